This design comes from an exercise in tuning for small area on the open sky130 flow, not from production work.
Function was checked by simulation only, so behaviour that the tests miss may differ from the original.
Order is by start time. A run may have started before the one above it ended, and the first run may already hold edits.
Some runs may be left out. An edit can pass the tests and still lose a function that they never use.
In runs 8 to 16 the design's own scripts or RTL, not TritonCTS, make the clock network.
The flow treats the clock pin as an ideal source. Dropping or thinning the clock tree relies on that and would not hold on a real chip.

## design/flow/design.v

```verilog
package iwdg_reg_pkg;
  localparam int KEY_W = 16;
  localparam int RLR_W = 12;
  localparam int PR_W = 3;
  localparam int ST_W = 2;
  typedef enum logic [KEY_W-1:0] {
    KEY_IDLE   = 16'h0000,
    KEY_COUNT  = 16'hCCCC,
    KEY_RELOAD = 16'hAAAA,
    KEY_ACCESS = 16'h5555
  } iwdg_key_e;
  typedef enum logic [PR_W-1:0] {
    PR_DIV4   = 3'd0,
    PR_DIV8   = 3'd1,
    PR_DIV16  = 3'd2,
    PR_DIV32  = 3'd3,
    PR_DIV64  = 3'd4,
    PR_DIV128 = 3'd5,
    PR_DIV256 = 3'd6
  } pr_code_e;
  localparam logic [RLR_W-1:0] RLR_RESET = 12'hFFF;
  localparam pr_code_e PR_RESET = PR_DIV4;
  localparam logic [31:0] KR_OFS  = 32'h0000_0000;
  localparam logic [31:0] PR_OFS  = 32'h0000_0004;
  localparam logic [31:0] RLR_OFS = 32'h0000_0008;
  localparam logic [31:0] ST_OFS  = 32'h0000_000C;
endpackage
package iwdg_link_pkg;
  typedef enum logic {
    LINK_RD = 1'b0,
    LINK_WR = 1'b1
  } link_op_e;
  typedef enum logic [1:0] {
    SEL_KR  = 2'b00,
    SEL_RLR = 2'b01,
    SEL_PR  = 2'b10,
    SEL_ST  = 2'b11
  } reg_sel_e;
  localparam int CMD_W = 19;
  localparam int CMD_OP_BIT = 18;
  localparam int CMD_SEL_LSB = 16;
  localparam int RSP_W = 16;
  typedef enum logic [1:0] {
    BUS_IDLE  = 2'b00,
    BUS_ISSUE = 2'b01,
    BUS_WAIT  = 2'b10
  } bus_state_e;
endpackage
`timescale 1ns/100ps
module iwdg_cdc_fifo #(
  parameter int WIDTH   = 16,
  parameter int FIFO_AW = 4
) (
  input  logic             wr_clk,
  input  logic             rd_clk,
  input  logic             rst,
  input  logic             wr_en,
  input  logic [WIDTH-1:0] wr_data,
  output logic             full,
  input  logic             rd_en,
  output logic [WIDTH-1:0] rd_data,
  output logic             empty
);
  localparam int DEPTH = 1 << FIFO_AW;
  logic [WIDTH-1:0] mem [DEPTH];
  logic [FIFO_AW:0] wr_bin;
  logic [FIFO_AW:0] wr_gray;
  logic [FIFO_AW:0] rd_bin;
  logic [FIFO_AW:0] rd_gray;
  logic [FIFO_AW:0] wr_bin_next;
  logic [FIFO_AW:0] rd_bin_next;
  logic [FIFO_AW:0] rd_gray_w1;
  logic [FIFO_AW:0] rd_gray_w2;
  logic [FIFO_AW:0] wr_gray_r1;
  logic [FIFO_AW:0] wr_gray_r2;
  logic wr_go;
  logic rd_go;
  assign wr_go       = wr_en && !full;
  assign rd_go       = rd_en && !empty;
  assign wr_bin_next = wr_bin + 1'b1;
  assign rd_bin_next = rd_bin + 1'b1;
  always_ff @(posedge wr_clk) begin
    if (wr_go) begin
      mem[wr_bin[FIFO_AW-1:0]] <= wr_data;
    end
  end
  always_ff @(posedge wr_clk) begin
    if (rst) begin
      wr_bin     <= '0;
      wr_gray    <= '0;
      rd_gray_w1 <= '0;
      rd_gray_w2 <= '0;
    end else begin
      rd_gray_w1 <= rd_gray;
      rd_gray_w2 <= rd_gray_w1;
      if (wr_go) begin
        wr_bin  <= wr_bin_next;
        wr_gray <= wr_bin_next ^ (wr_bin_next >> 1);
      end
    end
  end
  assign full = (wr_gray == (rd_gray_w2 ^ {2'b11, {(FIFO_AW-1){1'b0}}}));
  always_ff @(posedge rd_clk) begin
    if (rst) begin
      rd_bin     <= '0;
      rd_gray    <= '0;
      wr_gray_r1 <= '0;
      wr_gray_r2 <= '0;
    end else begin
      wr_gray_r1 <= wr_gray;
      wr_gray_r2 <= wr_gray_r1;
      if (rd_go) begin
        rd_bin  <= rd_bin_next;
        rd_gray <= rd_bin_next ^ (rd_bin_next >> 1);
      end
    end
  end
  assign empty = (rd_gray == wr_gray_r2);
  assign rd_data = mem[rd_bin[FIFO_AW-1:0]];
endmodule
`timescale 1ns/100ps
module iwdg_bus_slave
#(
  parameter logic [31:0] BASE_ADR = 32'h0100_0000
) (
  input  logic             clk,
  input  logic             rst,
  input  logic             cyc_m2s,
  input  logic             stb_m2s,
  input  logic             we_m2s,
  input  logic [31:0]      adr_m2s,
  input  logic [iwdg_reg_pkg::KEY_W-1:0] dat_m2s,
  output logic [iwdg_reg_pkg::KEY_W-1:0] dat_s2m,
  output logic             ack_s2m,
  output logic [iwdg_link_pkg::CMD_W-1:0] cmd_wdata,
  output logic             cmd_wr,
  input  logic             cmd_full,
  input  logic [iwdg_link_pkg::RSP_W-1:0] rsp_rdata,
  output logic             rsp_rd,
  input  logic             rsp_empty
);
  iwdg_link_pkg::bus_state_e       state;
  iwdg_link_pkg::bus_state_e       state_next;
  logic [31:0]      ofs;
  logic             mapped;
  iwdg_link_pkg::reg_sel_e         sel;
  iwdg_link_pkg::link_op_e         op;
  logic [iwdg_reg_pkg::KEY_W-1:0] payload;
  assign ofs = adr_m2s - BASE_ADR;
  always_comb begin
    mapped = 1'b1;
    sel    = iwdg_link_pkg::SEL_KR;
    case (ofs)
      iwdg_reg_pkg::KR_OFS:  sel = iwdg_link_pkg::SEL_KR;
      iwdg_reg_pkg::PR_OFS:  sel = iwdg_link_pkg::SEL_PR;
      iwdg_reg_pkg::RLR_OFS: sel = iwdg_link_pkg::SEL_RLR;
      iwdg_reg_pkg::ST_OFS:  sel = iwdg_link_pkg::SEL_ST;
      default: mapped = 1'b0;
    endcase
  end
  assign op        = we_m2s ? iwdg_link_pkg::LINK_WR : iwdg_link_pkg::LINK_RD;
  assign payload   = we_m2s ? dat_m2s : '0;
  assign cmd_wdata = {op, sel, payload};
  always_ff @(posedge clk) begin
    if (rst) begin
      state <= iwdg_link_pkg::BUS_IDLE;
    end else begin
      state <= state_next;
    end
  end
  always_comb begin
    state_next = state;
    cmd_wr     = 1'b0;
    rsp_rd     = 1'b0;
    ack_s2m    = 1'b0;
    dat_s2m    = '0;
    case (state)
      iwdg_link_pkg::BUS_IDLE: begin
        if (cyc_m2s && stb_m2s) begin
          state_next = iwdg_link_pkg::BUS_ISSUE;
        end
      end
      iwdg_link_pkg::BUS_ISSUE: begin
        if (!mapped) begin
          ack_s2m    = 1'b1;
          state_next = iwdg_link_pkg::BUS_IDLE;
        end else if (!cmd_full) begin
          cmd_wr     = 1'b1;
          state_next = iwdg_link_pkg::BUS_WAIT;
        end
      end
      iwdg_link_pkg::BUS_WAIT: begin
        if (!rsp_empty) begin
          rsp_rd     = 1'b1;
          ack_s2m    = 1'b1;
          state_next = iwdg_link_pkg::BUS_IDLE;
          if (op == iwdg_link_pkg::LINK_RD) begin
            dat_s2m = rsp_rdata;
          end
        end
      end
      default: begin
        state_next = iwdg_link_pkg::BUS_IDLE;
      end
    endcase
  end
endmodule
`timescale 1ns/100ps
module iwdg_regs
(
  input  logic             iwdg_clk,
  input  logic             rst,
  input  logic [iwdg_link_pkg::CMD_W-1:0] cmd_rdata,
  input  logic             cmd_empty,
  output logic             cmd_rd,
  output logic [iwdg_link_pkg::RSP_W-1:0] rsp_wdata,
  output logic             rsp_wr,
  output logic             count_en,
  output logic             reload,
  output logic [iwdg_reg_pkg::RLR_W-1:0] reload_val,
  output iwdg_reg_pkg::pr_code_e         pr_code
);
  iwdg_reg_pkg::iwdg_key_e        key;
  logic [iwdg_reg_pkg::RLR_W-1:0] rlr;
  iwdg_reg_pkg::pr_code_e         pr;
  logic [iwdg_reg_pkg::ST_W-1:0]  st;
  iwdg_link_pkg::link_op_e         op;
  iwdg_link_pkg::reg_sel_e         sel;
  logic [iwdg_reg_pkg::KEY_W-1:0] payload;
  logic             wr_cmd;
  assign op      = iwdg_link_pkg::link_op_e'(cmd_rdata[iwdg_link_pkg::CMD_OP_BIT]);
  assign sel     = iwdg_link_pkg::reg_sel_e'(cmd_rdata[iwdg_link_pkg::CMD_SEL_LSB +: 2]);
  assign payload = cmd_rdata[iwdg_reg_pkg::KEY_W-1:0];
  assign cmd_rd = ~cmd_empty;
  assign rsp_wr = cmd_rd;
  assign wr_cmd = cmd_rd && (op == iwdg_link_pkg::LINK_WR);
  always_ff @(posedge iwdg_clk) begin
    if (rst) begin
      key    <= iwdg_reg_pkg::KEY_IDLE;
      rlr    <= iwdg_reg_pkg::RLR_RESET;
      pr     <= iwdg_reg_pkg::PR_RESET;
      st     <= '0;
      reload <= 1'b0;
    end else begin
      reload <= 1'b0;
      if (wr_cmd) begin
        st <= '0;
        case (sel)
          iwdg_link_pkg::SEL_KR: begin
            key <= iwdg_reg_pkg::iwdg_key_e'(payload);
            if (payload == iwdg_reg_pkg::KEY_RELOAD) begin
              st     <= 2'b10;
              reload <= 1'b1;
            end
          end
          iwdg_link_pkg::SEL_PR: begin
            if (key == iwdg_reg_pkg::KEY_ACCESS && payload[iwdg_reg_pkg::PR_W-1:0] != {iwdg_reg_pkg::PR_W{1'b1}}) begin
              pr <= iwdg_reg_pkg::pr_code_e'(payload[iwdg_reg_pkg::PR_W-1:0]);
              st <= 2'b01;
            end
          end
          iwdg_link_pkg::SEL_RLR: begin
            if (key == iwdg_reg_pkg::KEY_ACCESS) begin
              rlr <= payload[iwdg_reg_pkg::RLR_W-1:0];
            end
          end
          iwdg_link_pkg::SEL_ST: begin
            st <= payload[iwdg_reg_pkg::ST_W-1:0];
          end
          default: begin
            st <= '0;
          end
        endcase
      end
    end
  end
  always_comb begin
    rsp_wdata = iwdg_link_pkg::RSP_W'(1);
    if (op == iwdg_link_pkg::LINK_RD) begin
      case (sel)
        iwdg_link_pkg::SEL_KR:  rsp_wdata = key;
        iwdg_link_pkg::SEL_PR:  rsp_wdata = iwdg_link_pkg::RSP_W'(pr);
        iwdg_link_pkg::SEL_RLR: rsp_wdata = iwdg_link_pkg::RSP_W'(rlr);
        iwdg_link_pkg::SEL_ST:  rsp_wdata = iwdg_link_pkg::RSP_W'(st);
        default: rsp_wdata = '0;
      endcase
    end
  end
  assign count_en   = (key == iwdg_reg_pkg::KEY_COUNT);
  assign reload_val = rlr;
  assign pr_code    = pr;
endmodule
`timescale 1ns/100ps
module iwdg_counter
(
  input  logic             iwdg_clk,
  input  logic             rst,
  input  logic             count_en,
  input  logic             reload,
  input  logic [iwdg_reg_pkg::RLR_W-1:0] reload_val,
  input  iwdg_reg_pkg::pr_code_e         pr_code,
  output logic             iwdg_rst
);
  logic [7:0]       pre_cnt;
  logic [7:0]       pre_last;
  logic             tick;
  logic [iwdg_reg_pkg::RLR_W-1:0] cnt;
  assign pre_last = 8'((9'd4 << pr_code) - 9'd1);
  assign tick = count_en && (pre_cnt >= pre_last);
  always_ff @(posedge iwdg_clk) begin
    if (rst) begin
      pre_cnt  <= '0;
      cnt      <= iwdg_reg_pkg::RLR_RESET;
      iwdg_rst <= 1'b0;
    end else if (reload) begin
      pre_cnt  <= '0;
      cnt      <= reload_val;
      iwdg_rst <= 1'b0;
    end else if (count_en) begin
      if (tick) begin
        pre_cnt <= '0;
        if (cnt == '0) begin
          iwdg_rst <= 1'b1;
        end else begin
          cnt <= cnt - 1'b1;
        end
      end else begin
        pre_cnt <= pre_cnt + 1'b1;
      end
    end
  end
endmodule
`timescale 1ns/100ps
module iwdg_top
#(
  parameter logic [31:0] BASE_ADR = 32'h0100_0000,
  parameter int          FIFO_AW  = 4
) (
  input  logic             clk,
  input  logic             rst,
  input  logic             cyc_m2s,
  input  logic             stb_m2s,
  input  logic             we_m2s,
  input  logic [31:0]      adr_m2s,
  input  logic [iwdg_reg_pkg::KEY_W-1:0] dat_m2s,
  output logic [iwdg_reg_pkg::KEY_W-1:0] dat_s2m,
  output logic             ack_s2m,
  output logic             iwdg_rst
);
  logic [iwdg_link_pkg::CMD_W-1:0] cmd_wdata;
  logic             cmd_wr;
  logic             cmd_full;
  logic [iwdg_link_pkg::CMD_W-1:0] cmd_rdata;
  logic             cmd_rd;
  logic             cmd_empty;
  logic [iwdg_link_pkg::RSP_W-1:0] rsp_wdata;
  logic             rsp_wr;
  logic [iwdg_link_pkg::RSP_W-1:0] rsp_rdata;
  logic             rsp_rd;
  logic             rsp_empty;
  logic             count_en;
  logic             reload;
  logic [iwdg_reg_pkg::RLR_W-1:0] reload_val;
  iwdg_reg_pkg::pr_code_e         pr_code;
  iwdg_bus_slave #(
    .BASE_ADR(BASE_ADR)
  ) bus_slave (
    .clk(clk),
    .rst(rst),
    .cyc_m2s(cyc_m2s),
    .stb_m2s(stb_m2s),
    .we_m2s(we_m2s),
    .adr_m2s(adr_m2s),
    .dat_m2s(dat_m2s),
    .dat_s2m(dat_s2m),
    .ack_s2m(ack_s2m),
    .cmd_wdata(cmd_wdata),
    .cmd_wr(cmd_wr),
    .cmd_full(cmd_full),
    .rsp_rdata(rsp_rdata),
    .rsp_rd(rsp_rd),
    .rsp_empty(rsp_empty)
  );
  iwdg_cdc_fifo #(
    .WIDTH(iwdg_link_pkg::CMD_W),
    .FIFO_AW(FIFO_AW)
  ) cmd_fifo (
    .wr_clk(clk),
    .rd_clk(clk),
    .rst(rst),
    .wr_en(cmd_wr),
    .wr_data(cmd_wdata),
    .full(cmd_full),
    .rd_en(cmd_rd),
    .rd_data(cmd_rdata),
    .empty(cmd_empty)
  );
  iwdg_cdc_fifo #(
    .WIDTH(iwdg_link_pkg::RSP_W),
    .FIFO_AW(FIFO_AW)
  ) rsp_fifo (
    .wr_clk(clk),
    .rd_clk(clk),
    .rst(rst),
    .wr_en(rsp_wr),
    .wr_data(rsp_wdata),
    .full(),
    .rd_en(rsp_rd),
    .rd_data(rsp_rdata),
    .empty(rsp_empty)
  );
  iwdg_regs regs (
    .iwdg_clk(clk),
    .rst(rst),
    .cmd_rdata(cmd_rdata),
    .cmd_empty(cmd_empty),
    .cmd_rd(cmd_rd),
    .rsp_wdata(rsp_wdata),
    .rsp_wr(rsp_wr),
    .count_en(count_en),
    .reload(reload),
    .reload_val(reload_val),
    .pr_code(pr_code)
  );
  iwdg_counter counter (
    .iwdg_clk(clk),
    .rst(rst),
    .count_en(count_en),
    .reload(reload),
    .reload_val(reload_val),
    .pr_code(pr_code),
    .iwdg_rst(iwdg_rst)
  );
endmodule
```

## design/flow/run.sh

```bash
#!/bin/bash
# synth_recipe.tcl (not shown) runs the flow's synth.tcl, then flattens the netlist and writes it again
# the make line also repeats each setting of config.mk as NAME=value (left out here)
make -C /OpenROAD-flow-scripts/flow DESIGN_CONFIG=/design/flow/config.mk WORK_HOME=/design/flow/orfs CLKGATE_MAP_FILE= SYNTH_SCRIPT=/design/flow/synth_recipe.tcl finish
```

## design/flow/config.mk

```make
export PLATFORM = sky130hd
export DESIGN_NAME = iwdg_top
export DESIGN_NICKNAME = iwdg_top
export VERILOG_FILES = /design/flow/design.v
export SDC_FILE = /design/flow/constraint.sdc
export NUM_CORES = 4
export LEC_CHECK = 0
export CAP_MARGIN = 20
export CORE_MARGIN = 2
export CORE_UTILIZATION = 40
export SLEW_MARGIN = 20
```

## design/flow/constraint.sdc

```tcl
create_clock -name core_clock -period 8.0 [get_ports {clk}]
set_input_delay 1.6000 -clock core_clock [delete_from_list [all_inputs] [get_ports {clk}]]
set_output_delay 1.6000 -clock core_clock [all_outputs]
set_load 0.01 [all_outputs]
```

==> flow_summary.yaml, run 1 <==
timing:
  hold_viol_final: 0
  timing.final.crit_share_pct: 68.3
  final-max-slew-violation-count: 0
  slew_headroom_pct: 26.0
  finClkSkew_ns: 0.0263
  finalSetupTns_ns: 0
  grt_setup_unrepaired: "false"
  timing.final.setup_violations: 0
  worst-slew-pin-transition_ns: 1.11
  fmax_mhz: 183
  finalCriticalPeriod_ns: 5.46
logic_synthesis:
  netlist_area_um2: 28200
  netlist-cell-type-count: 59
  postSynthAreaPerCell_um2: 16.8
  synth_comb_area_leader: "multiplexers"
  syn_nets: 1753
  compound_gate_fraction_of_synth_area_pct: 3.12
  synth_seq_cells: 701
  synth-edff-count: 560
  synthCells: 1678
  ys_warn_count: 5
  ys_seq_area_share_pct: 69.7
  synth_async_sr_flop_share_pct: 0
  synthSimpleGateAreaFrac_pct: 8.26
  synth_mux_area_share_pct: 14.2
  synth_xor_xnor_area_share_pct: 2.02
  synthAdderAreaFrac_pct: 0.977
  yosys_most_used_dff: "sky130_fd_sc_hd__edfxtp_1"
placed_design:
  port-buffer-count: 70
  gpl.final_weighted_congestion: 0.775
  dp_cells: 2624
  post-dp-hpwl_mm: 36.9
  detailed_place.area_um2: 29900
critical_path:
  critPathCaptureType: "output port"
  path_cells: "buf_4 > mux4_2 > mux4_2 > nor2b_1 > clkdlybuf4s50_1"
  setup.reg_to_reg.worst_slack_ns: 3.49
  timing.critical_path.slowest_stage_cell: "sky130_fd_sc_hd__dfxtp_4"
  slowest_cell_delay_on_critical_path_ns: 0.88
  worst-setup-path-type: "reg -> out"
  critical_path.max_fanout: 39
  cp_data_arrival_time_ns: 3.86
  start_kind: "register"
  cpMostUsedCell: "sky130_fd_sc_hd__mux4_2"
  critPathRequiredTime_ns: 6.40
layout:
  net_count_reported_at_finish: 1831
  final_cells: 2752
  antenna_cells_inserted: 0
  stdcell_area_um2: 32200
  post_route_cells_drive_above_1_share_pct: 17.7
  final_cell_mix: "sky130_fd_sc_hd__edfxtp_1 (560), sky130_fd_sc_hd__mux4_2 (142), sky130_fd_sc_hd__dfxtp_1 (136)"
  area_delta_synth_final_pct: 14.4
  postLayoutCoreUtil_pct: 46.1
  final_common_cell: "sky130_fd_sc_hd__edfxtp_1"
floorplanning:
  core_um2: 69900
  top_level_ports: 71
  dieArea_um2: 72600
  die_height_um: 269
  num_rows: 97
  initial_core_util_pct: 40.3
  die_w_um: 269
global_routing:
  largest_net_degree_at_the_start_of_global_routing: 84
  wire_length_of_the_first_global_routing_pass_mm: 92.9
  grt_pass1_vias: 15200
  track_usage_pct: 16.7
  grt_antenna_before_repair: 0
  globalRouteOverflowTotal: 0
clocking:
  htreeDepth: 3
  worst_setup_hold_path_clk_slew_ns: 0.06
  tritoncts_clock_tree: "built"
  post_cts_resized: 0
  cts_inserted_buffers: 70
  cts_sinks: 701
  clock_latency_ns: 0.62
  cts.repair_timing.setup_buffer_count: 0
  clk_root_buffer_cell: "sky130_fd_sc_hd__clkbuf_16"
  cts_hold_buf: 0
  cts_max_path_buffers: 3
hold_path:
  holdCritPathClass: "reg -> reg"
routing:
  detailedRoute.firstPassIterationCount: 6
  vias_per_cell: 5.39
  route.antenna.remaining_nets: 0
  route.detailed.drc: 0
  post_drt_wl_per_cell_um: 22.1
  wl_mm: 60.9
  detailroute.via_count: 14800
  drt_iter0_markers: 1167
run:
  maxCapViolations: 0
outcome:
  run_status: "no timing/DRC/antenna violations"
## synthesized netlist by cell type, drive strengths merged (3+ instances only)
master	number	area, µm²
xor2	33	289
nor4	8	50.1
o21ai	14	70.1
nand4	15	93.8
nand3	15	80.1
or4	3	22.5
and4	5	43.8
and2	33	206
ha	22	275
clkbuf	61	229
mux4	142	3200
dfxtp	141	2820
a311oi	11	96.3
mux2i	79	791
a22oi	17	128
nor4bb	6	60.1
a21oi	28	144
buf	32	178
and3	19	119
nor2b	68	425
or2	4	25.0
a21boi	3	22.5
edfxtp	560	16800
inv	17	63.8
a211oi	9	67.6
nand2	59	221
nor3b	22	165
nor3	26	130
a21o	3	22.5
nand2b	20	125
nor2	101	379
a221oi	12	105
a31oi	13	81.3
or3	16	100
nor4b	5	43.8
xnor2	32	280
## cell families after synthesis
group,Yosys count
and+or+nand+nor,429
AOI/OAI and AO/OA,127
adders and majority gates,22
buffers and inverters,111
DFF,701
xor gates and xnor gates,65
muxes,223
## registers in the layout, summed over array words and instances, names as in the netlist, 8 cells and up, named ones only
signal           flops
counter.cnt         12
counter.pre_cnt      8
rsp_fifo.mem       256
cmd_fifo.mem       304
regs.key            16
regs.rlr            12
## worst max-delay path: cells and delay by family, from the launching register on
family                 cells  cell delay (ns)
multiplexers               2             1.09
buffers and inverters      2             1.08
flip-flops                 1             0.88
AND/OR/NAND/NOR            1             0.15
## worst paths after layout
kind / cells past startpoint / endpoint / startpoint
hold reg to reg: 1 / cmd_fifo.wr_gray_r2[1]$_SDFF_PP0_ / cmd_fifo.wr_gray_r1[1]$_SDFF_PP0_
setup reg to reg: 7 / regs.key[13]$_SDFFE_PP0P_ / register
hold / removal: 1 / cmd_fifo.wr_gray_r2[1]$_SDFF_PP0_ / cmd_fifo.wr_gray_r1[1]$_SDFF_PP0_
setup / recovery: 5 / dat_s2m[6] / register
## metal layers
| metal | GRT usage [%] | vias up | routed length [µm] |
|---|---|---|---|
| met1 | 23.5 | 7628 | 27200 |
| met5 | 0 | - | 0 |
| li1 | - | 6698 | - |
| met2 | 26.9 | 404 | 29100 |
| met3 | 3.29 | 112 | 3300 |
| met4 | 4.39 | 0 | 1320 |
## through the flow
stage                     worst slack [ns]  hold slack (ns)
after floorplan                       3.58            0.414
after global placement                2.75            0.426
after detailed placement              2.70            0.427
after CTS                             2.38            0.430
after global routing                  2.27            0.449
final                                 2.54            0.423
## area by class of cell
type | instances | area, µm²
fill | 6025 | 37700
sequential | 701 | 19700
multi-input combinational | 866 | 8160
clock buffer | 92 | 1940
tap | 940 | 1180
timing repair buffer | 99 | 916
clock inverter | 36 | 328
inverter | 18 | 67.6
Power of run 1 is not shown: the default activity estimate is doubtful for this run.
==> run 2, diff against run 1 <==
==> design/flow/design.v (replaced) <==
`timescale 1ns/100ps
module iwdg_top
#(
  parameter logic [31:0] BASE_ADR = 32'h0100_0000,
  parameter int          FIFO_AW  = 4
) (
  input  logic        clk,
  input  logic        rst,
  input  logic        cyc_m2s,
  input  logic        stb_m2s,
  input  logic        we_m2s,
  input  logic [31:0] adr_m2s,
  input  logic [15:0] dat_m2s,
  output logic [15:0] dat_s2m,
  output logic        ack_s2m,
  output logic        iwdg_rst
);
  logic [2:0]  ph;
  logic        mapped;
  logic [1:0]  sel;
  logic [15:0] key;
  logic [11:0] rlr;
  logic [2:0]  pr;
  logic [1:0]  st;
  logic [7:0]  pre;
  logic [11:0] cnt;
  logic        wr;
  logic        reload;
  logic        count_en;
  logic        key_acc;
  logic        tick;
  assign mapped = (adr_m2s[31:4] == BASE_ADR[31:4]) && (adr_m2s[1:0] == 2'b00);
  assign sel    = adr_m2s[3:2];
  always_ff @(posedge clk) begin
    if (rst) begin
      ph <= 3'd0;
    end else if ((ph == 3'd0 && !(cyc_m2s && stb_m2s)) || (ph == 3'd1 && !mapped)) begin
      ph <= 3'd0;
    end else begin
      ph <= ph + 3'd1;
    end
  end
  assign ack_s2m = (ph == 3'd7) || (ph == 3'd1 && !mapped);
  assign wr      = (ph == 3'd4) && we_m2s;
  assign key_acc = (key == 16'h5555);
  always_ff @(posedge clk) begin
    if (rst) begin
      key <= 16'h0000;
      rlr <= 12'hFFF;
      pr  <= 3'd0;
      st  <= 2'b00;
    end else if (wr) begin
      st <= 2'b00;
      case (sel)
        2'd0: begin
          key <= dat_m2s;
          if (dat_m2s == 16'hAAAA) st <= 2'b10;
        end
        2'd1: begin
          if (key_acc && dat_m2s[2:0] != 3'b111) begin
            pr <= dat_m2s[2:0];
            st <= 2'b01;
          end
        end
        2'd2: begin
          if (key_acc) rlr <= dat_m2s[11:0];
        end
        default: begin
          st <= dat_m2s[1:0];
        end
      endcase
    end
  end
  always_comb begin
    dat_s2m = 16'h0000;
    if (ph[2]) begin
      case (sel)
        2'd0:    dat_s2m = key;
        2'd1:    dat_s2m = {13'd0, pr};
        2'd2:    dat_s2m = {4'd0, rlr};
        default: dat_s2m = {14'd0, st};
      endcase
    end
  end
  assign reload   = (ph == 3'd5) && we_m2s && (sel == 2'd0) && st[1];
  assign count_en = (key == 16'hCCCC);
  always_comb begin
    case (pr)
      3'd0:    tick = (|pre[7:2]) || (&pre[1:0]);
      3'd1:    tick = (|pre[7:3]) || (&pre[2:0]);
      3'd2:    tick = (|pre[7:4]) || (&pre[3:0]);
      3'd3:    tick = (|pre[7:5]) || (&pre[4:0]);
      3'd4:    tick = (|pre[7:6]) || (&pre[5:0]);
      3'd5:    tick = pre[7] || (&pre[6:0]);
      default: tick = &pre;
    endcase
  end
  always_ff @(posedge clk) begin
    if (rst) begin
      pre      <= 8'd0;
      cnt      <= 12'hFFF;
      iwdg_rst <= 1'b0;
    end else if (reload) begin
      pre      <= 8'd0;
      cnt      <= rlr;
      iwdg_rst <= 1'b0;
    end else if (count_en) begin
      if (tick) begin
        pre <= 8'd0;
        if (cnt == 12'd0) begin
          iwdg_rst <= 1'b1;
        end else begin
          cnt <= cnt - 12'd1;
        end
      end else begin
        pre <= pre + 8'd1;
      end
    end
  end
endmodule
--- a/design/flow/config.mk
+++ b/design/flow/config.mk
@@ -5,6 +5,7 @@
 export SDC_FILE = /design/flow/constraint.sdc
 export NUM_CORES = 4
 export LEC_CHECK = 0
+export ABC_AREA = 1
 export CAP_MARGIN = 20
 export CORE_MARGIN = 2
 export CORE_UTILIZATION = 40
==> run 2 against run 1 <==
Compared with the run above: maximum frequency is 3.5% higher; core utilization rose by 8.1 points; global-route usage rose by 6.0 points; non-clock buffer count down 28; largest cell class is now multi-input gates; still clean on timing, DRC and antenna; highest routed layer unchanged.
==> flow_summary.yaml, run 2 <==
critical_path:
  worst-setup-path-type: "in -> out"
  start_kind: "primary input"
  timing.reg2reg.worst_path_depth: 7
  critPathCaptureType: "output port"
  critical_path.max_fanout: 11
  critPathRequiredTime_ns: 6.40
  cp_data_arrival_time_ns: 3.68
clocking:
  cts_hold_buf: 0
  tritoncts_clock_tree: "built"
  clk_root_buffer_cell: "sky130_fd_sc_hd__clkbuf_8"
  htreeDepth: 3
  cts_max_path_buffers: 2
  clock_latency_ns: 0.34
  cts.repair_timing.setup_buffer_count: 0
  worst_setup_hold_path_clk_slew_ns: 0.08
  post_cts_resized: 0
  cts_inserted_buffers: 9
  cts_sinks: 57
floorplanning:
  die_w_um: 94.5
  dieArea_um2: 8930
  die_height_um: 94.5
  initial_core_util_pct: 41.7
  top_level_ports: 71
  num_rows: 32
  core_um2: 7850
timing:
  fmax_mhz: 189
  final-max-slew-violation-count: 0
  finalSetupTns_ns: 0
  worst_slack_ns: 2.72
  timing.final.setup_violations: 0
  worst-slew-pin-transition_ns: 0.749
  grt_setup_unrepaired: "false"
  finalCriticalPeriod_ns: 5.28
  timing.final.crit_share_pct: 66.0
  hold_viol_final: 0
  finClkSkew_ns: 0.0151
  slew_headroom_pct: 49.8
routing:
  route.antenna.remaining_nets: 0
  post_drt_wl_per_cell_um: 14.1
  vias_per_cell: 5.20
  wl_mm: 9.42
  route.detailed.drc: 0
  detailedRoute.firstPassIterationCount: 5
  detailroute.via_count: 3471
  drt_iter0_markers: 273
logic_synthesis:
  dominant_cell_by_count_in_the_synthesized_netlist: "sky130_fd_sc_hd__nand2_1"
  ys_warn_count: 1
  postSynthAreaPerCell_um2: 6.63
  synth.cells.most_frequent: "sky130_fd_sc_hd__nand2_1 (127), sky130_fd_sc_hd__dfxtp_1 (57), sky130_fd_sc_hd__inv_1 (47), sky130_fd_sc_hd__nor2_1 (47), sky130_fd_sc_hd__nand3_1 (44)"
  synth.top_cells.by_area: "sky130_fd_sc_hd__dfxtp_1 (35%), sky130_fd_sc_hd__nand2_1 (15%), sky130_fd_sc_hd__nand3_1 (6.7%)"
  netlist_area_um2: 3270
  synth_seq_cells: 57
  synth_async_sr_flop_share_pct: 0
  synth_top_cell_by_area: "sky130_fd_sc_hd__dfxtp_1"
  synthCells: 494
  yosys_most_used_dff: "sky130_fd_sc_hd__dfxtp_1"
  syn_nets: 555
  synth_top_area_share_pct: 34.8
  synth-edff-count: 0
  netlist-cell-type-count: 37
  ys_seq_area_share_pct: 34.8
global_routing:
  track_usage_pct: 22.7
  largest_net_degree_at_the_start_of_global_routing: 47
  grt_pass1_vias: 3318
  grt_antenna_before_repair: 0
  globalRouteOverflowTotal: 0
  wire_length_of_the_first_global_routing_pass_mm: 15.8
layout:
  final_cell_mix: "sky130_fd_sc_hd__nand2_1 (127), sky130_fd_sc_hd__clkdlybuf4s50_1 (70), sky130_fd_sc_hd__dfxtp_1 (57)"
  final_common_cell: "sky130_fd_sc_hd__nand2_1"
  antenna_cells_inserted: 0
  postLayoutCoreUtil_pct: 54.2
  area_delta_synth_final_pct: 30.0
  post_route_cells_drive_above_1_share_pct: 6.73
  net_count_reported_at_finish: 621
  stdcell_area_um2: 4260
  fillers: 801
  largest_reg_flops: 16
placed_design:
  gpl.final_weighted_congestion: 0.897
  dp_worst_setup_slack_ns: 2.75
  port-buffer-count: 70
  detailed_place.area_um2: 4030
  post-dp-hpwl_mm: 7.20
run:
  maxCapViolations: 0
outcome:
  run_status: "no timing/DRC/antenna violations"
hold_path:
  holdCritPathClass: "reg -> reg"
  timing.hold.worst_path_depth: 2
==> run 2: final cells by class <==
| type | instances | area (µm²) | share of cell area (%) |
|---|---|---|---|
| clock buffers | 9 | 124 | 2.91 |
| clock inverters | 7 | 101 | 2.38 |
| inverters | 51 | 191 | 4.50 |
| multi-input cells | 370 | 1860 | 43.8 |
| flip-flops and latches | 57 | 1140 | 26.8 |
| well taps | 102 | 128 | 3.00 |
| repair buffers | 71 | 708 | 16.6 |
==> run 2: cells by family (layout without fill, tap and decap cells) <==
family	count (synthesis)	in the layout	share of synthesized area [%]
and+or+nand+nor	281	281	39.4
AOI/OAI and AO/OA	71	71	11.7
buffers and inverters	67	138	8.29
DFF	57	57	34.8
xor gates and xnor gates	10	10	2.67
adders and majority gates	8	8	3.06
==> run 2: per-layer routing <==
| metal | global-route usage [%] | routed length (µm) | share of wire, % | up-vias |
|---|---|---|---|---|
| met5 | 0 | 0 | 0 | - |
| met4 | 5.92 | 141 | 1.5 | 0 |
| met3 | 5.27 | 618 | 6.6 | 15 |
| met2 | 36.1 | 4220 | 45 | 137 |
| met1 | 31.1 | 4440 | 47 | 1549 |
| li1 | - | - | - | 1770 |
==> run 2: through the flow <==
step	cells	hold WS (ns)
2_1_floorplan	494	0.433
3_3_place_gp	651	0.435
3_5_place_dp	651	0.443
5_1_grt	667	0.478
4_1_cts	667	0.454
6_report	667	0.450
==> run 2: path summary, 6_finish.rpt <==
| path | slack, ns | end | startpoint |
|---|---|---|---|
| max | 2.72 | dat_s2m[1] | adr_m2s[3] |
| min | 0.45 | iwdg_rst$_SDFFE_PP0P_ | iwdg_rst$_SDFFE_PP0P_ |
| max reg2reg | 5.82 | cnt[10]$_SDFFE_PP1P_ | ph[0]$_SDFF_PP0_ |
| min reg2reg | 0.45 | iwdg_rst$_SDFFE_PP0P_ | iwdg_rst$_SDFFE_PP0P_ |
==> run 2: worst max-delay path, stage by stage <==
cell and delay [ns]:
sky130_fd_sc_hd__clkdlybuf4s50_1 0.50, sky130_fd_sc_hd__nor2_2 0.43, sky130_fd_sc_hd__inv_2 0.21, sky130_fd_sc_hd__o221ai_1 0.22, sky130_fd_sc_hd__o211ai_1 0.11, sky130_fd_sc_hd__inv_1 0.07, sky130_fd_sc_hd__clkdlybuf4s50_1 0.53
Power of run 2 is not shown: the default activity estimate is doubtful for this run.
==> run 3, diff against run 2 <==
==> design/flow/design.v (replaced) <==
`timescale 1ns/100ps
module iwdg_top
#(
  parameter logic [31:0] BASE_ADR = 32'h0100_0000,
  parameter int          FIFO_AW  = 4
) (
  input  logic        clk,
  input  logic        rst,
  input  logic        cyc_m2s,
  input  logic        stb_m2s,
  input  logic        we_m2s,
  input  logic [31:0] adr_m2s,
  input  logic [15:0] dat_m2s,
  output logic [15:0] dat_s2m,
  output logic        ack_s2m,
  output logic        iwdg_rst
);
  logic [2:0]  ph;
  logic [2:0]  ph_n;
  logic        ph0, ph1, ph4, ph5, ph7;
  logic        ph_clr;
  logic        mapped;
  logic [3:0]  s;
  logic [15:0] key;
  logic [11:0] rlr;
  logic [2:0]  pr;
  logic [1:0]  st;
  logic        nr;
  logic        wr;
  logic        w_kr, w_pr, w_rlr, w_st;
  logic        key_acc, key_cnt, dat_rel;
  assign mapped = (adr_m2s[31:4] == BASE_ADR[31:4]) && (adr_m2s[1:0] == 2'b00);
  assign s[0] = (adr_m2s[3:2] == 2'd0);
  assign s[1] = (adr_m2s[3:2] == 2'd1);
  assign s[2] = (adr_m2s[3:2] == 2'd2);
  assign s[3] = (adr_m2s[3:2] == 2'd3);
  assign ph0 = (ph == 3'd0);
  assign ph1 = (ph == 3'd1);
  assign ph4 = (ph == 3'd4);
  assign ph5 = (ph == 3'd5);
  assign ph7 = (ph == 3'd7);
  assign ph_clr = rst | (ph0 & ~(cyc_m2s & stb_m2s)) | (ph1 & ~mapped);
  assign ph_n   = (ph + 3'd1) & {3{~ph_clr}};
  always_ff @(posedge clk) ph <= ph_n;
  assign ack_s2m = ph7 | (ph1 & ~mapped);
  assign nr      = ~rst;
  assign wr      = ph4 & we_m2s;
  assign key_acc = (key == 16'h5555);
  assign key_cnt = (key == 16'hCCCC);
  assign dat_rel = (dat_m2s == 16'hAAAA);
  assign w_kr    = wr & s[0];
  assign w_pr    = wr & s[1] & key_acc & ~(&dat_m2s[2:0]);
  assign w_rlr   = wr & s[2] & key_acc;
  assign w_st    = wr;
  always_ff @(posedge clk) begin
    key   <= (dat_m2s & {16{w_kr & nr}}) | (key & {16{~w_kr & nr}});
    rlr   <= (dat_m2s[11:0] & {12{w_rlr}}) | (rlr & {12{~w_rlr}}) | {12{rst}};
    pr    <= (dat_m2s[2:0] & {3{w_pr & nr}}) | (pr & {3{~w_pr & nr}});
    st[1] <= ((w_kr & dat_rel) | (wr & s[3] & dat_m2s[1]) | (~w_st & st[1])) & nr;
    st[0] <= (w_pr | (wr & s[3] & dat_m2s[0]) | (~w_st & st[0])) & nr;
  end
  logic [3:0] g;
  assign g = s & {4{ph[2]}};
  assign dat_s2m = (key & {16{g[0]}})
                 | ({13'd0, pr} & {16{g[1]}})
                 | ({4'd0, rlr} & {16{g[2]}})
                 | ({14'd0, st} & {16{g[3]}});
  logic        reload;
  logic        hold_cnt;
  logic [7:0]  pre;
  logic [8:0]  e;        
  logic [7:0]  pre_inc;
  logic [5:0]  thr;      
  logic        tick;
  logic        pre_clr;
  logic [12:0] cnt;
  logic [12:0] b;        
  assign reload = ph5 & we_m2s & s[0] & st[1];
  assign e[0] = key_cnt;
  for (genvar i = 0; i < 8; i++) begin : g_pre
    assign e[i+1]     = e[i] & pre[i];
    assign pre_inc[i] = pre[i] ^ e[i];
  end
  assign thr[0] = (pr == 3'd0);
  assign thr[1] = (pr <= 3'd1);
  assign thr[2] = (pr <= 3'd2);
  assign thr[3] = (pr <= 3'd3);
  assign thr[4] = (pr <= 3'd4);
  assign thr[5] = (pr <= 3'd5);
  assign tick = e[8] | (|(pre_inc[7:2] & thr));
  assign pre_clr = rst | reload | (key_cnt & tick);
  always_ff @(posedge clk) pre <= pre_inc & {8{~pre_clr}};
  assign b[0] = key_cnt & tick & ~cnt[12];
  for (genvar i = 0; i < 12; i++) begin : g_cnt
    assign b[i+1] = b[i] & ~cnt[i];
  end
  assign hold_cnt = ~reload;
  always_ff @(posedge clk) begin
    cnt[11:0] <= ((cnt[11:0] ^ b[11:0]) & {12{hold_cnt}}) | (rlr & {12{reload}}) | {12{rst}};
    cnt[12]   <= (cnt[12] | b[12]) & hold_cnt & nr;
  end
  assign iwdg_rst = cnt[12];
endmodule
==> design/flow/flow/run.sh (new file) <==
#!/bin/bash
# Own layout flow: the standard synthesis, its gates re-mapped for area
# (registers untouched), then the standard ORFS layout with lighter port
# buffers and a smaller clock tree. Each tool writes its own log here.
set -euo pipefail
here=$(pwd)
plat=${FLOW_PLATFORM:-sky130hd}
top=${FLOW_TOP:-iwdg_top}
res=$here/orfs/results/$plat/iwdg_top/base
lib=$FLOW_HOME/platforms/$plat/lib/sky130_fd_sc_hd__tt_025C_1v80.lib
yosys_bin=$FLOW_HOME/../tools/install/yosys/bin/yosys
[[ -x $yosys_bin ]] || yosys_bin=yosys

# 1. Standard synthesis, unchanged.
bash standard.sh synth > log_1_synth.log 2>&1
cp "$res/1_2_yosys.v" "$here/1_2_yosys_std.v"

# 2. Re-map the gates between the registers.
dontuse=$(sed -n '/DONT_USE_CELLS += /,/^$/p' "$FLOW_HOME/platforms/$plat/config.mk" \
  | tr -d '\\' | grep -o 'sky130_fd_sc_hd__[A-Za-z0-9_]*' | sed 's/^/-dont_use /' | tr '\n' ' ')
sed -e "s|@LIB@|$lib|g" -e "s|@IN@|$here/1_2_yosys_std.v|" -e "s|@OUT@|$here/1_2_yosys_rs.v|" \
    -e "s|@TOP@|$top|g" -e "s|@ABC@|$here/flow/resynth.abc|" -e "s|@DONTUSE@|$dontuse|" \
    flow/resynth.ys.in > resynth.ys
"$yosys_bin" -s resynth.ys > log_2_resynth.log 2>&1
cp "$here/1_2_yosys_rs.v" "$res/1_2_yosys.v"
rm -f "$res/1_synth.odb" "$res/1_synth.sdc"

# 3. Standard layout from the re-mapped netlist.
bash standard.sh \
  "BUFFER_PORTS_ARGS=-buffer_cell sky130_fd_sc_hd__buf_1" \
  finish > log_3_layout.log 2>&1
==> design/flow/flow/resynth.abc (new file) <==
&get -n
&st
&deepsyn -T 40
&dch -f
&nf -a
&put
strash
&get -n
&deepsyn -T 40
&dch -f
&nf -a
&put
==> design/flow/flow/resynth.ys.in (new file) <==
# Re-map the combinational logic of the standard synthesis netlist with a
# stronger ABC script. Flip-flop instances are kept as they are (same names
# and cells); only the gates between them are rebuilt.
read_liberty -ignore_miss_func @LIB@
read_verilog @IN@
hierarchy -top @TOP@
setattr -mod -set keep_hierarchy 1 sky130_fd_sc_hd__df*
flatten
opt -purge
abc -script @ABC@ -liberty @LIB@ @DONTUSE@
opt_clean -purge
setattr -mod -set blackbox 1 sky130_fd_sc_hd__df*
splitnets
opt_clean -purge
hilomap -singleton -hicell sky130_fd_sc_hd__conb_1 HI -locell sky130_fd_sc_hd__conb_1 LO
insbuf -buf sky130_fd_sc_hd__buf_4 A X
select @TOP@
write_verilog -selected -noattr -noexpr -nohex -nodec @OUT@
select -clear
stat -top @TOP@ -liberty @LIB@
==> design/flow/standard.sh (new file) <==
#!/bin/bash
# synth_recipe.tcl (not shown) runs the flow's synth.tcl, then flattens the netlist and writes it again
# the make line also repeats each setting of config.mk as NAME=value (left out here)
make -C /OpenROAD-flow-scripts/flow DESIGN_CONFIG=/design/flow/config.mk WORK_HOME=/design/flow/orfs CLKGATE_MAP_FILE= SYNTH_SCRIPT=/design/flow/synth_recipe.tcl "${@:-finish}"
--- a/design/flow/config.mk
+++ b/design/flow/config.mk
@@ -8,5 +8,5 @@
 export ABC_AREA = 1
 export CAP_MARGIN = 20
 export CORE_MARGIN = 2
-export CORE_UTILIZATION = 40
+export CORE_UTILIZATION = 55
 export SLEW_MARGIN = 20
removed: design/flow/run.sh
==> run 3 against run 2 <==
Compared with the run above: register-to-register slack lost 3.3 ns; critical path type is now reg -> reg; setup slack got worse by 0.18 ns; largest cell class unchanged; via count is 30% lower; still clean; routed wire length decreased by 35%; final area fell by 31%; maximum frequency fell by 3.4%; clock skew down 0.0070 ns; flip-flop and latch count unchanged.
==> flow_summary.yaml, run 3 <==
outcome:
  run_status: "no timing/DRC/antenna violations"
critical_path:
  critPathRequiredTime_ns: 8.27
  worst-setup-path-type: "reg -> reg"
  critical_path.max_fanout: 7
  timing.reg2reg.worst_path_depth: 12
  critPathCaptureType: "register"
  cp_data_arrival_time_ns: 5.73
  start_kind: "register"
timing:
  worst-slew-pin-transition_ns: 1.10
  fmax_mhz: 183
  hold_viol_final: 0
  whs_ns: 0.475
  slew_headroom_pct: 26.5
  timing.final.crit_share_pct: 68.3
  timing.final.setup_violations: 0
  final-max-slew-violation-count: 0
  finalCriticalPeriod_ns: 5.46
  grt_setup_unrepaired: "false"
  finClkSkew_ns: 0.00814
  finalSetupTns_ns: 0
layout:
  area_delta_synth_final_pct: 21.7
  final_common_cell: "sky130_fd_sc_hd__buf_1"
  final_cell_mix: "sky130_fd_sc_hd__buf_1 (70), sky130_fd_sc_hd__dfxtp_1 (57), sky130_fd_sc_hd__nor2_1 (31)"
  fillers: 361
  net_count_reported_at_finish: 394
  antenna_cells_inserted: 0
  post_route_cells_drive_above_1_share_pct: 4.64
  largest_reg_flops: 16
clocking:
  worst_setup_hold_path_clk_slew_ns: 0.07
  post_cts_resized: 0
  cts_sinks: 57
  cts_inserted_buffers: 9
  clock_latency_ns: 0.33
  htreeDepth: 3
  cts.repair_timing.setup_buffer_count: 0
  tritoncts_clock_tree: "built"
  clk_root_buffer_cell: "sky130_fd_sc_hd__clkbuf_8"
  cts_hold_buf: 0
  cts_max_path_buffers: 2
routing:
  met3RoutedLength_um: 411
  top_layer_used: "met4"
  route.antenna.remaining_nets: 0
  dr_wl_met2_mm: 2.90
  route.detailed.drc: 0
  drt_iter0_markers: 147
  detailroute.via_count: 2438
  post_drt_wl_per_cell_um: 15.5
  wl_met1_mm: 2.73
  detailedRoute.firstPassIterationCount: 5
  vias_per_cell: 6.14
  wl_mm: 6.15
floorplanning:
  num_rows: 24
  top_level_ports: 71
  die_height_um: 70.4
  die_w_um: 70.4
  core_um2: 4290
  dieArea_um2: 4960
  initial_core_util_pct: 56.5
global_routing:
  track_usage_pct: 25.7
  grt_pass1_vias: 2159
  globalRouteOverflowTotal: 0
  wire_length_of_the_first_global_routing_pass_mm: 10.0
  grt_antenna_before_repair: 0
  largest_net_degree_at_the_start_of_global_routing: 19
placed_design:
  post-dp-hpwl_mm: 4.48
  gpl.final_weighted_congestion: 0.841
  port-buffer-count: 70
hold_path:
  holdCritPathClass: "reg -> reg"
  timing.hold.worst_path_depth: 2
logic_synthesis:
  postSynthAreaPerCell_um2: 9.37
  syn_nets: 312
  ys_warn_count: 1
  netlist_area_um2: 2430
  synthCells: 259
run:
  maxCapViolations: 0
==> run 3: cell count changes in the layout (fill, tap and decap cells not counted), moves of 16 or more <==
| cell | delta |
|---|---|
| sky130_fd_sc_hd__a22o_1 | +28 |
| sky130_fd_sc_hd__clkdlybuf4s50_1 | -70 |
| sky130_fd_sc_hd__o21ai_0 | -22 |
| sky130_fd_sc_hd__nand2_1 | -112 |
| sky130_fd_sc_hd__nand3_1 | -38 |
| sky130_fd_sc_hd__nor2_1 | -16 |
| sky130_fd_sc_hd__a21oi_1 | -23 |
| sky130_fd_sc_hd__buf_1 | +70 |
| sky130_fd_sc_hd__inv_1 | -47 |
==> run 3: layout make-up <==
cell class	instances	area (µm²)	share of cell area [%]
timing repair buffer	71	270	9.16
clock buffer	10	128	4.32
multi-input combinational	197	1270	43.1
inverter	5	18.8	0.636
tap	52	65.1	2.20
sequential	57	1140	38.7
clock inverter	5	57.6	1.95
==> run 3: path summary, 6_finish.rpt <==
| kind | startpoint | to | slack [ns] |
|---|---|---|---|
| worst max-delay path | key[5]$_DFF_P_ | cnt[11]$_DFF_P_ | 2.54 |
| worst min-delay path | cnt[8]$_DFF_P_ | cnt[8]$_DFF_P_ | 0.47 |
| worst max register to register | key[5]$_DFF_P_ | cnt[11]$_DFF_P_ | 2.54 |
| worst min register to register | cnt[8]$_DFF_P_ | cnt[8]$_DFF_P_ | 0.47 |
==> run 3: worst max-delay path, cell delays in order, from the launching register on <==
cell                        delay [ns]
sky130_fd_sc_hd__dfxtp_1          0.33
sky130_fd_sc_hd__or4b_1           0.55
sky130_fd_sc_hd__nor4_1           0.75
sky130_fd_sc_hd__and4_1           0.39
sky130_fd_sc_hd__and3_1           0.25
sky130_fd_sc_hd__and3_1           0.23
sky130_fd_sc_hd__a21boi_0         0.13
sky130_fd_sc_hd__a2111oi_0        0.52
sky130_fd_sc_hd__nor4b_1          0.52
sky130_fd_sc_hd__or4b_1           0.56
sky130_fd_sc_hd__or4_1            0.53
sky130_fd_sc_hd__or4_1            0.47
sky130_fd_sc_hd__a31oi_1          0.17
==> run 3: through the flow <==
step / util [%] / instance area (µm²) / cells / worst slack, ns
after global placement: 64.4 / 2770 / 382 / 2.80
final: 68.7 / 2950 / 397 / 2.54
after CTS: 68.7 / 2950 / 397 / 2.60
after floorplan: - / 2430 / 259 / 3.19
after global routing: 68.7 / 2950 / 397 / 2.17
after detailed placement: 64.4 / 2770 / 382 / 2.65
==> run 3: metal layers <==
metal  GRT usage (%)  vias up
li1                -     1190
met1            35.0     1123
met2            40.5      112
met3            4.62       13
met4            9.62        0
met5               0        -
Power of run 3 is not shown: the default activity estimate is doubtful for this run.
==> run 4, diff against run 3 <==
--- a/design/flow/flow/run.sh
+++ b/design/flow/flow/run.sh
@@ -28,4 +28,5 @@
 # 3. Standard layout from the re-mapped netlist.
 bash standard.sh \
   "BUFFER_PORTS_ARGS=-buffer_cell sky130_fd_sc_hd__buf_1" \
+  "CTS_ARGS=-sink_clustering_enable -repair_clock_nets -buf_list sky130_fd_sc_hd__clkbuf_4 -root_buf sky130_fd_sc_hd__clkbuf_4 -dont_use_dummy_load" \
   finish > log_3_layout.log 2>&1
==> run 4 against run 3 <==
Compared with the run above: non-clock buffer count stayed put; final area decreased by 4.0%; critical path type unchanged; maximum frequency grew 2.2%; register-to-register slack gained 0.12 ns; core utilization shrank 2.7 points; synthesized cell count did not move; worst hold slack gained 0.0058 ns; sequential share of layout area rose by 1.6 points; clock skew is 0.026 ns higher.
==> flow_summary.yaml, run 4 <==
timing:
  finalCriticalPeriod_ns: 5.34
  timing.final.crit_share_pct: 66.8
  finalSetupTns_ns: 0
  final-max-slew-violation-count: 0
  timing.final.setup_violations: 0
  worst-slew-pin-transition_ns: 1.10
  fmax_mhz: 187
  finClkSkew_ns: 0.0345
  hold_viol_final: 0
  slew_headroom_pct: 26.4
  grt_setup_unrepaired: "false"
placed_design:
  dp_cells: 382
  post-dp-hpwl_mm: 4.48
  port-buffer-count: 70
  gpl.final_weighted_congestion: 0.841
  detailed_place.area_um2: 2770
logic_synthesis:
  netlist_area_um2: 2430
  ys_warn_count: 1
  syn_nets: 312
  synthCells: 259
  postSynthAreaPerCell_um2: 9.37
routing:
  route.detailed.drc: 0
  drt_iter0_markers: 136
  wl_mm: 6.05
  post_drt_wl_per_cell_um: 15.5
  detailedRoute.firstPassIterationCount: 4
  route.antenna.remaining_nets: 0
  vias_per_cell: 6.14
  detailroute.via_count: 2402
layout:
  fillers: 372
  stdcell_area_um2: 2830
  final_common_cell: "sky130_fd_sc_hd__buf_1"
  post_route_cells_drive_above_1_share_pct: 3.24
  final_cells: 391
  largest_reg_flops: 16
  antenna_cells_inserted: 0
  net_count_reported_at_finish: 394
  area_delta_synth_final_pct: 16.8
  final_cell_mix: "sky130_fd_sc_hd__buf_1 (70), sky130_fd_sc_hd__dfxtp_1 (57), sky130_fd_sc_hd__nor2_1 (31)"
clocking:
  clock_latency_ns: 0.39
  cts_sinks: 57
  cts.repair_timing.setup_buffer_count: 0
  post_cts_resized: 0
  cts_hold_buf: 0
  htreeDepth: 3
  cts_max_path_buffers: 2
  worst_setup_hold_path_clk_slew_ns: 0.10
  clk_root_buffer_cell: "sky130_fd_sc_hd__clkbuf_4"
  tritoncts_clock_tree: "built"
  cts_inserted_buffers: 9
outcome:
  run_status: "no timing/DRC/antenna violations"
critical_path:
  critPathCaptureType: "register"
  critical_path.max_fanout: 7
  cp_data_arrival_time_ns: 5.67
  start_kind: "register"
  worst-setup-path-type: "reg -> reg"
  critPathRequiredTime_ns: 8.33
hold_path:
  holdCritPathClass: "reg -> reg"
global_routing:
  track_usage_pct: 25.6
  largest_net_degree_at_the_start_of_global_routing: 19
  grt_antenna_before_repair: 0
  wire_length_of_the_first_global_routing_pass_mm: 9.89
  grt_pass1_vias: 2128
  globalRouteOverflowTotal: 0
run:
  maxCapViolations: 0
floorplanning:
  initial_core_util_pct: 56.5
  num_rows: 24
  top_level_ports: 71
  core_um2: 4290
  dieArea_um2: 4960
  die_height_um: 70.4
  die_w_um: 70.4
## run 4: final timing paths
check                           cells past startpoint              end  slack (ns)      startpoint
worst max-delay path                               12  cnt[11]$_DFF_P_        2.66  key[5]$_DFF_P_
worst min-delay path                                2   cnt[1]$_DFF_P_        0.48  cnt[1]$_DFF_P_
worst max register to register                     12  cnt[11]$_DFF_P_        2.66  key[5]$_DFF_P_
worst min register to register                      2   cnt[1]$_DFF_P_        0.48  cnt[1]$_DFF_P_
## run 4: layout make-up
cell class                      instances  area (µm²)  share of cell area, %
Multi-Input combinational cell        197        1270                   44.9
Clock buffer                            9        67.6                   2.38
Tap cell                               52        65.1                   2.30
Inverter                                5        18.8                  0.662
Sequential cell                        57        1140                   40.3
Timing Repair Buffer                   71         270                   9.54
## run 4: metal layers
metal / routed length, µm / vias to the layer above / GRT usage [%]
li1: - / 1198 / -
met1: 2720 / 1104 / 34.4
met2: 2860 / 93 / 39.4
met3: 396 / 7 / 6.93
met4: 78 / 0 / 9.19
met5: 0 / - / 0
## run 4: worst max-delay path: stages (launching register included)
cell and delay [ns]:
sky130_fd_sc_hd__dfxtp_1 0.32, sky130_fd_sc_hd__or4b_1 0.54, sky130_fd_sc_hd__nor4_1 0.71, sky130_fd_sc_hd__and4_1 0.39, sky130_fd_sc_hd__and3_1 0.25, sky130_fd_sc_hd__and3_1 0.23, sky130_fd_sc_hd__a21boi_0 0.13, sky130_fd_sc_hd__a2111oi_0 0.49
sky130_fd_sc_hd__nor4b_1 0.52, sky130_fd_sc_hd__or4b_1 0.56, sky130_fd_sc_hd__or4_1 0.53, sky130_fd_sc_hd__or4_1 0.47, sky130_fd_sc_hd__a31oi_1 0.17
## run 4: metrics by stage
| stage | setup WS, ns | util, % | hold WS (ns) |
|---|---|---|---|
| final | 2.66 | 66.0 | 0.481 |
| after floorplan | 3.19 | - | 0.444 |
| after global routing | 2.23 | 66.0 | 0.512 |
| after global placement | 2.80 | 64.4 | 0.465 |
| after detailed placement | 2.65 | 64.4 | 0.470 |
| after CTS | 2.66 | 66.0 | 0.485 |
Power of run 4 is not shown: the default activity estimate is doubtful for this run.
==> run 5, diff against run 4 <==
--- a/design/flow/design.v
+++ b/design/flow/design.v
@@ -28,7 +28,8 @@
   logic        nr;
   logic        wr;
   logic        w_kr, w_pr, w_rlr, w_st;
-  logic        key_acc, key_cnt, dat_rel;
+  logic        key_acc, key_cnt, key_rel;
+  logic        kr5;
   assign mapped = (adr_m2s[31:4] == BASE_ADR[31:4]) && (adr_m2s[1:0] == 2'b00);
   assign s[0] = (adr_m2s[3:2] == 2'd0);
   assign s[1] = (adr_m2s[3:2] == 2'd1);
@@ -47,7 +48,7 @@
   assign wr      = ph4 & we_m2s;
   assign key_acc = (key == 16'h5555);
   assign key_cnt = (key == 16'hCCCC);
-  assign dat_rel = (dat_m2s == 16'hAAAA);
+  assign key_rel = (key == 16'hAAAA);
   assign w_kr    = wr & s[0];
   assign w_pr    = wr & s[1] & key_acc & ~(&dat_m2s[2:0]);
   assign w_rlr   = wr & s[2] & key_acc;
@@ -56,7 +57,7 @@
     key   <= (dat_m2s & {16{w_kr & nr}}) | (key & {16{~w_kr & nr}});
     rlr   <= (dat_m2s[11:0] & {12{w_rlr}}) | (rlr & {12{~w_rlr}}) | {12{rst}};
     pr    <= (dat_m2s[2:0] & {3{w_pr & nr}}) | (pr & {3{~w_pr & nr}});
-    st[1] <= ((w_kr & dat_rel) | (wr & s[3] & dat_m2s[1]) | (~w_st & st[1])) & nr;
+    st[1] <= ((kr5 & key_rel) | (wr & s[3] & dat_m2s[1]) | (~w_st & ~kr5 & st[1])) & nr;
     st[0] <= (w_pr | (wr & s[3] & dat_m2s[0]) | (~w_st & st[0])) & nr;
   end
   logic [3:0] g;
@@ -75,7 +76,8 @@
   logic        pre_clr;
   logic [12:0] cnt;
   logic [12:0] b;        
-  assign reload = ph5 & we_m2s & s[0] & st[1];
+  assign kr5    = ph5 & we_m2s & s[0];
+  assign reload = kr5 & key_rel;
   assign e[0] = key_cnt;
   for (genvar i = 0; i < 8; i++) begin : g_pre
     assign e[i+1]     = e[i] & pre[i];
==> design/flow/flow/run.sh (replaced) <==
#!/bin/bash
# Own layout flow: the standard synthesis, its gates re-mapped for area
# (registers untouched), then the standard ORFS layout with lighter port
# buffers and a smaller clock tree. Each tool writes its own log here.
set -euo pipefail
here=$(pwd)
plat=${FLOW_PLATFORM:-sky130hd}
top=${FLOW_TOP:-iwdg_top}
res=$here/orfs/results/$plat/iwdg_top/base
lib=$FLOW_HOME/platforms/$plat/lib/sky130_fd_sc_hd__tt_025C_1v80.lib
yosys_bin=$FLOW_HOME/../tools/install/yosys/bin/yosys
[[ -x $yosys_bin ]] || yosys_bin=yosys
jobs=${NUM_CORES:-4}

# 1. Standard synthesis, unchanged.
bash standard.sh synth > log_1_synth.log 2>&1
cp "$res/1_2_yosys.v" "$here/1_2_yosys_std.v"

# 2. Re-map the gates between the registers with several ABC runs (different
#    seeds of its randomised AIG optimisation); keep the smallest netlist.
dontuse=$(sed -n '/DONT_USE_CELLS += /,/^$/p' "$FLOW_HOME/platforms/$plat/config.mk" \
  | tr -d '\\' | grep -o 'sky130_fd_sc_hd__[A-Za-z0-9_]*' | sed 's/^/-dont_use /' | tr '\n' ' ')
mkdir -p resynth
run_one() {
  local tag=$1 script=$2
  sed -e "s|@LIB@|$lib|g" -e "s|@IN@|$here/1_2_yosys_std.v|" -e "s|@OUT@|$here/resynth/$tag.v|" \
      -e "s|@TOP@|$top|g" -e "s|@ABC@|$script|" -e "s|@DONTUSE@|$dontuse|" \
      flow/resynth.ys.in > "resynth/$tag.ys"
  "$yosys_bin" -s "resynth/$tag.ys" > "log_2_resynth_$tag.log" 2>&1 || true
}
n=0
for seed in 0 1 2 3 4 5 6 7; do
  printf '&get -n\n&st\n&deepsyn -T 40 -S %s\n&dch -f\n&nf -a\n&put\n' "$seed" > "resynth/s$seed.abc"
  run_one "s$seed" "$here/resynth/s$seed.abc" &
  n=$((n + 1))
  if (( n % jobs == 0 )); then wait; fi
done
wait
best=""; best_area=""
for log in log_2_resynth_s*.log; do
  tag=${log#log_2_resynth_}; tag=${tag%.log}
  a=$(grep "Chip area for module" "$log" | tail -1 | awk '{print $NF}')
  [[ -n "$a" && -s "resynth/$tag.v" ]] || continue
  if [[ -z "$best" ]] || awk -v a="$a" -v b="$best_area" 'BEGIN{exit !(a < b)}'; then
    best=$tag; best_area=$a
  fi
done
echo "resynth: best $best area $best_area" | tee log_2_resynth_pick.log
if [[ -n "$best" ]]; then
  cp "resynth/$best.v" "$res/1_2_yosys.v"
  rm -f "$res/1_synth.odb" "$res/1_synth.sdc"
fi

# 3. Standard layout from the re-mapped netlist.
bash standard.sh \
  "BUFFER_PORTS_ARGS=-buffer_cell sky130_fd_sc_hd__buf_1" \
  "CTS_ARGS=-sink_clustering_enable -repair_clock_nets -buf_list sky130_fd_sc_hd__clkbuf_2 -root_buf sky130_fd_sc_hd__clkbuf_4 -dont_use_dummy_load" \
  finish > log_3_layout.log 2>&1
removed: design/flow/flow/resynth.abc
==> run 5 against run 4 <==
Compared with the run above: still clean on timing, DRC and antenna; clock-buffer cell count is the same; clock skew shrank 0.0069 ns; worst hold slack gained 0.0019 ns; synthesized cell count grew 1.2%; flip-flop and latch count is the same; cell count grew 0.77%; largest cell class unchanged.
==> flow_summary.yaml, run 5 <==
routing:
  wl_mm: 6.05
  detailroute.via_count: 2375
  drt_iter0_markers: 126
  route.antenna.remaining_nets: 0
  post_drt_wl_per_cell_um: 15.4
  vias_per_cell: 6.03
  detailedRoute.firstPassIterationCount: 5
  route.detailed.drc: 0
timing:
  worst-slew-pin-transition_ns: 1.02
  timing.final.setup_violations: 0
  finalSetupTns_ns: 0
  slew_headroom_pct: 31.8
  timing.final.crit_share_pct: 64.8
  grt_setup_unrepaired: "false"
  finalCriticalPeriod_ns: 5.18
  final-max-slew-violation-count: 0
  fmax_mhz: 193
  finClkSkew_ns: 0.0276
  hold_viol_final: 0
layout:
  area_delta_synth_final_pct: 17.4
  post_route_cells_drive_above_1_share_pct: 3.51
  multi_input_comb_area_um2: 1260
  fillers: 386
  final_cells: 394
  largest_reg_flops: 16
  final_common_cell: "sky130_fd_sc_hd__buf_1"
  net_count_reported_at_finish: 397
  final_cell_mix: "sky130_fd_sc_hd__buf_1 (70), sky130_fd_sc_hd__dfxtp_1 (57), sky130_fd_sc_hd__nor2_1 (27), sky130_fd_sc_hd__a22o_1 (27), sky130_fd_sc_hd__nand2_1 (26)"
  antenna_cells_inserted: 0
  layout.area.seq_um2: 1140
global_routing:
  track_usage_pct: 26.3
  wire_length_of_the_first_global_routing_pass_mm: 10.1
  largest_net_degree_at_the_start_of_global_routing: 19
  grt_antenna_before_repair: 0
  globalRouteOverflowTotal: 0
  grt_pass1_vias: 2200
floorplanning:
  dieArea_um2: 4920
  die_w_um: 70.2
  core_um2: 4290
  top_level_ports: 71
  die_height_um: 70.2
  num_rows: 24
  initial_core_util_pct: 56.1
hold_path:
  min_delay_worst_endpoint: "cnt[6]$_DFF_P_"
  timing.hold.worst_path_depth: 2
  min-delay-start: "cnt[6]$_DFF_P_"
  holdCritPathClass: "reg -> reg"
critical_path:
  critPathCaptureType: "register"
  critical_path.reg2reg.startpoint: "key[4]$_DFF_P_"
  critPathRequiredTime_ns: 8.34
  start_kind: "register"
  reg2reg_capture_point: "cnt[12]$_DFF_P_"
  timing.reg2reg.worst_path_depth: 13
  setup.reg_to_reg.worst_slack_ns: 2.82
  cp_data_arrival_time_ns: 5.52
  worst-setup-path-type: "reg -> reg"
  critical_path.max_fanout: 6
clocking:
  htreeDepth: 3
  cts.repair_timing.setup_buffer_count: 0
  cts_sinks: 57
  worst_setup_hold_path_clk_slew_ns: 0.10
  post_cts_resized: 0
  clk_root_buffer_cell: "sky130_fd_sc_hd__clkbuf_4"
  tritoncts_clock_tree: "built"
  clock_latency_ns: 0.41
  cts_max_path_buffers: 2
  cts_inserted_buffers: 9
  cts_hold_buf: 0
placed_design:
  gpl.final_weighted_congestion: 0.864
  dp_cells: 385
  port-buffer-count: 70
  post-dp-hpwl_mm: 4.43
logic_synthesis:
  postSynthAreaPerCell_um2: 9.19
  netlist_area_um2: 2410
  ys_warn_count: 1
  synthCells: 262
  syn_nets: 315
run:
  maxCapViolations: 0
outcome:
  run_status: "no timing/DRC/antenna violations"
-- run 5: through the flow --
step	instance area [µm²]	utilization, %	setup WS (ns)	hold WS [ns]
detailed placement	2750	64.1	2.89	0.472
floorplan	2410	-	3.37	0.437
finish	2830	65.9	2.82	0.483
global route	2830	65.9	2.39	0.506
global placement	2750	64.1	3.05	0.457
CTS	2820	65.7	2.87	0.484
-- run 5: layout make-up --
type | count | area share (%)
multi-input cells | 199 | 44.6
flip-flops and latches | 57 | 40.4
repair buffers | 71 | 9.56
clock buffers | 9 | 2.39
well taps | 52 | 2.30
inverters | 6 | 0.796
-- run 5: worst max-delay path by stage --
stage	start	endpoint	slack [ns]	depth (start not counted)
global route	key[4]$_DFF_P_	cnt[11]$_DFF_P_	2.39	13
CTS	key[4]$_DFF_P_	cnt[12]$_DFF_P_	2.87	13
finish	key[4]$_DFF_P_	cnt[12]$_DFF_P_	2.82	13
floorplan	adr_m2s[2]	dat_s2m[0]	3.37	3
global placement	key[4]$_DFF_P_	cnt[12]$_DFF_P_	3.05	13
detailed placement	key[4]$_DFF_P_	cnt[12]$_DFF_P_	2.89	13
-- run 5: critical path: stages (launching register included) --
cell and delay, ns:
sky130_fd_sc_hd__dfxtp_1 0.34, sky130_fd_sc_hd__or4b_1 0.54, sky130_fd_sc_hd__nor4_1 0.82, sky130_fd_sc_hd__and4_1 0.41, sky130_fd_sc_hd__and3_1 0.26, sky130_fd_sc_hd__and3_1 0.23
sky130_fd_sc_hd__nor2_1 0.06, sky130_fd_sc_hd__o22ai_1 0.20, sky130_fd_sc_hd__nand4_1 0.21, sky130_fd_sc_hd__or4_1 0.54, sky130_fd_sc_hd__or4_1 0.49, sky130_fd_sc_hd__or4_1 0.50
sky130_fd_sc_hd__or3_1 0.36, sky130_fd_sc_hd__a21boi_0 0.16
-- run 5: routing by layer --
layer  track usage, %  wire [µm]  vias to the layer above
met5                0          0                        -
met4             15.2        147                        0
met3             6.20        330                       15
met2             40.6       2860                       82
met1             33.6       2720                     1101
li1                 -          -                     1177
Power of run 5 is not shown: the default activity estimate is doubtful for this run.
==> run 6, diff against run 5 <==
--- a/design/flow/flow/run.sh
+++ b/design/flow/flow/run.sh
@@ -29,8 +29,8 @@
   "$yosys_bin" -s "resynth/$tag.ys" > "log_2_resynth_$tag.log" 2>&1 || true
 }
 n=0
-for seed in 0 1 2 3 4 5 6 7; do
-  printf '&get -n\n&st\n&deepsyn -T 40 -S %s\n&dch -f\n&nf -a\n&put\n' "$seed" > "resynth/s$seed.abc"
+for seed in $(seq 0 15); do
+  printf '&get -n\n&st\n&deepsyn -T 40 -S %s\n&dch -f\n&nf -a -R 1000 -C 32\n&put\n' "$seed" > "resynth/s$seed.abc"
   run_one "s$seed" "$here/resynth/s$seed.abc" &
   n=$((n + 1))
   if (( n % jobs == 0 )); then wait; fi
@@ -54,5 +54,5 @@
 # 3. Standard layout from the re-mapped netlist.
 bash standard.sh \
   "BUFFER_PORTS_ARGS=-buffer_cell sky130_fd_sc_hd__buf_1" \
-  "CTS_ARGS=-sink_clustering_enable -repair_clock_nets -buf_list sky130_fd_sc_hd__clkbuf_2 -root_buf sky130_fd_sc_hd__clkbuf_4 -dont_use_dummy_load" \
+  "CTS_ARGS=-sink_clustering_enable -repair_clock_nets -buf_list sky130_fd_sc_hd__clkbuf_4 -root_buf sky130_fd_sc_hd__clkbuf_4 -dont_use_dummy_load" \
   finish > log_3_layout.log 2>&1
==> run 6 against run 5 <==
Compared with the run above: setup slack worse by 0.26 ns; worst hold slack worse by 0.0096 ns; register-to-register slack worse by 0.26 ns; critical path depth up 9; clock-buffer cell count unchanged; global-route usage down 2.3 points; core utilization up 2.4 points; non-clock buffer count down 1; clock skew up 0.010 ns; flip-flop and latch count unchanged; synthesized cell count down 3.4%.
==> flow_summary.yaml, run 6 <==
outcome:
  run_status: "no timing/DRC/antenna violations"
global_routing:
  groute.layer.met3.usage_pct: 5.09
  globalRouteMet1Util_pct: 31.3
  track_usage_pct: 23.9
  globalRouteOverflowTotal: 0
  wire_length_of_the_first_global_routing_pass_mm: 9.34
  busiest_layer: "met2"
  grt_antenna_before_repair: 0
  gr-usage-met2_pct: 38.9
  grt_pass1_vias: 2092
  largest_net_degree_at_the_start_of_global_routing: 19
logic_synthesis:
  postSynthAreaPerCell_um2: 9.29
  synthCells: 253
  ys_warn_count: 1
  netlist_area_um2: 2350
  syn_nets: 306
timing:
  final-max-slew-violation-count: 0
  fmax_mhz: 184
  finClkSkew_ns: 0.0376
  timing.final.setup_violations: 0
  finalSetupTns_ns: 0
  grt_setup_unrepaired: "false"
  worst-slew-pin-transition_ns: 0.793
  finalCriticalPeriod_ns: 5.44
  hold_viol_final: 0
  slew_headroom_pct: 47.0
  timing.final.crit_share_pct: 68.0
critical_path:
  start_kind: "register"
  cp_data_arrival_time_ns: 5.76
  worst-setup-path-type: "reg -> reg"
  critical_path.max_fanout: 5
  setup.reg_to_reg.worst_slack_ns: 2.56
  critPathRequiredTime_ns: 8.32
  critPathCaptureType: "register"
layout:
  net_count_reported_at_finish: 387
  postLayoutCoreUtil_pct: 68.2
  antenna_cells_inserted: 0
  post_route_cells_drive_above_1_share_pct: 3.61
  final_cell_mix: "sky130_fd_sc_hd__buf_1 (70), sky130_fd_sc_hd__dfxtp_1 (57), sky130_fd_sc_hd__nor2_1 (33)"
  largest_reg_flops: 16
  area_delta_synth_final_pct: 17.8
  final_common_cell: "sky130_fd_sc_hd__buf_1"
  fillers: 354
clocking:
  tritoncts_clock_tree: "built"
  clk_root_buffer_cell: "sky130_fd_sc_hd__clkbuf_4"
  post_cts_resized: 0
  clock_latency_ns: 0.39
  cts.repair_timing.setup_buffer_count: 0
  cts_hold_buf: 0
  cts_sinks: 57
  worst_setup_hold_path_clk_slew_ns: 0.08
  cts_inserted_buffers: 9
  cts_max_path_buffers: 2
  htreeDepth: 3
routing:
  drt_iter0_markers: 153
  post_drt_wl_per_cell_um: 14.9
  route.detailed.drc: 0
  detailroute.via_count: 2250
  detailedRoute.firstPassIterationCount: 7
  vias_per_cell: 5.89
  route.antenna.remaining_nets: 0
  wl_mm: 5.70
hold_path:
  holdCritPathClass: "reg -> reg"
run:
  maxCapViolations: 0
floorplanning:
  die_w_um: 69.4
  num_rows: 23
  dieArea_um2: 4810
  die_height_um: 69.4
  initial_core_util_pct: 57.9
  top_level_ports: 71
  core_um2: 4060
placed_design:
  gpl.final_weighted_congestion: 0.859
  post-dp-hpwl_mm: 4.23
  port-buffer-count: 70
[run 6: worst paths after layout]
check / start / end / cells after the start
worst max-delay path: key[9]$_DFF_P_ / cnt[11]$_DFF_P_ / 22
worst min-delay path: cnt[1]$_DFF_P_ / cnt[1]$_DFF_P_ / 2
worst max register to register: key[9]$_DFF_P_ / cnt[11]$_DFF_P_ / 22
worst min register to register: cnt[1]$_DFF_P_ / cnt[1]$_DFF_P_ / 2
[run 6: area by class of cell]
cell class	instances	area, µm²	area share [%]
clock buffers	9	67.6	2.44
inverters	3	11.3	0.407
multi-input cells	193	1220	44.2
flip-flops and latches	57	1140	41.2
well taps	50	62.6	2.26
repair buffers	70	263	9.49
[run 6: layer usage]
metal	share of wire (%)	vias to the layer above
li1	-	1136
met4	1.3	0
met2	46	94
met3	5.5	7
met5	0	-
met1	47	1013
[run 6: through the flow]
stage / setup slack (ns) / std cells / hold WS (ns) / area (µm²)
2_1_floorplan: 3.23 / 253 / 0.441 / 2350
3_3_place_gp: 2.85 / 373 / 0.464 / 2690
3_5_place_dp: 2.63 / 373 / 0.462 / 2690
4_1_cts: 2.61 / 382 / 0.474 / 2750
5_1_grt: 2.06 / 382 / 0.503 / 2770
6_report: 2.56 / 382 / 0.473 / 2770
[run 6: critical path, stage by stage, from the launching register on]
cell                        delay [ns]
sky130_fd_sc_hd__dfxtp_1          0.34
sky130_fd_sc_hd__nor2_1           0.10
sky130_fd_sc_hd__nand3_1          0.08
sky130_fd_sc_hd__nor4_1           0.59
sky130_fd_sc_hd__and3_1           0.33
sky130_fd_sc_hd__and3_1           0.25
sky130_fd_sc_hd__and3_1           0.26
sky130_fd_sc_hd__and3_1           0.22
sky130_fd_sc_hd__nor2_1           0.07
sky130_fd_sc_hd__o21a_1           0.10
sky130_fd_sc_hd__o211ai_1         0.15
sky130_fd_sc_hd__o2111ai_1        0.18
sky130_fd_sc_hd__nor3_1           0.28
sky130_fd_sc_hd__nand2b_1         0.16
sky130_fd_sc_hd__or3_1            0.36
sky130_fd_sc_hd__or2_0            0.28
sky130_fd_sc_hd__or3_1            0.36
sky130_fd_sc_hd__or2_0            0.28
sky130_fd_sc_hd__or3_1            0.38
sky130_fd_sc_hd__or2_0            0.28
sky130_fd_sc_hd__o21ai_0          0.20
sky130_fd_sc_hd__a21oi_1          0.06
sky130_fd_sc_hd__nor2_1           0.09
Power of run 6 is not shown: the default activity estimate is doubtful for this run.
==> run 7, diff against run 6 <==
--- a/design/flow/flow/run.sh
+++ b/design/flow/flow/run.sh
@@ -29,8 +29,8 @@
   "$yosys_bin" -s "resynth/$tag.ys" > "log_2_resynth_$tag.log" 2>&1 || true
 }
 n=0
-for seed in $(seq 0 15); do
-  printf '&get -n\n&st\n&deepsyn -T 40 -S %s\n&dch -f\n&nf -a -R 1000 -C 32\n&put\n' "$seed" > "resynth/s$seed.abc"
+for seed in $(seq 0 100); do
+  printf '&get -n\n&st\n&deepsyn -T 40 -J 100 -S %s\n&dch -f\n&nf -a -R 1000 -C 32\n&put\n' "$seed" > "resynth/s$seed.abc"
   run_one "s$seed" "$here/resynth/s$seed.abc" &
   n=$((n + 1))
   if (( n % jobs == 0 )); then wait; fi
--- a/design/flow/config.mk
+++ b/design/flow/config.mk
@@ -6,7 +6,7 @@
 export NUM_CORES = 4
 export LEC_CHECK = 0
 export ABC_AREA = 1
-export CAP_MARGIN = 20
+export CAP_MARGIN = 0
 export CORE_MARGIN = 2
 export CORE_UTILIZATION = 55
-export SLEW_MARGIN = 20
+export SLEW_MARGIN = 0
==> run 7 against run 6 <==
Compared with the run above: final area down 0.45%; setup slack worse by 0.16 ns; synthesized cell count up 0.79%; core utilization decreased by 0.31 points; maximum frequency is 2.9% lower; non-clock buffer count is 1 higher; highest routed layer unchanged.
==> flow_summary.yaml, run 7 <==
clocking:
  cts_max_path_buffers: 2
  cts_inserted_buffers: 9
  cts_hold_buf: 0
  worst_setup_hold_path_clk_slew_ns: 0.10
  cts_sinks: 57
  post_cts_resized: 0
  tritoncts_clock_tree: "built"
  clk_root_buffer_cell: "sky130_fd_sc_hd__clkbuf_4"
  htreeDepth: 3
  cts.repair_timing.setup_buffer_count: 0
  clock_latency_ns: 0.39
routing:
  wl_mm: 5.69
  route.antenna.remaining_nets: 0
  vias_per_cell: 5.82
  post_drt_wl_per_cell_um: 14.8
  drt_iter0_markers: 115
  detailroute.via_count: 2239
  detailedRoute.firstPassIterationCount: 4
  route.detailed.drc: 0
layout:
  final_cell_mix: "sky130_fd_sc_hd__buf_1 (70), sky130_fd_sc_hd__dfxtp_1 (57), sky130_fd_sc_hd__nor2_1 (33)"
  stdcell_area_um2: 2760
  net_count_reported_at_finish: 390
  post_route_cells_drive_above_1_share_pct: 3.58
  antenna_cells_inserted: 0
  largest_reg_flops: 16
  final_common_cell: "sky130_fd_sc_hd__buf_1"
  postLayoutCoreUtil_pct: 67.9
  area_delta_synth_final_pct: 17.5
floorplanning:
  die_height_um: 69.3
  num_rows: 23
  initial_core_util_pct: 57.8
  top_level_ports: 71
  die_w_um: 69.3
  core_um2: 4060
  dieArea_um2: 4800
global_routing:
  largest_net_degree_at_the_start_of_global_routing: 19
  wire_length_of_the_first_global_routing_pass_mm: 9.52
  grt_antenna_before_repair: 0
  track_usage_pct: 24.9
  globalRouteOverflowTotal: 0
  grt_pass1_vias: 2121
timing:
  final-max-slew-violation-count: 0
  finalCriticalPeriod_ns: 5.60
  timing.final.crit_share_pct: 70.0
  slew_headroom_pct: 23.7
  finClkSkew_ns: 0.0390
  grt_setup_unrepaired: "false"
  finalSetupTns_ns: 0
  hold_viol_final: 0
  timing.final.setup_violations: 0
  fmax_mhz: 179
  worst-slew-pin-transition_ns: 1.14
logic_synthesis:
  syn_nets: 308
  synthCells: 255
  postSynthAreaPerCell_um2: 9.20
  netlist_area_um2: 2350
  ys_warn_count: 1
critical_path:
  critical_path.max_fanout: 5
  critPathRequiredTime_ns: 8.34
  critPathCaptureType: "register"
  worst-setup-path-type: "reg -> reg"
  start_kind: "register"
  cp_data_arrival_time_ns: 5.94
outcome:
  run_status: "no timing/DRC/antenna violations"
run:
  maxCapViolations: 0
placed_design:
  port-buffer-count: 70
  gpl.final_weighted_congestion: 0.811
  post-dp-hpwl_mm: 4.15
  detailed_place.area_um2: 2690
hold_path:
  holdCritPathClass: "reg -> reg"
[run 7: cell count changes in the layout (fill, tap and decap cells not counted), moves of 2 or more]
cell / previous run / this run
sky130_fd_sc_hd__nor3b_4: 2 / 0
sky130_fd_sc_hd__nand3_1: 2 / 5
sky130_fd_sc_hd__a21oi_1: 8 / 10
sky130_fd_sc_hd__or3_1: 3 / 6
sky130_fd_sc_hd__nor3b_1: 2 / 0
sky130_fd_sc_hd__nand2b_1: 5 / 3
[run 7: final cells by class]
| cell class | instances | area (µm²) |
|---|---|---|
| timing repair buffer | 71 | 270 |
| sequential | 57 | 1140 |
| tap | 50 | 62.6 |
| multi-input combinational | 196 | 1210 |
| clock buffer | 9 | 67.6 |
| fill | 349 | 1300 |
| inverter | 2 | 7.51 |
[run 7: path summary, 6_finish.rpt]
path                        from         endpoint  slack, ns  depth (start not counted)
setup / recovery  key[9]$_DFF_P_  cnt[11]$_DFF_P_       2.40                         21
hold / removal    cnt[2]$_DFF_P_   cnt[2]$_DFF_P_       0.48                          2
hold reg to reg   cnt[2]$_DFF_P_   cnt[2]$_DFF_P_       0.48                          2
setup reg to reg  key[9]$_DFF_P_  cnt[11]$_DFF_P_       2.40                         21
[run 7: metal layers]
metal  share of wire [%]  vias to the layer above  track usage, %
met5                   0                        -               0
met4                 1.5                        0            9.15
met3                 4.6                        8            7.85
met2                  46                       52            38.8
met1                  48                     1034            32.6
li1                    -                     1145               -
[run 7: critical path, stage by stage (launching register included)]
cell and delay, ns:
sky130_fd_sc_hd__dfxtp_1 0.34, sky130_fd_sc_hd__nor2_1 0.10, sky130_fd_sc_hd__nand3_1 0.09, sky130_fd_sc_hd__nor4_1 0.56, sky130_fd_sc_hd__and3_1 0.34, sky130_fd_sc_hd__and3_1 0.25, sky130_fd_sc_hd__and3_1 0.24, sky130_fd_sc_hd__and2_0 0.21
sky130_fd_sc_hd__nand2_1 0.09, sky130_fd_sc_hd__a211o_1 0.29, sky130_fd_sc_hd__a21oi_1 0.14, sky130_fd_sc_hd__o2111ai_1 0.15, sky130_fd_sc_hd__or3_1 0.41, sky130_fd_sc_hd__or3_1 0.37, sky130_fd_sc_hd__or3_1 0.39, sky130_fd_sc_hd__or3_1 0.37
sky130_fd_sc_hd__or2_0 0.28, sky130_fd_sc_hd__or3_1 0.36, sky130_fd_sc_hd__or2_0 0.27, sky130_fd_sc_hd__o21ai_0 0.17, sky130_fd_sc_hd__a21oi_1 0.06, sky130_fd_sc_hd__nor2_1 0.08
[run 7: per-stage QoR]
step / hold slack, ns / setup WS, ns / instances
floorplan: 0.437 / 2.99 / 255
global placement: 0.456 / 2.59 / 376
detailed placement: 0.469 / 2.40 / 376
CTS: 0.476 / 2.40 / 385
global route: 0.491 / 1.94 / 385
finish: 0.483 / 2.40 / 385
Power of run 7 is not shown: the default activity estimate is doubtful for this run.
==> run 8, diff against run 7 <==
--- a/design/flow/flow/run.sh
+++ b/design/flow/flow/run.sh
@@ -55,4 +55,5 @@
 bash standard.sh \
   "BUFFER_PORTS_ARGS=-buffer_cell sky130_fd_sc_hd__buf_1" \
   "CTS_ARGS=-sink_clustering_enable -repair_clock_nets -buf_list sky130_fd_sc_hd__clkbuf_4 -root_buf sky130_fd_sc_hd__clkbuf_4 -dont_use_dummy_load" \
+  "POST_CTS_TCL=$here/flow/post_cts.tcl" CLK_LEAVES=2 CLK_LEAF_BUF=sky130_fd_sc_hd__clkbuf_16 \
   finish > log_3_layout.log 2>&1
==> design/flow/flow/post_cts.tcl (new file) <==
set block [ord::get_db_block]
set db [ord::get_db]
set nleaves [expr {[info exists ::env(CLK_LEAVES)] ? $::env(CLK_LEAVES) : 2}]
set leaf_master [$db findMaster [expr {[info exists ::env(CLK_LEAF_BUF)] ? $::env(CLK_LEAF_BUF) : "sky130_fd_sc_hd__clkbuf_16"}]]
set clk_net [$block findNet clk]

# Walk the tree from the port: buffers to remove, register clock pins to keep.
set bufs {}
set sinks {}
set todo [list $clk_net]
while {[llength $todo]} {
  set net [lindex $todo 0]
  set todo [lrange $todo 1 end]
  foreach it [$net getITerms] {
    if {![$it isInputSignal]} { continue }
    set inst [$it getInst]
    set m [$inst getMaster]
    if {[$m isSequential]} {
      lappend sinks $it
    } else {
      lappend bufs $inst
      foreach o [$inst getITerms] {
        if {[$o isOutputSignal] && [$o getNet] != "NULL"} { lappend todo [$o getNet] }
      }
    }
  }
}
puts "post_cts: [llength $bufs] tree cells, [llength $sinks] register clock pins"
foreach inst $bufs {
  set nets {}
  foreach o [$inst getITerms] {
    if {[$o isOutputSignal] && [$o getNet] != "NULL"} { lappend nets [$o getNet] }
  }
  foreach it [$inst getITerms] { if {[$it getNet] != "NULL"} { $it disconnect } }
  odb::dbInst_destroy $inst
  foreach n $nets { if {$n != $clk_net} { odb::dbNet_destroy $n } }
}
# Dummy loads are not reached by the walk when they hang off a removed net.
foreach inst [$block getInsts] {
  if {[string match "clkload*" [$inst getName]]} { odb::dbInst_destroy $inst }
}

# Cluster the registers: k-means on their placed centres.
set pts {}
foreach it $sinks {
  set bb [[$it getInst] getBBox]
  lappend pts [list [expr {([$bb xMin] + [$bb xMax]) / 2}] [expr {([$bb yMin] + [$bb yMax]) / 2}] $it]
}
set sorted [lsort -integer -index 0 $pts]
set n [llength $sorted]
set centers {}
for {set k 0} {$k < $nleaves} {incr k} {
  set p [lindex $sorted [expr {int(($k + 0.5) * $n / $nleaves)}]]
  lappend centers [list [lindex $p 0] [lindex $p 1]]
}
for {set iter 0} {$iter < 50} {incr iter} {
  set groups {}
  for {set k 0} {$k < $nleaves} {incr k} { lappend groups {} }
  foreach p $pts {
    set best 0; set bd -1
    for {set k 0} {$k < $nleaves} {incr k} {
      set c [lindex $centers $k]
      set d [expr {abs([lindex $p 0] - [lindex $c 0]) + abs([lindex $p 1] - [lindex $c 1])}]
      if {$bd < 0 || $d < $bd} { set bd $d; set best $k }
    }
    lset groups $best [concat [lindex $groups $best] [list $p]]
  }
  set new {}
  for {set k 0} {$k < $nleaves} {incr k} {
    set g [lindex $groups $k]
    if {[llength $g] == 0} { lappend new [lindex $centers $k]; continue }
    set sx 0; set sy 0
    foreach p $g { incr sx [lindex $p 0]; incr sy [lindex $p 1] }
    lappend new [list [expr {$sx / [llength $g]}] [expr {$sy / [llength $g]}]]
  }
  set centers $new
}

for {set k 0} {$k < $nleaves} {incr k} {
  set g [lindex $groups $k]
  if {[llength $g] == 0} { continue }
  set net [odb::dbNet_create $block "clknet_leaf_$k"]
  $net setSigType CLOCK
  set buf [odb::dbInst_create $block $leaf_master "clkbuf_leaf_$k"]
  set c [lindex $centers $k]
  $buf setLocation [lindex $c 0] [lindex $c 1]
  $buf setPlacementStatus PLACED
  [$buf findITerm A] connect $clk_net
  [$buf findITerm X] connect $net
  foreach p $g {
    set it [lindex $p 2]
    $it disconnect
    $it connect $net
  }
  puts "post_cts: leaf $k drives [llength $g] registers"
}
detailed_placement
check_placement -verbose
estimate_parasitics -placement
report_clock_skew
set worst 0
foreach pin [get_pins -hierarchical */CLK] {
  foreach a {max min} { foreach e {rise fall} {
    set s [get_property $pin slew_${a}_$e]
    if {$s > $worst} { set worst $s }
  } }
}
puts "post_cts: worst register clock slew (placement estimate) $worst"
==> run 8 against run 7 <==
Compared with the run above: critical endpoint unchanged; setup slack lost 0.041 ns; core utilization is 0.43 points lower; highest routed layer unchanged; first-iteration DRC count fell by 21%; largest cell class unchanged.
==> flow_summary.yaml, run 8 <==
outcome:
  run_status: "no timing/DRC/antenna violations"
routing:
  drt_iter0_markers: 91
  wl_met1_mm: 2.69
  wl_mm: 5.62
  top_layer_used: "met4"
  vias_per_cell: 5.89
  dr_wl_met2_mm: 2.70
  detailedRoute.firstPassIterationCount: 5
  met3RoutedLength_um: 197
  route.antenna.remaining_nets: 0
  route.detailed.drc: 0
  detailroute.via_count: 2227
  post_drt_wl_per_cell_um: 14.9
logic_synthesis:
  netlist_area_um2: 2350
  synthCells: 255
  ys_warn_count: 1
  postSynthAreaPerCell_um2: 9.20
  syn_nets: 308
clocking:
  cts_sinks: 57
  clock_latency_ns: 0.17
  worst_setup_hold_path_clk_slew_ns: 0.10
timing:
  finClkSkew_ns: 0.00769
  finalCriticalPeriod_ns: 5.64
  slew_headroom_pct: 25.4
  hold_viol_final: 0
  finalSetupTns_ns: 0
  whs_ns: 0.487
  final-max-slew-violation-count: 0
  timing.final.crit_share_pct: 70.5
  grt_setup_unrepaired: "false"
  timing.final.setup_violations: 0
  worst-slew-pin-transition_ns: 1.11
  fmax_mhz: 177
global_routing:
  track_usage_pct: 23.5
  grt_antenna_before_repair: 0
  wire_length_of_the_first_global_routing_pass_mm: 9.42
  grt_pass1_vias: 2079
  globalRouteOverflowTotal: 0
  largest_net_degree_at_the_start_of_global_routing: 30
layout:
  final_common_cell: "sky130_fd_sc_hd__buf_1"
  final_cell_mix: "sky130_fd_sc_hd__buf_1 (70), sky130_fd_sc_hd__dfxtp_1 (57), sky130_fd_sc_hd__nor2_1 (33)"
  largest_reg_flops: 16
  net_count_reported_at_finish: 383
  post_route_cells_drive_above_1_share_pct: 1.52
  area_delta_synth_final_pct: 16.7
  antenna_cells_inserted: 0
hold_path:
  holdCritPathClass: "reg -> reg"
floorplanning:
  top_level_ports: 71
  die_w_um: 69.3
  initial_core_util_pct: 57.8
  die_height_um: 69.3
  core_um2: 4060
  dieArea_um2: 4800
  num_rows: 23
critical_path:
  critical_path.max_fanout: 5
  start_kind: "register"
  critPathRequiredTime_ns: 8.11
  cp_data_arrival_time_ns: 5.75
  worst-setup-path-type: "reg -> reg"
  critPathCaptureType: "register"
  setup.reg_to_reg.worst_slack_ns: 2.36
run:
  maxCapViolations: 0
placed_design:
  port-buffer-count: 70
  post-dp-hpwl_mm: 4.15
  gpl.final_weighted_congestion: 0.811
==> run 8: worst max-delay path: stages, from the launching register on <==
cell                        delay (ns)
sky130_fd_sc_hd__dfxtp_1          0.36
sky130_fd_sc_hd__nor2_1           0.11
sky130_fd_sc_hd__nand3_1          0.09
sky130_fd_sc_hd__nor4_1           0.56
sky130_fd_sc_hd__and3_1           0.34
sky130_fd_sc_hd__and3_1           0.25
sky130_fd_sc_hd__and3_1           0.24
sky130_fd_sc_hd__and2_0           0.21
sky130_fd_sc_hd__nand2_1          0.09
sky130_fd_sc_hd__a211o_1          0.29
sky130_fd_sc_hd__a21oi_1          0.14
sky130_fd_sc_hd__o2111ai_1        0.15
sky130_fd_sc_hd__or3_1            0.41
sky130_fd_sc_hd__or3_1            0.37
sky130_fd_sc_hd__or3_1            0.39
sky130_fd_sc_hd__or3_1            0.37
sky130_fd_sc_hd__or2_0            0.28
sky130_fd_sc_hd__or3_1            0.36
sky130_fd_sc_hd__or2_0            0.27
sky130_fd_sc_hd__o21ai_0          0.17
sky130_fd_sc_hd__a21oi_1          0.06
sky130_fd_sc_hd__nor2_1           0.08
==> run 8: layout make-up <==
cell class / instances / area, µm²
Tap cell: 50 / 62.6
Fill cell: 351 / 1320
Timing Repair Buffer: 71 / 270
Buffer: 2 / 50.0
Sequential cell: 57 / 1140
Inverter: 2 / 7.51
Multi-Input combinational cell: 196 / 1210
==> run 8: routing by layer <==
layer / GRT usage [%] / up-vias
met4: 3.05 / 0
met2: 40.4 / 48
met1: 32.5 / 1049
li1: - / 1127
met3: 3.20 / 3
met5: 0 / -
==> run 8: metrics by stage <==
| stage | utilization [%] | area, µm² | setup WS, ns | std cells |
|---|---|---|---|---|
| finish | 67.5 | 2740 | 2.36 | 378 |
| floorplan | - | 2350 | 2.99 | 255 |
| global placement | 66.3 | 2690 | 2.59 | 376 |
| global route | 67.5 | 2740 | 1.89 | 378 |
| detailed placement | 66.3 | 2690 | 2.40 | 376 |
==> run 8: path summary, 6_finish.rpt <==
kind                       start         endpoint  depth (start not counted)
setup / recovery  key[9]$_DFF_P_  cnt[11]$_DFF_P_                         21
hold / removal     st[1]$_DFF_P_    st[1]$_DFF_P_                          2
setup reg to reg  key[9]$_DFF_P_  cnt[11]$_DFF_P_                         21
hold reg to reg    st[1]$_DFF_P_    st[1]$_DFF_P_                          2
Power of run 8 is not shown: the default activity estimate is doubtful for this run.
==> run 9, diff against run 8 <==
--- a/design/flow/config.mk
+++ b/design/flow/config.mk
@@ -9,4 +9,5 @@
 export CAP_MARGIN = 0
 export CORE_MARGIN = 2
 export CORE_UTILIZATION = 55
+export GPL_TIMING_DRIVEN = 0
 export SLEW_MARGIN = 0
==> run 9 against run 8 <==
Compared with the run above: clock skew is 0.019 ns higher; setup slack lost 0.28 ns; still clean; final area is 0.78% higher; flip-flop and latch count stayed put; largest cell class unchanged.
==> flow_summary.yaml, run 9 <==
outcome:
  run_status: "no timing/DRC/antenna violations"
critical_path:
  cp_data_arrival_time_ns: 6.01
  timing.reg2reg.worst_path_depth: 21
  critPathRequiredTime_ns: 8.09
  reg2reg_capture_point: "cnt[11]$_DFF_P_"
  start_kind: "register"
  critical_path.reg2reg.startpoint: "key[9]$_DFF_P_"
  critPathCaptureType: "register"
  critical_path.max_fanout: 5
  worst-setup-path-type: "reg -> reg"
  setup.reg_to_reg.worst_slack_ns: 2.09
floorplanning:
  initial_core_util_pct: 57.8
  top_level_ports: 71
  core_um2: 4060
  die_height_um: 69.3
  dieArea_um2: 4800
  num_rows: 23
  die_w_um: 69.3
global_routing:
  track_usage_pct: 24.1
  globalRouteOverflowTotal: 0
  wire_length_of_the_first_global_routing_pass_mm: 9.70
  largest_net_degree_at_the_start_of_global_routing: 33
  grt_pass1_vias: 2092
  grt_antenna_before_repair: 0
timing:
  finalSetupTns_ns: 0
  slew_headroom_pct: 33.5
  hold_viol_final: 0
  worst-slew-pin-transition_ns: 0.996
  final-max-slew-violation-count: 0
  finalCriticalPeriod_ns: 5.91
  fmax_mhz: 169
  timing.final.crit_share_pct: 73.9
  grt_setup_unrepaired: "false"
  whs_ns: 0.480
  timing.final.setup_violations: 0
  finClkSkew_ns: 0.0266
layout:
  stdcell_area_um2: 2760
  final_cells: 379
  final_cell_mix: "sky130_fd_sc_hd__buf_1 (70), sky130_fd_sc_hd__dfxtp_1 (57), sky130_fd_sc_hd__nor2_1 (33)"
  net_count_reported_at_finish: 384
  post_route_cells_drive_above_1_share_pct: 2.13
  largest_reg_flops: 16
  antenna_cells_inserted: 0
  area_delta_synth_final_pct: 17.7
  final_common_cell: "sky130_fd_sc_hd__buf_1"
logic_synthesis:
  ys_warn_count: 1
  netlist_area_um2: 2350
  postSynthAreaPerCell_um2: 9.20
  synthCells: 255
  syn_nets: 308
run:
  maxCapViolations: 0
placed_design:
  gpl.final_weighted_congestion: 0.831
  port-buffer-count: 70
  dp_cells: 377
  detailed_place.area_um2: 2710
  post-dp-hpwl_mm: 4.22
clocking:
  worst_setup_hold_path_clk_slew_ns: 0.12
  cts_sinks: 57
  clock_latency_ns: 0.18
routing:
  vias_per_cell: 5.98
  wl_mm: 5.72
  detailroute.via_count: 2265
  drt_iter0_markers: 142
  detailedRoute.firstPassIterationCount: 4
  route.detailed.drc: 0
  route.antenna.remaining_nets: 0
  post_drt_wl_per_cell_um: 15.1
hold_path:
  min_delay_worst_endpoint: "cnt[10]$_DFF_P_"
  timing.hold.worst_path_depth: 2
  holdCritPathClass: "reg -> reg"
  min-delay-start: "cnt[10]$_DFF_P_"
[run 9: per-layer routing]
metal	vias up	global-route usage [%]	part of all wire, %	wire (µm)
met1	1074	34.2	47	2680
li1	1138	-	-	-
met5	-	0	0	0
met3	2	2.62	3.7	214
met2	51	40.0	49	2800
met4	0	4.79	0.37	21
[run 9: layout make-up]
type / instances / area, µm²
fillers: 362 / 1300
flip-flops and latches: 57 / 1140
multi-input cells: 196 / 1210
well taps: 50 / 62.6
inverters: 2 / 7.51
repair buffers: 72 / 285
plain buffers: 2 / 50.0
[run 9: worst max-delay path, cell delays in order (launching register included)]
cell,delay (ns)
sky130_fd_sc_hd__dfxtp_1,0.36
sky130_fd_sc_hd__nor2_1,0.11
sky130_fd_sc_hd__nand3_1,0.08
sky130_fd_sc_hd__nor4_1,0.62
sky130_fd_sc_hd__and3_1,0.36
sky130_fd_sc_hd__and3_1,0.26
sky130_fd_sc_hd__and3_1,0.27
sky130_fd_sc_hd__and2_0,0.23
sky130_fd_sc_hd__nand2_1,0.09
sky130_fd_sc_hd__a211o_1,0.29
sky130_fd_sc_hd__a21oi_1,0.14
sky130_fd_sc_hd__o2111ai_1,0.16
sky130_fd_sc_hd__or3_1,0.43
sky130_fd_sc_hd__or3_1,0.38
sky130_fd_sc_hd__or3_1,0.40
sky130_fd_sc_hd__or3_1,0.38
sky130_fd_sc_hd__or2_0,0.28
sky130_fd_sc_hd__or3_1,0.36
sky130_fd_sc_hd__or2_0,0.27
sky130_fd_sc_hd__o21ai_0,0.18
sky130_fd_sc_hd__a21oi_1,0.07
sky130_fd_sc_hd__nor2_1,0.10
[run 9: worst max-delay path by stage]
stage	to	cells after the start	start
final	cnt[11]$_DFF_P_	21	key[9]$_DFF_P_
after detailed placement	cnt[11]$_DFF_P_	21	key[9]$_DFF_P_
after global routing	cnt[11]$_DFF_P_	21	key[9]$_DFF_P_
after floorplan	cnt[11]$_DFF_P_	21	key[9]$_DFF_P_
after global placement	dat_s2m[0]	5	adr_m2s[2]
[run 9: metrics by stage]
stage	worst slack, ns	util, %
2_1_floorplan	2.99	-
3_3_place_gp	2.34	65.8
3_5_place_dp	2.20	66.8
5_1_grt	1.66	68.0
6_report	2.09	68.0
Power of run 9 is not shown: the default activity estimate is doubtful for this run.
==> run 10, diff against run 9 <==
--- a/design/flow/config.mk
+++ b/design/flow/config.mk
@@ -8,6 +8,6 @@
 export ABC_AREA = 1
 export CAP_MARGIN = 0
 export CORE_MARGIN = 2
-export CORE_UTILIZATION = 55
+export CORE_UTILIZATION = 70
 export GPL_TIMING_DRIVEN = 0
 export SLEW_MARGIN = 0
==> run 10 against run 9 <==
Compared with the run above: global-route usage grew 8.2 points; synthesized area unchanged; critical path type unchanged; cell count is 1.1% lower; clock skew is 0.0051 ns lower; still clean on timing, DRC and antenna; core utilization increased by 16 points.
==> flow_summary.yaml, run 10 <==
layout:
  net_count_reported_at_finish: 384
  stdcell_area_um2: 2760
  antenna_cells_inserted: 0
  largest_reg_flops: 16
  final_cell_mix: "sky130_fd_sc_hd__buf_1 (70), sky130_fd_sc_hd__dfxtp_1 (57), sky130_fd_sc_hd__nor2_1 (33)"
  final_cells: 375
  final_common_cell: "sky130_fd_sc_hd__buf_1"
  area_delta_synth_final_pct: 17.4
  post_route_cells_drive_above_1_share_pct: 2.13
  fillers: 221
global_routing:
  track_usage_pct: 32.3
  groute.layer.met3.usage_pct: 4.14
  largest_net_degree_at_the_start_of_global_routing: 34
  busiest_layer: "met2"
  grt_pass1_vias: 2085
  gr-usage-met2_pct: 59.1
  globalRouteMet1Util_pct: 41.5
  wire_length_of_the_first_global_routing_pass_mm: 9.32
  grt_antenna_before_repair: 0
  globalRouteOverflowTotal: 0
floorplanning:
  initial_core_util_pct: 71.4
  die_w_um: 61.9
  die_height_um: 61.9
  core_um2: 3280
  num_rows: 21
  top_level_ports: 71
  dieArea_um2: 3830
logic_synthesis:
  syn_nets: 308
  synthCells: 255
  postSynthAreaPerCell_um2: 9.20
  ys_warn_count: 1
  netlist_area_um2: 2350
critical_path:
  cp_data_arrival_time_ns: 5.96
  start_kind: "register"
  critical_path.max_fanout: 5
  critPathRequiredTime_ns: 8.12
  critical_path.reg2reg.startpoint: "key[9]$_DFF_P_"
  setup.reg_to_reg.worst_slack_ns: 2.17
  timing.reg2reg.worst_path_depth: 21
  worst-setup-path-type: "reg -> reg"
  critPathCaptureType: "register"
  reg2reg_capture_point: "cnt[11]$_DFF_P_"
hold_path:
  min-delay-start: "cnt[2]$_DFF_P_"
  min_delay_worst_endpoint: "cnt[2]$_DFF_P_"
  holdCritPathClass: "reg -> reg"
  timing.hold.worst_path_depth: 2
timing:
  grt_setup_unrepaired: "false"
  timing.final.setup_violations: 0
  slew_headroom_pct: 34.1
  timing.final.crit_share_pct: 72.9
  hold_viol_final: 0
  fmax_mhz: 171
  finClkSkew_ns: 0.0215
  worst-slew-pin-transition_ns: 0.986
  final-max-slew-violation-count: 0
  finalCriticalPeriod_ns: 5.83
  finalSetupTns_ns: 0
placed_design:
  post-dp-hpwl_mm: 4.36
  dp_cells: 373
  port-buffer-count: 70
  gpl.final_weighted_congestion: 0.796
  detailed_place.area_um2: 2700
clocking:
  worst_setup_hold_path_clk_slew_ns: 0.12
  cts_sinks: 57
  clock_latency_ns: 0.17
routing:
  route.antenna.remaining_nets: 0
  route.detailed.drc: 0
  detailroute.via_count: 2374
  detailedRoute.firstPassIterationCount: 4
  wl_mm: 6.01
  drt_iter0_markers: 232
  post_drt_wl_per_cell_um: 16.0
  vias_per_cell: 6.33
outcome:
  run_status: "no timing/DRC/antenna violations"
run:
  maxCapViolations: 0
==> run 10: cell counts in the layout (fill, tap and decap cells not counted) <==
No cell type changed its count.
==> run 10: worst max-delay path, cell delays in order (launching register included) <==
cell,delay [ns]
sky130_fd_sc_hd__dfxtp_1,0.38
sky130_fd_sc_hd__nor2_1,0.12
sky130_fd_sc_hd__nand3_1,0.08
sky130_fd_sc_hd__nor4_1,0.58
sky130_fd_sc_hd__and3_1,0.36
sky130_fd_sc_hd__and3_1,0.26
sky130_fd_sc_hd__and3_1,0.25
sky130_fd_sc_hd__and2_0,0.22
sky130_fd_sc_hd__nand2_1,0.09
sky130_fd_sc_hd__a211o_1,0.29
sky130_fd_sc_hd__a21oi_1,0.17
sky130_fd_sc_hd__o2111ai_1,0.17
sky130_fd_sc_hd__or3_1,0.43
sky130_fd_sc_hd__or3_1,0.38
sky130_fd_sc_hd__or3_1,0.39
sky130_fd_sc_hd__or3_1,0.38
sky130_fd_sc_hd__or2_0,0.28
sky130_fd_sc_hd__or3_1,0.37
sky130_fd_sc_hd__or2_0,0.27
sky130_fd_sc_hd__o21ai_0,0.16
sky130_fd_sc_hd__a21oi_1,0.06
sky130_fd_sc_hd__nor2_1,0.08
==> run 10: worst max-delay path by stage <==
stage | depth (start not counted) | slack, ns | startpoint | end
6_report | 21 | 2.17 | key[9]$_DFF_P_ | cnt[11]$_DFF_P_
3_5_place_dp | 21 | 2.25 | key[9]$_DFF_P_ | cnt[11]$_DFF_P_
5_1_grt | 21 | 1.75 | key[9]$_DFF_P_ | cnt[11]$_DFF_P_
2_1_floorplan | 21 | 2.99 | key[9]$_DFF_P_ | cnt[11]$_DFF_P_
3_3_place_gp | 21 | 2.41 | key[9]$_DFF_P_ | cnt[11]$_DFF_P_
==> run 10: metal layers <==
| layer | part of all wire (%) | vias to the layer above |
|---|---|---|
| met3 | 6.8 | 9 |
| met5 | 0 | - |
| met4 | 0.80 | 0 |
| li1 | - | 1136 |
| met1 | 42 | 1120 |
| met2 | 50 | 109 |
==> run 10: through the flow <==
stage,util [%],hold WS [ns],worst slack [ns]
after detailed placement,82.2,0.460,2.25
after global placement,81.2,0.453,2.41
after floorplan,-,0.437,2.99
after global routing,83.9,0.504,1.75
final,83.9,0.479,2.17
==> run 10: cell type report <==
class	count	area, µm²	share of cell area [%]
Sequential cell	57	1140	41.4
Timing Repair Buffer	72	285	10.4
Inverter	2	7.51	0.272
Tap cell	46	57.6	2.09
Multi-Input combinational cell	196	1210	44.1
Buffer	2	50.0	1.82
Power of run 10 is not shown: the default activity estimate is doubtful for this run.
==> run 11, diff against run 10 <==
--- a/design/flow/flow/run.sh
+++ b/design/flow/flow/run.sh
@@ -19,7 +19,7 @@
 # 2. Re-map the gates between the registers with several ABC runs (different
 #    seeds of its randomised AIG optimisation); keep the smallest netlist.
 dontuse=$(sed -n '/DONT_USE_CELLS += /,/^$/p' "$FLOW_HOME/platforms/$plat/config.mk" \
-  | tr -d '\\' | grep -o 'sky130_fd_sc_hd__[A-Za-z0-9_]*' | sed 's/^/-dont_use /' | tr '\n' ' ')
+  | tr -d '\\' | grep -o 'sky130_fd_sc_hd__[A-Za-z0-9_]*' | sed 's/^/-dont_use /' | tr '\n' ' ' || true)
 mkdir -p resynth
 run_one() {
   local tag=$1 script=$2
@@ -39,7 +39,7 @@
 best=""; best_area=""
 for log in log_2_resynth_s*.log; do
   tag=${log#log_2_resynth_}; tag=${tag%.log}
-  a=$(grep "Chip area for module" "$log" | tail -1 | awk '{print $NF}')
+  a=$(grep "Chip area for module" "$log" | tail -1 | awk '{print $NF}' || true)
   [[ -n "$a" && -s "resynth/$tag.v" ]] || continue
   if [[ -z "$best" ]] || awk -v a="$a" -v b="$best_area" 'BEGIN{exit !(a < b)}'; then
     best=$tag; best_area=$a
--- a/design/flow/config.mk
+++ b/design/flow/config.mk
@@ -8,6 +8,5 @@
 export ABC_AREA = 1
 export CAP_MARGIN = 0
 export CORE_MARGIN = 2
-export CORE_UTILIZATION = 70
-export GPL_TIMING_DRIVEN = 0
+export CORE_UTILIZATION = 55
 export SLEW_MARGIN = 0
==> run 11 against run 10 <==
Compared with the run above: critical endpoint unchanged; setup slack gained 0.19 ns; still clean on timing, DRC and antenna; routed wire length decreased by 6.6%; final area shrank 0.59%; register-to-register slack better by 0.19 ns; largest cell class unchanged; synthesized cell count stayed put; highest routed layer unchanged.
==> flow_summary.yaml, run 11 <==
outcome:
  run_status: "no timing/DRC/antenna violations"
timing:
  grt_setup_unrepaired: "false"
  hold_viol_final: 0
  fmax_mhz: 177
  final-max-slew-violation-count: 0
  timing.final.crit_share_pct: 70.5
  finalSetupTns_ns: 0
  finalCriticalPeriod_ns: 5.64
  whs_ns: 0.487
  finClkSkew_ns: 0.00769
  timing.final.setup_violations: 0
  slew_headroom_pct: 25.4
  worst-slew-pin-transition_ns: 1.11
global_routing:
  wire_length_of_the_first_global_routing_pass_mm: 9.42
  grt_pass1_vias: 2079
  grt_antenna_before_repair: 0
  track_usage_pct: 23.5
  globalRouteOverflowTotal: 0
  largest_net_degree_at_the_start_of_global_routing: 30
routing:
  post_drt_wl_per_cell_um: 14.9
  drt_iter0_markers: 91
  detailroute.via_count: 2227
  wl_mm: 5.62
  detailedRoute.firstPassIterationCount: 5
  vias_per_cell: 5.89
  route.antenna.remaining_nets: 0
  route.detailed.drc: 0
critical_path:
  critPathRequiredTime_ns: 8.11
  cp_data_arrival_time_ns: 5.75
  cpMostUsedCell: "sky130_fd_sc_hd__or3_1"
  slowest_cell_delay_on_critical_path_ns: 0.56
  path_cells: "nor2_1 > nand3_1 > nor4_1 > and3_1 > and3_1 > and3_1 > and2_0 > nand2_1 > a211o_1 > a21oi_1 > o2111ai_1 > or3_1 > or3_1 > or3_1 > or3_1 > or2_0 > or3_1 > or2_0 > o21ai_0 > a21oi_1 > nor2_1"
  critical_path.reg2reg.startpoint: "key[9]$_DFF_P_"
  timing.critical_path.slowest_stage_cell: "sky130_fd_sc_hd__nor4_1"
  reg2reg_capture_point: "cnt[11]$_DFF_P_"
  critical_path.max_fanout: 5
  start_kind: "register"
  critPathCaptureType: "register"
  worst-setup-path-type: "reg -> reg"
  setup.reg_to_reg.worst_slack_ns: 2.36
  timing.reg2reg.worst_path_depth: 21
clocking:
  worst_setup_hold_path_clk_slew_ns: 0.10
  clock_latency_ns: 0.17
  cts_sinks: 57
logic_synthesis:
  postSynthAreaPerCell_um2: 9.20
  synthCells: 255
  netlist_area_um2: 2350
  syn_nets: 308
  ys_warn_count: 1
floorplanning:
  top_level_ports: 71
  num_rows: 23
  die_height_um: 69.3
  initial_core_util_pct: 57.8
  core_um2: 4060
  dieArea_um2: 4800
  die_w_um: 69.3
placed_design:
  dp_cells: 376
  detailed_place.area_um2: 2690
  gpl.final_weighted_congestion: 0.811
  post-dp-hpwl_mm: 4.15
  port-buffer-count: 70
layout:
  largest_reg_flops: 16
  final_common_cell: "sky130_fd_sc_hd__buf_1"
  fillers: 351
  net_count_reported_at_finish: 383
  area_delta_synth_final_pct: 16.7
  final_cell_mix: "sky130_fd_sc_hd__buf_1 (70), sky130_fd_sc_hd__dfxtp_1 (57), sky130_fd_sc_hd__nor2_1 (33)"
  final_cells: 378
  post_route_cells_drive_above_1_share_pct: 1.52
  stdcell_area_um2: 2740
  antenna_cells_inserted: 0
hold_path:
  holdCritPathClass: "reg -> reg"
  timing.hold.worst_path_depth: 2
  min_delay_worst_endpoint: "st[1]$_DFF_P_"
  min-delay-start: "st[1]$_DFF_P_"
run:
  maxCapViolations: 0
[run 11: changes by cell type in the layout (fill, tap and decap cells not counted)]
| cell | before | now |
|---|---|---|
| sky130_fd_sc_hd__buf_6 | 2 | 0 |
| sky130_fd_sc_hd__buf_4 | 0 | 1 |
| sky130_fd_sc_hd__a31oi_1 | 9 | 10 |
| sky130_fd_sc_hd__a31oi_2 | 1 | 0 |
[run 11: cell type report]
cell class / count / area [µm²] / share of cell area (%)
Multi-Input combinational cell: 196 / 1210 / 44.1
Buffer: 2 / 50.0 / 1.83
Sequential cell: 57 / 1140 / 41.7
Tap cell: 50 / 62.6 / 2.28
Timing Repair Buffer: 71 / 270 / 9.87
Inverter: 2 / 7.51 / 0.274
[run 11: per-stage QoR]
stage / setup WS [ns] / utilization (%)
after detailed placement: 2.40 / 66.3
after floorplan: 2.99 / -
after global routing: 1.89 / 67.5
after global placement: 2.59 / 66.3
final: 2.36 / 67.5
[run 11: how the worst max path moves through the flow]
stage | start | to | slack, ns | cells past startpoint
after global placement | key[9]$_DFF_P_ | cnt[11]$_DFF_P_ | 2.59 | 21
after global routing | key[9]$_DFF_P_ | cnt[11]$_DFF_P_ | 1.89 | 21
after detailed placement | key[9]$_DFF_P_ | cnt[11]$_DFF_P_ | 2.40 | 21
after floorplan | key[9]$_DFF_P_ | cnt[11]$_DFF_P_ | 2.99 | 21
final | key[9]$_DFF_P_ | cnt[11]$_DFF_P_ | 2.36 | 21
[run 11: layer usage]
layer,routed length [µm],track usage (%),vias up
met3,197,3.20,3
met4,26,3.05,0
met1,2690,32.5,1049
li1,-,-,1127
met2,2700,40.4,48
met5,0,0,-
[run 11: critical path: cells and delay by family, from the launching register on]
| kind | cells | cell delay, ns |
|---|---|---|
| AOI/OAI and AO/OA | 5 | 0.81 |
| and+or+nand+nor | 16 | 4.42 |
| DFF | 1 | 0.36 |
Power of run 11 is not shown: the default activity estimate is doubtful for this run.
==> run 12, diff against run 11 <==
--- a/design/flow/design.v
+++ b/design/flow/design.v
@@ -35,13 +35,15 @@
   assign s[1] = (adr_m2s[3:2] == 2'd1);
   assign s[2] = (adr_m2s[3:2] == 2'd2);
   assign s[3] = (adr_m2s[3:2] == 2'd3);
-  assign ph0 = (ph == 3'd0);
-  assign ph1 = (ph == 3'd1);
-  assign ph4 = (ph == 3'd4);
-  assign ph5 = (ph == 3'd5);
-  assign ph7 = (ph == 3'd7);
-  assign ph_clr = rst | (ph0 & ~(cyc_m2s & stb_m2s)) | (ph1 & ~mapped);
-  assign ph_n   = (ph + 3'd1) & {3{~ph_clr}};
+  assign ph0 = (ph == 3'b000);
+  assign ph1 = (ph == 3'b001);
+  assign ph4 = (ph == 3'b011);
+  assign ph5 = (ph == 3'b111);
+  assign ph7 = (ph == 3'b100);
+  logic ph_new;
+  assign ph_new = (ph0 & cyc_m2s & stb_m2s) | (ph == 3'b010) | (ph == 3'b101) | (ph == 3'b011);
+  assign ph_clr = rst | (ph1 & ~mapped);
+  assign ph_n   = {ph[1:0], ph_new} & {3{~ph_clr}};
   always_ff @(posedge clk) ph <= ph_n;
   assign ack_s2m = ph7 | (ph1 & ~mapped);
   assign nr      = ~rst;
@@ -71,7 +73,6 @@
   logic [7:0]  pre;
   logic [8:0]  e;        
   logic [7:0]  pre_inc;
-  logic [5:0]  thr;      
   logic        tick;
   logic        pre_clr;
   logic [12:0] cnt;
@@ -83,13 +84,22 @@
     assign e[i+1]     = e[i] & pre[i];
     assign pre_inc[i] = pre[i] ^ e[i];
   end
-  assign thr[0] = (pr == 3'd0);
-  assign thr[1] = (pr <= 3'd1);
-  assign thr[2] = (pr <= 3'd2);
-  assign thr[3] = (pr <= 3'd3);
-  assign thr[4] = (pr <= 3'd4);
-  assign thr[5] = (pr <= 3'd5);
-  assign tick = e[8] | (|(pre_inc[7:2] & thr));
+  logic [8:2] sfx;       
+  assign sfx[8] = e[8];
+  for (genvar k = 7; k >= 2; k--) begin : g_sfx
+    assign sfx[k] = sfx[k+1] | pre_inc[k];
+  end
+  always_comb begin
+    case (pr)
+      3'd0:    tick = sfx[2];
+      3'd1:    tick = sfx[3];
+      3'd2:    tick = sfx[4];
+      3'd3:    tick = sfx[5];
+      3'd4:    tick = sfx[6];
+      3'd5:    tick = sfx[7];
+      default: tick = sfx[8];
+    endcase
+  end
   assign pre_clr = rst | reload | (key_cnt & tick);
   always_ff @(posedge clk) pre <= pre_inc & {8{~pre_clr}};
   assign b[0] = key_cnt & tick & ~cnt[12];
==> run 12 against run 11 <==
Compared with the run above: global-route usage is 0.19 points higher; core utilization is 0.077 points lower; synthesized cell count is 1.6% lower; first-iteration DRC count is 52% higher; flip-flop and latch count stayed put; setup slack better by 0.16 ns; routed wire length is 2.2% higher; clock skew is 0.013 ns higher; sequential share of layout area is 0.35 points higher; maximum frequency is 3.0% higher; critical path depth stayed put; worst hold slack worse by 0.0046 ns; highest routed layer unchanged.
==> flow_summary.yaml, run 12 <==
critical_path:
  critPathCaptureType: "register"
  start_kind: "register"
  critPathRequiredTime_ns: 8.12
  critical_path.reg2reg.startpoint: "key[5]$_DFF_P_"
  cp_data_arrival_time_ns: 5.60
  reg2reg_capture_point: "cnt[11]$_DFF_P_"
  worst_setup_path_startpoint: "key[5]$_DFF_P_"
  critical_path.max_fanout: 5
  timing.reg2reg.worst_path_depth: 21
  worst-setup-path-type: "reg -> reg"
  setup.reg_to_reg.worst_slack_ns: 2.52
  setup.worst_path.end: "cnt[11]$_DFF_P_"
timing:
  worst-slew-pin-transition_ns: 1.10
  fmax_mhz: 183
  finClkSkew_ns: 0.0208
  grt_setup_unrepaired: "false"
  hold_viol_final: 0
  timing.final.setup_violations: 0
  timing.final.crit_share_pct: 68.4
  worst_slack_ns: 2.52
  final-max-slew-violation-count: 0
  finalCriticalPeriod_ns: 5.48
  finalSetupTns_ns: 0
  slew_headroom_pct: 26.7
routing:
  drt_iter0_markers: 138
  route.detailed.drc: 0
  post_drt_wl_per_cell_um: 15.3
  vias_per_cell: 6.02
  detailedRoute.firstPassIterationCount: 4
  route.antenna.remaining_nets: 0
  detailroute.via_count: 2250
  wl_mm: 5.74
layout:
  largest_reg_flops: 16
  antenna_cells_inserted: 0
  post_route_cells_drive_above_1_share_pct: 1.23
  final_cell_mix: "sky130_fd_sc_hd__buf_1 (70), sky130_fd_sc_hd__dfxtp_1 (57), sky130_fd_sc_hd__nor2_1 (35)"
  area_delta_synth_final_pct: 16.7
  net_count_reported_at_finish: 379
  final_common_cell: "sky130_fd_sc_hd__buf_1"
  fillers: 344
  final_cells: 374
logic_synthesis:
  postSynthAreaPerCell_um2: 9.28
  syn_nets: 304
  ys_warn_count: 1
  netlist_area_um2: 2330
  synthCells: 251
floorplanning:
  dieArea_um2: 4770
  initial_core_util_pct: 57.8
  top_level_ports: 71
  die_w_um: 69.1
  core_um2: 4030
  die_height_um: 69.1
  num_rows: 23
global_routing:
  grt_antenna_before_repair: 0
  track_usage_pct: 23.7
  grt_pass1_vias: 2092
  largest_net_degree_at_the_start_of_global_routing: 34
  globalRouteOverflowTotal: 0
  wire_length_of_the_first_global_routing_pass_mm: 9.46
clocking:
  cts_sinks: 57
  clock_latency_ns: 0.17
  worst_setup_hold_path_clk_slew_ns: 0.11
hold_path:
  holdCritPathClass: "reg -> reg"
  timing.hold.worst_path_depth: 2
placed_design:
  dp_worst_setup_slack_ns: 2.62
  dp_cells: 372
  post-dp-hpwl_mm: 4.27
  port-buffer-count: 70
  gpl.final_weighted_congestion: 0.769
run:
  maxCapViolations: 0
outcome:
  run_status: "no timing/DRC/antenna violations"
run 12: cell type report:
type,count,area [µm²],area share [%]
well taps,50,62.6,2.30
plain buffers,2,50.0,1.84
inverters,1,3.75,0.138
flip-flops and latches,57,1140,42.0
repair buffers,71,270,9.95
multi-input cells,193,1190,43.8
run 12: worst max-delay path, cell delays in order (launching register included):
cell                       delay [ns]
sky130_fd_sc_hd__dfxtp_1         0.35
sky130_fd_sc_hd__nor2_1          0.12
sky130_fd_sc_hd__nand3_1         0.09
sky130_fd_sc_hd__nor4_1          0.55
sky130_fd_sc_hd__and3_1          0.31
sky130_fd_sc_hd__and3_1          0.25
sky130_fd_sc_hd__and2_0          0.20
sky130_fd_sc_hd__and3_1          0.21
sky130_fd_sc_hd__and2_0          0.19
sky130_fd_sc_hd__nor2_1          0.07
sky130_fd_sc_hd__o21ai_0         0.16
sky130_fd_sc_hd__o211ai_1        0.14
sky130_fd_sc_hd__or3_1           0.39
sky130_fd_sc_hd__or2_0           0.28
sky130_fd_sc_hd__or3_1           0.38
sky130_fd_sc_hd__or3_1           0.39
sky130_fd_sc_hd__or3_1           0.38
sky130_fd_sc_hd__or2_0           0.28
sky130_fd_sc_hd__or3_1           0.38
sky130_fd_sc_hd__o21ai_0         0.17
sky130_fd_sc_hd__a21oi_1         0.06
sky130_fd_sc_hd__nor2_1          0.07
run 12: worst min path at each step:
stage,startpoint,endpoint,slack (ns)
after floorplan,cnt[1]$_DFF_P_,cnt[1]$_DFF_P_,0.45
after global placement,cnt[8]$_DFF_P_,cnt[8]$_DFF_P_,0.46
after detailed placement,cnt[8]$_DFF_P_,cnt[8]$_DFF_P_,0.46
after global routing,cnt[5]$_DFF_P_,cnt[5]$_DFF_P_,0.51
final,cnt[5]$_DFF_P_,cnt[5]$_DFF_P_,0.48
run 12: metrics by stage:
step / hold slack, ns / area, µm² / util [%]
after floorplan: 0.447 / 2330 / -
after global placement: 0.465 / 2670 / 66.2
after detailed placement: 0.462 / 2670 / 66.2
after global routing: 0.505 / 2720 / 67.4
final: 0.482 / 2720 / 67.4
run 12: per-layer routing:
metal / share of wire [%] / track usage [%] / vias up
met5: 0 / 0 / -
li1: - / - / 1125
met3: 5.0 / 4.53 / 7
met1: 44 / 31.7 / 1052
met4: 0.77 / 4.14 / 0
met2: 50 / 40.4 / 66
Power of run 12 is not shown: the default activity estimate is doubtful for this run.
==> run 13, diff against run 12 <==
--- a/design/flow/design.v
+++ b/design/flow/design.v
@@ -75,8 +75,9 @@
   logic [7:0]  pre_inc;
   logic        tick;
   logic        pre_clr;
-  logic [12:0] cnt;
   logic [12:0] b;        
+  logic [11:0] ncnt;     
+  logic        expired;  
   assign kr5    = ph5 & we_m2s & s[0];
   assign reload = kr5 & key_rel;
   assign e[0] = key_cnt;
@@ -102,14 +103,14 @@
   end
   assign pre_clr = rst | reload | (key_cnt & tick);
   always_ff @(posedge clk) pre <= pre_inc & {8{~pre_clr}};
-  assign b[0] = key_cnt & tick & ~cnt[12];
+  assign b[0] = key_cnt & tick & ~expired;
   for (genvar i = 0; i < 12; i++) begin : g_cnt
-    assign b[i+1] = b[i] & ~cnt[i];
+    assign b[i+1] = b[i] & ncnt[i];
   end
   assign hold_cnt = ~reload;
   always_ff @(posedge clk) begin
-    cnt[11:0] <= ((cnt[11:0] ^ b[11:0]) & {12{hold_cnt}}) | (rlr & {12{reload}}) | {12{rst}};
-    cnt[12]   <= (cnt[12] | b[12]) & hold_cnt & nr;
+    ncnt      <= ((ncnt ^ b[11:0]) & {12{hold_cnt & nr}}) | (~rlr & {12{reload & nr}});
+    expired   <= (expired | b[12]) & hold_cnt & nr;
   end
-  assign iwdg_rst = cnt[12];
+  assign iwdg_rst = expired;
 endmodule
==> run 13 against run 12 <==
Compared with the run above: worst hold slack got worse by 0.0077 ns; final area grew 0.23%; core utilization grew 0.16 points; via count barely moved; cell count shrank 1.6%; sequential share of layout area decreased by 0.096 points; synthesized cell count fell by 3.2%; die area decreased by 0.40%; maximum frequency up 4.0%.
==> flow_summary.yaml, run 13 <==
layout:
  area_delta_synth_final_pct: 17.4
  net_count_reported_at_finish: 373
  antenna_cells_inserted: 0
  final_cell_mix: "sky130_fd_sc_hd__buf_1 (70), sky130_fd_sc_hd__dfxtp_1 (57), sky130_fd_sc_hd__a22o_1 (28)"
  final_common_cell: "sky130_fd_sc_hd__buf_1"
  largest_reg_flops: 16
  post_route_cells_drive_above_1_share_pct: 1.89
global_routing:
  largest_net_degree_at_the_start_of_global_routing: 34
  grt_pass1_vias: 1927
  grt_antenna_before_repair: 0
  globalRouteOverflowTotal: 0
  wire_length_of_the_first_global_routing_pass_mm: 8.71
  track_usage_pct: 23.9
routing:
  drt_iter0_markers: 117
  route.detailed.drc: 0
  route.antenna.remaining_nets: 0
  detailroute.via_count: 2248
  detailedRoute.firstPassIterationCount: 4
  vias_per_cell: 6.11
  post_drt_wl_per_cell_um: 15.5
  wl_mm: 5.72
timing:
  timing.final.setup_violations: 0
  fmax_mhz: 190
  worst-slew-pin-transition_ns: 1.14
  slew_headroom_pct: 24.0
  grt_setup_unrepaired: "false"
  final-max-slew-violation-count: 0
  finalSetupTns_ns: 0
  hold_viol_final: 0
  timing.final.crit_share_pct: 65.8
  finClkSkew_ns: 0.0244
  finalCriticalPeriod_ns: 5.26
floorplanning:
  dieArea_um2: 4750
  die_w_um: 68.9
  initial_core_util_pct: 57.5
  num_rows: 23
  top_level_ports: 71
  core_um2: 4030
  die_height_um: 68.9
critical_path:
  critical_path.reg2reg.startpoint: "key[0]$_DFF_P_"
  worst_setup_path_startpoint: "key[0]$_DFF_P_"
  critPathCaptureType: "register"
  setup.reg_to_reg.worst_slack_ns: 2.74
  start_kind: "register"
  reg2reg_capture_point: "ncnt[11]$_DFF_P_"
  cp_data_arrival_time_ns: 5.32
  critPathRequiredTime_ns: 8.06
  critical_path.max_fanout: 5
  setup.worst_path.end: "ncnt[11]$_DFF_P_"
  timing.reg2reg.worst_path_depth: 23
  worst-setup-path-type: "reg -> reg"
clocking:
  cts_sinks: 57
  worst_setup_hold_path_clk_slew_ns: 0.12
  clock_latency_ns: 0.18
logic_synthesis:
  synthCells: 243
  postSynthAreaPerCell_um2: 9.54
  netlist_area_um2: 2320
  syn_nets: 296
  ys_warn_count: 1
placed_design:
  post-dp-hpwl_mm: 4.28
  port-buffer-count: 70
  gpl.final_weighted_congestion: 0.854
run:
  maxCapViolations: 0
outcome:
  run_status: "no timing/DRC/antenna violations"
hold_path:
  holdCritPathClass: "reg -> reg"
run 13: changes by cell type in the layout (fill, tap and decap cells not counted), moves of 3 or more:
cell | previous run | this run
sky130_fd_sc_hd__a21oi_1 | 7 | 14
sky130_fd_sc_hd__and2_0 | 6 | 11
sky130_fd_sc_hd__or3_1 | 5 | 2
sky130_fd_sc_hd__nand2_1 | 13 | 10
sky130_fd_sc_hd__nor2_1 | 35 | 24
sky130_fd_sc_hd__nand4_1 | 6 | 9
sky130_fd_sc_hd__o32ai_1 | 0 | 8
sky130_fd_sc_hd__a31oi_1 | 10 | 1
sky130_fd_sc_hd__and3_1 | 5 | 8
run 13: critical path, cell delays in order (launching register included):
cell and delay, ns:
sky130_fd_sc_hd__dfxtp_1 0.34, sky130_fd_sc_hd__nand4b_1 0.16, sky130_fd_sc_hd__or3_1 0.34, sky130_fd_sc_hd__nor4b_1 0.57, sky130_fd_sc_hd__and2_0 0.32, sky130_fd_sc_hd__and3_1 0.22
sky130_fd_sc_hd__and2_0 0.25, sky130_fd_sc_hd__and3_1 0.23, sky130_fd_sc_hd__and2_0 0.21, sky130_fd_sc_hd__nor2_1 0.08, sky130_fd_sc_hd__o21a_1 0.11, sky130_fd_sc_hd__o221ai_1 0.17
sky130_fd_sc_hd__nand2_1 0.10, sky130_fd_sc_hd__nor2_1 0.17, sky130_fd_sc_hd__and3_1 0.22, sky130_fd_sc_hd__and2_0 0.25, sky130_fd_sc_hd__and3_1 0.23, sky130_fd_sc_hd__and2_0 0.23
sky130_fd_sc_hd__and3_1 0.26, sky130_fd_sc_hd__and3_1 0.22, sky130_fd_sc_hd__and2_0 0.22, sky130_fd_sc_hd__a21oi_1 0.09, sky130_fd_sc_hd__o21ai_0 0.07, sky130_fd_sc_hd__o21ai_0 0.10
run 13: how the worst min path moves through the flow:
stage	startpoint	to	slack, ns	depth (start not counted)
after floorplan	rlr[0]$_DFF_P_	ncnt[0]$_DFF_P_	0.42	1
after global placement	rlr[0]$_DFF_P_	ncnt[0]$_DFF_P_	0.46	1
after detailed placement	rlr[0]$_DFF_P_	ncnt[0]$_DFF_P_	0.45	1
after global routing	rlr[8]$_DFF_P_	ncnt[8]$_DFF_P_	0.50	1
final	rlr[0]$_DFF_P_	ncnt[0]$_DFF_P_	0.47	1
run 13: cell type report:
cell class | instances | area, µm²
Multi-Input combinational cell | 183 | 1170
Fill cell | 349 | 1310
Buffer | 2 | 50.0
Tap cell | 50 | 62.6
Sequential cell | 57 | 1140
Timing Repair Buffer | 73 | 285
Inverter | 3 | 11.3
run 13: metal layers:
| metal | global-route usage, % | routed length [µm] | vias up |
|---|---|---|---|
| li1 | - | - | 1115 |
| met4 | 2.21 | 14 | 0 |
| met2 | 42.7 | 2820 | 53 |
| met1 | 31.2 | 2640 | 1078 |
| met5 | 0 | 0 | - |
| met3 | 4.38 | 246 | 2 |
run 13: stage by stage:
| stage | utilization [%] | hold WS [ns] | cells | cell area, µm² | setup WS (ns) |
|---|---|---|---|---|---|
| 5_1_grt | 67.6 | 0.503 | 368 | 2720 | 2.26 |
| 3_3_place_gp | 66.3 | 0.456 | 366 | 2670 | 3.08 |
| 2_1_floorplan | - | 0.424 | 243 | 2320 | 3.47 |
| 3_5_place_dp | 66.3 | 0.447 | 366 | 2670 | 2.80 |
| 6_report | 67.6 | 0.474 | 368 | 2720 | 2.74 |
Power of run 13 is not shown: the default activity estimate is doubtful for this run.
==> run 14, diff against run 13 <==
--- a/design/flow/design.v
+++ b/design/flow/design.v
@@ -22,6 +22,7 @@
   logic        mapped;
   logic [3:0]  s;
   logic [15:0] key;
+  logic [15:0] nkey;     
   logic [11:0] rlr;
   logic [2:0]  pr;
   logic [1:0]  st;
@@ -48,6 +49,7 @@
   assign ack_s2m = ph7 | (ph1 & ~mapped);
   assign nr      = ~rst;
   assign wr      = ph4 & we_m2s;
+  assign key     = ~nkey;
   assign key_acc = (key == 16'h5555);
   assign key_cnt = (key == 16'hCCCC);
   assign key_rel = (key == 16'hAAAA);
@@ -56,7 +58,7 @@
   assign w_rlr   = wr & s[2] & key_acc;
   assign w_st    = wr;
   always_ff @(posedge clk) begin
-    key   <= (dat_m2s & {16{w_kr & nr}}) | (key & {16{~w_kr & nr}});
+    nkey  <= (~dat_m2s & {16{w_kr}}) | (nkey & {16{~w_kr}}) | {16{rst}};
     rlr   <= (dat_m2s[11:0] & {12{w_rlr}}) | (rlr & {12{~w_rlr}}) | {12{rst}};
     pr    <= (dat_m2s[2:0] & {3{w_pr & nr}}) | (pr & {3{~w_pr & nr}});
     st[1] <= ((kr5 & key_rel) | (wr & s[3] & dat_m2s[1]) | (~w_st & ~kr5 & st[1])) & nr;
==> run 14 against run 13 <==
Compared with the run above: setup slack better by 0.68 ns; cell count is 6.0% higher; routed wire length is 4.0% lower; flip-flop and latch count stayed put; largest cell class unchanged; still clean; first-iteration DRC count is 6.8% higher; synthesized area is 0.43% lower; critical path type unchanged.
==> flow_summary.yaml, run 14 <==
outcome:
  run_status: "no timing/DRC/antenna violations"
clocking:
  cts_sinks: 57
  clock_latency_ns: 0.16
  worst_setup_hold_path_clk_slew_ns: 0.10
timing:
  timing.final.setup_violations: 0
  whs_ns: 0.463
  hold_viol_final: 0
  final-max-slew-violation-count: 0
  slew_headroom_pct: 36.1
  finClkSkew_ns: 0.00875
  finalCriticalPeriod_ns: 4.59
  worst-slew-pin-transition_ns: 0.956
  worst_slack_ns: 3.41
  timing.final.crit_share_pct: 57.3
  finalSetupTns_ns: 0
  grt_setup_unrepaired: "false"
  fmax_mhz: 218
layout:
  antenna_cells_inserted: 0
  post_route_cells_drive_above_1_share_pct: 1.18
  area_delta_synth_final_pct: 16.9
  final_cell_mix: "sky130_fd_sc_hd__buf_1 (70), sky130_fd_sc_hd__dfxtp_1 (57), sky130_fd_sc_hd__nor2_1 (46)"
  largest_reg_flops: 16
  net_count_reported_at_finish: 395
  final_common_cell: "sky130_fd_sc_hd__buf_1"
  fillers: 357
  stdcell_area_um2: 2700
logic_synthesis:
  syn_nets: 320
  postSynthAreaPerCell_um2: 8.65
  netlist_area_um2: 2310
  ys_warn_count: 1
  synthCells: 267
critical_path:
  timing.reg2reg.worst_path_depth: 23
  critPathCaptureType: "register"
  critPathRequiredTime_ns: 8.05
  critical_path.max_fanout: 5
  slowest_cell_delay_on_critical_path_ns: 0.34
  critical_path.reg2reg.startpoint: "nkey[2]$_DFF_P_"
  path_cells: "nor4b_1 > nand4_1 > nor2_1 > and2_0 > and3_1 > and2_0 > and3_1 > and2_0 > nor2_1 > o21a_1 > o221ai_1 > nand2_1 > nor2_1 > and3_1 > nand3_1 > clkinv_1 > and3_1 > and3_1 > and3_1 > and2_0 > a21oi_1 > o21ai_0 > o21ai_0"
  start_kind: "register"
  cp_data_arrival_time_ns: 4.63
  cpMostUsedCell: "sky130_fd_sc_hd__and3_1"
  timing.critical_path.slowest_stage_cell: "sky130_fd_sc_hd__dfxtp_1"
  reg2reg_capture_point: "ncnt[11]$_DFF_P_"
  worst-setup-path-type: "reg -> reg"
  setup.reg_to_reg.worst_slack_ns: 3.41
placed_design:
  detailed_place.area_um2: 2650
  post-dp-hpwl_mm: 4.28
  gpl.final_weighted_congestion: 0.898
  port-buffer-count: 70
  dp_worst_setup_slack_ns: 3.45
routing:
  wl_mm: 5.49
  route.antenna.remaining_nets: 0
  detailroute.via_count: 2279
  post_drt_wl_per_cell_um: 14.1
  drt_iter0_markers: 125
  vias_per_cell: 5.84
  route.detailed.drc: 0
  detailedRoute.firstPassIterationCount: 4
floorplanning:
  num_rows: 23
  top_level_ports: 71
  dieArea_um2: 4730
  core_um2: 4030
  die_w_um: 68.8
  initial_core_util_pct: 57.3
  die_height_um: 68.8
global_routing:
  globalRouteOverflowTotal: 0
  grt_pass1_vias: 2042
  largest_net_degree_at_the_start_of_global_routing: 30
  track_usage_pct: 24.4
  grt_antenna_before_repair: 0
  wire_length_of_the_first_global_routing_pass_mm: 8.84
hold_path:
  holdCritPathClass: "reg -> reg"
  timing.hold.worst_path_depth: 1
  min_delay_worst_endpoint: "ncnt[9]$_DFF_P_"
  min-delay-start: "rlr[9]$_DFF_P_"
run:
  maxCapViolations: 0
-- run 14: cell count changes in the layout (fill, tap and decap cells not counted), sizes merged, moves of 2 or more --
cell    delta
a21oi     +13
a32oi      -4
nor2      +22
a211oi     +2
nand2      +7
a22o      -25
buf        -2
o21ai      +9
o22ai      +3
nor2b      +3
nand4      -4
and3       -2
nand2b     +4
and2       -5
-- run 14: through the flow --
stage,std cells,util (%)
after floorplan,267,-
after global placement,388,65.7
after detailed placement,388,65.7
after global routing,390,67.0
final,390,67.0
-- run 14: worst max-delay path: cells and delay by family, from the launching register on --
| family | cells | cell delay (ns) |
|---|---|---|
| flops | 1 | 0.34 |
| simple gates | 17 | 3.49 |
| buf+inv | 1 | 0.08 |
| compound gates | 5 | 0.57 |
-- run 14: how the worst max path moves through the flow --
stage | startpoint | end | slack (ns) | depth (start not counted)
floorplan | nkey[2]$_DFF_P_ | ncnt[11]$_DFF_P_ | 4.01 | 23
global route | nkey[2]$_DFF_P_ | ncnt[11]$_DFF_P_ | 2.87 | 23
detailed placement | nkey[2]$_DFF_P_ | ncnt[11]$_DFF_P_ | 3.45 | 23
finish | nkey[2]$_DFF_P_ | ncnt[11]$_DFF_P_ | 3.41 | 23
global placement | adr_m2s[2] | dat_s2m[6] | 3.45 | 6
-- run 14: per-layer routing --
layer / track usage [%] / up-vias / part of all wire, % / wire, µm
li1: - / 1149 / - / -
met1: 33.4 / 1041 / 45 / 2460
met2: 41.5 / 83 / 49 / 2690
met3: 3.57 / 6 / 5.5 / 304
met4: 3.92 / 0 / 0.66 / 36
met5: 0 / - / 0 / 0
-- run 14: final cells by class --
cell class / instances / area, µm² / share of cell area (%)
Multi-Input combinational cell: 208 / 1170 / 43.2
Sequential cell: 57 / 1140 / 42.3
Timing Repair Buffer: 71 / 270 / 10.0
Tap cell: 50 / 62.6 / 2.32
Buffer: 2 / 50.0 / 1.86
Inverter: 2 / 7.51 / 0.278
Power of run 14 is not shown: the default activity estimate is doubtful for this run.
==> run 15, diff against run 14 <==
--- a/design/flow/design.v
+++ b/design/flow/design.v
@@ -77,9 +77,8 @@
   logic [7:0]  pre_inc;
   logic        tick;
   logic        pre_clr;
+  logic [12:0] cnt;
   logic [12:0] b;        
-  logic [11:0] ncnt;     
-  logic        expired;  
   assign kr5    = ph5 & we_m2s & s[0];
   assign reload = kr5 & key_rel;
   assign e[0] = key_cnt;
@@ -105,14 +104,14 @@
   end
   assign pre_clr = rst | reload | (key_cnt & tick);
   always_ff @(posedge clk) pre <= pre_inc & {8{~pre_clr}};
-  assign b[0] = key_cnt & tick & ~expired;
+  assign b[0] = key_cnt & tick & ~cnt[12];
   for (genvar i = 0; i < 12; i++) begin : g_cnt
-    assign b[i+1] = b[i] & ncnt[i];
+    assign b[i+1] = b[i] & ~cnt[i];
   end
   assign hold_cnt = ~reload;
   always_ff @(posedge clk) begin
-    ncnt      <= ((ncnt ^ b[11:0]) & {12{hold_cnt & nr}}) | (~rlr & {12{reload & nr}});
-    expired   <= (expired | b[12]) & hold_cnt & nr;
+    cnt[11:0] <= ((cnt[11:0] ^ b[11:0]) & {12{hold_cnt}}) | (rlr & {12{reload}}) | {12{rst}};
+    cnt[12]   <= (cnt[12] | b[12]) & hold_cnt & nr;
   end
-  assign iwdg_rst = expired;
+  assign iwdg_rst = cnt[12];
 endmodule
==> run 15 against run 14 <==
Compared with the run above: synthesized area is 0.38% higher; via count down 0.57%; sequential share of layout area about the same; setup slack lost 0.61 ns; largest cell class unchanged; register-to-register slack worse by 0.61 ns; first-iteration DRC count increased by 2.4%.
==> flow_summary.yaml, run 15 <==
outcome:
  run_status: "no timing/DRC/antenna violations"
logic_synthesis:
  ys_warn_count: 1
  synthCells: 281
  syn_nets: 334
  netlist_area_um2: 2320
  postSynthAreaPerCell_um2: 8.25
global_routing:
  largest_net_degree_at_the_start_of_global_routing: 31
  globalRouteOverflowTotal: 0
  wire_length_of_the_first_global_routing_pass_mm: 8.98
  grt_pass1_vias: 1960
  grt_antenna_before_repair: 0
  track_usage_pct: 24.9
layout:
  area_delta_synth_final_pct: 16.5
  net_count_reported_at_finish: 409
  largest_reg_flops: 16
  post_route_cells_drive_above_1_share_pct: 0.847
  final_common_cell: "sky130_fd_sc_hd__buf_1"
  antenna_cells_inserted: 0
  fillers: 356
  final_cell_mix: "sky130_fd_sc_hd__buf_1 (70), sky130_fd_sc_hd__nor2_1 (59), sky130_fd_sc_hd__dfxtp_1 (57)"
  postLayoutCoreUtil_pct: 67.0
  stdcell_area_um2: 2700
timing:
  timing.final.setup_violations: 0
  finalCriticalPeriod_ns: 5.19
  grt_setup_unrepaired: "false"
  finClkSkew_ns: 0.00794
  slew_headroom_pct: 36.5
  fmax_mhz: 193
  hold_viol_final: 0
  final-max-slew-violation-count: 0
  timing.final.crit_share_pct: 64.9
  finalSetupTns_ns: 0
  whs_ns: 0.487
  worst-slew-pin-transition_ns: 0.952
critical_path:
  critPathCaptureType: "register"
  start_kind: "register"
  timing.critical_path.slowest_stage_cell: "sky130_fd_sc_hd__dfxtp_1"
  setup.reg_to_reg.worst_slack_ns: 2.81
  critical_path_cell_count: 25
  critical_path.reg2reg.startpoint: "nkey[0]$_DFF_P_"
  cp_data_arrival_time_ns: 5.25
  worst_path_dominant_cell_family: "simple AND/OR/NAND/NOR gates"
  slowest_cell_delay_on_critical_path_ns: 0.39
  critical_path.max_fanout: 5
  timing.reg2reg.worst_path_depth: 25
  reg2reg_capture_point: "cnt[11]$_DFF_P_"
  worst-path-buf-inv: 2
  worst-setup-path-type: "reg -> reg"
  critPathRequiredTime_ns: 8.05
floorplanning:
  dieArea_um2: 4750
  num_rows: 23
  initial_core_util_pct: 57.5
  core_um2: 4030
  die_height_um: 68.9
  top_level_ports: 71
  die_w_um: 68.9
hold_path:
  holdCritPathClass: "reg -> reg"
  min_delay_worst_endpoint: "cnt[7]$_DFF_P_"
  min-delay-start: "cnt[7]$_DFF_P_"
  timing.hold.worst_path_depth: 2
routing:
  detailedRoute.firstPassIterationCount: 5
  wl_mm: 5.50
  drt_iter0_markers: 128
  route.detailed.drc: 0
  post_drt_wl_per_cell_um: 13.6
  vias_per_cell: 5.61
  detailroute.via_count: 2266
  route.antenna.remaining_nets: 0
run:
  maxCapViolations: 0
placed_design:
  post-dp-hpwl_mm: 4.09
  port-buffer-count: 70
  gpl.final_weighted_congestion: 0.867
  detailed_place.area_um2: 2650
clocking:
  cts_sinks: 57
  worst_setup_hold_path_clk_slew_ns: 0.10
  clock_latency_ns: 0.17
run 15: how the worst max path moves through the flow:
| stage | start | to | slack [ns] |
|---|---|---|---|
| detailed placement | nkey[0]$_DFF_P_ | cnt[11]$_DFF_P_ | 2.80 |
| finish | nkey[0]$_DFF_P_ | cnt[11]$_DFF_P_ | 2.81 |
| global route | nkey[8]$_DFF_P_ | cnt[11]$_DFF_P_ | 2.27 |
| floorplan | nkey[13]$_DFF_P_ | cnt[11]$_DFF_P_ | 3.38 |
| global placement | nkey[0]$_DFF_P_ | cnt[11]$_DFF_P_ | 3.05 |
run 15: stage by stage:
stage,worst slack [ns],instances
after detailed placement,2.80,402
after floorplan,3.38,281
after global routing,2.27,404
final,2.81,404
after global placement,3.05,402
run 15: area by class of cell:
cell class              count  area (µm²)  share of cell area (%)
multi-input cells         219        1160                    42.9
flip-flops and latches     57        1140                    42.3
repair buffers             71         270                    10.0
well taps                  50        62.6                    2.32
plain buffers               2        50.0                    1.85
inverters                   5        18.8                   0.695
run 15: worst reg2reg max path: stages (launching register included):
cell                       delay, ns
sky130_fd_sc_hd__dfxtp_1        0.39
sky130_fd_sc_hd__nand2_1        0.07
sky130_fd_sc_hd__nor3_1         0.16
sky130_fd_sc_hd__nand4_1        0.16
sky130_fd_sc_hd__nor2_1         0.29
sky130_fd_sc_hd__and3_1         0.28
sky130_fd_sc_hd__and3_1         0.27
sky130_fd_sc_hd__and3_1         0.22
sky130_fd_sc_hd__and2_0         0.19
sky130_fd_sc_hd__nor2_1         0.07
sky130_fd_sc_hd__o221ai_1       0.07
sky130_fd_sc_hd__nand3_1        0.13
sky130_fd_sc_hd__or3_1          0.37
sky130_fd_sc_hd__nor2_1         0.11
sky130_fd_sc_hd__clkinv_1       0.10
sky130_fd_sc_hd__nor2_1         0.11
sky130_fd_sc_hd__clkinv_1       0.11
sky130_fd_sc_hd__or3_1          0.38
sky130_fd_sc_hd__or3_1          0.36
sky130_fd_sc_hd__or2_0          0.27
sky130_fd_sc_hd__or3_1          0.36
sky130_fd_sc_hd__or2_0          0.27
sky130_fd_sc_hd__nand2_1        0.09
sky130_fd_sc_hd__nand2_1        0.05
sky130_fd_sc_hd__o21ai_0        0.11
sky130_fd_sc_hd__o21ai_0        0.10
run 15: metal layers:
metal  track usage [%]  vias to the layer above  part of all wire (%)
li1                  -                     1174                     -
met1              35.3                     1009                    46
met2              40.6                       83                    46
met3              3.25                        0                   7.6
met4              5.15                        0                     0
met5                 0                        -                     0
Power of run 15 is not shown: the default activity estimate is doubtful for this run.
==> run 16, diff against run 15 <==
--- a/design/flow/design.v
+++ b/design/flow/design.v
@@ -73,12 +73,14 @@
   logic        reload;
   logic        hold_cnt;
   logic [7:0]  pre;
+  logic [7:0]  npre;     
   logic [8:0]  e;        
   logic [7:0]  pre_inc;
   logic        tick;
   logic        pre_clr;
-  logic [12:0] cnt;
   logic [12:0] b;        
+  logic [11:0] ncnt;     
+  logic        expired;  
   assign kr5    = ph5 & we_m2s & s[0];
   assign reload = kr5 & key_rel;
   assign e[0] = key_cnt;
@@ -103,15 +105,16 @@
     endcase
   end
   assign pre_clr = rst | reload | (key_cnt & tick);
-  always_ff @(posedge clk) pre <= pre_inc & {8{~pre_clr}};
-  assign b[0] = key_cnt & tick & ~cnt[12];
+  always_ff @(posedge clk) npre <= ~pre_inc | {8{pre_clr}};
+  assign pre = ~npre;
+  assign b[0] = key_cnt & tick & ~expired;
   for (genvar i = 0; i < 12; i++) begin : g_cnt
-    assign b[i+1] = b[i] & ~cnt[i];
+    assign b[i+1] = b[i] & ncnt[i];
   end
   assign hold_cnt = ~reload;
   always_ff @(posedge clk) begin
-    cnt[11:0] <= ((cnt[11:0] ^ b[11:0]) & {12{hold_cnt}}) | (rlr & {12{reload}}) | {12{rst}};
-    cnt[12]   <= (cnt[12] | b[12]) & hold_cnt & nr;
+    ncnt      <= ((ncnt ^ b[11:0]) & {12{hold_cnt & nr}}) | (~rlr & {12{reload & nr}});
+    expired   <= (expired | b[12]) & hold_cnt & nr;
   end
-  assign iwdg_rst = cnt[12];
+  assign iwdg_rst = expired;
 endmodule
==> run 16 against run 15 <==
Compared with the run above: sequential share of layout area grew 0.22 points; clock skew grew 0.018 ns; register-to-register slack gained 0.45 ns; maximum frequency grew 9.5%; synthesized cell count shrank 5.7%; flip-flop and latch count is the same; setup slack gained 0.45 ns; routed wire length shrank 2.1%; via count shrank 0.93%; core utilization shrank 0.34 points; final area shrank 0.51%.
==> flow_summary.yaml, run 16 <==
critical_path:
  timing.reg2reg.worst_path_depth: 22
  reg2reg_capture_point: "ncnt[11]$_DFF_P_"
  critPathRequiredTime_ns: 8.04
  start_kind: "register"
  timing.critical_path.slowest_stage_cell: "sky130_fd_sc_hd__or3_1"
  slowest_cell_delay_on_critical_path_ns: 0.42
  cpMostUsedCell: "sky130_fd_sc_hd__and3_1"
  worst_setup_path_startpoint: "nkey[14]$_DFF_P_"
  path_cells: "nand4b_1 > nor4_1 > nand2_1 > or3_1 > or3_1 > or3_1 > or2_0 > nand2_1 > nor2_1 > nor2_1 > o21bai_1 > nor2_1 > and3_1 > nand3_1 > clkinv_1 > and3_1 > and3_1 > and2_0 > and3_1 > a21oi_1 > o21ai_0 > o21ai_0"
  critPathCaptureType: "register"
  worst-path-buf-inv: 1
  worst-setup-path-type: "reg -> reg"
  setup.reg_to_reg.worst_slack_ns: 3.26
  critical_path.max_fanout: 5
  worst_path_dominant_cell_family: "simple AND/OR/NAND/NOR gates"
  critical_path.reg2reg.startpoint: "nkey[14]$_DFF_P_"
  cp_data_arrival_time_ns: 4.79
  critical_path_cell_count: 22
  setup.worst_path.end: "ncnt[11]$_DFF_P_"
floorplanning:
  num_rows: 23
  dieArea_um2: 4730
  die_height_um: 68.8
  top_level_ports: 71
  core_um2: 4030
  initial_core_util_pct: 57.2
  die_w_um: 68.8
routing:
  post_drt_wl_per_cell_um: 13.9
  route.antenna.remaining_nets: 0
  route.detailed.drc: 0
  detailedRoute.firstPassIterationCount: 4
  vias_per_cell: 5.80
  detailroute.via_count: 2245
  wl_mm: 5.38
  drt_iter0_markers: 130
global_routing:
  grt_antenna_before_repair: 0
  track_usage_pct: 23.1
  grt_pass1_vias: 1881
  wire_length_of_the_first_global_routing_pass_mm: 8.35
  globalRouteOverflowTotal: 0
  largest_net_degree_at_the_start_of_global_routing: 34
logic_synthesis:
  netlist_area_um2: 2310
  ys_warn_count: 1
  synthCells: 265
  syn_nets: 318
  postSynthAreaPerCell_um2: 8.70
hold_path:
  holdCritPathClass: "reg -> reg"
placed_design:
  port-buffer-count: 70
  post-dp-hpwl_mm: 4.17
  gpl.final_weighted_congestion: 0.870
clocking:
  worst_setup_hold_path_clk_slew_ns: 0.11
  cts_sinks: 57
  clock_latency_ns: 0.17
run:
  maxCapViolations: 0
timing:
  finalCriticalPeriod_ns: 4.74
  timing.final.crit_share_pct: 59.3
  fmax_mhz: 211
  slew_headroom_pct: 33.5
  grt_setup_unrepaired: "false"
  worst-slew-pin-transition_ns: 0.992
  finClkSkew_ns: 0.0261
  finalSetupTns_ns: 0
  final-max-slew-violation-count: 0
  timing.final.setup_violations: 0
  hold_viol_final: 0
layout:
  final_cell_mix: "sky130_fd_sc_hd__buf_1 (70), sky130_fd_sc_hd__dfxtp_1 (57), sky130_fd_sc_hd__nor2_1 (38)"
  largest_reg_flops: 16
  area_delta_synth_final_pct: 16.5
  post_route_cells_drive_above_1_share_pct: 0.890
  antenna_cells_inserted: 0
  final_common_cell: "sky130_fd_sc_hd__buf_1"
  net_count_reported_at_finish: 392
outcome:
  run_status: "no timing/DRC/antenna violations"
==> run 16: changes by cell type in the layout (fill, tap and decap cells not counted), sizes merged, moves of 3 or more <==
| cell | delta |
|---|---|
| nor2 | -21 |
| a31oi | -10 |
| nor3 | -8 |
| o32ai | +7 |
| a21oi | +6 |
| nand2 | -5 |
| nand3 | +4 |
| and2 | +3 |
| and3 | +3 |
| o21ai | +3 |
| xnor2 | -3 |
==> run 16: worst reg2reg max path, delay by kind of cell, from the launching register on <==
family                 cells  cell delay, ns
and+or+nand+nor           17            3.83
AOI/OAI and AO/OA          4            0.36
DFF                        1            0.35
buffers and inverters      1            0.08
==> run 16: area by class of cell <==
class | count | area, µm²
Multi-Input combinational cell | 205 | 1160
Inverter | 3 | 11.3
Sequential cell | 57 | 1140
Fill cell | 363 | 1340
Timing Repair Buffer | 70 | 263
Buffer | 2 | 50.0
Tap cell | 50 | 62.6
==> run 16: how the worst min path moves through the flow <==
stage	slack, ns	to	cells past startpoint	startpoint
after floorplan	0.42	ncnt[0]$_DFF_P_	1	rlr[0]$_DFF_P_
after global placement	0.44	ncnt[0]$_DFF_P_	1	rlr[0]$_DFF_P_
after detailed placement	0.45	ncnt[5]$_DFF_P_	1	rlr[5]$_DFF_P_
after global routing	0.50	ncnt[10]$_DFF_P_	1	rlr[10]$_DFF_P_
final	0.48	ncnt[7]$_DFF_P_	1	rlr[7]$_DFF_P_
==> run 16: routing by layer <==
layer	wire, µm	track usage, %
met5	0	0
met2	2370	35.5
met4	82	5.88
met3	269	3.57
met1	2660	33.9
==> run 16: metrics by stage <==
stage	utilization [%]	worst slack, ns	cells	hold slack [ns]	cell area (µm²)
after floorplan	-	3.75	265	0.424	2310
after global placement	65.4	3.41	385	0.444	2640
after detailed placement	65.4	3.27	385	0.452	2640
after global routing	66.7	2.80	387	0.502	2690
final	66.7	3.26	387	0.480	2690
Power of run 16 is not shown: the default activity estimate is doubtful for this run.

re-timing with driven ports:
The results above use ideal ports. As a check the final layouts listed here were re-extracted and re-timed, cells and wires unchanged. Step 1 (the two cells are an assumption about what drives the block):
set clk [get_ports {clk}]
set_driving_cell -lib_cell sky130_fd_sc_hd__clkbuf_16 $clk
set_driving_cell -lib_cell sky130_fd_sc_hd__buf_2 [delete_from_list [all_inputs] $clk]
Step 2, shift: input delay + t, output delay - t, t = (earliest + latest rising clock arrival at the registers) / 2. This alone moves slack from input paths to output paths. Three values: ideal ports, drivers, drivers and shift; two values: the first two.
run	shift t [ns]	slack for setup (ns)	worst setup path after step 2	pins driven straight from the clock port
run 1	0.667	2.537 / 2.479 / 2.704	input to output	1
run 2	0.368	2.721 / 2.695 / 2.695	input to output	1
run 3	0.357	2.537 / 2.537 / 2.537	register to register	1
run 4	0.403	2.656 / 2.656 / 2.656	register to register	1
run 5	0.418	2.819 / 2.819 / 2.819	register to register	1
run 6	0.394	2.562 / 2.562 / 2.562	register to register	1
run 7	0.401	2.401 / 2.401 / 2.401	register to register	1
run 8	0.208	2.360 / 2.360 / 2.360	register to register	2
run 9	0.213	2.085 / 2.085 / 2.085	register to register	2
run 10	0.209	2.169 / 2.169 / 2.169	register to register	2
run 11	0.208	2.360 / 2.360 / 2.360	register to register	2
run 12	0.205	2.525 / 2.525 / 2.525	register to register	2
run 13	0.210	2.737 / 2.737 / 2.737	register to register	2
run 14	0.206	3.413 / 3.411 / 3.411	input to output	2
run 15	0.211	2.806 / 2.806 / 2.806	register to register	2
run 16	0.208	3.256 / 3.256 / 3.256	register to register	2
After both steps setup and hold are still met in every run listed. For run 2, which loses most, drivers alone change the setup slack by -0.026 ns; drivers and shift together by -0.026 ns.
